This design comes from an exercise in tuning for small area, a short achievable clock period and few clock cycles per item on the open sky130 flow, not from production work. At most, simulation tests tie the RTL to the original design; equivalence was not proved. The runs stand in the order in which they began. Some may have run side by side, so a run need not build on the results above it, and the first need not be the original design. Not every run is shown, and edits may drop behaviour that the tests do not exercise. No functional check of the RTL was part of run 2.

$ cat flow/run.sh
#!/bin/bash
# synth_recipe.tcl (not shown) runs the flow's synth.tcl, then flattens the netlist and writes it again
# the make line also repeats each setting of config.mk as NAME=value (left out here)
make -C /OpenROAD-flow-scripts/flow DESIGN_CONFIG=/design/flow/config.mk WORK_HOME=/design/flow/orfs CLKGATE_MAP_FILE= SYNTH_SCRIPT=/design/flow/synth_recipe.tcl finish
$ cat flow/config.mk
export PLATFORM = sky130hd
export DESIGN_NAME = stack_operator_unit
export DESIGN_NICKNAME = stack_operator_unit
export VERILOG_FILES = /design/flow/design.v
export SDC_FILE = /design/flow/constraint.sdc
export NUM_CORES = 4
export LEC_CHECK = 0
export CAP_MARGIN = 20
export CORE_MARGIN = 2
export CORE_UTILIZATION = 25
export GPL_ROUTABILITY_DRIVEN = 1
export PLACE_DENSITY = 0.35
export SLEW_MARGIN = 20
$ cat flow/constraint.sdc
create_clock -name core_clock -period 10.0 [get_ports {i_clk}]
set_input_delay 2.0000 -clock core_clock [delete_from_list [all_inputs] [get_ports {i_clk}]]
set_output_delay 2.0000 -clock core_clock [all_outputs]
set_load 0.01 [all_outputs]
$ cat flow/design.v
`timescale 1ns / 1ps
package sou_pkg;
    localparam int SOU_STACK_DEPTH = 64;
    typedef enum logic [4:0] {
        CMD_PUSH  = 5'd0,
        CMD_ADD   = 5'd1,
        CMD_SUB   = 5'd2,
        CMD_MUL   = 5'd3,
        CMD_DIV   = 5'd4,
        CMD_MOD   = 5'd5,
        CMD_EQ    = 5'd6,
        CMD_NEQ   = 5'd7,
        CMD_GT    = 5'd8,
        CMD_GE    = 5'd9,
        CMD_LT    = 5'd10,
        CMD_LE    = 5'd11,
        CMD_POP   = 5'd12,
        CMD_EXCH  = 5'd13,
        CMD_DUP   = 5'd14,
        CMD_INDEX = 5'd15,
        CMD_ROLL  = 5'd16
    } t_cmd;
    typedef enum logic [2:0] {
        ST_OK       = 3'd0,
        ST_UNDER    = 3'd1,
        ST_OVER     = 3'd2,
        ST_DIVZERO  = 3'd3,
        ST_BADCOUNT = 3'd4
    } t_status;
    typedef struct packed {
        logic [4:0]         command;
        logic signed [31:0] value;
    } t_in_word;
    typedef struct packed {
        logic [2:0]         status;
        logic signed [31:0] top_value;
        logic [6:0]         depth;
    } t_out_word;
    typedef enum logic [2:0] {
        DOP_HOLD    = 3'd0,
        DOP_SHIFTDN = 3'd1,
        DOP_SHIFTUP = 3'd2,
        DOP_UPLOAD  = 3'd3,
        DOP_LOAD0   = 3'd4,
        DOP_SWAP    = 3'd5,
        DOP_ROT     = 3'd6
    } t_data_op;
    typedef enum logic [1:0] {
        WOP_HOLD  = 2'd0,
        WOP_CLR   = 2'd1,
        WOP_SHIFT = 2'd2
    } t_win_op;
    typedef enum logic [1:0] {
        POP_HOLD  = 2'd0,
        POP_COPY  = 2'd1,
        POP_SHIFT = 2'd2
    } t_probe_op;
    typedef struct packed {
        t_data_op  data_op;
        t_win_op   win_op;
        t_probe_op probe_op;
    } t_cell_ctl;
endpackage
`timescale 1ns / 1ps
module sou_cell (
    input  logic        i_clk,
    input  sou_pkg::t_cell_ctl   i_ctl,
    input  logic        i_is_top,
    input  logic        i_is_second,
    input  logic [31:0] i_above_data,
    input  logic [31:0] i_below_data,
    input  logic [31:0] i_top_data,
    input  logic        i_above_win,
    input  logic        i_below_win,
    input  logic [31:0] i_below_probe,
    output logic [31:0] o_data,
    output logic        o_win,
    output logic [31:0] o_probe
);
    logic [31:0] r_data, n_data;
    logic        r_win, n_win;
    logic [31:0] r_probe, n_probe;
    always_comb begin
        n_data = r_data;
        case (i_ctl.data_op)
            sou_pkg::DOP_SHIFTDN: n_data = i_above_data;
            sou_pkg::DOP_SHIFTUP: n_data = i_below_data;
            sou_pkg::DOP_UPLOAD:  n_data = i_is_top ? i_above_data : i_below_data;
            sou_pkg::DOP_LOAD0:   if (i_is_top) n_data = i_above_data;
            sou_pkg::DOP_SWAP: begin
                if (i_is_top) n_data = i_below_data;
                else if (i_is_second) n_data = i_above_data;
            end
            sou_pkg::DOP_ROT: begin
                if (r_win) n_data = i_below_win ? i_below_data : i_top_data;
            end
            default: n_data = r_data;
        endcase
    end
    always_comb begin
        case (i_ctl.win_op)
            sou_pkg::WOP_CLR:   n_win = 1'b0;
            sou_pkg::WOP_SHIFT: n_win = i_above_win;
            default:   n_win = r_win;
        endcase
        case (i_ctl.probe_op)
            sou_pkg::POP_COPY:  n_probe = r_data;
            sou_pkg::POP_SHIFT: n_probe = i_below_probe;
            default:   n_probe = r_probe;
        endcase
    end
    always_ff @(posedge i_clk) begin
        r_data  <= n_data;
        r_win   <= n_win;
        r_probe <= n_probe;
    end
    assign o_data  = r_data;
    assign o_win   = r_win;
    assign o_probe = r_probe;
endmodule
`timescale 1ns / 1ps
module sou_div (
    input  logic        i_clk,
    input  logic        i_rst_n,
    input  logic        i_start,
    input  logic [31:0] i_dividend,
    input  logic [31:0] i_divisor,
    output logic        o_busy,
    output logic [31:0] o_quot,
    output logic [31:0] o_rem
);
    logic [31:0] r_q;
    logic [31:0] r_r;
    logic [31:0] r_d;
    logic [4:0]  r_step;
    logic        r_busy;
    logic        r_negq, r_negr;
    logic [32:0] c_trial;
    logic [32:0] c_diff;
    assign c_trial = {r_r, r_q[31]};
    assign c_diff  = c_trial - {1'b0, r_d};
    always_ff @(posedge i_clk) begin
        if (!i_rst_n) begin
            r_busy <= 1'b0;
            r_step <= '0;
        end else if (i_start) begin
            r_busy <= 1'b1;
            r_step <= '0;
        end else if (r_busy) begin
            r_step <= r_step + 5'd1;
            if (r_step == 5'd31) r_busy <= 1'b0;
        end
    end
    always_ff @(posedge i_clk) begin
        if (i_start) begin
            r_q    <= i_dividend[31] ? (32'd0 - i_dividend) : i_dividend;
            r_d    <= i_divisor[31] ? (32'd0 - i_divisor) : i_divisor;
            r_r    <= '0;
            r_negq <= i_dividend[31] ^ i_divisor[31];
            r_negr <= i_dividend[31];
        end else if (r_busy) begin
            if (!c_diff[32]) begin
                r_r <= c_diff[31:0];
                r_q <= {r_q[30:0], 1'b1};
            end else begin
                r_r <= c_trial[31:0];
                r_q <= {r_q[30:0], 1'b0};
            end
        end
    end
    assign o_busy = r_busy;
    assign o_quot = r_negq ? (32'd0 - r_q) : r_q;
    assign o_rem  = r_negr ? (32'd0 - r_r) : r_r;
endmodule
`timescale 1ns / 1ps
module stack_operator_unit #(
    parameter int STACK_DEPTH = sou_pkg::SOU_STACK_DEPTH
) (
    input  logic      i_clk,
    input  logic      i_rst_n,
    input  logic        i_in_valid,
    output logic        o_in_stall,
    input  logic [4:0]  i_in_cmd,
    input  logic [31:0] i_in_value,
    output logic        o_out_valid,
    input  logic        i_out_stall,
    output logic [2:0]  o_out_status,
    output logic [31:0] o_out_top,
    output logic [6:0]  o_out_depth
);
    localparam int CW = $clog2(STACK_DEPTH + 1);
    typedef enum logic [7:0] {
        S_IDLE  = 8'b0000_0001,
        S_EXEC  = 8'b0000_0010,
        S_ARITH = 8'b0000_0100,
        S_DIVW  = 8'b0000_1000,
        S_WB    = 8'b0001_0000,
        S_PROBE = 8'b0010_0000,
        S_ROLLP = 8'b0100_0000,
        S_ROT   = 8'b1000_0000
    } t_state;
    t_state      r_state, n_state;
    logic        r_fin, n_fin;
    logic [CW-1:0] r_cnt, n_cnt;
    logic [4:0]  r_cmd;
    logic [31:0] r_val;
    sou_pkg::t_status     r_stat, n_stat;
    logic [CW-1:0] r_k, n_k;
    logic [CW-1:0] r_n, n_n;
    logic        r_winf, n_winf;      
    logic [31:0] r_res, n_res;
    logic        r_ovalid;
    sou_pkg::t_out_word   r_oword;
    sou_pkg::t_cell_ctl   c_ctl;
    logic [31:0] c_ins;
    logic        c_div_start;
    logic [31:0] c_div_a, c_div_b;
    logic        w_div_busy;
    logic [31:0] w_quot, w_rem;
    logic [31:0] c_rmod;
    logic [31:0] w_data  [STACK_DEPTH];
    logic        w_win   [STACK_DEPTH];
    logic [31:0] w_probe [STACK_DEPTH];
    logic [31:0] c_top, c_sec;
    logic        c_out_free;
    assign c_top      = w_data[0];
    assign c_sec      = w_data[1];
    assign c_out_free = !r_ovalid || !i_out_stall;
    assign o_in_stall = (r_state != S_IDLE) || r_fin;
    assign c_rmod = w_rem[31] ? (w_rem + 32'(r_n)) : w_rem;
    for (genvar gi = 0; gi < STACK_DEPTH; gi++) begin : g_cell
        logic [31:0] w_above, w_below, w_below_probe;
        logic        w_above_win, w_below_win;
        if (gi == 0) begin : g_first
            assign w_above     = c_ins;
            assign w_above_win = 1'b1;
        end else begin : g_mid
            assign w_above     = w_data[gi-1];
            assign w_above_win = w_win[gi-1];
        end
        if (gi == STACK_DEPTH - 1) begin : g_last
            assign w_below       = '0;
            assign w_below_win   = 1'b0;
            assign w_below_probe = '0;
        end else begin : g_inner
            assign w_below       = w_data[gi+1];
            assign w_below_win   = w_win[gi+1];
            assign w_below_probe = w_probe[gi+1];
        end
        sou_cell u_cell (
            .i_clk        (i_clk),
            .i_ctl        (c_ctl),
            .i_is_top     (gi == 0),
            .i_is_second  (gi == 1),
            .i_above_data (w_above),
            .i_below_data (w_below),
            .i_top_data   (c_top),
            .i_above_win  (w_above_win),
            .i_below_win  (w_below_win),
            .i_below_probe(w_below_probe),
            .o_data       (w_data[gi]),
            .o_win        (w_win[gi]),
            .o_probe      (w_probe[gi])
        );
    end
    sou_div u_div (
        .i_clk     (i_clk),
        .i_rst_n   (i_rst_n),
        .i_start   (c_div_start),
        .i_dividend(c_div_a),
        .i_divisor (c_div_b),
        .o_busy    (w_div_busy),
        .o_quot    (w_quot),
        .o_rem     (w_rem)
    );
    always_comb begin
        n_state     = r_state;
        n_fin       = r_fin;
        n_cnt       = r_cnt;
        n_stat      = r_stat;
        n_k         = r_k;
        n_n         = r_n;
        n_winf      = r_winf;
        n_res       = r_res;
        c_ctl.data_op  = sou_pkg::DOP_HOLD;
        c_ctl.win_op   = sou_pkg::WOP_HOLD;
        c_ctl.probe_op = sou_pkg::POP_HOLD;
        c_ins       = r_res;
        c_div_start = 1'b0;
        c_div_a     = c_sec;
        c_div_b     = c_top;
        unique case (r_state)
            S_IDLE: begin
                if (r_fin && c_out_free) n_fin = 1'b0;
                else if (!r_fin && i_in_valid) begin
                    n_state = S_EXEC;
                    n_stat  = sou_pkg::ST_OK;
                end
            end
            S_EXEC: begin
                n_state = S_IDLE;
                n_fin   = 1'b1;
                case (r_cmd)
                    sou_pkg::CMD_PUSH: begin
                        if (r_cnt >= CW'(STACK_DEPTH)) n_stat = sou_pkg::ST_OVER;
                        else begin
                            c_ins         = r_val;
                            c_ctl.data_op = sou_pkg::DOP_SHIFTDN;
                            n_cnt         = r_cnt + 1'b1;
                        end
                    end
                    sou_pkg::CMD_ADD, sou_pkg::CMD_SUB, sou_pkg::CMD_MUL, sou_pkg::CMD_EQ, sou_pkg::CMD_NEQ,
                    sou_pkg::CMD_GT, sou_pkg::CMD_GE, sou_pkg::CMD_LT, sou_pkg::CMD_LE: begin
                        if (r_cnt < CW'(2)) n_stat = sou_pkg::ST_UNDER;
                        else begin
                            n_state = S_ARITH;
                            n_fin   = 1'b0;
                        end
                    end
                    sou_pkg::CMD_DIV, sou_pkg::CMD_MOD: begin
                        if (r_cnt < CW'(2)) n_stat = sou_pkg::ST_UNDER;
                        else if (c_top == 32'd0) n_stat = sou_pkg::ST_DIVZERO;
                        else begin
                            c_div_start = 1'b1;
                            n_state     = S_DIVW;
                            n_fin       = 1'b0;
                        end
                    end
                    sou_pkg::CMD_POP: begin
                        if (r_cnt < CW'(1)) n_stat = sou_pkg::ST_UNDER;
                        else begin
                            c_ctl.data_op = sou_pkg::DOP_SHIFTUP;
                            n_cnt         = r_cnt - 1'b1;
                        end
                    end
                    sou_pkg::CMD_EXCH: begin
                        if (r_cnt < CW'(2)) n_stat = sou_pkg::ST_UNDER;
                        else c_ctl.data_op = sou_pkg::DOP_SWAP;
                    end
                    sou_pkg::CMD_DUP: begin
                        if (r_cnt < CW'(1)) n_stat = sou_pkg::ST_UNDER;
                        else if (r_cnt >= CW'(STACK_DEPTH)) n_stat = sou_pkg::ST_OVER;
                        else begin
                            c_ins         = c_top;
                            c_ctl.data_op = sou_pkg::DOP_SHIFTDN;
                            n_cnt         = r_cnt + 1'b1;
                        end
                    end
                    sou_pkg::CMD_INDEX: begin
                        if (r_cnt < CW'(1)) n_stat = sou_pkg::ST_UNDER;
                        else if (c_top[31]) n_stat = sou_pkg::ST_BADCOUNT;
                        else if (c_top >= 32'(r_cnt - 1'b1)) n_stat = sou_pkg::ST_UNDER;
                        else begin
                            c_ctl.probe_op = sou_pkg::POP_COPY;
                            n_k            = CW'(c_top) + 1'b1;
                            n_state        = S_PROBE;
                            n_fin          = 1'b0;
                        end
                    end
                    sou_pkg::CMD_ROLL: begin
                        if (r_cnt < CW'(2)) n_stat = sou_pkg::ST_UNDER;
                        else if (c_sec[31]) n_stat = sou_pkg::ST_BADCOUNT;
                        else if (c_sec > 32'(r_cnt - CW'(2))) n_stat = sou_pkg::ST_UNDER;
                        else begin
                            n_res         = c_top;         
                            n_n           = CW'(c_sec);    
                            c_ctl.data_op = sou_pkg::DOP_SHIFTUP;
                            c_ctl.win_op  = sou_pkg::WOP_CLR;
                            n_cnt         = r_cnt - 1'b1;
                            n_state       = S_ROLLP;
                            n_fin         = 1'b0;
                        end
                    end
                    default: n_stat = sou_pkg::ST_OK;
                endcase
            end
            S_ARITH: begin
                n_state = S_WB;
                case (r_cmd)
                    sou_pkg::CMD_ADD: n_res = c_sec + c_top;
                    sou_pkg::CMD_SUB: n_res = c_sec - c_top;
                    sou_pkg::CMD_MUL: n_res = c_sec * c_top;
                    sou_pkg::CMD_EQ:  n_res = 32'(c_sec == c_top);
                    sou_pkg::CMD_NEQ: n_res = 32'(c_sec != c_top);
                    sou_pkg::CMD_GT:  n_res = 32'($signed(c_sec) > $signed(c_top));
                    sou_pkg::CMD_GE:  n_res = 32'($signed(c_sec) >= $signed(c_top));
                    sou_pkg::CMD_LT:  n_res = 32'($signed(c_sec) < $signed(c_top));
                    default: n_res = 32'($signed(c_sec) <= $signed(c_top));
                endcase
            end
            S_DIVW: begin
                if (!w_div_busy) begin
                    n_res   = (r_cmd == sou_pkg::CMD_MOD) ? w_rem : w_quot;
                    n_state = S_WB;
                end
            end
            S_WB: begin
                c_ins         = r_res;
                c_ctl.data_op = sou_pkg::DOP_UPLOAD;
                n_cnt         = r_cnt - 1'b1;
                n_state       = S_IDLE;
                n_fin         = 1'b1;
            end
            S_PROBE: begin
                if (r_k == '0) begin
                    c_ins         = w_probe[0];
                    c_ctl.data_op = sou_pkg::DOP_LOAD0;
                    n_state       = S_IDLE;
                    n_fin         = 1'b1;
                end else begin
                    c_ctl.probe_op = sou_pkg::POP_SHIFT;
                    n_k            = r_k - 1'b1;
                end
            end
            S_ROLLP: begin
                if (!r_winf) begin
                    c_ctl.data_op = sou_pkg::DOP_SHIFTUP;
                    n_cnt         = r_cnt - 1'b1;
                    if (r_n == '0) begin
                        n_state = S_IDLE;
                        n_fin   = 1'b1;
                    end else begin
                        c_div_start = 1'b1;
                        c_div_a     = r_res;
                        c_div_b     = 32'(r_n);
                        n_k         = r_n;
                        n_winf      = 1'b1;
                    end
                end else begin
                    if (r_k != '0) begin
                        c_ctl.win_op = sou_pkg::WOP_SHIFT;
                        n_k          = r_k - 1'b1;
                    end else if (!w_div_busy) begin
                        n_k     = CW'(c_rmod);
                        n_winf  = 1'b0;
                        n_state = S_ROT;
                    end
                end
            end
            S_ROT: begin
                if (r_k == '0) begin
                    n_state = S_IDLE;
                    n_fin   = 1'b1;
                end else begin
                    c_ctl.data_op = sou_pkg::DOP_ROT;
                    n_k           = r_k - 1'b1;
                end
            end
            default: n_state = S_IDLE;
        endcase
    end
    always_ff @(posedge i_clk) begin
        if (!i_rst_n) begin
            r_state  <= S_IDLE;
            r_fin    <= 1'b0;
            r_cnt    <= '0;
            r_winf   <= 1'b0;
            r_ovalid <= 1'b0;
        end else begin
            r_state <= n_state;
            r_fin   <= n_fin;
            r_cnt   <= n_cnt;
            r_winf  <= n_winf;
            if (r_state == S_IDLE && r_fin && c_out_free) r_ovalid <= 1'b1;
            else if (!i_out_stall) r_ovalid <= 1'b0;
        end
    end
    always_ff @(posedge i_clk) begin
        r_stat <= n_stat;
        r_k    <= n_k;
        r_n    <= n_n;
        r_res  <= n_res;
        if (r_state == S_IDLE && !r_fin && i_in_valid) begin
            r_cmd <= i_in_cmd;
            r_val <= i_in_value;
        end
        if (r_state == S_IDLE && r_fin && c_out_free) begin
            r_oword.status    <= r_stat;
            r_oword.top_value <= (r_cnt != '0) ? c_top : 32'd0;
            r_oword.depth     <= 7'(r_cnt);
        end
    end
    assign o_out_valid = r_ovalid;
    assign o_out_status = r_oword.status;
    assign o_out_top    = r_oword.top_value;
    assign o_out_depth  = r_oword.depth;
endmodule
==> flow_metrics.tcl, run 1 <==
set metrics [dict create \
    synth-main-ff-cell "edfxtp_1" \
    ys_async_sr_fraction_pct 0 \
    final_antenna_net_count 0 \
    post_route_cells_drive_above_1_share_pct 18.99 \
    crit_path_max_incr_delay_ns 0.96 \
    synth_edf_count 4354 \
    grt_first_pass_wirelength_um 1292000 \
    first_global_vias 158000 \
    uppermost_metal_layer_occupied_by_signal_nets "met5" \
    wl_met2_um 419700 \
    synth.yosys.warnings 6 \
    remaining_drc_errors 0 \
    r2r_slack_ns 1.31 \
    skew_ns 0.1036 \
    length_of_the_first_detailed_routing_pass_in_iterations 7 \
    critical_path_buf_inv_count 4 \
    synth_cell_type_count 92 \
    final.setup.tns_ns 0 \
    post_drt_wl_per_cell_um 30.70 \
    cts-buffers-inserted 569 \
    die_height_um 948.8 \
    final_min_period_over_clock_period_pct 86.90 \
    grtUsageTotal_pct 19.66 \
    clkSlewWorstSetupHoldPaths_ns 0.06 \
    avgSynthCellArea_um2 12.61 \
    final_area_mm2 0.2575 \
    tritoncts_num_sinks 4410 \
    timing.critical_path.slowest_stage_cell "edfxtp_1" \
    cts_tree "built" \
    coreArea_mm2 0.8913 \
    holdCritPathClass "flip-flop to flip-flop" \
    synthCells 17690 \
    dieWidth_um 948.8 \
    synth_top_area_share_pct 58.59 \
    ys_seq_elements 4410 \
    critPathLaunch "g_cell[0].u_cell.r_data[10]$_DFFE_PP_" \
    fmax_ghz 0.1151 \
    cp.required_ns 10.84 \
    row_count 347 \
    portBuffers 84 \
    drt_iter0_drc 14170 \
    grt_max_degree 139 \
    grt.overflow.total 0 \
    critical_path.startpoint_type "flip-flop" \
    min_period_ns 8.690 \
    clock_insertion_delay_worst_skew_ns 1.15 \
    final_count_of_pins_violating_max_slew 0 \
    floorplan.io_pins 85 \
    rr_startpoint "g_cell[0].u_cell.r_data[10]$_DFFE_PP_" \
    cp_top_family "adder cells" \
    place_congestion 0.8743 \
    area_grow_syn2layout_pct 15.36 \
    post_cts_resized 0 \
    route.met3.wl_um 42890 \
    grt_setup_unrepaired "false" \
    hold_path_startpoint "r_stat[2]$_SDFFCE_PN0P_" \
    cts_hold_repair.buffers 0 \
    cp-end-kind "flip-flop" \
    initial_core_util_pct 25.04 \
    cp_data_arrival_time_ns 9.53 \
    slew-limit-headroom_pct 9.752 \
    crit_chain "ha_1 > inv_1 > fa_1 > inv_1 > fa_1 > fa_1 > inv_1 > fa_1 > inv_1 > fa_1 > fa_1 > fa_1 > fa_1 > ha_1 > a21o_1 > a21o_1 > a21o_1 > a21oi_1 > o221ai_1 > o21ai_0 > nand2_1 > xnor2_1 > o221ai_1 > a221o_1" \
    clock_tree.buffer_depth 4 \
    finish.net_count 18310 \
    post-cts-setup-buffer-count 0 \
    most_frequent_cell_on_the_critical_path "fa_1" \
    crit_type "flip-flop to flip-flop" \
    status "timing/DRC/antenna clean" \
    synth.cell_area_mm2 0.2232 \
    ys_seq_area_share_pct 59.09 \
    design.die.area_mm2 0.9003 \
    cts-root-buf "clkbuf_16" \
    netlist.top_cell.by_area "edfxtp_1" \
    wl_um 916800 \
    htree_num_levels 6 \
    cap_violations 0 \
    hpwl_um 604100 \
    mappedNetlistNets 18450 \
    num_vias 151000 \
    worst-path-max-fanout 11 \
    detail_route.vias_per_cell 5.058 \
    hold_violations 0 \
    synth_top_cells_by_area "edfxtp_1 59%, mux2_2 9.4%, a22oi_1 4.4%, fa_1 3.7%, o21ai_1 3.1%" \
    antenna_found_initial 58 \
    met1Wirelength_um 431300 \
    final-setup-viol-count 0 \
    placed_area_mm2 0.2399 \
    worst_slew_pin_slew_ns 1.316 \
]
-- cell usage after synthesis (304+ instances only) --
cell type  count
fa_1         412
nor2_1       762
o21ai_0      415
edfxtp_1    4354
nand2_1      747
mux2_2      1859
inv_1       1808
a21o_1       668
a21oi_1      412
a22oi_1     1308
o21ai_1     1385
a22o_1       488
clkbuf_1    1064
ha_1         304
-- path summary, 6_finish.rpt --
| path | cells after the start | end |
|---|---|---|
| hold / removal | 0 | r_oword[41]$_DFFE_PP_ |
| setup reg to reg | 24 | r_res[31]$_DFFE_PP_ |
| setup / recovery | 24 | r_res[31]$_DFFE_PP_ |
| hold reg to reg | 0 | r_oword[41]$_DFFE_PP_ |
-- stage by stage --
step | hold slack (ns) | cells | utilization (%) | worst slack, ns
finish | 0.4817 | 29860 | 28.88 | 1.310
global route | 0.5084 | 29860 | 28.88 | 1.064
CTS | 0.4721 | 29850 | 28.86 | 1.126
detailed placement | 0.4742 | 28840 | 26.92 | 1.224
global placement | 0.4785 | 28840 | 26.92 | 1.190
floorplan | 0.4029 | 17690 | - | -24.89
-- layout make-up --
| type | count | area [um^2] |
|---|---|---|
| diodes | 10 | 25.02 |
| multi-input cells | 10080 | 80260 |
| clock inverters | 262 | 2123 |
| clock buffers | 748 | 15160 |
| repair buffers | 654 | 6269 |
| fillers | 91360 | 633900 |
| inverters | 1833 | 6893 |
| well taps | 11870 | 14850 |
| flip-flops and latches | 4410 | 131900 |
-- cells in the final DEF, fill, tap and decap left out, types with 51 or more instances in the layout --
cell type        netlist  layout
edfxtp_1            4354    4354
mux2_2              1859    1859
inv_1               1808    1800
o21ai_1             1385    1380
a22oi_1             1308    1307
nand2_1              747     740
a21o_1               668     665
nor2_1               762     631
clkbuf_16              0     579
a22o_1               488     488
buf_4                  0     481
o21ai_0              415     413
fa_1                 412     412
a21oi_1              412     367
ha_1                 304     298
xnor2_1              180     179
clkbuf_1            1064     165
clkinv_1              15     145
xor2_1                97      97
clkdlybuf4s50_1        0      84
buf_12                 0      80
nor2_2                 0      79
nor2b_1               75      75
and2_1                75      74
mux2i_1               70      70
nor3_1                68      65
clkinv_2               0      59
nor2_4                 1      53
dfxtp_1               56      53
nand3_1               52      51
-- flip-flops by register name (all words and copies together) (netlist names), 3 cells and up --
name and count:
g_cell.u_cell.r_data 2048, g_cell.u_cell.r_probe 2048, g_cell.u_cell.r_win 64, r_oword 42
r_res 32, r_val 32, u_div.r_d 32, u_div.r_q 32
u_div.r_r 32, r_state 8, r_cnt 7, r_k 7
r_n 7, r_cmd 5, u_div.r_step 5, r_stat 3
-- per-layer routing --
layer | track usage (%) | vias up
li1 | - | 65370
met1 | 28.40 | 80510
met2 | 31.57 | 4154
met3 | 2.326 | 1013
met4 | 4.460 | 4
met5 | 0 | -
-- logic make-up (layout without fill, tap and decap cells) --
group | count (synthesis) | after routing | synth area share (%)
AOI/OAI and AO/OA | 5125 | 5125 | 15.16
DFF | 4410 | 4410 | 59.09
buffers and inverters | 3200 | 3497 | 5.488
and+or+nand+nor | 2004 | 2004 | 3.930
muxes | 1959 | 1959 | 9.846
adders and majority gates | 716 | 716 | 5.400
xor gates and xnor gates | 277 | 277 | 1.087
other | 0 | 10 | 0
Testbench counts, summed over its fixed seeds: cycles 95,699, items 12,000.
Power of run 1 is not shown: the default activity estimate is doubtful for this run.
==> inputs of run 2 (changes only) <==
==> flow/design.v (replaced) <==
`timescale 1ns / 1ps
package sou_pkg;
    localparam int SOU_STACK_DEPTH = 64;
    localparam logic [4:0] CMD_PUSH  = 5'd0,  CMD_ADD  = 5'd1,  CMD_SUB  = 5'd2,
                           CMD_MUL   = 5'd3,  CMD_DIV  = 5'd4,  CMD_MOD  = 5'd5,
                           CMD_EQ    = 5'd6,  CMD_NEQ  = 5'd7,  CMD_GT   = 5'd8,
                           CMD_GE    = 5'd9,  CMD_LT   = 5'd10, CMD_LE   = 5'd11,
                           CMD_POP   = 5'd12, CMD_EXCH = 5'd13, CMD_DUP  = 5'd14,
                           CMD_INDEX = 5'd15, CMD_ROLL = 5'd16;
    localparam logic [2:0] ST_OK = 3'd0, ST_UNDER = 3'd1, ST_OVER = 3'd2,
                           ST_DIVZERO = 3'd3, ST_BADCOUNT = 3'd4;
endpackage
`timescale 1ns / 1ps
module sou_cell (
    input  logic        i_clk,
    input  logic [1:0]  i_sel,       
    input  logic [31:0] i_above,
    input  logic [31:0] i_below,
    input  logic [31:0] i_top,
    output logic [31:0] o_data
);
    logic [31:0] r_data;
    always_ff @(posedge i_clk) begin
        case (i_sel)
            2'd0: r_data <= r_data;
            2'd1: r_data <= i_above;
            2'd2: r_data <= i_below;
            default: r_data <= i_top;
        endcase
    end
    assign o_data = r_data;
endmodule
module sou_mul_csa (
    input  logic [31:0] i_a,
    input  logic [31:0] i_b,
    output logic [31:0] o_r0,
    output logic [31:0] o_r1,
    output logic [31:0] o_r2
);
    logic [31:0] pp [32];
    for (genvar gi = 0; gi < 32; gi++) begin : g_pp
        assign pp[gi] = i_a[gi] ? i_b : 32'd0;
    end
    logic w1, w2, w3, w4, w5, w6, w7, w8, w9, w10, w11, w12, w13, w14, w15, w16, w17, w18, w19, w20, w21, w22, w23, w24, w25, w26, w27, w28, w29, w30, w31, w32, w33, w34, w35, w36, w37, w38, w39, w40, w41, w42, w43, w44, w45, w46, w47, w48, w49, w50, w51, w52, w53, w54, w55, w56, w57, w58, w59, w60, w61, w62, w63, w64, w65, w66, w67, w68, w69, w70, w71, w72, w73, w74, w75, w76, w77, w78, w79, w80, w81, w82, w83, w84, w85, w86, w87, w88, w89, w90, w91, w92, w93, w94, w95, w96, w97, w98, w99, w100, w101, w102, w103, w104, w105, w106, w107, w108, w109, w110, w111, w112, w113, w114, w115, w116, w117, w118, w119, w120, w121, w122, w123, w124, w125, w126, w127, w128, w129, w130, w131, w132, w133, w134, w135, w136, w137, w138, w139, w140, w141, w142, w143, w144, w145, w146, w147, w148, w149, w150, w151, w152, w153, w154, w155, w156, w157, w158, w159, w160, w161, w162, w163, w164, w165, w166, w167, w168, w169, w170, w171, w172, w173, w174, w175, w176, w177, w178, w179, w180, w181, w182, w183, w184, w185, w186, w187, w188, w189, w190, w191, w192, w193, w194, w195, w196, w197, w198, w199, w200, w201, w202, w203, w204, w205, w206, w207, w208, w209, w210, w211, w212, w213, w214, w215, w216, w217, w218, w219, w220, w221, w222, w223, w224, w225, w226, w227, w228, w229, w230, w231, w232, w233, w234, w235, w236, w237, w238, w239, w240, w241, w242, w243, w244, w245, w246, w247, w248, w249, w250, w251, w252, w253, w254, w255, w256, w257, w258, w259, w260, w261, w262, w263, w264, w265, w266, w267, w268, w269, w270, w271, w272, w273, w274, w275, w276, w277, w278, w279, w280, w281, w282, w283, w284, w285, w286, w287, w288, w289, w290, w291, w292, w293, w294, w295, w296, w297, w298, w299, w300, w301, w302, w303, w304, w305, w306, w307, w308, w309, w310, w311, w312, w313, w314, w315, w316, w317, w318, w319, w320, w321, w322, w323, w324, w325, w326, w327, w328, w329, w330, w331, w332, w333, w334, w335, w336, w337, w338, w339, w340, w341, w342, w343, w344, w345, w346, w347, w348, w349, w350, w351, w352, w353, w354, w355, w356, w357, w358, w359, w360, w361, w362, w363, w364, w365, w366, w367, w368, w369, w370, w371, w372, w373, w374, w375, w376, w377, w378, w379, w380, w381, w382, w383, w384, w385, w386, w387, w388, w389, w390, w391, w392, w393, w394, w395, w396, w397, w398, w399, w400, w401, w402, w403, w404, w405, w406, w407, w408, w409, w410, w411, w412, w413, w414, w415, w416, w417, w418, w419, w420, w421, w422, w423, w424, w425, w426, w427, w428, w429, w430, w431, w432, w433, w434, w435, w436, w437, w438, w439, w440, w441, w442, w443, w444, w445, w446, w447, w448, w449, w450, w451, w452, w453, w454, w455, w456, w457, w458, w459, w460, w461, w462, w463, w464, w465, w466, w467, w468, w469, w470, w471, w472, w473, w474, w475, w476, w477, w478, w479, w480, w481, w482, w483, w484, w485, w486, w487, w488, w489, w490, w491, w492, w493, w494, w495, w496, w497, w498, w499, w500, w501, w502, w503, w504, w505, w506, w507, w508, w509, w510, w511, w512, w513, w514, w515, w516, w517, w518, w519, w520, w521, w522, w523, w524, w525, w526, w527, w528, w529, w530, w531, w532, w533, w534, w535, w536, w537, w538, w539, w540, w541, w542, w543, w544, w545, w546, w547, w548, w549, w550, w551, w552, w553, w554, w555, w556, w557, w558, w559, w560, w561, w562, w563, w564, w565, w566, w567, w568, w569, w570, w571, w572, w573, w574, w575, w576, w577, w578, w579, w580, w581, w582, w583, w584, w585, w586, w587, w588, w589, w590, w591, w592, w593, w594, w595, w596, w597, w598, w599, w600, w601, w602, w603, w604, w605, w606, w607, w608, w609, w610, w611, w612, w613, w614, w615, w616, w617, w618, w619, w620, w621, w622, w623, w624, w625, w626, w627, w628, w629, w630, w631, w632, w633, w634, w635, w636, w637, w638, w639, w640, w641, w642, w643, w644, w645, w646, w647, w648, w649, w650, w651, w652, w653, w654, w655, w656, w657, w658, w659, w660, w661, w662, w663, w664, w665, w666, w667, w668, w669, w670, w671, w672, w673, w674, w675, w676, w677, w678, w679, w680, w681, w682, w683, w684, w685, w686, w687, w688, w689, w690, w691, w692, w693, w694, w695, w696, w697, w698, w699, w700, w701, w702, w703, w704, w705, w706, w707, w708, w709, w710, w711, w712, w713, w714, w715, w716, w717, w718, w719, w720, w721, w722, w723, w724, w725, w726, w727, w728, w729, w730, w731, w732, w733, w734, w735, w736, w737, w738, w739, w740, w741, w742, w743, w744, w745, w746, w747, w748, w749, w750, w751, w752, w753, w754, w755, w756, w757, w758, w759, w760, w761, w762, w763, w764, w765, w766, w767, w768, w769, w770, w771, w772, w773, w774, w775, w776, w777, w778, w779, w780, w781, w782, w783, w784, w785, w786, w787, w788, w789, w790, w791, w792, w793, w794, w795, w796, w797, w798, w799, w800, w801, w802, w803, w804, w805, w806, w807, w808, w809, w810, w811, w812, w813, w814, w815, w816, w817, w818, w819, w820, w821, w822, w823, w824, w825, w826, w827, w828, w829, w830, w831, w832, w833, w834, w835, w836, w837, w838, w839, w840, w841, w842, w843, w844, w845, w846, w847, w848, w849, w850, w851, w852, w853, w854, w855, w856, w857, w858, w859, w860, w861, w862, w863, w864, w865, w866, w867, w868, w869, w870;
    assign w1 = pp[0][28] ^ pp[1][27];
    assign w2 = pp[0][28] & pp[1][27];
    assign w3 = pp[0][29] ^ pp[1][28] ^ pp[2][27];
    assign w4 = (pp[0][29] & pp[1][28]) | (pp[0][29] & pp[2][27]) | (pp[1][28] & pp[2][27]);
    assign w5 = pp[3][26] ^ pp[4][25];
    assign w6 = pp[3][26] & pp[4][25];
    assign w7 = pp[0][30] ^ pp[1][29] ^ pp[2][28];
    assign w8 = (pp[0][30] & pp[1][29]) | (pp[0][30] & pp[2][28]) | (pp[1][29] & pp[2][28]);
    assign w9 = pp[3][27] ^ pp[4][26] ^ pp[5][25];
    assign w10 = (pp[3][27] & pp[4][26]) | (pp[3][27] & pp[5][25]) | (pp[4][26] & pp[5][25]);
    assign w11 = pp[6][24] ^ pp[7][23];
    assign w12 = pp[6][24] & pp[7][23];
    assign w13 = pp[0][31] ^ pp[1][30] ^ pp[2][29];
    assign w14 = (pp[0][31] & pp[1][30]) | (pp[0][31] & pp[2][29]) | (pp[1][30] & pp[2][29]);
    assign w15 = pp[3][28] ^ pp[4][27] ^ pp[5][26];
    assign w16 = (pp[3][28] & pp[4][27]) | (pp[3][28] & pp[5][26]) | (pp[4][27] & pp[5][26]);
    assign w17 = pp[6][25] ^ pp[7][24] ^ pp[8][23];
    assign w18 = (pp[6][25] & pp[7][24]) | (pp[6][25] & pp[8][23]) | (pp[7][24] & pp[8][23]);
    assign w19 = pp[9][22] ^ pp[10][21];
    assign w20 = pp[9][22] & pp[10][21];
    assign w21 = pp[0][19] ^ pp[1][18];
    assign w22 = pp[0][19] & pp[1][18];
    assign w23 = pp[0][20] ^ pp[1][19] ^ pp[2][18];
    assign w24 = (pp[0][20] & pp[1][19]) | (pp[0][20] & pp[2][18]) | (pp[1][19] & pp[2][18]);
    assign w25 = pp[3][17] ^ pp[4][16];
    assign w26 = pp[3][17] & pp[4][16];
    assign w27 = pp[0][21] ^ pp[1][20] ^ pp[2][19];
    assign w28 = (pp[0][21] & pp[1][20]) | (pp[0][21] & pp[2][19]) | (pp[1][20] & pp[2][19]);
    assign w29 = pp[3][18] ^ pp[4][17] ^ pp[5][16];
    assign w30 = (pp[3][18] & pp[4][17]) | (pp[3][18] & pp[5][16]) | (pp[4][17] & pp[5][16]);
    assign w31 = pp[6][15] ^ pp[7][14];
    assign w32 = pp[6][15] & pp[7][14];
    assign w33 = pp[0][22] ^ pp[1][21] ^ pp[2][20];
    assign w34 = (pp[0][22] & pp[1][21]) | (pp[0][22] & pp[2][20]) | (pp[1][21] & pp[2][20]);
    assign w35 = pp[3][19] ^ pp[4][18] ^ pp[5][17];
    assign w36 = (pp[3][19] & pp[4][18]) | (pp[3][19] & pp[5][17]) | (pp[4][18] & pp[5][17]);
    assign w37 = pp[6][16] ^ pp[7][15] ^ pp[8][14];
    assign w38 = (pp[6][16] & pp[7][15]) | (pp[6][16] & pp[8][14]) | (pp[7][15] & pp[8][14]);
    assign w39 = pp[9][13] ^ pp[10][12];
    assign w40 = pp[9][13] & pp[10][12];
    assign w41 = pp[0][23] ^ pp[1][22] ^ pp[2][21];
    assign w42 = (pp[0][23] & pp[1][22]) | (pp[0][23] & pp[2][21]) | (pp[1][22] & pp[2][21]);
    assign w43 = pp[3][20] ^ pp[4][19] ^ pp[5][18];
    assign w44 = (pp[3][20] & pp[4][19]) | (pp[3][20] & pp[5][18]) | (pp[4][19] & pp[5][18]);
    assign w45 = pp[6][17] ^ pp[7][16] ^ pp[8][15];
    assign w46 = (pp[6][17] & pp[7][16]) | (pp[6][17] & pp[8][15]) | (pp[7][16] & pp[8][15]);
    assign w47 = pp[9][14] ^ pp[10][13] ^ pp[11][12];
    assign w48 = (pp[9][14] & pp[10][13]) | (pp[9][14] & pp[11][12]) | (pp[10][13] & pp[11][12]);
    assign w49 = pp[12][11] ^ pp[13][10];
    assign w50 = pp[12][11] & pp[13][10];
    assign w51 = pp[0][24] ^ pp[1][23] ^ pp[2][22];
    assign w52 = (pp[0][24] & pp[1][23]) | (pp[0][24] & pp[2][22]) | (pp[1][23] & pp[2][22]);
    assign w53 = pp[3][21] ^ pp[4][20] ^ pp[5][19];
    assign w54 = (pp[3][21] & pp[4][20]) | (pp[3][21] & pp[5][19]) | (pp[4][20] & pp[5][19]);
    assign w55 = pp[6][18] ^ pp[7][17] ^ pp[8][16];
    assign w56 = (pp[6][18] & pp[7][17]) | (pp[6][18] & pp[8][16]) | (pp[7][17] & pp[8][16]);
    assign w57 = pp[9][15] ^ pp[10][14] ^ pp[11][13];
    assign w58 = (pp[9][15] & pp[10][14]) | (pp[9][15] & pp[11][13]) | (pp[10][14] & pp[11][13]);
    assign w59 = pp[12][12] ^ pp[13][11] ^ pp[14][10];
    assign w60 = (pp[12][12] & pp[13][11]) | (pp[12][12] & pp[14][10]) | (pp[13][11] & pp[14][10]);
    assign w61 = pp[15][9] ^ pp[16][8];
    assign w62 = pp[15][9] & pp[16][8];
    assign w63 = pp[0][25] ^ pp[1][24] ^ pp[2][23];
    assign w64 = (pp[0][25] & pp[1][24]) | (pp[0][25] & pp[2][23]) | (pp[1][24] & pp[2][23]);
    assign w65 = pp[3][22] ^ pp[4][21] ^ pp[5][20];
    assign w66 = (pp[3][22] & pp[4][21]) | (pp[3][22] & pp[5][20]) | (pp[4][21] & pp[5][20]);
    assign w67 = pp[6][19] ^ pp[7][18] ^ pp[8][17];
    assign w68 = (pp[6][19] & pp[7][18]) | (pp[6][19] & pp[8][17]) | (pp[7][18] & pp[8][17]);
    assign w69 = pp[9][16] ^ pp[10][15] ^ pp[11][14];
    assign w70 = (pp[9][16] & pp[10][15]) | (pp[9][16] & pp[11][14]) | (pp[10][15] & pp[11][14]);
    assign w71 = pp[12][13] ^ pp[13][12] ^ pp[14][11];
    assign w72 = (pp[12][13] & pp[13][12]) | (pp[12][13] & pp[14][11]) | (pp[13][12] & pp[14][11]);
    assign w73 = pp[15][10] ^ pp[16][9] ^ pp[17][8];
    assign w74 = (pp[15][10] & pp[16][9]) | (pp[15][10] & pp[17][8]) | (pp[16][9] & pp[17][8]);
    assign w75 = pp[18][7] ^ pp[19][6];
    assign w76 = pp[18][7] & pp[19][6];
    assign w77 = pp[0][26] ^ pp[1][25] ^ pp[2][24];
    assign w78 = (pp[0][26] & pp[1][25]) | (pp[0][26] & pp[2][24]) | (pp[1][25] & pp[2][24]);
    assign w79 = pp[3][23] ^ pp[4][22] ^ pp[5][21];
    assign w80 = (pp[3][23] & pp[4][22]) | (pp[3][23] & pp[5][21]) | (pp[4][22] & pp[5][21]);
    assign w81 = pp[6][20] ^ pp[7][19] ^ pp[8][18];
    assign w82 = (pp[6][20] & pp[7][19]) | (pp[6][20] & pp[8][18]) | (pp[7][19] & pp[8][18]);
    assign w83 = pp[9][17] ^ pp[10][16] ^ pp[11][15];
    assign w84 = (pp[9][17] & pp[10][16]) | (pp[9][17] & pp[11][15]) | (pp[10][16] & pp[11][15]);
    assign w85 = pp[12][14] ^ pp[13][13] ^ pp[14][12];
    assign w86 = (pp[12][14] & pp[13][13]) | (pp[12][14] & pp[14][12]) | (pp[13][13] & pp[14][12]);
    assign w87 = pp[15][11] ^ pp[16][10] ^ pp[17][9];
    assign w88 = (pp[15][11] & pp[16][10]) | (pp[15][11] & pp[17][9]) | (pp[16][10] & pp[17][9]);
    assign w89 = pp[18][8] ^ pp[19][7] ^ pp[20][6];
    assign w90 = (pp[18][8] & pp[19][7]) | (pp[18][8] & pp[20][6]) | (pp[19][7] & pp[20][6]);
    assign w91 = pp[21][5] ^ pp[22][4];
    assign w92 = pp[21][5] & pp[22][4];
    assign w93 = pp[0][27] ^ pp[1][26] ^ pp[2][25];
    assign w94 = (pp[0][27] & pp[1][26]) | (pp[0][27] & pp[2][25]) | (pp[1][26] & pp[2][25]);
    assign w95 = pp[3][24] ^ pp[4][23] ^ pp[5][22];
    assign w96 = (pp[3][24] & pp[4][23]) | (pp[3][24] & pp[5][22]) | (pp[4][23] & pp[5][22]);
    assign w97 = pp[6][21] ^ pp[7][20] ^ pp[8][19];
    assign w98 = (pp[6][21] & pp[7][20]) | (pp[6][21] & pp[8][19]) | (pp[7][20] & pp[8][19]);
    assign w99 = pp[9][18] ^ pp[10][17] ^ pp[11][16];
    assign w100 = (pp[9][18] & pp[10][17]) | (pp[9][18] & pp[11][16]) | (pp[10][17] & pp[11][16]);
    assign w101 = pp[12][15] ^ pp[13][14] ^ pp[14][13];
    assign w102 = (pp[12][15] & pp[13][14]) | (pp[12][15] & pp[14][13]) | (pp[13][14] & pp[14][13]);
    assign w103 = pp[15][12] ^ pp[16][11] ^ pp[17][10];
    assign w104 = (pp[15][12] & pp[16][11]) | (pp[15][12] & pp[17][10]) | (pp[16][11] & pp[17][10]);
    assign w105 = pp[18][9] ^ pp[19][8] ^ pp[20][7];
    assign w106 = (pp[18][9] & pp[19][8]) | (pp[18][9] & pp[20][7]) | (pp[19][8] & pp[20][7]);
    assign w107 = pp[21][6] ^ pp[22][5] ^ pp[23][4];
    assign w108 = (pp[21][6] & pp[22][5]) | (pp[21][6] & pp[23][4]) | (pp[22][5] & pp[23][4]);
    assign w109 = pp[24][3] ^ pp[25][2];
    assign w110 = pp[24][3] & pp[25][2];
    assign w111 = pp[2][26] ^ pp[3][25] ^ pp[4][24];
    assign w112 = (pp[2][26] & pp[3][25]) | (pp[2][26] & pp[4][24]) | (pp[3][25] & pp[4][24]);
    assign w113 = pp[5][23] ^ pp[6][22] ^ pp[7][21];
    assign w114 = (pp[5][23] & pp[6][22]) | (pp[5][23] & pp[7][21]) | (pp[6][22] & pp[7][21]);
    assign w115 = pp[8][20] ^ pp[9][19] ^ pp[10][18];
    assign w116 = (pp[8][20] & pp[9][19]) | (pp[8][20] & pp[10][18]) | (pp[9][19] & pp[10][18]);
    assign w117 = pp[11][17] ^ pp[12][16] ^ pp[13][15];
    assign w118 = (pp[11][17] & pp[12][16]) | (pp[11][17] & pp[13][15]) | (pp[12][16] & pp[13][15]);
    assign w119 = pp[14][14] ^ pp[15][13] ^ pp[16][12];
    assign w120 = (pp[14][14] & pp[15][13]) | (pp[14][14] & pp[16][12]) | (pp[15][13] & pp[16][12]);
    assign w121 = pp[17][11] ^ pp[18][10] ^ pp[19][9];
    assign w122 = (pp[17][11] & pp[18][10]) | (pp[17][11] & pp[19][9]) | (pp[18][10] & pp[19][9]);
    assign w123 = pp[20][8] ^ pp[21][7] ^ pp[22][6];
    assign w124 = (pp[20][8] & pp[21][7]) | (pp[20][8] & pp[22][6]) | (pp[21][7] & pp[22][6]);
    assign w125 = pp[23][5] ^ pp[24][4] ^ pp[25][3];
    assign w126 = (pp[23][5] & pp[24][4]) | (pp[23][5] & pp[25][3]) | (pp[24][4] & pp[25][3]);
    assign w127 = pp[26][2] ^ pp[27][1] ^ pp[28][0];
    assign w128 = (pp[26][2] & pp[27][1]) | (pp[26][2] & pp[28][0]) | (pp[27][1] & pp[28][0]);
    assign w129 = pp[5][24] ^ pp[6][23] ^ pp[7][22];
    assign w130 = (pp[5][24] & pp[6][23]) | (pp[5][24] & pp[7][22]) | (pp[6][23] & pp[7][22]);
    assign w131 = pp[8][21] ^ pp[9][20] ^ pp[10][19];
    assign w132 = (pp[8][21] & pp[9][20]) | (pp[8][21] & pp[10][19]) | (pp[9][20] & pp[10][19]);
    assign w133 = pp[11][18] ^ pp[12][17] ^ pp[13][16];
    assign w134 = (pp[11][18] & pp[12][17]) | (pp[11][18] & pp[13][16]) | (pp[12][17] & pp[13][16]);
    assign w135 = pp[14][15] ^ pp[15][14] ^ pp[16][13];
    assign w136 = (pp[14][15] & pp[15][14]) | (pp[14][15] & pp[16][13]) | (pp[15][14] & pp[16][13]);
    assign w137 = pp[17][12] ^ pp[18][11] ^ pp[19][10];
    assign w138 = (pp[17][12] & pp[18][11]) | (pp[17][12] & pp[19][10]) | (pp[18][11] & pp[19][10]);
    assign w139 = pp[20][9] ^ pp[21][8] ^ pp[22][7];
    assign w140 = (pp[20][9] & pp[21][8]) | (pp[20][9] & pp[22][7]) | (pp[21][8] & pp[22][7]);
    assign w141 = pp[23][6] ^ pp[24][5] ^ pp[25][4];
    assign w142 = (pp[23][6] & pp[24][5]) | (pp[23][6] & pp[25][4]) | (pp[24][5] & pp[25][4]);
    assign w143 = pp[26][3] ^ pp[27][2] ^ pp[28][1];
    assign w144 = (pp[26][3] & pp[27][2]) | (pp[26][3] & pp[28][1]) | (pp[27][2] & pp[28][1]);
    assign w145 = pp[29][0] ^ w3 ^ w5;
    assign w146 = (pp[29][0] & w3) | (pp[29][0] & w5) | (w3 & w5);
    assign w147 = pp[8][22] ^ pp[9][21] ^ pp[10][20];
    assign w148 = (pp[8][22] & pp[9][21]) | (pp[8][22] & pp[10][20]) | (pp[9][21] & pp[10][20]);
    assign w149 = pp[11][19] ^ pp[12][18] ^ pp[13][17];
    assign w150 = (pp[11][19] & pp[12][18]) | (pp[11][19] & pp[13][17]) | (pp[12][18] & pp[13][17]);
    assign w151 = pp[14][16] ^ pp[15][15] ^ pp[16][14];
    assign w152 = (pp[14][16] & pp[15][15]) | (pp[14][16] & pp[16][14]) | (pp[15][15] & pp[16][14]);
    assign w153 = pp[17][13] ^ pp[18][12] ^ pp[19][11];
    assign w154 = (pp[17][13] & pp[18][12]) | (pp[17][13] & pp[19][11]) | (pp[18][12] & pp[19][11]);
    assign w155 = pp[20][10] ^ pp[21][9] ^ pp[22][8];
    assign w156 = (pp[20][10] & pp[21][9]) | (pp[20][10] & pp[22][8]) | (pp[21][9] & pp[22][8]);
    assign w157 = pp[23][7] ^ pp[24][6] ^ pp[25][5];
    assign w158 = (pp[23][7] & pp[24][6]) | (pp[23][7] & pp[25][5]) | (pp[24][6] & pp[25][5]);
    assign w159 = pp[26][4] ^ pp[27][3] ^ pp[28][2];
    assign w160 = (pp[26][4] & pp[27][3]) | (pp[26][4] & pp[28][2]) | (pp[27][3] & pp[28][2]);
    assign w161 = pp[29][1] ^ pp[30][0] ^ w7;
    assign w162 = (pp[29][1] & pp[30][0]) | (pp[29][1] & w7) | (pp[30][0] & w7);
    assign w163 = w9 ^ w11 ^ w4;
    assign w164 = (w9 & w11) | (w9 & w4) | (w11 & w4);
    assign w165 = pp[11][20] ^ pp[12][19] ^ pp[13][18];
    assign w166 = (pp[11][20] & pp[12][19]) | (pp[11][20] & pp[13][18]) | (pp[12][19] & pp[13][18]);
    assign w167 = pp[14][17] ^ pp[15][16] ^ pp[16][15];
    assign w168 = (pp[14][17] & pp[15][16]) | (pp[14][17] & pp[16][15]) | (pp[15][16] & pp[16][15]);
    assign w169 = pp[17][14] ^ pp[18][13] ^ pp[19][12];
    assign w170 = (pp[17][14] & pp[18][13]) | (pp[17][14] & pp[19][12]) | (pp[18][13] & pp[19][12]);
    assign w171 = pp[20][11] ^ pp[21][10] ^ pp[22][9];
    assign w172 = (pp[20][11] & pp[21][10]) | (pp[20][11] & pp[22][9]) | (pp[21][10] & pp[22][9]);
    assign w173 = pp[23][8] ^ pp[24][7] ^ pp[25][6];
    assign w174 = (pp[23][8] & pp[24][7]) | (pp[23][8] & pp[25][6]) | (pp[24][7] & pp[25][6]);
    assign w175 = pp[26][5] ^ pp[27][4] ^ pp[28][3];
    assign w176 = (pp[26][5] & pp[27][4]) | (pp[26][5] & pp[28][3]) | (pp[27][4] & pp[28][3]);
    assign w177 = pp[29][2] ^ pp[30][1] ^ pp[31][0];
    assign w178 = (pp[29][2] & pp[30][1]) | (pp[29][2] & pp[31][0]) | (pp[30][1] & pp[31][0]);
    assign w179 = w13 ^ w15 ^ w17;
    assign w180 = (w13 & w15) | (w13 & w17) | (w15 & w17);
    assign w181 = w19 ^ w8 ^ w10;
    assign w182 = (w19 & w8) | (w19 & w10) | (w8 & w10);
    assign w183 = pp[0][13] ^ pp[1][12];
    assign w184 = pp[0][13] & pp[1][12];
    assign w185 = pp[0][14] ^ pp[1][13] ^ pp[2][12];
    assign w186 = (pp[0][14] & pp[1][13]) | (pp[0][14] & pp[2][12]) | (pp[1][13] & pp[2][12]);
    assign w187 = pp[3][11] ^ pp[4][10];
    assign w188 = pp[3][11] & pp[4][10];
    assign w189 = pp[0][15] ^ pp[1][14] ^ pp[2][13];
    assign w190 = (pp[0][15] & pp[1][14]) | (pp[0][15] & pp[2][13]) | (pp[1][14] & pp[2][13]);
    assign w191 = pp[3][12] ^ pp[4][11] ^ pp[5][10];
    assign w192 = (pp[3][12] & pp[4][11]) | (pp[3][12] & pp[5][10]) | (pp[4][11] & pp[5][10]);
    assign w193 = pp[6][9] ^ pp[7][8];
    assign w194 = pp[6][9] & pp[7][8];
    assign w195 = pp[0][16] ^ pp[1][15] ^ pp[2][14];
    assign w196 = (pp[0][16] & pp[1][15]) | (pp[0][16] & pp[2][14]) | (pp[1][15] & pp[2][14]);
    assign w197 = pp[3][13] ^ pp[4][12] ^ pp[5][11];
    assign w198 = (pp[3][13] & pp[4][12]) | (pp[3][13] & pp[5][11]) | (pp[4][12] & pp[5][11]);
    assign w199 = pp[6][10] ^ pp[7][9] ^ pp[8][8];
    assign w200 = (pp[6][10] & pp[7][9]) | (pp[6][10] & pp[8][8]) | (pp[7][9] & pp[8][8]);
    assign w201 = pp[9][7] ^ pp[10][6];
    assign w202 = pp[9][7] & pp[10][6];
    assign w203 = pp[0][17] ^ pp[1][16] ^ pp[2][15];
    assign w204 = (pp[0][17] & pp[1][16]) | (pp[0][17] & pp[2][15]) | (pp[1][16] & pp[2][15]);
    assign w205 = pp[3][14] ^ pp[4][13] ^ pp[5][12];
    assign w206 = (pp[3][14] & pp[4][13]) | (pp[3][14] & pp[5][12]) | (pp[4][13] & pp[5][12]);
    assign w207 = pp[6][11] ^ pp[7][10] ^ pp[8][9];
    assign w208 = (pp[6][11] & pp[7][10]) | (pp[6][11] & pp[8][9]) | (pp[7][10] & pp[8][9]);
    assign w209 = pp[9][8] ^ pp[10][7] ^ pp[11][6];
    assign w210 = (pp[9][8] & pp[10][7]) | (pp[9][8] & pp[11][6]) | (pp[10][7] & pp[11][6]);
    assign w211 = pp[12][5] ^ pp[13][4];
    assign w212 = pp[12][5] & pp[13][4];
    assign w213 = pp[0][18] ^ pp[1][17] ^ pp[2][16];
    assign w214 = (pp[0][18] & pp[1][17]) | (pp[0][18] & pp[2][16]) | (pp[1][17] & pp[2][16]);
    assign w215 = pp[3][15] ^ pp[4][14] ^ pp[5][13];
    assign w216 = (pp[3][15] & pp[4][14]) | (pp[3][15] & pp[5][13]) | (pp[4][14] & pp[5][13]);
    assign w217 = pp[6][12] ^ pp[7][11] ^ pp[8][10];
    assign w218 = (pp[6][12] & pp[7][11]) | (pp[6][12] & pp[8][10]) | (pp[7][11] & pp[8][10]);
    assign w219 = pp[9][9] ^ pp[10][8] ^ pp[11][7];
    assign w220 = (pp[9][9] & pp[10][8]) | (pp[9][9] & pp[11][7]) | (pp[10][8] & pp[11][7]);
    assign w221 = pp[12][6] ^ pp[13][5] ^ pp[14][4];
    assign w222 = (pp[12][6] & pp[13][5]) | (pp[12][6] & pp[14][4]) | (pp[13][5] & pp[14][4]);
    assign w223 = pp[15][3] ^ pp[16][2];
    assign w224 = pp[15][3] & pp[16][2];
    assign w225 = pp[2][17] ^ pp[3][16] ^ pp[4][15];
    assign w226 = (pp[2][17] & pp[3][16]) | (pp[2][17] & pp[4][15]) | (pp[3][16] & pp[4][15]);
    assign w227 = pp[5][14] ^ pp[6][13] ^ pp[7][12];
    assign w228 = (pp[5][14] & pp[6][13]) | (pp[5][14] & pp[7][12]) | (pp[6][13] & pp[7][12]);
    assign w229 = pp[8][11] ^ pp[9][10] ^ pp[10][9];
    assign w230 = (pp[8][11] & pp[9][10]) | (pp[8][11] & pp[10][9]) | (pp[9][10] & pp[10][9]);
    assign w231 = pp[11][8] ^ pp[12][7] ^ pp[13][6];
    assign w232 = (pp[11][8] & pp[12][7]) | (pp[11][8] & pp[13][6]) | (pp[12][7] & pp[13][6]);
    assign w233 = pp[14][5] ^ pp[15][4] ^ pp[16][3];
    assign w234 = (pp[14][5] & pp[15][4]) | (pp[14][5] & pp[16][3]) | (pp[15][4] & pp[16][3]);
    assign w235 = pp[17][2] ^ pp[18][1] ^ pp[19][0];
    assign w236 = (pp[17][2] & pp[18][1]) | (pp[17][2] & pp[19][0]) | (pp[18][1] & pp[19][0]);
    assign w237 = pp[5][15] ^ pp[6][14] ^ pp[7][13];
    assign w238 = (pp[5][15] & pp[6][14]) | (pp[5][15] & pp[7][13]) | (pp[6][14] & pp[7][13]);
    assign w239 = pp[8][12] ^ pp[9][11] ^ pp[10][10];
    assign w240 = (pp[8][12] & pp[9][11]) | (pp[8][12] & pp[10][10]) | (pp[9][11] & pp[10][10]);
    assign w241 = pp[11][9] ^ pp[12][8] ^ pp[13][7];
    assign w242 = (pp[11][9] & pp[12][8]) | (pp[11][9] & pp[13][7]) | (pp[12][8] & pp[13][7]);
    assign w243 = pp[14][6] ^ pp[15][5] ^ pp[16][4];
    assign w244 = (pp[14][6] & pp[15][5]) | (pp[14][6] & pp[16][4]) | (pp[15][5] & pp[16][4]);
    assign w245 = pp[17][3] ^ pp[18][2] ^ pp[19][1];
    assign w246 = (pp[17][3] & pp[18][2]) | (pp[17][3] & pp[19][1]) | (pp[18][2] & pp[19][1]);
    assign w247 = pp[20][0] ^ w23 ^ w25;
    assign w248 = (pp[20][0] & w23) | (pp[20][0] & w25) | (w23 & w25);
    assign w249 = pp[8][13] ^ pp[9][12] ^ pp[10][11];
    assign w250 = (pp[8][13] & pp[9][12]) | (pp[8][13] & pp[10][11]) | (pp[9][12] & pp[10][11]);
    assign w251 = pp[11][10] ^ pp[12][9] ^ pp[13][8];
    assign w252 = (pp[11][10] & pp[12][9]) | (pp[11][10] & pp[13][8]) | (pp[12][9] & pp[13][8]);
    assign w253 = pp[14][7] ^ pp[15][6] ^ pp[16][5];
    assign w254 = (pp[14][7] & pp[15][6]) | (pp[14][7] & pp[16][5]) | (pp[15][6] & pp[16][5]);
    assign w255 = pp[17][4] ^ pp[18][3] ^ pp[19][2];
    assign w256 = (pp[17][4] & pp[18][3]) | (pp[17][4] & pp[19][2]) | (pp[18][3] & pp[19][2]);
    assign w257 = pp[20][1] ^ pp[21][0] ^ w27;
    assign w258 = (pp[20][1] & pp[21][0]) | (pp[20][1] & w27) | (pp[21][0] & w27);
    assign w259 = w29 ^ w31 ^ w24;
    assign w260 = (w29 & w31) | (w29 & w24) | (w31 & w24);
    assign w261 = pp[11][11] ^ pp[12][10] ^ pp[13][9];
    assign w262 = (pp[11][11] & pp[12][10]) | (pp[11][11] & pp[13][9]) | (pp[12][10] & pp[13][9]);
    assign w263 = pp[14][8] ^ pp[15][7] ^ pp[16][6];
    assign w264 = (pp[14][8] & pp[15][7]) | (pp[14][8] & pp[16][6]) | (pp[15][7] & pp[16][6]);
    assign w265 = pp[17][5] ^ pp[18][4] ^ pp[19][3];
    assign w266 = (pp[17][5] & pp[18][4]) | (pp[17][5] & pp[19][3]) | (pp[18][4] & pp[19][3]);
    assign w267 = pp[20][2] ^ pp[21][1] ^ pp[22][0];
    assign w268 = (pp[20][2] & pp[21][1]) | (pp[20][2] & pp[22][0]) | (pp[21][1] & pp[22][0]);
    assign w269 = w33 ^ w35 ^ w37;
    assign w270 = (w33 & w35) | (w33 & w37) | (w35 & w37);
    assign w271 = w39 ^ w28 ^ w30;
    assign w272 = (w39 & w28) | (w39 & w30) | (w28 & w30);
    assign w273 = pp[14][9] ^ pp[15][8] ^ pp[16][7];
    assign w274 = (pp[14][9] & pp[15][8]) | (pp[14][9] & pp[16][7]) | (pp[15][8] & pp[16][7]);
    assign w275 = pp[17][6] ^ pp[18][5] ^ pp[19][4];
    assign w276 = (pp[17][6] & pp[18][5]) | (pp[17][6] & pp[19][4]) | (pp[18][5] & pp[19][4]);
    assign w277 = pp[20][3] ^ pp[21][2] ^ pp[22][1];
    assign w278 = (pp[20][3] & pp[21][2]) | (pp[20][3] & pp[22][1]) | (pp[21][2] & pp[22][1]);
    assign w279 = pp[23][0] ^ w41 ^ w43;
    assign w280 = (pp[23][0] & w41) | (pp[23][0] & w43) | (w41 & w43);
    assign w281 = w45 ^ w47 ^ w49;
    assign w282 = (w45 & w47) | (w45 & w49) | (w47 & w49);
    assign w283 = w34 ^ w36 ^ w38;
    assign w284 = (w34 & w36) | (w34 & w38) | (w36 & w38);
    assign w285 = pp[17][7] ^ pp[18][6] ^ pp[19][5];
    assign w286 = (pp[17][7] & pp[18][6]) | (pp[17][7] & pp[19][5]) | (pp[18][6] & pp[19][5]);
    assign w287 = pp[20][4] ^ pp[21][3] ^ pp[22][2];
    assign w288 = (pp[20][4] & pp[21][3]) | (pp[20][4] & pp[22][2]) | (pp[21][3] & pp[22][2]);
    assign w289 = pp[23][1] ^ pp[24][0] ^ w51;
    assign w290 = (pp[23][1] & pp[24][0]) | (pp[23][1] & w51) | (pp[24][0] & w51);
    assign w291 = w53 ^ w55 ^ w57;
    assign w292 = (w53 & w55) | (w53 & w57) | (w55 & w57);
    assign w293 = w59 ^ w61 ^ w42;
    assign w294 = (w59 & w61) | (w59 & w42) | (w61 & w42);
    assign w295 = w44 ^ w46 ^ w48;
    assign w296 = (w44 & w46) | (w44 & w48) | (w46 & w48);
    assign w297 = pp[20][5] ^ pp[21][4] ^ pp[22][3];
    assign w298 = (pp[20][5] & pp[21][4]) | (pp[20][5] & pp[22][3]) | (pp[21][4] & pp[22][3]);
    assign w299 = pp[23][2] ^ pp[24][1] ^ pp[25][0];
    assign w300 = (pp[23][2] & pp[24][1]) | (pp[23][2] & pp[25][0]) | (pp[24][1] & pp[25][0]);
    assign w301 = w63 ^ w65 ^ w67;
    assign w302 = (w63 & w65) | (w63 & w67) | (w65 & w67);
    assign w303 = w69 ^ w71 ^ w73;
    assign w304 = (w69 & w71) | (w69 & w73) | (w71 & w73);
    assign w305 = w75 ^ w52 ^ w54;
    assign w306 = (w75 & w52) | (w75 & w54) | (w52 & w54);
    assign w307 = w56 ^ w58 ^ w60;
    assign w308 = (w56 & w58) | (w56 & w60) | (w58 & w60);
    assign w309 = pp[23][3] ^ pp[24][2] ^ pp[25][1];
    assign w310 = (pp[23][3] & pp[24][2]) | (pp[23][3] & pp[25][1]) | (pp[24][2] & pp[25][1]);
    assign w311 = pp[26][0] ^ w77 ^ w79;
    assign w312 = (pp[26][0] & w77) | (pp[26][0] & w79) | (w77 & w79);
    assign w313 = w81 ^ w83 ^ w85;
    assign w314 = (w81 & w83) | (w81 & w85) | (w83 & w85);
    assign w315 = w87 ^ w89 ^ w91;
    assign w316 = (w87 & w89) | (w87 & w91) | (w89 & w91);
    assign w317 = w64 ^ w66 ^ w68;
    assign w318 = (w64 & w66) | (w64 & w68) | (w66 & w68);
    assign w319 = w70 ^ w72 ^ w74;
    assign w320 = (w70 & w72) | (w70 & w74) | (w72 & w74);
    assign w321 = pp[26][1] ^ pp[27][0] ^ w93;
    assign w322 = (pp[26][1] & pp[27][0]) | (pp[26][1] & w93) | (pp[27][0] & w93);
    assign w323 = w95 ^ w97 ^ w99;
    assign w324 = (w95 & w97) | (w95 & w99) | (w97 & w99);
    assign w325 = w101 ^ w103 ^ w105;
    assign w326 = (w101 & w103) | (w101 & w105) | (w103 & w105);
    assign w327 = w107 ^ w109 ^ w78;
    assign w328 = (w107 & w109) | (w107 & w78) | (w109 & w78);
    assign w329 = w80 ^ w82 ^ w84;
    assign w330 = (w80 & w82) | (w80 & w84) | (w82 & w84);
    assign w331 = w86 ^ w88 ^ w90;
    assign w332 = (w86 & w88) | (w86 & w90) | (w88 & w90);
    assign w333 = w1 ^ w111 ^ w113;
    assign w334 = (w1 & w111) | (w1 & w113) | (w111 & w113);
    assign w335 = w115 ^ w117 ^ w119;
    assign w336 = (w115 & w117) | (w115 & w119) | (w117 & w119);
    assign w337 = w121 ^ w123 ^ w125;
    assign w338 = (w121 & w123) | (w121 & w125) | (w123 & w125);
    assign w339 = w127 ^ w94 ^ w96;
    assign w340 = (w127 & w94) | (w127 & w96) | (w94 & w96);
    assign w341 = w98 ^ w100 ^ w102;
    assign w342 = (w98 & w100) | (w98 & w102) | (w100 & w102);
    assign w343 = w104 ^ w106 ^ w108;
    assign w344 = (w104 & w106) | (w104 & w108) | (w106 & w108);
    assign w345 = w2 ^ w129 ^ w131;
    assign w346 = (w2 & w129) | (w2 & w131) | (w129 & w131);
    assign w347 = w133 ^ w135 ^ w137;
    assign w348 = (w133 & w135) | (w133 & w137) | (w135 & w137);
    assign w349 = w139 ^ w141 ^ w143;
    assign w350 = (w139 & w141) | (w139 & w143) | (w141 & w143);
    assign w351 = w145 ^ w112 ^ w114;
    assign w352 = (w145 & w112) | (w145 & w114) | (w112 & w114);
    assign w353 = w116 ^ w118 ^ w120;
    assign w354 = (w116 & w118) | (w116 & w120) | (w118 & w120);
    assign w355 = w122 ^ w124 ^ w126;
    assign w356 = (w122 & w124) | (w122 & w126) | (w124 & w126);
    assign w357 = w6 ^ w147 ^ w149;
    assign w358 = (w6 & w147) | (w6 & w149) | (w147 & w149);
    assign w359 = w151 ^ w153 ^ w155;
    assign w360 = (w151 & w153) | (w151 & w155) | (w153 & w155);
    assign w361 = w157 ^ w159 ^ w161;
    assign w362 = (w157 & w159) | (w157 & w161) | (w159 & w161);
    assign w363 = w163 ^ w130 ^ w132;
    assign w364 = (w163 & w130) | (w163 & w132) | (w130 & w132);
    assign w365 = w134 ^ w136 ^ w138;
    assign w366 = (w134 & w136) | (w134 & w138) | (w136 & w138);
    assign w367 = w140 ^ w142 ^ w144;
    assign w368 = (w140 & w142) | (w140 & w144) | (w142 & w144);
    assign w369 = w12 ^ w165 ^ w167;
    assign w370 = (w12 & w165) | (w12 & w167) | (w165 & w167);
    assign w371 = w169 ^ w171 ^ w173;
    assign w372 = (w169 & w171) | (w169 & w173) | (w171 & w173);
    assign w373 = w175 ^ w177 ^ w179;
    assign w374 = (w175 & w177) | (w175 & w179) | (w177 & w179);
    assign w375 = w181 ^ w148 ^ w150;
    assign w376 = (w181 & w148) | (w181 & w150) | (w148 & w150);
    assign w377 = w152 ^ w154 ^ w156;
    assign w378 = (w152 & w154) | (w152 & w156) | (w154 & w156);
    assign w379 = w158 ^ w160 ^ w162;
    assign w380 = (w158 & w160) | (w158 & w162) | (w160 & w162);
    assign w381 = pp[0][9] ^ pp[1][8];
    assign w382 = pp[0][9] & pp[1][8];
    assign w383 = pp[0][10] ^ pp[1][9] ^ pp[2][8];
    assign w384 = (pp[0][10] & pp[1][9]) | (pp[0][10] & pp[2][8]) | (pp[1][9] & pp[2][8]);
    assign w385 = pp[3][7] ^ pp[4][6];
    assign w386 = pp[3][7] & pp[4][6];
    assign w387 = pp[0][11] ^ pp[1][10] ^ pp[2][9];
    assign w388 = (pp[0][11] & pp[1][10]) | (pp[0][11] & pp[2][9]) | (pp[1][10] & pp[2][9]);
    assign w389 = pp[3][8] ^ pp[4][7] ^ pp[5][6];
    assign w390 = (pp[3][8] & pp[4][7]) | (pp[3][8] & pp[5][6]) | (pp[4][7] & pp[5][6]);
    assign w391 = pp[6][5] ^ pp[7][4];
    assign w392 = pp[6][5] & pp[7][4];
    assign w393 = pp[0][12] ^ pp[1][11] ^ pp[2][10];
    assign w394 = (pp[0][12] & pp[1][11]) | (pp[0][12] & pp[2][10]) | (pp[1][11] & pp[2][10]);
    assign w395 = pp[3][9] ^ pp[4][8] ^ pp[5][7];
    assign w396 = (pp[3][9] & pp[4][8]) | (pp[3][9] & pp[5][7]) | (pp[4][8] & pp[5][7]);
    assign w397 = pp[6][6] ^ pp[7][5] ^ pp[8][4];
    assign w398 = (pp[6][6] & pp[7][5]) | (pp[6][6] & pp[8][4]) | (pp[7][5] & pp[8][4]);
    assign w399 = pp[9][3] ^ pp[10][2];
    assign w400 = pp[9][3] & pp[10][2];
    assign w401 = pp[2][11] ^ pp[3][10] ^ pp[4][9];
    assign w402 = (pp[2][11] & pp[3][10]) | (pp[2][11] & pp[4][9]) | (pp[3][10] & pp[4][9]);
    assign w403 = pp[5][8] ^ pp[6][7] ^ pp[7][6];
    assign w404 = (pp[5][8] & pp[6][7]) | (pp[5][8] & pp[7][6]) | (pp[6][7] & pp[7][6]);
    assign w405 = pp[8][5] ^ pp[9][4] ^ pp[10][3];
    assign w406 = (pp[8][5] & pp[9][4]) | (pp[8][5] & pp[10][3]) | (pp[9][4] & pp[10][3]);
    assign w407 = pp[11][2] ^ pp[12][1] ^ pp[13][0];
    assign w408 = (pp[11][2] & pp[12][1]) | (pp[11][2] & pp[13][0]) | (pp[12][1] & pp[13][0]);
    assign w409 = pp[5][9] ^ pp[6][8] ^ pp[7][7];
    assign w410 = (pp[5][9] & pp[6][8]) | (pp[5][9] & pp[7][7]) | (pp[6][8] & pp[7][7]);
    assign w411 = pp[8][6] ^ pp[9][5] ^ pp[10][4];
    assign w412 = (pp[8][6] & pp[9][5]) | (pp[8][6] & pp[10][4]) | (pp[9][5] & pp[10][4]);
    assign w413 = pp[11][3] ^ pp[12][2] ^ pp[13][1];
    assign w414 = (pp[11][3] & pp[12][2]) | (pp[11][3] & pp[13][1]) | (pp[12][2] & pp[13][1]);
    assign w415 = pp[14][0] ^ w185 ^ w187;
    assign w416 = (pp[14][0] & w185) | (pp[14][0] & w187) | (w185 & w187);
    assign w417 = pp[8][7] ^ pp[9][6] ^ pp[10][5];
    assign w418 = (pp[8][7] & pp[9][6]) | (pp[8][7] & pp[10][5]) | (pp[9][6] & pp[10][5]);
    assign w419 = pp[11][4] ^ pp[12][3] ^ pp[13][2];
    assign w420 = (pp[11][4] & pp[12][3]) | (pp[11][4] & pp[13][2]) | (pp[12][3] & pp[13][2]);
    assign w421 = pp[14][1] ^ pp[15][0] ^ w189;
    assign w422 = (pp[14][1] & pp[15][0]) | (pp[14][1] & w189) | (pp[15][0] & w189);
    assign w423 = w191 ^ w193 ^ w186;
    assign w424 = (w191 & w193) | (w191 & w186) | (w193 & w186);
    assign w425 = pp[11][5] ^ pp[12][4] ^ pp[13][3];
    assign w426 = (pp[11][5] & pp[12][4]) | (pp[11][5] & pp[13][3]) | (pp[12][4] & pp[13][3]);
    assign w427 = pp[14][2] ^ pp[15][1] ^ pp[16][0];
    assign w428 = (pp[14][2] & pp[15][1]) | (pp[14][2] & pp[16][0]) | (pp[15][1] & pp[16][0]);
    assign w429 = w195 ^ w197 ^ w199;
    assign w430 = (w195 & w197) | (w195 & w199) | (w197 & w199);
    assign w431 = w201 ^ w190 ^ w192;
    assign w432 = (w201 & w190) | (w201 & w192) | (w190 & w192);
    assign w433 = pp[14][3] ^ pp[15][2] ^ pp[16][1];
    assign w434 = (pp[14][3] & pp[15][2]) | (pp[14][3] & pp[16][1]) | (pp[15][2] & pp[16][1]);
    assign w435 = pp[17][0] ^ w203 ^ w205;
    assign w436 = (pp[17][0] & w203) | (pp[17][0] & w205) | (w203 & w205);
    assign w437 = w207 ^ w209 ^ w211;
    assign w438 = (w207 & w209) | (w207 & w211) | (w209 & w211);
    assign w439 = w196 ^ w198 ^ w200;
    assign w440 = (w196 & w198) | (w196 & w200) | (w198 & w200);
    assign w441 = pp[17][1] ^ pp[18][0] ^ w213;
    assign w442 = (pp[17][1] & pp[18][0]) | (pp[17][1] & w213) | (pp[18][0] & w213);
    assign w443 = w215 ^ w217 ^ w219;
    assign w444 = (w215 & w217) | (w215 & w219) | (w217 & w219);
    assign w445 = w221 ^ w223 ^ w204;
    assign w446 = (w221 & w223) | (w221 & w204) | (w223 & w204);
    assign w447 = w206 ^ w208 ^ w210;
    assign w448 = (w206 & w208) | (w206 & w210) | (w208 & w210);
    assign w449 = w21 ^ w225 ^ w227;
    assign w450 = (w21 & w225) | (w21 & w227) | (w225 & w227);
    assign w451 = w229 ^ w231 ^ w233;
    assign w452 = (w229 & w231) | (w229 & w233) | (w231 & w233);
    assign w453 = w235 ^ w214 ^ w216;
    assign w454 = (w235 & w214) | (w235 & w216) | (w214 & w216);
    assign w455 = w218 ^ w220 ^ w222;
    assign w456 = (w218 & w220) | (w218 & w222) | (w220 & w222);
    assign w457 = w22 ^ w237 ^ w239;
    assign w458 = (w22 & w237) | (w22 & w239) | (w237 & w239);
    assign w459 = w241 ^ w243 ^ w245;
    assign w460 = (w241 & w243) | (w241 & w245) | (w243 & w245);
    assign w461 = w247 ^ w226 ^ w228;
    assign w462 = (w247 & w226) | (w247 & w228) | (w226 & w228);
    assign w463 = w230 ^ w232 ^ w234;
    assign w464 = (w230 & w232) | (w230 & w234) | (w232 & w234);
    assign w465 = w26 ^ w249 ^ w251;
    assign w466 = (w26 & w249) | (w26 & w251) | (w249 & w251);
    assign w467 = w253 ^ w255 ^ w257;
    assign w468 = (w253 & w255) | (w253 & w257) | (w255 & w257);
    assign w469 = w259 ^ w238 ^ w240;
    assign w470 = (w259 & w238) | (w259 & w240) | (w238 & w240);
    assign w471 = w242 ^ w244 ^ w246;
    assign w472 = (w242 & w244) | (w242 & w246) | (w244 & w246);
    assign w473 = w32 ^ w261 ^ w263;
    assign w474 = (w32 & w261) | (w32 & w263) | (w261 & w263);
    assign w475 = w265 ^ w267 ^ w269;
    assign w476 = (w265 & w267) | (w265 & w269) | (w267 & w269);
    assign w477 = w271 ^ w250 ^ w252;
    assign w478 = (w271 & w250) | (w271 & w252) | (w250 & w252);
    assign w479 = w254 ^ w256 ^ w258;
    assign w480 = (w254 & w256) | (w254 & w258) | (w256 & w258);
    assign w481 = w40 ^ w273 ^ w275;
    assign w482 = (w40 & w273) | (w40 & w275) | (w273 & w275);
    assign w483 = w277 ^ w279 ^ w281;
    assign w484 = (w277 & w279) | (w277 & w281) | (w279 & w281);
    assign w485 = w283 ^ w262 ^ w264;
    assign w486 = (w283 & w262) | (w283 & w264) | (w262 & w264);
    assign w487 = w266 ^ w268 ^ w270;
    assign w488 = (w266 & w268) | (w266 & w270) | (w268 & w270);
    assign w489 = w50 ^ w285 ^ w287;
    assign w490 = (w50 & w285) | (w50 & w287) | (w285 & w287);
    assign w491 = w289 ^ w291 ^ w293;
    assign w492 = (w289 & w291) | (w289 & w293) | (w291 & w293);
    assign w493 = w295 ^ w274 ^ w276;
    assign w494 = (w295 & w274) | (w295 & w276) | (w274 & w276);
    assign w495 = w278 ^ w280 ^ w282;
    assign w496 = (w278 & w280) | (w278 & w282) | (w280 & w282);
    assign w497 = w62 ^ w297 ^ w299;
    assign w498 = (w62 & w297) | (w62 & w299) | (w297 & w299);
    assign w499 = w301 ^ w303 ^ w305;
    assign w500 = (w301 & w303) | (w301 & w305) | (w303 & w305);
    assign w501 = w307 ^ w286 ^ w288;
    assign w502 = (w307 & w286) | (w307 & w288) | (w286 & w288);
    assign w503 = w290 ^ w292 ^ w294;
    assign w504 = (w290 & w292) | (w290 & w294) | (w292 & w294);
    assign w505 = w76 ^ w309 ^ w311;
    assign w506 = (w76 & w309) | (w76 & w311) | (w309 & w311);
    assign w507 = w313 ^ w315 ^ w317;
    assign w508 = (w313 & w315) | (w313 & w317) | (w315 & w317);
    assign w509 = w319 ^ w298 ^ w300;
    assign w510 = (w319 & w298) | (w319 & w300) | (w298 & w300);
    assign w511 = w302 ^ w304 ^ w306;
    assign w512 = (w302 & w304) | (w302 & w306) | (w304 & w306);
    assign w513 = w92 ^ w321 ^ w323;
    assign w514 = (w92 & w321) | (w92 & w323) | (w321 & w323);
    assign w515 = w325 ^ w327 ^ w329;
    assign w516 = (w325 & w327) | (w325 & w329) | (w327 & w329);
    assign w517 = w331 ^ w310 ^ w312;
    assign w518 = (w331 & w310) | (w331 & w312) | (w310 & w312);
    assign w519 = w314 ^ w316 ^ w318;
    assign w520 = (w314 & w316) | (w314 & w318) | (w316 & w318);
    assign w521 = w110 ^ w333 ^ w335;
    assign w522 = (w110 & w333) | (w110 & w335) | (w333 & w335);
    assign w523 = w337 ^ w339 ^ w341;
    assign w524 = (w337 & w339) | (w337 & w341) | (w339 & w341);
    assign w525 = w343 ^ w322 ^ w324;
    assign w526 = (w343 & w322) | (w343 & w324) | (w322 & w324);
    assign w527 = w326 ^ w328 ^ w330;
    assign w528 = (w326 & w328) | (w326 & w330) | (w328 & w330);
    assign w529 = w128 ^ w345 ^ w347;
    assign w530 = (w128 & w345) | (w128 & w347) | (w345 & w347);
    assign w531 = w349 ^ w351 ^ w353;
    assign w532 = (w349 & w351) | (w349 & w353) | (w351 & w353);
    assign w533 = w355 ^ w334 ^ w336;
    assign w534 = (w355 & w334) | (w355 & w336) | (w334 & w336);
    assign w535 = w338 ^ w340 ^ w342;
    assign w536 = (w338 & w340) | (w338 & w342) | (w340 & w342);
    assign w537 = w146 ^ w357 ^ w359;
    assign w538 = (w146 & w357) | (w146 & w359) | (w357 & w359);
    assign w539 = w361 ^ w363 ^ w365;
    assign w540 = (w361 & w363) | (w361 & w365) | (w363 & w365);
    assign w541 = w367 ^ w346 ^ w348;
    assign w542 = (w367 & w346) | (w367 & w348) | (w346 & w348);
    assign w543 = w350 ^ w352 ^ w354;
    assign w544 = (w350 & w352) | (w350 & w354) | (w352 & w354);
    assign w545 = w164 ^ w369 ^ w371;
    assign w546 = (w164 & w369) | (w164 & w371) | (w369 & w371);
    assign w547 = w373 ^ w375 ^ w377;
    assign w548 = (w373 & w375) | (w373 & w377) | (w375 & w377);
    assign w549 = w379 ^ w358 ^ w360;
    assign w550 = (w379 & w358) | (w379 & w360) | (w358 & w360);
    assign w551 = w362 ^ w364 ^ w366;
    assign w552 = (w362 & w364) | (w362 & w366) | (w364 & w366);
    assign w553 = pp[0][6] ^ pp[1][5];
    assign w554 = pp[0][6] & pp[1][5];
    assign w555 = pp[0][7] ^ pp[1][6] ^ pp[2][5];
    assign w556 = (pp[0][7] & pp[1][6]) | (pp[0][7] & pp[2][5]) | (pp[1][6] & pp[2][5]);
    assign w557 = pp[3][4] ^ pp[4][3];
    assign w558 = pp[3][4] & pp[4][3];
    assign w559 = pp[0][8] ^ pp[1][7] ^ pp[2][6];
    assign w560 = (pp[0][8] & pp[1][7]) | (pp[0][8] & pp[2][6]) | (pp[1][7] & pp[2][6]);
    assign w561 = pp[3][5] ^ pp[4][4] ^ pp[5][3];
    assign w562 = (pp[3][5] & pp[4][4]) | (pp[3][5] & pp[5][3]) | (pp[4][4] & pp[5][3]);
    assign w563 = pp[6][2] ^ pp[7][1];
    assign w564 = pp[6][2] & pp[7][1];
    assign w565 = pp[2][7] ^ pp[3][6] ^ pp[4][5];
    assign w566 = (pp[2][7] & pp[3][6]) | (pp[2][7] & pp[4][5]) | (pp[3][6] & pp[4][5]);
    assign w567 = pp[5][4] ^ pp[6][3] ^ pp[7][2];
    assign w568 = (pp[5][4] & pp[6][3]) | (pp[5][4] & pp[7][2]) | (pp[6][3] & pp[7][2]);
    assign w569 = pp[8][1] ^ pp[9][0] ^ w381;
    assign w570 = (pp[8][1] & pp[9][0]) | (pp[8][1] & w381) | (pp[9][0] & w381);
    assign w571 = pp[5][5] ^ pp[6][4] ^ pp[7][3];
    assign w572 = (pp[5][5] & pp[6][4]) | (pp[5][5] & pp[7][3]) | (pp[6][4] & pp[7][3]);
    assign w573 = pp[8][2] ^ pp[9][1] ^ pp[10][0];
    assign w574 = (pp[8][2] & pp[9][1]) | (pp[8][2] & pp[10][0]) | (pp[9][1] & pp[10][0]);
    assign w575 = w383 ^ w385 ^ w382;
    assign w576 = (w383 & w385) | (w383 & w382) | (w385 & w382);
    assign w577 = pp[8][3] ^ pp[9][2] ^ pp[10][1];
    assign w578 = (pp[8][3] & pp[9][2]) | (pp[8][3] & pp[10][1]) | (pp[9][2] & pp[10][1]);
    assign w579 = pp[11][0] ^ w387 ^ w389;
    assign w580 = (pp[11][0] & w387) | (pp[11][0] & w389) | (w387 & w389);
    assign w581 = w391 ^ w384 ^ w386;
    assign w582 = (w391 & w384) | (w391 & w386) | (w384 & w386);
    assign w583 = pp[11][1] ^ pp[12][0] ^ w393;
    assign w584 = (pp[11][1] & pp[12][0]) | (pp[11][1] & w393) | (pp[12][0] & w393);
    assign w585 = w395 ^ w397 ^ w399;
    assign w586 = (w395 & w397) | (w395 & w399) | (w397 & w399);
    assign w587 = w388 ^ w390 ^ w392;
    assign w588 = (w388 & w390) | (w388 & w392) | (w390 & w392);
    assign w589 = w183 ^ w401 ^ w403;
    assign w590 = (w183 & w401) | (w183 & w403) | (w401 & w403);
    assign w591 = w405 ^ w407 ^ w394;
    assign w592 = (w405 & w407) | (w405 & w394) | (w407 & w394);
    assign w593 = w396 ^ w398 ^ w400;
    assign w594 = (w396 & w398) | (w396 & w400) | (w398 & w400);
    assign w595 = w184 ^ w409 ^ w411;
    assign w596 = (w184 & w409) | (w184 & w411) | (w409 & w411);
    assign w597 = w413 ^ w415 ^ w402;
    assign w598 = (w413 & w415) | (w413 & w402) | (w415 & w402);
    assign w599 = w404 ^ w406 ^ w408;
    assign w600 = (w404 & w406) | (w404 & w408) | (w406 & w408);
    assign w601 = w188 ^ w417 ^ w419;
    assign w602 = (w188 & w417) | (w188 & w419) | (w417 & w419);
    assign w603 = w421 ^ w423 ^ w410;
    assign w604 = (w421 & w423) | (w421 & w410) | (w423 & w410);
    assign w605 = w412 ^ w414 ^ w416;
    assign w606 = (w412 & w414) | (w412 & w416) | (w414 & w416);
    assign w607 = w194 ^ w425 ^ w427;
    assign w608 = (w194 & w425) | (w194 & w427) | (w425 & w427);
    assign w609 = w429 ^ w431 ^ w418;
    assign w610 = (w429 & w431) | (w429 & w418) | (w431 & w418);
    assign w611 = w420 ^ w422 ^ w424;
    assign w612 = (w420 & w422) | (w420 & w424) | (w422 & w424);
    assign w613 = w202 ^ w433 ^ w435;
    assign w614 = (w202 & w433) | (w202 & w435) | (w433 & w435);
    assign w615 = w437 ^ w439 ^ w426;
    assign w616 = (w437 & w439) | (w437 & w426) | (w439 & w426);
    assign w617 = w428 ^ w430 ^ w432;
    assign w618 = (w428 & w430) | (w428 & w432) | (w430 & w432);
    assign w619 = w212 ^ w441 ^ w443;
    assign w620 = (w212 & w441) | (w212 & w443) | (w441 & w443);
    assign w621 = w445 ^ w447 ^ w434;
    assign w622 = (w445 & w447) | (w445 & w434) | (w447 & w434);
    assign w623 = w436 ^ w438 ^ w440;
    assign w624 = (w436 & w438) | (w436 & w440) | (w438 & w440);
    assign w625 = w224 ^ w449 ^ w451;
    assign w626 = (w224 & w449) | (w224 & w451) | (w449 & w451);
    assign w627 = w453 ^ w455 ^ w442;
    assign w628 = (w453 & w455) | (w453 & w442) | (w455 & w442);
    assign w629 = w444 ^ w446 ^ w448;
    assign w630 = (w444 & w446) | (w444 & w448) | (w446 & w448);
    assign w631 = w236 ^ w457 ^ w459;
    assign w632 = (w236 & w457) | (w236 & w459) | (w457 & w459);
    assign w633 = w461 ^ w463 ^ w450;
    assign w634 = (w461 & w463) | (w461 & w450) | (w463 & w450);
    assign w635 = w452 ^ w454 ^ w456;
    assign w636 = (w452 & w454) | (w452 & w456) | (w454 & w456);
    assign w637 = w248 ^ w465 ^ w467;
    assign w638 = (w248 & w465) | (w248 & w467) | (w465 & w467);
    assign w639 = w469 ^ w471 ^ w458;
    assign w640 = (w469 & w471) | (w469 & w458) | (w471 & w458);
    assign w641 = w460 ^ w462 ^ w464;
    assign w642 = (w460 & w462) | (w460 & w464) | (w462 & w464);
    assign w643 = w260 ^ w473 ^ w475;
    assign w644 = (w260 & w473) | (w260 & w475) | (w473 & w475);
    assign w645 = w477 ^ w479 ^ w466;
    assign w646 = (w477 & w479) | (w477 & w466) | (w479 & w466);
    assign w647 = w468 ^ w470 ^ w472;
    assign w648 = (w468 & w470) | (w468 & w472) | (w470 & w472);
    assign w649 = w272 ^ w481 ^ w483;
    assign w650 = (w272 & w481) | (w272 & w483) | (w481 & w483);
    assign w651 = w485 ^ w487 ^ w474;
    assign w652 = (w485 & w487) | (w485 & w474) | (w487 & w474);
    assign w653 = w476 ^ w478 ^ w480;
    assign w654 = (w476 & w478) | (w476 & w480) | (w478 & w480);
    assign w655 = w284 ^ w489 ^ w491;
    assign w656 = (w284 & w489) | (w284 & w491) | (w489 & w491);
    assign w657 = w493 ^ w495 ^ w482;
    assign w658 = (w493 & w495) | (w493 & w482) | (w495 & w482);
    assign w659 = w484 ^ w486 ^ w488;
    assign w660 = (w484 & w486) | (w484 & w488) | (w486 & w488);
    assign w661 = w296 ^ w497 ^ w499;
    assign w662 = (w296 & w497) | (w296 & w499) | (w497 & w499);
    assign w663 = w501 ^ w503 ^ w490;
    assign w664 = (w501 & w503) | (w501 & w490) | (w503 & w490);
    assign w665 = w492 ^ w494 ^ w496;
    assign w666 = (w492 & w494) | (w492 & w496) | (w494 & w496);
    assign w667 = w308 ^ w505 ^ w507;
    assign w668 = (w308 & w505) | (w308 & w507) | (w505 & w507);
    assign w669 = w509 ^ w511 ^ w498;
    assign w670 = (w509 & w511) | (w509 & w498) | (w511 & w498);
    assign w671 = w500 ^ w502 ^ w504;
    assign w672 = (w500 & w502) | (w500 & w504) | (w502 & w504);
    assign w673 = w320 ^ w513 ^ w515;
    assign w674 = (w320 & w513) | (w320 & w515) | (w513 & w515);
    assign w675 = w517 ^ w519 ^ w506;
    assign w676 = (w517 & w519) | (w517 & w506) | (w519 & w506);
    assign w677 = w508 ^ w510 ^ w512;
    assign w678 = (w508 & w510) | (w508 & w512) | (w510 & w512);
    assign w679 = w332 ^ w521 ^ w523;
    assign w680 = (w332 & w521) | (w332 & w523) | (w521 & w523);
    assign w681 = w525 ^ w527 ^ w514;
    assign w682 = (w525 & w527) | (w525 & w514) | (w527 & w514);
    assign w683 = w516 ^ w518 ^ w520;
    assign w684 = (w516 & w518) | (w516 & w520) | (w518 & w520);
    assign w685 = w344 ^ w529 ^ w531;
    assign w686 = (w344 & w529) | (w344 & w531) | (w529 & w531);
    assign w687 = w533 ^ w535 ^ w522;
    assign w688 = (w533 & w535) | (w533 & w522) | (w535 & w522);
    assign w689 = w524 ^ w526 ^ w528;
    assign w690 = (w524 & w526) | (w524 & w528) | (w526 & w528);
    assign w691 = w356 ^ w537 ^ w539;
    assign w692 = (w356 & w537) | (w356 & w539) | (w537 & w539);
    assign w693 = w541 ^ w543 ^ w530;
    assign w694 = (w541 & w543) | (w541 & w530) | (w543 & w530);
    assign w695 = w532 ^ w534 ^ w536;
    assign w696 = (w532 & w534) | (w532 & w536) | (w534 & w536);
    assign w697 = w368 ^ w545 ^ w547;
    assign w698 = (w368 & w545) | (w368 & w547) | (w545 & w547);
    assign w699 = w549 ^ w551 ^ w538;
    assign w700 = (w549 & w551) | (w549 & w538) | (w551 & w538);
    assign w701 = w540 ^ w542 ^ w544;
    assign w702 = (w540 & w542) | (w540 & w544) | (w542 & w544);
    assign w703 = pp[0][4] ^ pp[1][3];
    assign w704 = pp[0][4] & pp[1][3];
    assign w705 = pp[0][5] ^ pp[1][4] ^ pp[2][3];
    assign w706 = (pp[0][5] & pp[1][4]) | (pp[0][5] & pp[2][3]) | (pp[1][4] & pp[2][3]);
    assign w707 = pp[3][2] ^ pp[4][1];
    assign w708 = pp[3][2] & pp[4][1];
    assign w709 = pp[2][4] ^ pp[3][3] ^ pp[4][2];
    assign w710 = (pp[2][4] & pp[3][3]) | (pp[2][4] & pp[4][2]) | (pp[3][3] & pp[4][2]);
    assign w711 = pp[5][1] ^ pp[6][0] ^ w553;
    assign w712 = (pp[5][1] & pp[6][0]) | (pp[5][1] & w553) | (pp[6][0] & w553);
    assign w713 = pp[5][2] ^ pp[6][1] ^ pp[7][0];
    assign w714 = (pp[5][2] & pp[6][1]) | (pp[5][2] & pp[7][0]) | (pp[6][1] & pp[7][0]);
    assign w715 = w555 ^ w557 ^ w554;
    assign w716 = (w555 & w557) | (w555 & w554) | (w557 & w554);
    assign w717 = pp[8][0] ^ w559 ^ w561;
    assign w718 = (pp[8][0] & w559) | (pp[8][0] & w561) | (w559 & w561);
    assign w719 = w563 ^ w556 ^ w558;
    assign w720 = (w563 & w556) | (w563 & w558) | (w556 & w558);
    assign w721 = w565 ^ w567 ^ w569;
    assign w722 = (w565 & w567) | (w565 & w569) | (w567 & w569);
    assign w723 = w560 ^ w562 ^ w564;
    assign w724 = (w560 & w562) | (w560 & w564) | (w562 & w564);
    assign w725 = w571 ^ w573 ^ w575;
    assign w726 = (w571 & w573) | (w571 & w575) | (w573 & w575);
    assign w727 = w566 ^ w568 ^ w570;
    assign w728 = (w566 & w568) | (w566 & w570) | (w568 & w570);
    assign w729 = w577 ^ w579 ^ w581;
    assign w730 = (w577 & w579) | (w577 & w581) | (w579 & w581);
    assign w731 = w572 ^ w574 ^ w576;
    assign w732 = (w572 & w574) | (w572 & w576) | (w574 & w576);
    assign w733 = w583 ^ w585 ^ w587;
    assign w734 = (w583 & w585) | (w583 & w587) | (w585 & w587);
    assign w735 = w578 ^ w580 ^ w582;
    assign w736 = (w578 & w580) | (w578 & w582) | (w580 & w582);
    assign w737 = w589 ^ w591 ^ w593;
    assign w738 = (w589 & w591) | (w589 & w593) | (w591 & w593);
    assign w739 = w584 ^ w586 ^ w588;
    assign w740 = (w584 & w586) | (w584 & w588) | (w586 & w588);
    assign w741 = w595 ^ w597 ^ w599;
    assign w742 = (w595 & w597) | (w595 & w599) | (w597 & w599);
    assign w743 = w590 ^ w592 ^ w594;
    assign w744 = (w590 & w592) | (w590 & w594) | (w592 & w594);
    assign w745 = w601 ^ w603 ^ w605;
    assign w746 = (w601 & w603) | (w601 & w605) | (w603 & w605);
    assign w747 = w596 ^ w598 ^ w600;
    assign w748 = (w596 & w598) | (w596 & w600) | (w598 & w600);
    assign w749 = w607 ^ w609 ^ w611;
    assign w750 = (w607 & w609) | (w607 & w611) | (w609 & w611);
    assign w751 = w602 ^ w604 ^ w606;
    assign w752 = (w602 & w604) | (w602 & w606) | (w604 & w606);
    assign w753 = w613 ^ w615 ^ w617;
    assign w754 = (w613 & w615) | (w613 & w617) | (w615 & w617);
    assign w755 = w608 ^ w610 ^ w612;
    assign w756 = (w608 & w610) | (w608 & w612) | (w610 & w612);
    assign w757 = w619 ^ w621 ^ w623;
    assign w758 = (w619 & w621) | (w619 & w623) | (w621 & w623);
    assign w759 = w614 ^ w616 ^ w618;
    assign w760 = (w614 & w616) | (w614 & w618) | (w616 & w618);
    assign w761 = w625 ^ w627 ^ w629;
    assign w762 = (w625 & w627) | (w625 & w629) | (w627 & w629);
    assign w763 = w620 ^ w622 ^ w624;
    assign w764 = (w620 & w622) | (w620 & w624) | (w622 & w624);
    assign w765 = w631 ^ w633 ^ w635;
    assign w766 = (w631 & w633) | (w631 & w635) | (w633 & w635);
    assign w767 = w626 ^ w628 ^ w630;
    assign w768 = (w626 & w628) | (w626 & w630) | (w628 & w630);
    assign w769 = w637 ^ w639 ^ w641;
    assign w770 = (w637 & w639) | (w637 & w641) | (w639 & w641);
    assign w771 = w632 ^ w634 ^ w636;
    assign w772 = (w632 & w634) | (w632 & w636) | (w634 & w636);
    assign w773 = w643 ^ w645 ^ w647;
    assign w774 = (w643 & w645) | (w643 & w647) | (w645 & w647);
    assign w775 = w638 ^ w640 ^ w642;
    assign w776 = (w638 & w640) | (w638 & w642) | (w640 & w642);
    assign w777 = w649 ^ w651 ^ w653;
    assign w778 = (w649 & w651) | (w649 & w653) | (w651 & w653);
    assign w779 = w644 ^ w646 ^ w648;
    assign w780 = (w644 & w646) | (w644 & w648) | (w646 & w648);
    assign w781 = w655 ^ w657 ^ w659;
    assign w782 = (w655 & w657) | (w655 & w659) | (w657 & w659);
    assign w783 = w650 ^ w652 ^ w654;
    assign w784 = (w650 & w652) | (w650 & w654) | (w652 & w654);
    assign w785 = w661 ^ w663 ^ w665;
    assign w786 = (w661 & w663) | (w661 & w665) | (w663 & w665);
    assign w787 = w656 ^ w658 ^ w660;
    assign w788 = (w656 & w658) | (w656 & w660) | (w658 & w660);
    assign w789 = w667 ^ w669 ^ w671;
    assign w790 = (w667 & w669) | (w667 & w671) | (w669 & w671);
    assign w791 = w662 ^ w664 ^ w666;
    assign w792 = (w662 & w664) | (w662 & w666) | (w664 & w666);
    assign w793 = w673 ^ w675 ^ w677;
    assign w794 = (w673 & w675) | (w673 & w677) | (w675 & w677);
    assign w795 = w668 ^ w670 ^ w672;
    assign w796 = (w668 & w670) | (w668 & w672) | (w670 & w672);
    assign w797 = w679 ^ w681 ^ w683;
    assign w798 = (w679 & w681) | (w679 & w683) | (w681 & w683);
    assign w799 = w674 ^ w676 ^ w678;
    assign w800 = (w674 & w676) | (w674 & w678) | (w676 & w678);
    assign w801 = w685 ^ w687 ^ w689;
    assign w802 = (w685 & w687) | (w685 & w689) | (w687 & w689);
    assign w803 = w680 ^ w682 ^ w684;
    assign w804 = (w680 & w682) | (w680 & w684) | (w682 & w684);
    assign w805 = w691 ^ w693 ^ w695;
    assign w806 = (w691 & w693) | (w691 & w695) | (w693 & w695);
    assign w807 = w686 ^ w688 ^ w690;
    assign w808 = (w686 & w688) | (w686 & w690) | (w688 & w690);
    assign w809 = w697 ^ w699 ^ w701;
    assign w810 = (w697 & w699) | (w697 & w701) | (w699 & w701);
    assign w811 = w692 ^ w694 ^ w696;
    assign w812 = (w692 & w694) | (w692 & w696) | (w694 & w696);
    assign w813 = pp[0][3] ^ pp[1][2];
    assign w814 = pp[0][3] & pp[1][2];
    assign w815 = pp[2][2] ^ pp[3][1] ^ pp[4][0];
    assign w816 = (pp[2][2] & pp[3][1]) | (pp[2][2] & pp[4][0]) | (pp[3][1] & pp[4][0]);
    assign w817 = pp[5][0] ^ w705 ^ w707;
    assign w818 = (pp[5][0] & w705) | (pp[5][0] & w707) | (w705 & w707);
    assign w819 = w709 ^ w711 ^ w706;
    assign w820 = (w709 & w711) | (w709 & w706) | (w711 & w706);
    assign w821 = w713 ^ w715 ^ w710;
    assign w822 = (w713 & w715) | (w713 & w710) | (w715 & w710);
    assign w823 = w717 ^ w719 ^ w714;
    assign w824 = (w717 & w719) | (w717 & w714) | (w719 & w714);
    assign w825 = w721 ^ w723 ^ w718;
    assign w826 = (w721 & w723) | (w721 & w718) | (w723 & w718);
    assign w827 = w725 ^ w727 ^ w722;
    assign w828 = (w725 & w727) | (w725 & w722) | (w727 & w722);
    assign w829 = w729 ^ w731 ^ w726;
    assign w830 = (w729 & w731) | (w729 & w726) | (w731 & w726);
    assign w831 = w733 ^ w735 ^ w730;
    assign w832 = (w733 & w735) | (w733 & w730) | (w735 & w730);
    assign w833 = w737 ^ w739 ^ w734;
    assign w834 = (w737 & w739) | (w737 & w734) | (w739 & w734);
    assign w835 = w741 ^ w743 ^ w738;
    assign w836 = (w741 & w743) | (w741 & w738) | (w743 & w738);
    assign w837 = w745 ^ w747 ^ w742;
    assign w838 = (w745 & w747) | (w745 & w742) | (w747 & w742);
    assign w839 = w749 ^ w751 ^ w746;
    assign w840 = (w749 & w751) | (w749 & w746) | (w751 & w746);
    assign w841 = w753 ^ w755 ^ w750;
    assign w842 = (w753 & w755) | (w753 & w750) | (w755 & w750);
    assign w843 = w757 ^ w759 ^ w754;
    assign w844 = (w757 & w759) | (w757 & w754) | (w759 & w754);
    assign w845 = w761 ^ w763 ^ w758;
    assign w846 = (w761 & w763) | (w761 & w758) | (w763 & w758);
    assign w847 = w765 ^ w767 ^ w762;
    assign w848 = (w765 & w767) | (w765 & w762) | (w767 & w762);
    assign w849 = w769 ^ w771 ^ w766;
    assign w850 = (w769 & w771) | (w769 & w766) | (w771 & w766);
    assign w851 = w773 ^ w775 ^ w770;
    assign w852 = (w773 & w775) | (w773 & w770) | (w775 & w770);
    assign w853 = w777 ^ w779 ^ w774;
    assign w854 = (w777 & w779) | (w777 & w774) | (w779 & w774);
    assign w855 = w781 ^ w783 ^ w778;
    assign w856 = (w781 & w783) | (w781 & w778) | (w783 & w778);
    assign w857 = w785 ^ w787 ^ w782;
    assign w858 = (w785 & w787) | (w785 & w782) | (w787 & w782);
    assign w859 = w789 ^ w791 ^ w786;
    assign w860 = (w789 & w791) | (w789 & w786) | (w791 & w786);
    assign w861 = w793 ^ w795 ^ w790;
    assign w862 = (w793 & w795) | (w793 & w790) | (w795 & w790);
    assign w863 = w797 ^ w799 ^ w794;
    assign w864 = (w797 & w799) | (w797 & w794) | (w799 & w794);
    assign w865 = w801 ^ w803 ^ w798;
    assign w866 = (w801 & w803) | (w801 & w798) | (w803 & w798);
    assign w867 = w805 ^ w807 ^ w802;
    assign w868 = (w805 & w807) | (w805 & w802) | (w807 & w802);
    assign w869 = w809 ^ w811 ^ w806;
    assign w870 = (w809 & w811) | (w809 & w806) | (w811 & w806);
    assign o_r0 = {w808, w804, w800, w796, w792, w788, w784, w780, w776, w772, w768, w764, w760, w756, w752, w748, w744, w740, w736, w732, w728, w724, w720, w716, w712, w708, w704, w703, pp[2][1], pp[0][2], pp[0][1], pp[0][0]};
    assign o_r1 = {w869, w867, w865, w863, w861, w859, w857, w855, w853, w851, w849, w847, w845, w843, w841, w839, w837, w835, w833, w831, w829, w827, w825, w823, w821, w819, w817, w815, pp[3][0], pp[1][1], pp[1][0], 1'b0};
    assign o_r2 = {w868, w866, w864, w862, w860, w858, w856, w854, w852, w850, w848, w846, w844, w842, w840, w838, w836, w834, w832, w830, w828, w826, w824, w822, w820, w818, w816, w814, w813, pp[2][0], 1'b0, 1'b0};
endmodule
`timescale 1ns / 1ps
module sou_div (
    input  logic        i_clk,
    input  logic        i_rst_n,
    input  logic        i_start,
    input  logic [31:0] i_a,
    input  logic [31:0] i_d,
    output logic        o_fin,
    output logic [31:0] o_quot,    
    output logic [31:0] o_rem,     
    output logic [31:0] o_urem     
);
    localparam logic [1:0] D_IDLE = 2'd0, D_ALIGN = 2'd1, D_ITER = 2'd2, D_FIN = 2'd3;
    logic [1:0]  r_st;
    logic [31:0] r_da, r_dd;
    logic [5:0]  r_bla, r_bld;
    logic        r_nq, r_nr;
    logic [31:0] r_r, r_q;
    logic [33:0] r_d3;
    logic [4:0]  r_m;
    function automatic logic [5:0] bitlen(input logic [31:0] x);
        logic [5:0] n;
        n = 6'd0;
        for (int i = 0; i < 32; i++) if (x[i]) n = 6'(i + 1);
        bitlen = n;
    endfunction
    logic [31:0] c_aa, c_ad;
    assign c_aa = i_a[31] ? (32'd0 - i_a) : i_a;
    assign c_ad = i_d[31] ? (32'd0 - i_d) : i_d;
    logic signed [6:0] c_diff;
    logic [4:0]  c_m;
    logic [5:0]  c_sh;
    logic [63:0] c_wide;
    assign c_diff = $signed({1'b0, r_bla}) - $signed({1'b0, r_bld});
    assign c_m    = 5'((c_diff + 7'sd2) >>> 1);
    assign c_sh   = 6'd32 - {c_m, 1'b0};
    assign c_wide = {32'd0, r_da} << c_sh;
    logic [33:0] c_rr;
    logic [34:0] c_t1, c_t2, c_t3;
    logic [1:0]  c_qd;
    logic [31:0] c_rn;
    assign c_rr = {r_r, r_q[31:30]};
    assign c_t1 = {1'b0, c_rr} - {3'd0, r_dd};
    assign c_t2 = {1'b0, c_rr} - {2'd0, r_dd, 1'b0};
    assign c_t3 = {1'b0, c_rr} - {1'b0, r_d3};
    always_comb begin
        if (!c_t3[34]) begin
            c_qd = 2'd3; c_rn = c_t3[31:0];
        end else if (!c_t2[34]) begin
            c_qd = 2'd2; c_rn = c_t2[31:0];
        end else if (!c_t1[34]) begin
            c_qd = 2'd1; c_rn = c_t1[31:0];
        end else begin
            c_qd = 2'd0; c_rn = c_rr[31:0];
        end
    end
    always_ff @(posedge i_clk) begin
        if (!i_rst_n) r_st <= D_IDLE;
        else begin
            case (r_st)
                D_IDLE:  if (i_start) r_st <= D_ALIGN;
                D_ALIGN: r_st <= c_diff[6] ? D_FIN : D_ITER;
                D_ITER:  if (r_m == 5'd1) r_st <= D_FIN;
                default: r_st <= D_IDLE;
            endcase
        end
    end
    always_ff @(posedge i_clk) begin
        if (r_st == D_IDLE) begin
            r_da  <= c_aa;
            r_dd  <= c_ad;
            r_bla <= bitlen(c_aa);
            r_bld <= bitlen(c_ad);
            r_nq  <= i_a[31] ^ i_d[31];
            r_nr  <= i_a[31];
        end
        if (r_st == D_ALIGN) begin
            r_d3 <= {2'd0, r_dd} + {1'b0, r_dd, 1'b0};
            r_m  <= c_m;
            if (c_diff[6]) begin
                r_r <= r_da;
                r_q <= 32'd0;
            end else begin
                r_r <= c_wide[63:32];
                r_q <= c_wide[31:0];
            end
        end else if (r_st == D_ITER) begin
            r_r <= c_rn;
            r_q <= {r_q[29:0], c_qd};
            r_m <= r_m - 5'd1;
        end
    end
    assign o_fin  = (r_st == D_FIN);
    assign o_quot = r_nq ? (32'd0 - r_q) : r_q;
    assign o_rem  = r_nr ? (32'd0 - r_r) : r_r;
    assign o_urem = r_r;
endmodule
`timescale 1ns / 1ps
module stack_operator_unit (
    input  logic        i_clk,
    input  logic        i_rst_n,
    input  logic        i_in_valid,
    output logic        o_in_stall,
    input  logic [4:0]  i_in_cmd,
    input  logic [31:0] i_in_value,
    output logic        o_out_valid,
    input  logic        i_out_stall,
    output logic [2:0]  o_out_status,
    output logic [31:0] o_out_top,
    output logic [6:0]  o_out_depth
);
    localparam int D = sou_pkg::SOU_STACK_DEPTH;
    localparam logic [2:0] M_IDLE = 3'd0, M_MUL = 3'd1, M_DIVW = 3'd2,
                           M_ROLL1 = 3'd3, M_ROLLW = 3'd4, M_ROT = 3'd5;
    localparam logic [2:0] C0_HOLD = 3'd0, C0_SEC = 3'd1, C0_VAL = 3'd2, C0_ALU = 3'd3,
                           C0_RP = 3'd4, C0_MUL = 3'd5, C0_DIV = 3'd6, C0_ZERO = 3'd7;
    localparam int K_PUSH = 0, K_ALU = 1, K_MUL = 2, K_DIV = 3, K_POP = 4, K_EXCH = 5,
                   K_DUP = 6, K_INDEX = 7, K_ROLL = 8, K_MOD = 9;
    function automatic logic [9:0] decode(input logic [4:0] c);
        logic [9:0] k;
        k = 10'd0;
        case (c)
            sou_pkg::CMD_PUSH:  k[K_PUSH] = 1'b1;
            sou_pkg::CMD_ADD, sou_pkg::CMD_SUB, sou_pkg::CMD_EQ, sou_pkg::CMD_NEQ,
            sou_pkg::CMD_GT, sou_pkg::CMD_GE, sou_pkg::CMD_LT, sou_pkg::CMD_LE:
                                k[K_ALU] = 1'b1;
            sou_pkg::CMD_MUL:   k[K_MUL] = 1'b1;
            sou_pkg::CMD_DIV:   k[K_DIV] = 1'b1;
            sou_pkg::CMD_MOD: begin
                k[K_DIV] = 1'b1;
                k[K_MOD] = 1'b1;
            end
            sou_pkg::CMD_POP:   k[K_POP] = 1'b1;
            sou_pkg::CMD_EXCH:  k[K_EXCH] = 1'b1;
            sou_pkg::CMD_DUP:   k[K_DUP] = 1'b1;
            sou_pkg::CMD_INDEX: k[K_INDEX] = 1'b1;
            sou_pkg::CMD_ROLL:  k[K_ROLL] = 1'b1;
            default:            k = 10'd0;
        endcase
        decode = k;
    endfunction
    logic        r_s0v, r_s1v, r_stall;
    logic [4:0]  r_s0c, r_s1c;
    logic [9:0]  r_s0k, r_s1k;
    logic [31:0] r_s0d, r_s1d;
    logic        c_take, c_done;
    logic [9:0]  c_ink;
    assign c_take     = i_in_valid && !r_stall;
    assign o_in_stall = r_stall;
    assign c_ink      = decode(i_in_cmd);
    logic n_s0v, n_s1v;
    assign n_s0v = c_done ? (r_s1v || c_take) : (r_s0v || c_take);
    assign n_s1v = !c_done && (r_s1v || (r_s0v && c_take));
    always_ff @(posedge i_clk) begin
        if (!i_rst_n) begin
            r_s0v   <= 1'b0;
            r_s1v   <= 1'b0;
            r_stall <= 1'b0;
        end else begin
            r_s0v   <= n_s0v;
            r_s1v   <= n_s1v;
            r_stall <= n_s0v && n_s1v;
        end
    end
    always_ff @(posedge i_clk) begin
        if (c_done && r_s1v) begin
            r_s0c <= r_s1c;
            r_s0k <= r_s1k;
            r_s0d <= r_s1d;
        end else if (c_done || !r_s0v) begin
            r_s0c <= i_in_cmd;
            r_s0k <= c_ink;
            r_s0d <= i_in_value;
        end
        if (!r_s1v) begin
            r_s1c <= i_in_cmd;
            r_s1k <= c_ink;
            r_s1d <= i_in_value;
        end
    end
    logic [31:0] w_c [D];
    logic [6:0]  r_cnt;
    logic        r_ge1, r_ge2, r_full;
    logic [31:0] c_top, c_sec;
    assign c_top = w_c[0];
    assign c_sec = w_c[1];
    logic [2:0]  c_c0sel;
    logic        c_dn, c_up, c_exch, c_fwd, c_rev;
    logic        c_inc, c_dec;
    logic [31:0] r_c0;
    logic [31:0] c_alu, c_rp, c_mulres, c_divres;
    logic [5:0]  r_b;       
    logic [2:0]  r_mode;
    always_ff @(posedge i_clk) begin
        case (c_c0sel)
            C0_HOLD: r_c0 <= r_c0;
            C0_SEC:  r_c0 <= c_sec;
            C0_VAL:  r_c0 <= r_s0d;
            C0_ALU:  r_c0 <= c_alu;
            C0_RP:   r_c0 <= c_rp;
            C0_MUL:  r_c0 <= c_mulres;
            C0_DIV:  r_c0 <= c_divres;
            default: r_c0 <= 32'd0;
        endcase
    end
    assign w_c[0] = r_c0;
    for (genvar gi = 1; gi < D; gi++) begin : g_cell
        logic c_above, c_below, c_wrap;
        assign c_above = c_dn || (c_exch && gi == 1) || (c_rev && 6'(gi) <= r_b);
        assign c_below = c_up || (c_fwd && 6'(gi) < r_b);
        assign c_wrap  = c_fwd && 6'(gi) == r_b;
        sou_cell u_cell (
            .i_clk  (i_clk),
            .i_sel  ({c_below || c_wrap, c_above || c_wrap}),
            .i_above(w_c[gi-1]),
            .i_below(w_c[gi == D - 1 ? gi : gi + 1]),
            .i_top  (c_top),
            .o_data (w_c[gi])
        );
    end
    always_ff @(posedge i_clk) begin
        if (!i_rst_n) begin
            r_cnt  <= 7'd0;
            r_ge1  <= 1'b0;
            r_ge2  <= 1'b0;
            r_full <= 1'b0;
        end else if (c_inc) begin
            r_cnt  <= r_cnt + 7'd1;
            r_ge1  <= 1'b1;
            r_ge2  <= r_ge1;
            r_full <= (r_cnt == 7'd63);
        end else if (c_dec) begin
            r_cnt  <= r_cnt - 7'd1;
            r_ge1  <= r_ge2;
            r_ge2  <= (r_cnt > 7'd2);
            r_full <= 1'b0;
        end
    end
    logic [5:0] c_ra;
    assign c_ra = (r_mode == M_ROT) ? r_b : (c_top[5:0] + 6'd1);
    always_comb begin
        c_rp = 32'd0;
        for (int k = 0; k < D; k++) if (c_ra == 6'(k)) c_rp = c_rp | w_c[k];
    end
    logic [32:0] c_add33, c_sub33;
    logic        c_eq, c_lt;
    assign c_add33 = {c_sec[31], c_sec} + {c_top[31], c_top};
    assign c_sub33 = {c_sec[31], c_sec} - {c_top[31], c_top};
    assign c_eq    = (c_sec == c_top);
    assign c_lt    = c_sub33[32];
    always_comb begin
        case (r_s0c)
            sou_pkg::CMD_ADD: c_alu = c_add33[31:0];
            sou_pkg::CMD_SUB: c_alu = c_sub33[31:0];
            sou_pkg::CMD_EQ:  c_alu = {31'd0, c_eq};
            sou_pkg::CMD_NEQ: c_alu = {31'd0, !c_eq};
            sou_pkg::CMD_GT:  c_alu = {31'd0, !c_lt && !c_eq};
            sou_pkg::CMD_GE:  c_alu = {31'd0, !c_lt};
            sou_pkg::CMD_LT:  c_alu = {31'd0, c_lt};
            default:          c_alu = {31'd0, c_lt || c_eq};
        endcase
    end
    logic c_qzero;
    always_comb begin
        case ({c_sec[31], c_top[31]})
            2'b00: c_qzero = c_sub33[32];
            2'b01: c_qzero = c_add33[32];
            2'b10: c_qzero = !c_add33[32] && (c_add33 != 33'd0);
            default: c_qzero = !c_sub33[32] && (c_sub33 != 33'd0);
        endcase
    end
    logic [31:0] w_m0, w_m1, w_m2, r_m0, r_m1, r_m2;
    sou_mul_csa u_mul (
        .i_a (c_sec),
        .i_b (c_top),
        .o_r0(w_m0),
        .o_r1(w_m1),
        .o_r2(w_m2)
    );
    always_ff @(posedge i_clk) begin
        r_m0 <= w_m0;
        r_m1 <= w_m1;
        r_m2 <= w_m2;
    end
    assign c_mulres = r_m0 + r_m1 + r_m2;
    logic        c_dstart, w_dfin;
    logic [31:0] w_quot, w_rem, w_urem;
    sou_div u_div (
        .i_clk  (i_clk),
        .i_rst_n(i_rst_n),
        .i_start(c_dstart),
        .i_a    (r_s0k[K_ROLL] ? c_top : c_sec),
        .i_d    (r_s0k[K_ROLL] ? c_sec : c_top),
        .o_fin  (w_dfin),
        .o_quot (w_quot),
        .o_rem  (w_rem),
        .o_urem (w_urem)
    );
    assign c_divres = r_s0k[K_MOD] ? w_rem : w_quot;
    logic        c_jneg, c_jsmall;
    logic [5:0]  c_aj;
    logic [5:0]  c_nn;
    assign c_jneg   = c_top[31];
    assign c_jsmall = c_jneg ? (&c_top[31:6] && |c_top[5:0]) : !(|c_top[31:6]);
    assign c_aj     = c_jneg ? (6'd0 - c_top[5:0]) : c_top[5:0];
    assign c_nn     = c_sec[5:0];
    function automatic logic [5:0] modstep(input logic [5:0] r, input logic b, input logic [5:0] n);
        logic [6:0] t;
        t = {r, b};
        if (t >= {1'b0, n}) t = t - {1'b0, n};
        modstep = t[5:0];
    endfunction
    logic [5:0] c_mr1;
    always_comb begin
        c_mr1 = 6'd0;
        for (int i = 5; i >= 4; i--) c_mr1 = modstep(c_mr1, c_aj[i], c_nn);
    end
    logic [5:0] r_mr, r_n;
    logic [3:0] r_mbits;
    logic       r_jneg, r_big, r_nle1;
    always_ff @(posedge i_clk) begin
        if (r_mode == M_IDLE) begin
            r_mr    <= c_mr1;
            r_mbits <= c_aj[3:0];
            r_n     <= c_nn;
            r_b     <= c_nn - 6'd1;
            r_jneg  <= c_jneg;
            r_nle1  <= (c_nn <= 6'd1);
            r_big   <= !c_jsmall && (c_nn > 6'd1);
        end
    end
    logic [5:0] c_rem_fast, r_rem;
    always_comb begin
        c_rem_fast = r_mr;
        for (int i = 3; i >= 0; i--) c_rem_fast = modstep(c_rem_fast, r_mbits[i], r_n);
        if (r_nle1) c_rem_fast = 6'd0;
    end
    always_ff @(posedge i_clk) begin
        if (r_mode == M_ROLL1) r_rem <= c_rem_fast;
        else if (r_mode == M_ROLLW) r_rem <= w_urem[5:0];
    end
    logic [5:0] c_nmr, c_k;
    logic [6:0] c_2rem;
    logic       c_fwdsel;
    assign c_nmr    = r_n - r_rem;
    assign c_2rem   = {r_rem, 1'b0};
    assign c_fwdsel = r_jneg ? ({1'b0, r_n} <= c_2rem) : (c_2rem <= {1'b0, r_n});
    assign c_k      = (r_rem == 6'd0) ? 6'd0 : ((c_fwdsel ^ r_jneg) ? r_rem : c_nmr);
    logic [5:0] r_k;
    logic       r_fwd, r_first;
    logic       r_sv, r_pv;
    logic       c_go;
    logic [2:0] c_st, r_pst;
    logic [2:0] n_mode;
    logic [5:0] n_k, c_kk;
    logic       n_fwd, n_first, c_dir;
    assign c_go = r_s0v && (!r_sv || !r_pv);
    assign c_dir = r_first ? c_fwdsel : r_fwd;
    assign c_kk  = r_first ? c_k : r_k;
    always_comb begin
        c_c0sel  = C0_HOLD;
        c_dn     = 1'b0;
        c_up     = 1'b0;
        c_exch   = 1'b0;
        c_fwd    = 1'b0;
        c_rev    = 1'b0;
        c_inc    = 1'b0;
        c_dec    = 1'b0;
        c_done   = 1'b0;
        c_st     = sou_pkg::ST_OK;
        c_dstart = 1'b0;
        n_mode   = r_mode;
        n_k      = r_k;
        n_fwd    = r_fwd;
        n_first  = 1'b0;
        case (r_mode)
            M_IDLE: if (c_go) begin
                c_done = 1'b1;
                if (r_s0k[K_PUSH]) begin
                    if (r_full) c_st = sou_pkg::ST_OVER;
                    else begin
                        c_c0sel = C0_VAL; c_dn = 1'b1; c_inc = 1'b1;
                    end
                end
                if (r_s0k[K_ALU]) begin
                    if (!r_ge2) c_st = sou_pkg::ST_UNDER;
                    else begin
                        c_c0sel = C0_ALU; c_up = 1'b1; c_dec = 1'b1;
                    end
                end
                if (r_s0k[K_MUL]) begin
                    if (!r_ge2) c_st = sou_pkg::ST_UNDER;
                    else begin
                        c_done = 1'b0; n_mode = M_MUL;
                        c_c0sel = C0_SEC; c_up = 1'b1; c_dec = 1'b1;
                    end
                end
                if (r_s0k[K_DIV]) begin
                    if (!r_ge2) c_st = sou_pkg::ST_UNDER;
                    else if (c_top == 32'd0) c_st = sou_pkg::ST_DIVZERO;
                    else begin
                        c_up = 1'b1; c_dec = 1'b1;
                        c_c0sel = (c_qzero && !r_s0k[K_MOD]) ? C0_ZERO : C0_SEC;
                        if (!c_qzero) begin
                            c_done = 1'b0; c_dstart = 1'b1; n_mode = M_DIVW;
                        end
                    end
                end
                if (r_s0k[K_POP]) begin
                    if (!r_ge1) c_st = sou_pkg::ST_UNDER;
                    else begin
                        c_c0sel = C0_SEC; c_up = 1'b1; c_dec = 1'b1;
                    end
                end
                if (r_s0k[K_EXCH]) begin
                    if (!r_ge2) c_st = sou_pkg::ST_UNDER;
                    else begin
                        c_c0sel = C0_SEC; c_exch = 1'b1;
                    end
                end
                if (r_s0k[K_DUP]) begin
                    if (!r_ge1) c_st = sou_pkg::ST_UNDER;
                    else if (r_full) c_st = sou_pkg::ST_OVER;
                    else begin
                        c_dn = 1'b1; c_inc = 1'b1;
                    end
                end
                if (r_s0k[K_INDEX]) begin
                    if (!r_ge1) c_st = sou_pkg::ST_UNDER;
                    else if (c_top[31]) c_st = sou_pkg::ST_BADCOUNT;
                    else if ((|c_top[30:7]) || (c_top[6:0] >= r_cnt - 7'd1)) c_st = sou_pkg::ST_UNDER;
                    else c_c0sel = C0_RP;
                end
                if (r_s0k[K_ROLL]) begin
                    if (!r_ge2) c_st = sou_pkg::ST_UNDER;
                    else if (c_sec[31]) c_st = sou_pkg::ST_BADCOUNT;
                    else if ((|c_sec[30:7]) || (c_sec[6:0] > r_cnt - 7'd2)) c_st = sou_pkg::ST_UNDER;
                    else begin
                        c_done = 1'b0;
                        c_c0sel = C0_SEC; c_up = 1'b1; c_dec = 1'b1;
                        c_dstart = !c_jsmall && (c_nn > 6'd1);
                        n_mode = M_ROLL1;
                    end
                end
            end
            M_MUL: begin
                c_c0sel = C0_MUL;
                c_done = 1'b1; n_mode = M_IDLE;
            end
            M_DIVW: begin
                if (w_dfin) begin
                    c_c0sel = C0_DIV;
                    c_done = 1'b1; n_mode = M_IDLE;
                end
            end
            M_ROLL1: begin
                c_c0sel = C0_SEC; c_up = 1'b1; c_dec = 1'b1;
                if (r_big) n_mode = M_ROLLW;
                else begin
                    n_mode = M_ROT; n_first = 1'b1;
                end
            end
            M_ROLLW: begin
                if (w_dfin) begin
                    n_mode = M_ROT; n_first = 1'b1;
                end
            end
            default: begin    
                n_fwd = c_dir;
                n_k   = c_kk - 6'd1;
                if (c_kk != 6'd0) begin
                    if (c_dir) begin
                        c_c0sel = C0_SEC; c_fwd = 1'b1;
                    end else begin
                        c_c0sel = C0_RP; c_rev = 1'b1;
                    end
                end
                if (c_kk == 6'd0 || c_kk == 6'd1) begin
                    c_done = 1'b1; n_mode = M_IDLE;
                end
            end
        endcase
    end
    always_ff @(posedge i_clk) begin
        if (!i_rst_n) r_mode <= M_IDLE;
        else r_mode <= n_mode;
        r_k     <= n_k;
        r_fwd   <= n_fwd;
        r_first <= n_first;
        if (c_done) r_pst <= c_st;
    end
    logic        r_ov;
    logic [41:0] r_sk, r_o, c_pw;
    logic        c_ofree;
    assign c_ofree = !r_ov || !i_out_stall;
    assign c_pw    = {r_pst, r_ge1 ? c_top : 32'd0, r_cnt};
    always_ff @(posedge i_clk) begin
        if (!i_rst_n) begin
            r_pv <= 1'b0;
            r_sv <= 1'b0;
            r_ov <= 1'b0;
        end else begin
            r_pv <= c_done || (r_pv && !(c_ofree || !r_sv));
            if (c_ofree) begin
                r_ov <= r_sv || r_pv;
                r_sv <= r_sv && r_pv;
            end else if (r_pv && !r_sv) r_sv <= 1'b1;
        end
    end
    always_ff @(posedge i_clk) begin
        if (c_ofree) r_o <= r_sv ? r_sk : c_pw;
        if (c_ofree ? (r_sv && r_pv) : (r_pv && !r_sv)) r_sk <= c_pw;
    end
    assign o_out_valid  = r_ov;
    assign o_out_status = r_o[41:39];
    assign o_out_top    = r_o[38:7];
    assign o_out_depth  = r_o[6:0];
endmodule
--- a/flow/config.mk
+++ b/flow/config.mk
@@ -5,9 +5,12 @@
 export SDC_FILE = /design/flow/constraint.sdc
 export NUM_CORES = 4
 export LEC_CHECK = 0
+export ABC_CLOCK_PERIOD_IN_PS = 3000
 export CAP_MARGIN = 20
 export CORE_MARGIN = 2
-export CORE_UTILIZATION = 25
+export CORE_UTILIZATION = 40
 export GPL_ROUTABILITY_DRIVEN = 1
-export PLACE_DENSITY = 0.35
+export GPL_TIMING_DRIVEN = 1
+export PLACE_DENSITY = 0.5
+export SETUP_SLACK_MARGIN = 5
 export SLEW_MARGIN = 20
==> run 2 against run 1 <==
Net effect: the flow now stops in 5_1_grt; synthesized cell count decreased by 12%; synthesized area decreased by 26%.
==> flow_metrics.tcl, run 2 <==
set metrics [dict create \
    halt_stage "5_1_grt" \
    synth-main-ff-cell "edfxtp_1" \
    hpwl_um 769800 \
    synth_cell_type_count 109 \
    synth_edf_count 2448 \
    synth.cell_area_mm2 0.1644 \
    synth_top_cells_by_area "edfxtp_1 45%, a221oi_1 13%, a21oi_1 7.1%, fa_1 5.1%, ha_1 4.0%" \
    dieWidth_um 645.0 \
    ys_seq_elements 2563 \
    synth.yosys.warnings 7 \
    grtUsageTotal_pct 65.52 \
    flow.first_error "[ERROR GRT-0232] Routing congestion too high. Check the congestion heatmap in the GUI." \
    grt_max_degree 73 \
    status "did not finish" \
    synth_most_common_cell "edfxtp_1" \
    place_congestion 1.168 \
    die_height_um 645.0 \
    cts-buffers-inserted 318 \
    tritoncts_num_sinks 2563 \
    htree_num_levels 5 \
    initial_core_util_pct 40.16 \
    mappedNetlistNets 16570 \
    synth_top_area_share_pct 44.72 \
    ys_seq_area_share_pct 46.13 \
    avgSynthCellArea_um2 10.55 \
    grt.overflow.total 1 \
    portBuffers 84 \
    clock_tree.buffer_depth 4 \
    row_count 235 \
    floorplan.io_pins 85 \
    ys_async_sr_fraction_pct 0 \
    ys_top_cells_by_count "2,448 x edfxtp_1, 2,427 x a221oi_1, 2,332 x a21oi_1" \
    synthCells 15590 \
    netlist.top_cell.by_area "edfxtp_1" \
    cts-root-buf "clkbuf_16" \
]
[run 2: cell count changes after synthesis, moves of 958 or more]
cell      before   now
a22oi_1     1308   155
mux2_2      1859   121
a21oi_1      412  2332
edfxtp_1    4354  2448
inv_1       1808   850
o21ai_1     1385    15
a221oi_1      38  2427
[run 2: routing by layer]
metal  GRT overflow  GRT usage [%]
met5              0          36.79
met4              0          64.30
met3              0          51.77
met2              1          77.88
met1              0          66.89
[run 2: stage by stage]
step           std cells  hold WS, ns  worst slack [ns]  cell area [um^2]
3_3_place_gp       20090       0.4439             1.557            172700
3_5_place_dp       20100       0.4467             1.857            172900
2_1_floorplan      15590       0.4064             2.874            164900
4_1_cts            21190       0.4510             3.068            194600
[run 2: timing repair]
action,CTS
hold buffers,0
resized for setup,1132
setup buffers,481
cloned,35
setup endpoints to repair,4259
hold endpoints to repair,0
pin swaps,187
[run 2: kinds of logic after synthesis]
logic type               Yosys count  share of synthesized area (%)
AO/OA/AOI/OAI                   6465                          27.70
flip-flops                      2563                          46.13
buffers and inverters           2481                          5.712
AND/OR/NAND/NOR                 2388                          6.966
adder cells (fa/ha/maj)          949                          9.146
XOR/XNOR                         400                          2.131
multiplexers                     339                          2.214
[run 2: worst min-delay path by stage]
stage                         end  cells after the start  slack (ns)                    from
2_1_floorplan   r_sk[3]$_DFFE_PP_                      0        0.41   r_cnt[3]$_SDFFE_PN0P_
3_3_place_gp   r_sk[41]$_DFFE_PP_                      0        0.44  r_pst[2]$_SDFFCE_PN0N_
3_5_place_dp   r_sk[41]$_DFFE_PP_                      0        0.45  r_pst[2]$_SDFFCE_PN0N_
4_1_cts        r_sk[41]$_DFFE_PP_                      0        0.45  r_pst[2]$_SDFFCE_PN0N_
==> inputs of run 3 (changes only) <==
--- a/flow/design.v
+++ b/flow/design.v
@@ -930,7 +930,7 @@
 );
     localparam logic [1:0] D_IDLE = 2'd0, D_ALIGN = 2'd1, D_ITER = 2'd2, D_FIN = 2'd3;
     logic [1:0]  r_st;
-    logic [31:0] r_da, r_dd;
+    logic [31:0] r_dd;
     logic [5:0]  r_bla, r_bld;
     logic        r_nq, r_nr;
     logic [31:0] r_r, r_q;
@@ -952,7 +952,7 @@
     assign c_diff = $signed({1'b0, r_bla}) - $signed({1'b0, r_bld});
     assign c_m    = 5'((c_diff + 7'sd2) >>> 1);
     assign c_sh   = 6'd32 - {c_m, 1'b0};
-    assign c_wide = {32'd0, r_da} << c_sh;
+    assign c_wide = {32'd0, r_q} << c_sh;
     logic [33:0] c_rr;
     logic [34:0] c_t1, c_t2, c_t3;
     logic [1:0]  c_qd;
@@ -985,18 +985,18 @@
     end
     always_ff @(posedge i_clk) begin
         if (r_st == D_IDLE) begin
-            r_da  <= c_aa;
+            r_q   <= c_aa;
             r_dd  <= c_ad;
             r_bla <= bitlen(c_aa);
             r_bld <= bitlen(c_ad);
             r_nq  <= i_a[31] ^ i_d[31];
             r_nr  <= i_a[31];
         end
-        if (r_st == D_ALIGN) begin
+        else if (r_st == D_ALIGN) begin
             r_d3 <= {2'd0, r_dd} + {1'b0, r_dd, 1'b0};
             r_m  <= c_m;
             if (c_diff[6]) begin
-                r_r <= r_da;
+                r_r <= r_q;
                 r_q <= 32'd0;
             end else begin
                 r_r <= c_wide[63:32];
@@ -1029,9 +1029,10 @@
 );
     localparam int D = sou_pkg::SOU_STACK_DEPTH;
     localparam logic [2:0] M_IDLE = 3'd0, M_MUL = 3'd1, M_DIVW = 3'd2,
-                           M_ROLL1 = 3'd3, M_ROLLW = 3'd4, M_ROT = 3'd5;
-    localparam logic [2:0] C0_HOLD = 3'd0, C0_SEC = 3'd1, C0_VAL = 3'd2, C0_ALU = 3'd3,
-                           C0_RP = 3'd4, C0_MUL = 3'd5, C0_DIV = 3'd6, C0_ZERO = 3'd7;
+                           M_ROLL1 = 3'd3, M_ROLLW = 3'd4, M_ROT = 3'd5, M_UNDO = 3'd6;
+    localparam logic [3:0] C0_HOLD = 4'd0, C0_SEC = 4'd1, C0_VAL = 4'd2, C0_ALU = 4'd3,
+                           C0_RP = 4'd4, C0_MUL = 4'd5, C0_DIV = 4'd6, C0_ZERO = 4'd7,
+                           C0_SAV = 4'd8;
     localparam int K_PUSH = 0, K_ALU = 1, K_MUL = 2, K_DIV = 3, K_POP = 4, K_EXCH = 5,
                    K_DUP = 6, K_INDEX = 7, K_ROLL = 8, K_MOD = 9;
     function automatic logic [9:0] decode(input logic [4:0] c);
@@ -1099,13 +1100,14 @@
     logic [31:0] w_c [D];
     logic [6:0]  r_cnt;
     logic        r_ge1, r_ge2, r_full;
+    logic [5:0]  r_cm1, r_cm2;      
     logic [31:0] c_top, c_sec;
     assign c_top = w_c[0];
     assign c_sec = w_c[1];
-    logic [2:0]  c_c0sel;
+    logic [3:0]  c_c0sel;
     logic        c_dn, c_up, c_exch, c_fwd, c_rev;
     logic        c_inc, c_dec;
-    logic [31:0] r_c0;
+    logic [31:0] r_c0, r_sav;
     logic [31:0] c_alu, c_rp, c_mulres, c_divres;
     logic [5:0]  r_b;       
     logic [2:0]  r_mode;
@@ -1118,6 +1120,7 @@
             C0_RP:   r_c0 <= c_rp;
             C0_MUL:  r_c0 <= c_mulres;
             C0_DIV:  r_c0 <= c_divres;
+            C0_SAV:  r_c0 <= r_sav;
             default: r_c0 <= 32'd0;
         endcase
     end
@@ -1142,7 +1145,11 @@
             r_ge1  <= 1'b0;
             r_ge2  <= 1'b0;
             r_full <= 1'b0;
+            r_cm1  <= 6'd0;
+            r_cm2  <= 6'd0;
         end else if (c_inc) begin
+            r_cm1  <= r_cnt[5:0];
+            r_cm2  <= r_cm1;
             r_cnt  <= r_cnt + 7'd1;
             r_ge1  <= 1'b1;
             r_ge2  <= r_ge1;
@@ -1152,13 +1159,16 @@
             r_ge1  <= r_ge2;
             r_ge2  <= (r_cnt > 7'd2);
             r_full <= 1'b0;
+            r_cm1  <= r_cm2;
+            r_cm2  <= r_cm2 - 6'd1;
         end
     end
-    logic [5:0] c_ra;
-    assign c_ra = (r_mode == M_ROT) ? r_b : (c_top[5:0] + 6'd1);
+    logic c_rot;
+    assign c_rot = (r_mode == M_ROT);
     always_comb begin
         c_rp = 32'd0;
-        for (int k = 0; k < D; k++) if (c_ra == 6'(k)) c_rp = c_rp | w_c[k];
+        for (int k = 1; k < D; k++)
+            if (c_rot ? (r_b == 6'(k)) : (c_top[5:0] == 6'(k - 1))) c_rp = c_rp | w_c[k];
     end
     logic [32:0] c_add33, c_sub33;
     logic        c_eq, c_lt;
@@ -1178,13 +1188,14 @@
             default:          c_alu = {31'd0, c_lt || c_eq};
         endcase
     end
-    logic c_qzero;
+    logic c_sumz, c_qzero;
+    assign c_sumz = ((c_sec ^ c_top) == {(c_sec[30:0] | c_top[30:0]), 1'b0});
     always_comb begin
         case ({c_sec[31], c_top[31]})
             2'b00: c_qzero = c_sub33[32];
             2'b01: c_qzero = c_add33[32];
-            2'b10: c_qzero = !c_add33[32] && (c_add33 != 33'd0);
-            default: c_qzero = !c_sub33[32] && (c_sub33 != 33'd0);
+            2'b10: c_qzero = !c_add33[32] && !c_sumz;
+            default: c_qzero = !c_sub33[32] && !c_eq;
         endcase
     end
     logic [31:0] w_m0, w_m1, w_m2, r_m0, r_m1, r_m2;
@@ -1222,24 +1233,33 @@
     assign c_jsmall = c_jneg ? (&c_top[31:6] && |c_top[5:0]) : !(|c_top[31:6]);
     assign c_aj     = c_jneg ? (6'd0 - c_top[5:0]) : c_top[5:0];
     assign c_nn     = c_sec[5:0];
-    function automatic logic [5:0] modstep(input logic [5:0] r, input logic b, input logic [5:0] n);
-        logic [6:0] t;
-        t = {r, b};
-        if (t >= {1'b0, n}) t = t - {1'b0, n};
-        modstep = t[5:0];
+    function automatic logic [5:0] modstep(input logic [5:0] r, input logic [2:0] b,
+                                           input logic [7:1][8:0] m);
+        logic [8:0] x;
+        logic [9:0] d;
+        x = {r, b};
+        modstep = x[5:0];
+        for (int k = 1; k <= 7; k++) begin
+            d = {1'b0, x} - {1'b0, m[k]};
+            if (!d[9]) modstep = d[5:0];
+        end
     endfunction
-    logic [5:0] c_mr1;
+    logic [7:1][8:0] c_mul;
+    logic [7:1][8:0] r_mul;
     always_comb begin
-        c_mr1 = 6'd0;
-        for (int i = 5; i >= 4; i--) c_mr1 = modstep(c_mr1, c_aj[i], c_nn);
+        for (int k = 1; k <= 7; k++) c_mul[k] = 9'(k) * {3'd0, c_nn};
     end
+    logic [5:0] c_mr1;
+    assign c_mr1 = modstep(6'd0, c_aj[5:3], c_mul);
     logic [5:0] r_mr, r_n;
-    logic [3:0] r_mbits;
+    logic [2:0] r_mbits;
     logic       r_jneg, r_big, r_nle1;
     always_ff @(posedge i_clk) begin
         if (r_mode == M_IDLE) begin
             r_mr    <= c_mr1;
-            r_mbits <= c_aj[3:0];
+            r_mbits <= c_aj[2:0];
+            r_mul   <= c_mul;
+            r_sav   <= c_top;
             r_n     <= c_nn;
             r_b     <= c_nn - 6'd1;
             r_jneg  <= c_jneg;
@@ -1247,34 +1267,28 @@
             r_big   <= !c_jsmall && (c_nn > 6'd1);
         end
     end
-    logic [5:0] c_rem_fast, r_rem;
+    logic [5:0] c_rem_fast, c_rem;
     always_comb begin
-        c_rem_fast = r_mr;
-        for (int i = 3; i >= 0; i--) c_rem_fast = modstep(c_rem_fast, r_mbits[i], r_n);
+        c_rem_fast = modstep(r_mr, r_mbits, r_mul);
         if (r_nle1) c_rem_fast = 6'd0;
     end
-    always_ff @(posedge i_clk) begin
-        if (r_mode == M_ROLL1) r_rem <= c_rem_fast;
-        else if (r_mode == M_ROLLW) r_rem <= w_urem[5:0];
-    end
+    assign c_rem = (r_mode == M_ROLLW) ? w_urem[5:0] : c_rem_fast;
     logic [5:0] c_nmr, c_k;
     logic [6:0] c_2rem;
     logic       c_fwdsel;
-    assign c_nmr    = r_n - r_rem;
-    assign c_2rem   = {r_rem, 1'b0};
+    assign c_nmr    = r_n - c_rem;
+    assign c_2rem   = {c_rem, 1'b0};
     assign c_fwdsel = r_jneg ? ({1'b0, r_n} <= c_2rem) : (c_2rem <= {1'b0, r_n});
-    assign c_k      = (r_rem == 6'd0) ? 6'd0 : ((c_fwdsel ^ r_jneg) ? r_rem : c_nmr);
+    assign c_k      = (c_rem == 6'd0) ? 6'd0 : ((c_fwdsel ^ r_jneg) ? c_rem : c_nmr);
     logic [5:0] r_k;
-    logic       r_fwd, r_first;
+    logic       r_fwd;
     logic       r_sv, r_pv;
     logic       c_go;
-    logic [2:0] c_st, r_pst;
+    logic [2:0] c_st, r_pst, r_ust, n_ust;
     logic [2:0] n_mode;
-    logic [5:0] n_k, c_kk;
-    logic       n_fwd, n_first, c_dir;
+    logic [5:0] n_k;
+    logic       n_fwd;
     assign c_go = r_s0v && (!r_sv || !r_pv);
-    assign c_dir = r_first ? c_fwdsel : r_fwd;
-    assign c_kk  = r_first ? c_k : r_k;
     always_comb begin
         c_c0sel  = C0_HOLD;
         c_dn     = 1'b0;
@@ -1290,7 +1304,7 @@
         n_mode   = r_mode;
         n_k      = r_k;
         n_fwd    = r_fwd;
-        n_first  = 1'b0;
+        n_ust    = r_ust;
         case (r_mode)
             M_IDLE: if (c_go) begin
                 c_done = 1'b1;
@@ -1315,11 +1329,12 @@
                 end
                 if (r_s0k[K_DIV]) begin
                     if (!r_ge2) c_st = sou_pkg::ST_UNDER;
-                    else if (c_top == 32'd0) c_st = sou_pkg::ST_DIVZERO;
                     else begin
                         c_up = 1'b1; c_dec = 1'b1;
                         c_c0sel = (c_qzero && !r_s0k[K_MOD]) ? C0_ZERO : C0_SEC;
-                        if (!c_qzero) begin
+                        if (c_top == 32'd0) begin
+                            c_done = 1'b0; n_mode = M_UNDO; n_ust = sou_pkg::ST_DIVZERO;
+                        end else if (!c_qzero) begin
                             c_done = 1'b0; c_dstart = 1'b1; n_mode = M_DIVW;
                         end
                     end
@@ -1346,18 +1361,21 @@
                 if (r_s0k[K_INDEX]) begin
                     if (!r_ge1) c_st = sou_pkg::ST_UNDER;
                     else if (c_top[31]) c_st = sou_pkg::ST_BADCOUNT;
-                    else if ((|c_top[30:7]) || (c_top[6:0] >= r_cnt - 7'd1)) c_st = sou_pkg::ST_UNDER;
+                    else if ((|c_top[30:6]) || (c_top[5:0] >= r_cm1)) c_st = sou_pkg::ST_UNDER;
                     else c_c0sel = C0_RP;
                 end
                 if (r_s0k[K_ROLL]) begin
                     if (!r_ge2) c_st = sou_pkg::ST_UNDER;
-                    else if (c_sec[31]) c_st = sou_pkg::ST_BADCOUNT;
-                    else if ((|c_sec[30:7]) || (c_sec[6:0] > r_cnt - 7'd2)) c_st = sou_pkg::ST_UNDER;
                     else begin
                         c_done = 1'b0;
                         c_c0sel = C0_SEC; c_up = 1'b1; c_dec = 1'b1;
-                        c_dstart = !c_jsmall && (c_nn > 6'd1);
-                        n_mode = M_ROLL1;
+                        n_mode = M_UNDO;
+                        if (c_sec[31]) n_ust = sou_pkg::ST_BADCOUNT;
+                        else if ((|c_sec[30:6]) || (c_sec[5:0] > r_cm2)) n_ust = sou_pkg::ST_UNDER;
+                        else begin
+                            c_dstart = !c_jsmall && (c_nn > 6'd1);
+                            n_mode = M_ROLL1;
+                        end
                     end
                 end
             end
@@ -1375,25 +1393,29 @@
                 c_c0sel = C0_SEC; c_up = 1'b1; c_dec = 1'b1;
                 if (r_big) n_mode = M_ROLLW;
                 else begin
-                    n_mode = M_ROT; n_first = 1'b1;
+                    n_mode = M_ROT; n_k = c_k; n_fwd = c_fwdsel;
                 end
             end
+            M_UNDO: begin
+                c_c0sel = C0_SAV; c_dn = 1'b1; c_inc = 1'b1;
+                c_st = r_ust;
+                c_done = 1'b1; n_mode = M_IDLE;
+            end
             M_ROLLW: begin
                 if (w_dfin) begin
-                    n_mode = M_ROT; n_first = 1'b1;
+                    n_mode = M_ROT; n_k = c_k; n_fwd = c_fwdsel;
                 end
             end
             default: begin    
-                n_fwd = c_dir;
-                n_k   = c_kk - 6'd1;
-                if (c_kk != 6'd0) begin
-                    if (c_dir) begin
+                n_k   = r_k - 6'd1;
+                if (r_k != 6'd0) begin
+                    if (r_fwd) begin
                         c_c0sel = C0_SEC; c_fwd = 1'b1;
                     end else begin
                         c_c0sel = C0_RP; c_rev = 1'b1;
                     end
                 end
-                if (c_kk == 6'd0 || c_kk == 6'd1) begin
+                if (r_k == 6'd0 || r_k == 6'd1) begin
                     c_done = 1'b1; n_mode = M_IDLE;
                 end
             end
@@ -1404,7 +1426,7 @@
         else r_mode <= n_mode;
         r_k     <= n_k;
         r_fwd   <= n_fwd;
-        r_first <= n_first;
+        r_ust   <= n_ust;
         if (c_done) r_pst <= c_st;
     end
     logic        r_ov;
--- a/flow/config.mk
+++ b/flow/config.mk
@@ -8,9 +8,9 @@
 export ABC_CLOCK_PERIOD_IN_PS = 3000
 export CAP_MARGIN = 20
 export CORE_MARGIN = 2
-export CORE_UTILIZATION = 40
+export CORE_UTILIZATION = 12
 export GPL_ROUTABILITY_DRIVEN = 1
-export GPL_TIMING_DRIVEN = 1
-export PLACE_DENSITY = 0.5
-export SETUP_SLACK_MARGIN = 5
+export GPL_TIMING_DRIVEN = 0
+export PLACE_DENSITY = 0.2
+export SETUP_SLACK_MARGIN = 4
 export SLEW_MARGIN = 20
==> run 3 against run 2 <==
Net effect: now clean on timing, DRC and antenna; synthesized cell count increased by 2.7%; synthesized area increased by 1.4%.
==> flow_metrics.tcl, run 3 <==
set metrics [dict create \
    cts-root-buf "clkbuf_16" \
    placed_cells 35230 \
    rr_startpoint "r_c0[5]$_DFFE_PP_" \
    holdCritPathClass "flip-flop to flip-flop" \
    synth_edf_count 2463 \
    place_congestion 0.9966 \
    critical_path.startpoint_type "flip-flop" \
    final_min_period_over_clock_period_pct 68.75 \
    area_grow_syn2layout_pct 33.82 \
    worst-path-max-fanout 10 \
    most-common-layout-cells "2,463 x edfxtp_1, 2,356 x a21oi_1, 2,134 x a221oi_1" \
    floorplan.io_pins 85 \
    regs_by_ff_count "g_cell.u_cell.r_data x2016, r_o x42, r_sk x42" \
    synth.cell_area_mm2 0.1667 \
    synth_top_area_share_pct 44.37 \
    ys_async_sr_fraction_pct 0 \
    mappedNetlistNets 17090 \
    synth.yosys.warnings 7 \
    ys_seq_elements 2589 \
    antenna_found_initial 472 \
    hold_violations 0 \
    cts_tree "built" \
    clock_tree.buffer_depth 5 \
    cts_hold_repair.buffers 0 \
    critPathLaunch "r_c0[5]$_DFFE_PP_" \
    worst_slew_pin_slew_ns 1.395 \
    place_ws_ns 0.4723 \
    final_count_of_pins_violating_max_slew 0 \
    final-setup-viol-count 0 \
    cp.required_ns 10.88 \
    post_route_cells_drive_above_1_share_pct 15.54 \
    timing.hold.worst_path_depth 0 \
    htree_num_levels 5 \
    cp_data_arrival_time_ns 7.76 \
    detail_route.vias_per_cell 4.735 \
    cp-end-kind "flip-flop" \
    worst_reg2reg_path_depth 16 \
    min_period_ns 6.875 \
    tritoncts_num_sinks 2589 \
    clkSlewWorstSetupHoldPaths_ns 0.07 \
    crit_type "flip-flop to flip-flop" \
    netlist.top_cell.by_area "edfxtp_1" \
    cap_violations 0 \
    coreArea_mm2 1.387 \
    initial_core_util_pct 12.01 \
    num_vias 172100 \
    drt_iter0_drc 25210 \
    wl_um 1823000 \
    dieWidth_um 1183 \
    synthCells 16010 \
    portBuffers 83 \
    synth-main-ff-cell "edfxtp_1" \
    avgSynthCellArea_um2 10.41 \
    final_common_cell "edfxtp_1" \
    ys_seq_area_share_pct 45.89 \
    layout.filler_cells 154600 \
    length_of_the_first_detailed_routing_pass_in_iterations 9 \
    remaining_drc_errors 0 \
    largest_register_ff_count 2016 \
    hpwl_um 1546000 \
    first_global_vias 160400 \
    synth_cell_type_count 94 \
    die_height_um 1183 \
    layout_setup_ws_ns 3.125 \
    clock_insertion_delay_worst_skew_ns 1.23 \
    worstReg2RegEnd "r_c0[3]$_DFFE_PP_" \
    synth_top_cells_by_area "edfxtp_1 44%, a221oi_1 11%, a21oi_1 7.2%, fa_1 5.2%, ha_1 4.6%" \
    finish.net_count 18420 \
    grt.overflow.total 0 \
    skew_ns 0.1643 \
    critPathCapture "r_c0[3]$_DFFE_PP_" \
    r2r_slack_ns 3.12 \
    status "timing/DRC/antenna clean" \
    synth_most_common_cell "edfxtp_1" \
    cts-buffers-inserted 401 \
    grt_first_pass_wirelength_um 2206000 \
    slew-limit-headroom_pct 6.717 \
    grt_setup_unrepaired "true" \
    max_flop_register "g_cell.u_cell.r_data" \
    grtUsageTotal_pct 25.01 \
    layoutNonFillerInstCount 36340 \
    design.die.area_mm2 1.398 \
    row_count 433 \
    grt_max_degree 48 \
    ys_top_cells_by_count "2,463 x edfxtp_1, 2,387 x a21oi_1, 2,185 x a221oi_1" \
    final_antenna_net_count 0 \
    fmax_ghz 0.1454 \
    post_drt_wl_per_cell_um 50.17 \
]
## run 3: changes by cell type after synthesis, sizes merged, moves of 34 or more
cell / change
a22oi: +315
a22o: -256
a221oi: -241
and2: -172
a222oi: +132
nand3: +94
nor2: +92
nand2: +85
ha: +84
mux2: -64
a21oi: +51
o22ai: +35
clkbuf: +34
## run 3: worst min-delay path by stage
stage                        from                 end  slack [ns]
2_1_floorplan  r_pst[0]$_DFFE_PN_  r_sk[39]$_DFFE_PP_        0.42
3_3_place_gp   r_pst[0]$_DFFE_PN_  r_sk[39]$_DFFE_PP_        0.44
3_5_place_dp   r_pst[0]$_DFFE_PN_  r_sk[39]$_DFFE_PP_        0.46
4_1_cts        r_pst[1]$_DFFE_PN_  r_sk[40]$_DFFE_PP_        0.41
5_1_grt        r_pst[1]$_DFFE_PN_  r_sk[40]$_DFFE_PP_        0.42
6_report       r_pst[1]$_DFFE_PN_  r_sk[40]$_DFFE_PP_        0.41
## run 3: metal layers
metal	track usage (%)	up-vias	share of wire, %
met5	0	-	0.029
met4	12.13	74	5.8
met3	4.132	1812	6.2
met2	39.73	9428	45
met1	32.90	94220	43
li1	-	66550	-
## run 3: metrics by stage
stage               hold WS, ns  util [%]  TNS [ns]  area (um^2)
detailed placement       0.4572     14.78         0       205000
floorplan                0.4222         -         0       166700
finish                   0.4073     16.08         0       223000
global placement         0.4446     13.74   -921.22       190700
global route             0.4232     16.05         0       222700
CTS                      0.4066     15.98         0       221800
## run 3: cell type report
| type | count | area, um^2 | share of cell area (%) |
|---|---|---|---|
| timing repair buffer | 926 | 14350 | 6.434 |
| clock buffer | 514 | 10590 | 4.750 |
| antenna | 210 | 525.5 | 0.2356 |
| sequential | 2589 | 76480 | 34.29 |
| tap | 18490 | 23130 | 10.37 |
| inverter | 898 | 3701 | 1.659 |
| clock inverter | 202 | 1712 | 0.7674 |
| buffer | 1639 | 8458 | 3.792 |
| multi-input combinational | 10880 | 84090 | 37.70 |
## run 3: worst max-delay path: stages (launching register included)
cell      delay [ns]
edfxtp_1        0.42
buf_4           0.16
clkbuf_4        0.27
buf_16          0.23
nand3_4         0.23
clkbuf_8        0.30
o22ai_4         0.22
a22oi_2         0.25
buf_4           0.24
nand4_1         0.94
nor3_4          0.67
nand4_1         1.01
nor4_4          0.71
buf_6           0.23
buf_8           0.15
o211ai_1        0.14
a221o_1         0.30
## run 3: logic make-up after synthesis
group	count (synthesis)	synth area share, %
compound gates	6628	27.73
flops	2589	45.89
buf+inv	2537	5.755
simple gates	2529	7.023
fa+ha+maj	1046	9.805
xor+xnor	416	2.186
mux	260	1.618
## run 3: repair_timing
action,CTS,global route
resized for setup,804,180
pin swaps,92,43
setup endpoints to repair,3647,405
setup buffers,153,27
Testbench counts for the RTL of run 3, summed over its fixed seeds: cycles 17,084, items 12,000.
Power of run 3 is not shown: the default activity estimate is doubtful for this run.

separate check: timing with driven ports:
How much do the figures lean on ideal ports? The routed layouts below were timed once more, with nothing changed but the port constraints.
Step 1, drivers: a clkbuf_16 drives i_clk and a buf_2 each remaining input, both assumed.
Step 2 times the ports against the registers' clock, not the clock port: input delays grow and output delays shrink by t, the midpoint of the rising clock arrivals with the driver on.
a / b / c = no drivers / after step 1 / after step 2; a / b = the first two.
| run | t (ns) | setup WS [ns] | worst setup path at the end | worst register clock-pin slew, ns | pins driven straight from the clock port |
|---|---|---|---|---|---|
| run 1 | 1.233 | 1.310 / 1.310 / 1.310 | register to register | 0.08 / 0.08 | 1 |
| run 3 | 1.327 | 3.125 / 3.125 / 3.125 | register to register | 0.08 / 0.08 | 1 |
After both steps setup and hold are still met in every run listed.
